Source: an optimization exercise on an open RTL-to-GDS flow (aim: small area and a short achievable clock period). Production flows keep margins and buffers that such runs may drop.
RTL that was checked went through simulation tests only; none was proved equivalent to the original.
Runs are listed by start time; runs that overlapped did not see each other's results, and the first one shown may already differ from the original design.
The series may have gaps, and a smaller design here may also do less where the tests do not look.
The RTL of runs 2 to 5, 8, 13, 16 and 18 was laid out without a check of its function. No driver is modelled on the clock port, so clocking that relies on it looks cheaper here than on a real chip.

==> flow/design.v <==
package cpu_pkg;
  localparam int unsigned OPCODE_W = 4;
  localparam int unsigned IMM_W    = 4;
  localparam int unsigned INSTR_W  = OPCODE_W + IMM_W;
  localparam logic [OPCODE_W-1:0] HALT_OPCODE_DEFAULT = 4'hF;
  typedef enum logic [1:0] {
    ST_IDLE,
    ST_RUN,
    ST_DRAIN,
    ST_HALT
  } fetch_state_t;
endpackage
import cpu_pkg::*;
module instr_mem #(
  parameter int unsigned DEPTH = 256,
  parameter int unsigned AW    = 8
) (
  input  logic               clk,
  input  logic               we,
  input  logic [AW-1:0]      waddr,
  input  logic [cpu_pkg::INSTR_W-1:0] wdata,
  input  logic [AW-1:0]      raddr,
  output logic [cpu_pkg::INSTR_W-1:0] rdata
);
  logic [INSTR_W-1:0] mem [DEPTH];
  always_ff @(posedge clk) begin
    if (we) mem[waddr] <= wdata;
  end
  assign rdata = mem[raddr];
endmodule
import cpu_pkg::*;
module fetch_unit #(
  parameter int unsigned                   MEM_DEPTH   = 256,
  parameter logic [cpu_pkg::OPCODE_W-1:0]  HALT_OPCODE = cpu_pkg::HALT_OPCODE_DEFAULT
) (
  input  logic         clk,
  input  logic         rst_n,
  input  logic         start,
  input  logic         prog_we,
  input  logic [7:0]   prog_addr,
  input  logic [7:0]   prog_data,
  output logic [7:0]   instr_out,
  output logic         instr_valid,
  input  logic         instr_ready,
  input  logic         jump_en,
  input  logic [7:0]   jump_target,
  output logic [7:0]   pc_out,
  output logic         halted
);
  localparam int unsigned AW = (MEM_DEPTH > 1) ? $clog2(MEM_DEPTH) : 1;
  cpu_pkg::fetch_state_t state_q, state_d;
  logic [AW-1:0]      pc_q, pc_d;
  logic [INSTR_W-1:0] instr_q, instr_d;
  logic               valid_q, valid_d;
  logic [INSTR_W-1:0] mem_rdata;
  logic               loadable;
  assign loadable = (state_q == ST_IDLE) || (state_q == ST_HALT);
  instr_mem #(
    .DEPTH (MEM_DEPTH),
    .AW    (AW)
  ) u_mem (
    .clk   (clk),
    .we    (prog_we && loadable),
    .waddr (prog_addr[AW-1:0]),
    .wdata (prog_data),
    .raddr (pc_q),
    .rdata (mem_rdata)
  );
  always_ff @(posedge clk or negedge rst_n) begin
    if (!rst_n) begin
      state_q <= ST_IDLE;
      pc_q    <= '0;
      instr_q <= '0;
      valid_q <= 1'b0;
    end else begin
      state_q <= state_d;
      pc_q    <= pc_d;
      instr_q <= instr_d;
      valid_q <= valid_d;
    end
  end
  always_comb begin
    state_d = state_q;
    pc_d    = pc_q;
    instr_d = instr_q;
    valid_d = valid_q;
    unique case (state_q)
      ST_IDLE, ST_HALT: begin
        if (start) begin
          pc_d    = '0;
          valid_d = 1'b0;
          state_d = ST_RUN;
        end
      end
      ST_RUN: begin
        if (jump_en) begin
          pc_d    = jump_target[AW-1:0];
          valid_d = 1'b0;
        end else if (!valid_q || instr_ready) begin
          instr_d = mem_rdata;
          valid_d = 1'b1;
          pc_d    = pc_q + AW'(1);
          if (mem_rdata[INSTR_W-1 -: OPCODE_W] == HALT_OPCODE) state_d = ST_DRAIN;
        end
      end
      ST_DRAIN: begin
        if (jump_en) begin
          pc_d    = jump_target[AW-1:0];
          valid_d = 1'b0;
          state_d = ST_RUN;
        end else if (valid_q && instr_ready) begin
          valid_d = 1'b0;
          state_d = ST_HALT;
        end
      end
      default: state_d = ST_IDLE;
    endcase
  end
  assign instr_out   = instr_q;
  assign instr_valid = valid_q;
  assign pc_out      = 8'(pc_q);
  assign halted      = (state_q == ST_HALT);
endmodule
==> flow/run.sh <==
#!/bin/bash
# synth_recipe.tcl (not shown) runs the flow's synth.tcl, then flattens the netlist and writes it again
# the make line also repeats each setting of config.mk as NAME=value (left out here)
make -C /OpenROAD-flow-scripts/flow DESIGN_CONFIG=/design/flow/config.mk WORK_HOME=/design/flow/orfs CLKGATE_MAP_FILE= SYNTH_SCRIPT=/design/flow/synth_recipe.tcl finish
==> flow/config.mk <==
export PLATFORM = sky130hd
export DESIGN_NAME = fetch_unit
export DESIGN_NICKNAME = fetch_unit
export VERILOG_FILES = /design/flow/design.v
export SDC_FILE = /design/flow/constraint.sdc
export NUM_CORES = 4
export LEC_CHECK = 0
export CAP_MARGIN = 20
export CORE_MARGIN = 2
export CORE_UTILIZATION = 40
export SETUP_SLACK_MARGIN = 0.15
export SLEW_MARGIN = 20
==> flow/constraint.sdc <==
create_clock -name core_clock -period 4.1 [get_ports {clk}]
set_input_delay 0.8200 -clock core_clock [delete_from_list [all_inputs] [get_ports {clk}]]
set_output_delay 0.8200 -clock core_clock [all_outputs]
set_load 0.01 [all_outputs]
==> flow_metrics.py, run 1 <==
metrics = {
    "sta": {
        "setup-tns-final_ns": 0,
        "skew_ns": 0.04589,
        "max_slew_margin": 0.2577,
        "rsz0062_at_grt": "no",
        "clock.fmax_ghz": 0.2565,
        "period_minus_slack_ns": 3.899,
        "drv_slew": 0,
        "worst_pin_slew_ns": 1.110,
        "hold_slack_ns": 0.5366,
        "period_share": 0.9511,
        "setup_viol": 0,
        "hold_viol": 0,
    },
    "clocking": {
        "hold_buffers": 0,
        "clk_latency_ns": 0.84,
        "clkSinkCount": 2067,
        "cts_tree": "done",
        "htreeDepth": 4,
        "cts_max_path_buffers": 3,
        "clk_pin_slew_ns": 0.06,
        "numCtsBuffers": 206,
        "clockRootBuffer": "clkbuf_16",
    },
    "floorplanning": {
        "coreArea_sq_mm": 0.1997,
        "dieArea_sq_mm": 0.2044,
        "initial_core_util": 0.4022,
        "die_h_um": 452.1,
        "rows": 164,
        "io_pins": 48,
        "die_w_um": 452.1,
    },
    "logic_synthesis": {
        "syn_inst": 3658,
        "avgSynthCellArea_sq_um": 21.95,
        "synth_cell_types": 61,
        "synthArstFlopShare": 0.009192,
        "synth_edf_count": 2048,
        "ys_top_cells_by_area": "edfxtp_1, mux4_2, mux2i_1",
        "synthMostInstantiatedCell": "edfxtp_1",
        "synth_top_cell_area_share": 0.7658,
        "synth_warnings": 2,
        "ys_seq_area_frac": 0.7717,
        "ys_ff_latch": 2067,
        "synth_common_cells": "edfxtp_1, mux4_2, nor2_1, clkbuf_1, mux2i_1",
        "synthesis.area_sq_mm": 0.08031,
        "ys.flop_type": "edfxtp_1",
        "yosysTopAreaCell": "edfxtp_1",
    },
    "layout": {
        "drive_gt1_frac": 0.3163,
        "nNetsFinal": 4225,
        "multi_input_area_sq_mm": 0.01735,
        "fillers": 16270,
        "seq_area_sq_mm": 0.06199,
        "final_core_util": 0.4726,
        "area_delta_synth_final_pct": 17.48,
    },
    "critical_path": {
        "critical_path_class": "reg -> reg",
        "start_kind": "register",
        "crit_path_end_kind": "register",
        "cp.required_ns": 4.81,
        "worst-path-max-fanout": 29,
        "critPathArrivalTime_ns": 4.61,
    },
    "route": {
        "antenna_left": 0,
        "via_per_inst": 5.733,
        "drt-initial-drc-count": 4959,
        "routedWlPerCell_um": 30.64,
        "dr.pass1.iters": 5,
        "wirelength_mm": 215.3,
        "vias": 40281,
        "drc": 0,
    },
    "grt": {
        "antenna_found_initial": 10,
        "track_usage": 0.2104,
        "grt_max_degree": 145,
        "grt_first_pass_wirelength_mm": 305.9,
        "gr-total-overflow": 0,
        "grt_pass1_vias": 40184,
    },
    "outcome": {
        "status": "no timing/DRC/antenna violations",
    },
    "job": {
        "drv_cap": 0,
    },
    "placed_design": {
        "hpwl_mm": 139.6,
        "place_congestion": 0.8820,
        "port_buffers": 47,
    },
    "hold_path": {
        "hold_path.class": "in -> reg",
    },
}
-- worst paths after layout --
path                         startpoint                to  slack, ns  cells after the start
min in group asynchronous         rst_n        state_q[0]       0.59                      1
max in group asynchronous         rst_n           pc_q[1]       2.71                      1
setup reg to reg                pc_q[3]        state_q[1]       0.20                      9
hold reg to reg              state_q[1]        state_q[1]       0.61                      1
setup / recovery                pc_q[3]        state_q[1]       0.20                      9
hold / removal             prog_data[4]  u_mem.mem[59][4]       0.54                      1
-- per-layer routing --
layer / track usage / wire [um]
met1: 0.2934 / 88610
met2: 0.3325 / 103000
met3: 0.04003 / 16170
met4: 0.07457 / 7544
met5: 0 / 0
-- final cells by class --
cell class              instances  share of cell area
flip-flops and latches       2067              0.6571
multi-input cells            1364              0.1839
clock buffers                 257             0.05756
repair buffers                543             0.05233
well taps                    2656             0.03522
clock inverters               124             0.01335
inverters                       8           0.0003978
diodes                          7           0.0001857
-- critical path, cell delays in order, from the launching register on --
cell and delay, ns:
dfrtp_4 0.72, nor2b_1 0.91, o2111ai_1 0.37, a21boi_0 0.46, nor4_1 0.11, buf_4 0.16
o32ai_1 0.34, nand4_1 0.24, mux2i_1 0.17, a221o_1 0.29
-- timing repair --
item                                    4_1_cts  5_1_grt
resized for setup                             1        1
endpoints found under the setup margin        1        2
setup buffers                                 1        4
-- placed cells by master, fill, tap and decap left out, types with 33 or more instances in the layout --
master           Yosys  final
edfxtp_1          2048   2048
mux4_2             553    553
buf_4               27    439
nor2_1             272    270
clkbuf_16            0    209
mux2i_1            111    111
nand2_1             85     85
buf_12               0     57
clkinv_1             1     54
clkbuf_1           115     46
a22oi_1             44     44
clkdlybuf4s50_1      0     39
a21oi_1             37     37
clkinv_2             0     33
-- cells by family after synthesis --
logic type | count (synthesis) | share of synthesized area
XOR/XNOR | 4 | 0.0004362
AND/OR/NAND/NOR | 458 | 0.02427
multiplexers | 680 | 0.1712
AO/OA/AOI/OAI | 217 | 0.01871
flip-flops | 2067 | 0.7717
buffers and inverters | 227 | 0.01292
adder cells (fa/ha/maj) | 5 | 0.0007790
-- through the flow --
step / setup slack, ns / instances / area, sq um
after floorplan: 0.8340 / 3658 / 80310
after CTS: 0.1849 / 7015 / 94270
after global routing: 0.1748 / 7022 / 94340
after global placement: 0.008701 / 6633 / 87560
final: 0.2006 / 7026 / 94350
after detailed placement: 0.1390 / 6633 / 87560
-- state kept, by name, summed over array words and instances, names as in the netlist --
register,flops
u_mem.mem,2048
pc_q,8
valid_q,1
instr_q,8
state_q,2
Power of run 1 is not shown: the default activity estimate is doubtful for this run.
==> run 2, diff against run 1 <==
==> flow/design.v (replaced) <==
package cpu_pkg;
  localparam int unsigned OPCODE_W = 4;
  localparam int unsigned IMM_W    = 4;
  localparam int unsigned INSTR_W  = OPCODE_W + IMM_W;
  localparam logic [OPCODE_W-1:0] HALT_OPCODE_DEFAULT = 4'hF;
  typedef enum logic [1:0] {
    ST_IDLE,
    ST_RUN,
    ST_DRAIN,
    ST_HALT
  } fetch_state_t;
endpackage
import cpu_pkg::*;
module instr_mem #(
  parameter int unsigned DEPTH = 256,
  parameter int unsigned GRP   = 16
) (
  input  logic                        clk,
  input  logic [DEPTH-1:0]            wsel_a,
  input  logic [DEPTH-1:0]            wsel_b,
  input  logic [cpu_pkg::INSTR_W-1:0] wdata_n,
  input  logic [DEPTH/GRP-1:0]        rhi,
  input  logic [GRP-1:0]              rlo,
  output logic [cpu_pkg::INSTR_W-1:0] rdata
);
  localparam int unsigned W = cpu_pkg::INSTR_W;
  logic [DEPTH*W-1:0] cells_q;
  logic [DEPTH*W-1:0] cells_d;
  always_comb begin
    for (int r = 0; r < DEPTH; r++) begin
      for (int b = 0; b < W; b++) begin
        cells_d[r*W+b] = ~((~cells_q[r*W+b] & ~wsel_a[r]) | (wsel_b[r] & wdata_n[b]));
      end
    end
  end
  always_ff @(posedge clk) begin
    cells_q <= cells_d;
  end
  always_comb begin
    rdata = '0;
    for (int g = 0; g < DEPTH/GRP; g++) begin
      logic [W-1:0] grp;
      grp = '0;
      for (int l = 0; l < GRP; l++) begin
        grp = grp | (cells_q[(g*GRP+l)*W +: W] & {W{rlo[l]}});
      end
      rdata = rdata | (grp & {W{rhi[g]}});
    end
  end
endmodule
import cpu_pkg::*;
module fetch_unit #(
  parameter int unsigned                   MEM_DEPTH   = 256,
  parameter logic [cpu_pkg::OPCODE_W-1:0]  HALT_OPCODE = cpu_pkg::HALT_OPCODE_DEFAULT
) (
  input  logic         clk,
  input  logic         rst_n,
  input  logic         start,
  input  logic         prog_we,
  input  logic [7:0]   prog_addr,
  input  logic [7:0]   prog_data,
  output logic [7:0]   instr_out,
  output logic         instr_valid,
  input  logic         instr_ready,
  input  logic         jump_en,
  input  logic [7:0]   jump_target,
  output logic [7:0]   pc_out,
  output logic         halted
);
  cpu_pkg::fetch_state_t state_q, state_d;
  logic [7:0]         pc_q, pc_d;
  logic [15:0]        pc_hi_q, pc_hi_d;
  logic [15:0]        pc_lo_q, pc_lo_d;
  logic [INSTR_W-1:0] instr_q, instr_d;
  logic               valid_q, valid_d;
  logic               halted_q;
  logic [INSTR_W-1:0] mem_rdata;
  logic               loadable, we;
  logic               fetch, jump;
  logic [15:0]        whi, wlo;
  logic [255:0]       wsel;
  assign loadable = (state_q == ST_IDLE) || (state_q == ST_HALT);
  assign we       = prog_we && loadable;
  always_comb begin
    for (int i = 0; i < 16; i++) begin
      whi[i] = we && (prog_addr[7:4] == i[3:0]);
      wlo[i] = (prog_addr[3:0] == i[3:0]);
    end
    for (int r = 0; r < 256; r++) wsel[r] = whi[r/16] && wlo[r%16];
  end
  instr_mem #(
    .DEPTH (256),
    .GRP   (16)
  ) u_mem (
    .clk     (clk),
    .wsel_a  (wsel),
    .wsel_b  (wsel),
    .wdata_n (~prog_data),
    .rhi     (pc_hi_q),
    .rlo     (pc_lo_q),
    .rdata   (mem_rdata)
  );
  always_ff @(posedge clk or negedge rst_n) begin
    if (!rst_n) begin
      state_q  <= ST_IDLE;
      pc_q     <= '0;
      pc_hi_q  <= 16'h0001;
      pc_lo_q  <= 16'h0001;
      instr_q  <= '0;
      valid_q  <= 1'b0;
      halted_q <= 1'b0;
    end else begin
      state_q  <= state_d;
      pc_q     <= pc_d;
      pc_hi_q  <= pc_hi_d;
      pc_lo_q  <= pc_lo_d;
      instr_q  <= instr_d;
      valid_q  <= valid_d;
      halted_q <= (state_d == ST_HALT);
    end
  end
  assign jump  = jump_en && ((state_q == ST_RUN) || (state_q == ST_DRAIN));
  assign fetch = (state_q == ST_RUN) && !jump_en && (!valid_q || instr_ready);
  always_comb begin
    state_d = state_q;
    valid_d = valid_q;
    unique case (state_q)
      ST_IDLE, ST_HALT: begin
        if (start) begin
          valid_d = 1'b0;
          state_d = ST_RUN;
        end
      end
      ST_RUN: begin
        if (jump_en) begin
          valid_d = 1'b0;
        end else if (!valid_q || instr_ready) begin
          valid_d = 1'b1;
          if (mem_rdata[INSTR_W-1 -: OPCODE_W] == HALT_OPCODE) state_d = ST_DRAIN;
        end
      end
      ST_DRAIN: begin
        if (jump_en) begin
          valid_d = 1'b0;
          state_d = ST_RUN;
        end else if (valid_q && instr_ready) begin
          valid_d = 1'b0;
          state_d = ST_HALT;
        end
      end
      default: state_d = ST_IDLE;
    endcase
  end
  always_comb begin
    pc_d    = pc_q;
    pc_hi_d = pc_hi_q;
    pc_lo_d = pc_lo_q;
    if (loadable && start) begin
      pc_d    = '0;
      pc_hi_d = 16'h0001;
      pc_lo_d = 16'h0001;
    end else if (jump) begin
      pc_d = jump_target;
      for (int i = 0; i < 16; i++) begin
        pc_hi_d[i] = (jump_target[7:4] == i[3:0]);
        pc_lo_d[i] = (jump_target[3:0] == i[3:0]);
      end
    end else if (fetch) begin
      pc_d    = pc_q + 8'd1;
      pc_lo_d = {pc_lo_q[14:0], pc_lo_q[15]};
      if (pc_lo_q[15]) pc_hi_d = {pc_hi_q[14:0], pc_hi_q[15]};
    end
  end
  assign instr_d = fetch ? mem_rdata : instr_q;
  assign instr_out   = instr_q;
  assign instr_valid = valid_q;
  assign pc_out      = pc_q;
  assign halted      = halted_q;
endmodule
--- a/flow/config.mk
+++ b/flow/config.mk
@@ -10,3 +10,4 @@
 export CORE_UTILIZATION = 40
 export SETUP_SLACK_MARGIN = 0.15
 export SLEW_MARGIN = 20
+export SYNTH_HIERARCHICAL = 1
==> flow_metrics.py, run 2 <==
metrics = {
    "critical_path": {
        "worst-path-max-fanout": 31,
        "crit_slowest_cell": "or4_1",
        "reg2reg_depth": 10,
        "r2r_slack_ns": 0.08,
        "reg2reg_from": "pc_lo_q[5]",
        "critPathBufInv": 1,
        "crit_top_cell": "nand4_1",
        "worstPathCellList": "buf_4, a22oi_1, nand4_1, o31ai_1, nand4_1, or4_1, nand4_1, nor3_1, o221a_2, a31oi_1",
        "critPathArrivalTime_ns": 4.78,
        "crit_family": "simple AND/OR/NAND/NOR gates",
        "critical_path_class": "reg -> reg",
        "crit_path_end_kind": "register",
        "reg2reg_to": "halted_q",
        "start_kind": "register",
        "slowest_delay_ns": 0.64,
        "cp.required_ns": 4.86,
    },
    "route": {
        "antenna_left": 0,
        "drt-initial-drc-count": 6393,
        "routedWlPerCell_um": 21.93,
        "drc": 0,
        "wirelength_mm": 256.3,
        "via_per_inst": 5.635,
        "vias": 65864,
        "dr.pass1.iters": 8,
    },
    "logic_synthesis": {
        "ys_ff_latch": 2100,
        "synthMostInstantiatedCell": "nor2_1",
        "synthesis.area_sq_mm": 0.07758,
        "ys_seq_area_frac": 0.5453,
        "synth_edf_count": 0,
        "synth_warnings": 8,
        "ys.flop_type": "dfxtp_1",
        "yosysTopAreaCell": "dfxtp_1",
        "syn_inst": 9261,
        "synth_common_cells": "nor2_1, a21oi_1, dfxtp_1, a22oi_1, buf_1",
        "avgSynthCellArea_sq_um": 8.377,
        "synth_cell_types": 54,
        "ys_top_cells_by_area": "dfxtp_1, a21oi_1, nor2_1",
        "synthArstFlopShare": 0.02476,
        "synth_top_cell_area_share": 0.5285,
    },
    "clocking": {
        "clk_pin_slew_ns": 0.06,
        "cts_max_path_buffers": 3,
        "numCtsBuffers": 204,
        "htreeDepth": 4,
        "cts_tree": "done",
        "clockRootBuffer": "clkbuf_16",
        "clkSinkCount": 2100,
        "clk_latency_ns": 0.84,
    },
    "grt": {
        "gr-total-overflow": 0,
        "antenna_found_initial": 11,
        "grt_first_pass_wirelength_mm": 380.2,
        "grt_max_degree": 97,
        "grt_pass1_vias": 61192,
        "track_usage": 0.2496,
    },
    "floorplanning": {
        "die_w_um": 444.4,
        "initial_core_util": 0.4028,
        "die_h_um": 444.4,
        "rows": 161,
        "io_pins": 48,
        "dieArea_sq_mm": 0.1975,
        "coreArea_sq_mm": 0.1926,
    },
    "layout": {
        "seq_area_sq_mm": 0.04236,
        "area_delta_synth_final_pct": 13.79,
        "post-route-cell-area_sq_mm": 0.08828,
        "drive_gt1_frac": 0.09654,
        "final_core_util": 0.4584,
        "top_register": "u_mem.cells_q",
        "layout_commonest_cell": "nor2_1",
        "nNetsFinal": 9024,
        "multi_input_area_sq_mm": 0.03111,
        "largestRegisters": "u_mem.cells_q x2048, pc_hi_q x16, pc_lo_q x16",
        "fillers": 18429,
        "final_cell_mix": "nor2_1, a21oi_1, dfxtp_1",
        "largest_reg_flops": 2048,
    },
    "sta": {
        "setup_viol": 0,
        "setup-tns-final_ns": 0,
        "rsz0062_at_grt": "no",
        "clock.fmax_ghz": 0.2486,
        "skew_ns": 0.02927,
        "period_share": 0.9810,
        "worst_pin_slew_ns": 0.9822,
        "max_slew_margin": 0.3428,
        "drv_slew": 0,
        "hold_viol": 0,
        "period_minus_slack_ns": 4.022,
    },
    "placed_design": {
        "place_area_sq_mm": 0.08150,
        "place_congestion": 0.8576,
        "hpwl_mm": 164.2,
        "port_buffers": 47,
    },
    "hold_path": {
        "min_to": "u_mem.cells_q[1887]",
        "hold_path.class": "reg -> reg",
        "hold_depth": 2,
        "min_from": "u_mem.cells_q[1887]",
    },
    "outcome": {
        "status": "no timing/DRC/antenna violations",
    },
    "job": {
        "drv_cap": 0,
    },
}
-- run 2: cell count changes after synthesis, moves of 553 or more --
cell | previous run | this run
a22oi_1 | 44 | 1016
mux4_2 | 553 | 0
edfxtp_1 | 2048 | 0
a21oi_1 | 37 | 2052
nor2_1 | 272 | 2313
dfxtp_1 | 0 | 2048
-- run 2: worst max-delay path by stage --
stage,start,endpoint,slack [ns],depth (start not counted)
2_1_floorplan,pc_lo_q[15],halted_q,1.70,11
3_3_place_gp,pc_lo_q[5],halted_q,0.07,11
3_5_place_dp,pc_lo_q[5],halted_q,0.14,11
4_1_cts,pc_lo_q[5],halted_q,0.15,11
5_1_grt,pc_lo_q[14],halted_q,0.15,12
6_report,pc_lo_q[5],halted_q,0.08,10
-- run 2: worst reg2reg max path, delay by kind of cell, from the launching register on --
kind / cells / cell delay (ns)
and+or+nand+nor: 5 / 1.81
AOI/OAI and AO/OA: 4 / 1.16
DFF: 1 / 0.63
buffers and inverters: 1 / 0.35
-- run 2: per-stage QoR --
step	worst slack, ns	instances	hold WS, ns
floorplan	1.701	9261	0.4503
global placement	0.06614	11310	0.4598
detailed placement	0.1400	11310	0.4627
CTS	0.1503	11682	0.1453
global route	0.1512	11685	0.4835
finish	0.07774	11689	0.4714
-- run 2: final cells by class --
type	instances	area share
sequential	2100	0.4799
multi-input combinational	6122	0.3524
clock inverter	66	0.007937
clock buffer	306	0.06823
antenna	6	0.0001701
timing repair buffer	545	0.05420
tap	2526	0.03580
inverter	18	0.001446
-- run 2: cell families (layout without fill, tap and decap cells) --
family	Yosys count	count (layout)	synth area share
AOI/OAI and AO/OA	3286	3286	0.2534
xor gates and xnor gates	7	7	0.0007903
buffers and inverters	1039	935	0.05477
muxes	9	9	0.001290
adders and majority gates	3	3	0.0004839
and+or+nand+nor	2817	2817	0.1440
DFF	2100	2100	0.5453
other	0	6	0
-- run 2: routing by layer --
| metal | track usage | share of wire | up-vias |
|---|---|---|---|
| met5 | 0 | 0.00015 | - |
| met4 | 0.1045 | 0.042 | 6 |
| met3 | 0.03478 | 0.063 | 514 |
| met2 | 0.4073 | 0.46 | 2319 |
| met1 | 0.3310 | 0.43 | 31482 |
| li1 | - | - | 31543 |
-- run 2: timing repair --
action	4_1_cts	5_1_grt
hold buffers	0	1
endpoints found under the setup margin	1	1
setup buffers	0	0
gates resized for setup	0	6
hold endpoints to repair	0	14
pin swaps	1	3
Power of run 2 is not shown: the default activity estimate is doubtful for this run.
==> run 3, diff against run 2 <==
--- a/flow/design.v
+++ b/flow/design.v
@@ -16,9 +16,9 @@
   parameter int unsigned GRP   = 16
 ) (
   input  logic                        clk,
-  input  logic [DEPTH-1:0]            wsel_a,
-  input  logic [DEPTH-1:0]            wsel_b,
-  input  logic [cpu_pkg::INSTR_W-1:0] wdata_n,
+  input  logic [DEPTH-1:0]            wsel,
+  input  logic [DEPTH-1:0]            wsel_n,
+  input  logic [cpu_pkg::INSTR_W-1:0] wcol,
   input  logic [DEPTH/GRP-1:0]        rhi,
   input  logic [GRP-1:0]              rlo,
   output logic [cpu_pkg::INSTR_W-1:0] rdata
@@ -29,7 +29,7 @@
   always_comb begin
     for (int r = 0; r < DEPTH; r++) begin
       for (int b = 0; b < W; b++) begin
-        cells_d[r*W+b] = ~((~cells_q[r*W+b] & ~wsel_a[r]) | (wsel_b[r] & wdata_n[b]));
+        cells_d[r*W+b] = ~((cells_q[r*W+b] | wsel[r]) & (wsel_n[r] | wcol[b]));
       end
     end
   end
@@ -78,7 +78,9 @@
   logic               loadable, we;
   logic               fetch, jump;
   logic [15:0]        whi, wlo;
-  logic [255:0]       wsel;
+  logic [255:0]       wsel, wsel_n;
+  logic               phase_q;
+  logic [INSTR_W-1:0] mem_raw;
   assign loadable = (state_q == ST_IDLE) || (state_q == ST_HALT);
   assign we       = prog_we && loadable;
   always_comb begin
@@ -86,20 +88,27 @@
       whi[i] = we && (prog_addr[7:4] == i[3:0]);
       wlo[i] = (prog_addr[3:0] == i[3:0]);
     end
-    for (int r = 0; r < 256; r++) wsel[r] = whi[r/16] && wlo[r%16];
+    for (int r = 0; r < 256; r++) begin
+      wsel[r]   = whi[r/16] && wlo[r%16];
+      wsel_n[r] = !(whi[r/16] && wlo[r%16]);
+    end
+  end
+  always_ff @(posedge clk) begin
+    phase_q <= !phase_q;
   end
   instr_mem #(
     .DEPTH (256),
     .GRP   (16)
   ) u_mem (
     .clk     (clk),
-    .wsel_a  (wsel),
-    .wsel_b  (wsel),
-    .wdata_n (~prog_data),
+    .wsel    (wsel),
+    .wsel_n  (wsel_n),
+    .wcol    (prog_data ^ {INSTR_W{phase_q}}),
     .rhi     (pc_hi_q),
     .rlo     (pc_lo_q),
-    .rdata   (mem_rdata)
+    .rdata   (mem_raw)
   );
+  assign mem_rdata = mem_raw ^ {INSTR_W{phase_q}};
   always_ff @(posedge clk or negedge rst_n) begin
     if (!rst_n) begin
       state_q  <= ST_IDLE;
==> flow_metrics.py, run 3 <==
metrics = {
    "logic_synthesis": {
        "synth_common_cells": "o22ai_1, dfxtp_1, a22oi_1, nand2_1, buf_1",
        "synth_edf_count": 0,
        "synthMostInstantiatedCell": "o22ai_1",
        "synthesis.area_sq_mm": 0.07398,
        "synth_cell_types": 52,
        "avgSynthCellArea_sq_um": 9.724,
        "synth_warnings": 8,
        "synthArstFlopShare": 0.02475,
        "ys.flop_type": "dfxtp_1",
        "synth_top_cell_area_share": 0.5545,
        "ys_ff_latch": 2101,
        "syn_inst": 7608,
        "ys_top_cells_by_area": "dfxtp_1, o22ai_1, a22oi_1",
        "ys_seq_area_frac": 0.5721,
        "yosysTopAreaCell": "dfxtp_1",
    },
    "clocking": {
        "numCtsBuffers": 205,
        "clockRootBuffer": "clkbuf_16",
        "cts_tree": "done",
        "cts_max_path_buffers": 3,
        "clk_pin_slew_ns": 0.06,
        "clk_latency_ns": 0.87,
        "htreeDepth": 4,
        "clkSinkCount": 2101,
    },
    "layout": {
        "layout_commonest_cell": "o22ai_1",
        "seq_area_sq_mm": 0.04238,
        "final_cell_mix": "o22ai_1, dfxtp_1, a22oi_1",
        "post-route-cell-area_sq_mm": 0.08500,
        "drive_gt1_frac": 0.1165,
        "largestRegisters": "u_mem.cells_q x2048, pc_hi_q x16, pc_lo_q x16",
        "top_register": "u_mem.cells_q",
        "multi_input_area_sq_mm": 0.02761,
        "instances_no_fill": 9852,
        "area_delta_synth_final_pct": 14.89,
        "fillers": 17052,
        "largest_reg_flops": 2048,
        "nNetsFinal": 7243,
    },
    "route": {
        "via_per_inst": 6.614,
        "drc": 0,
        "wirelength_mm": 278.3,
        "drt-initial-drc-count": 8288,
        "dr.pass1.iters": 7,
        "routedWlPerCell_um": 28.24,
        "vias": 65166,
        "antenna_left": 0,
    },
    "sta": {
        "hold_viol": 0,
        "worst_pin_slew_ns": 1.035,
        "clock.fmax_ghz": 0.2487,
        "rsz0062_at_grt": "yes",
        "period_share": 0.9805,
        "drv_slew": 0,
        "period_minus_slack_ns": 4.020,
        "max_slew_margin": 0.3092,
        "skew_ns": 0.03061,
        "setup_viol": 0,
    },
    "critical_path": {
        "cp.required_ns": 4.81,
        "endpoint": "halted_q",
        "start_kind": "register",
        "reg2reg_from": "pc_lo_q[3]",
        "crit_slowest_cell": "or4b_4",
        "crit_top_cell": "nand4_1",
        "reg2reg_to": "halted_q",
        "critical_path_class": "reg -> reg",
        "worstPathCellList": "buf_16, a22oi_1, nand4_1, o31ai_2, nand4_1, buf_4, or4_4, or4b_4, a2111oi_4, or3_4, a22oi_2",
        "worst-path-max-fanout": 17,
        "reg2reg_depth": 11,
        "critPathArrivalTime_ns": 4.73,
        "crit_path_end_kind": "register",
        "slowest_delay_ns": 0.60,
        "worstSetupStartpoint": "pc_lo_q[3]",
        "r2r_slack_ns": 0.08,
    },
    "grt": {
        "grt_pass1_vias": 61540,
        "grt_first_pass_wirelength_mm": 405.5,
        "track_usage": 0.2836,
        "antenna_found_initial": 3,
        "grt_max_degree": 111,
        "gr-total-overflow": 0,
    },
    "floorplanning": {
        "io_pins": 48,
        "initial_core_util": 0.4032,
        "rows": 157,
        "coreArea_sq_mm": 0.1835,
        "dieArea_sq_mm": 0.1884,
        "die_h_um": 434.1,
        "die_w_um": 434.1,
    },
    "placed_design": {
        "place_area_sq_mm": 0.07726,
        "port_buffers": 47,
        "hpwl_mm": 179.7,
        "place_congestion": 0.9362,
        "place_inst": 9440,
    },
    "hold_path": {
        "hold_path.class": "in -> async",
    },
    "job": {
        "drv_cap": 0,
    },
    "outcome": {
        "status": "no timing/DRC/antenna violations",
    },
}
==> run 3: final cells by class <==
cell class / count / area share
antenna: 7 / 0.0002061
tap: 2464 / 0.03627
inverter: 76 / 0.003356
sequential: 2101 / 0.4987
timing repair buffer: 457 / 0.05391
clock inverter: 65 / 0.01036
clock buffer: 313 / 0.07237
multi-input combinational: 4369 / 0.3249
==> run 3: cell families (layout without fill, tap and decap cells) <==
kind of cell	count (synthesis)	after routing	synth area share
buffers and inverters	1138	911	0.06286
AO/OA/AOI/OAI	3307	3307	0.3007
AND/OR/NAND/NOR	1041	1041	0.06168
XOR/XNOR	16	16	0.001894
adder cells (fa/ha/maj)	3	3	0.0005074
other	0	7	0
flip-flops	2101	2101	0.5721
multiplexers	2	2	0.0002875
==> run 3: worst min path at each step <==
| stage | start | slack [ns] | endpoint |
|---|---|---|---|
| 3_3_place_gp | u_mem.cells_q[2007] | 0.44 | u_mem.cells_q[2007] |
| 2_1_floorplan | u_mem.cells_q[847] | 0.42 | u_mem.cells_q[847] |
| 6_report | rst_n | 0.09 | pc_q[1] |
| 4_1_cts | rst_n | 0.07 | pc_lo_q[1] |
| 3_5_place_dp | u_mem.cells_q[1463] | 0.44 | u_mem.cells_q[1463] |
| 5_1_grt | rst_n | 0.12 | pc_lo_q[12] |
==> run 3: metal layers <==
metal  vias to the layer above  track usage  share of wire
met5                         -            0       0.000058
met4                         2       0.1485          0.054
met3                       686      0.07015           0.11
met2                      3795       0.4163           0.43
met1                     32208       0.3839           0.41
li1                      28475            -              -
==> run 3: repair_timing <==
item	4_1_cts	5_1_grt
hold endpoints to repair	0	0
hold buffers	0	0
setup buffers	17	9
resized for setup	28	47
setup endpoints to repair	3	3
pin swaps	9	13
cloned	1	0
==> run 3: through the flow <==
stage,utilization,hold slack (ns),setup TNS [ns],setup slack [ns]
2_1_floorplan,-,0.4227,0,1.005
3_3_place_gp,0.4211,0.4352,-0.4099,-0.1898
3_5_place_dp,0.4211,0.4404,-0.3228,-0.1633
4_1_cts,0.4614,0.06824,0,0.1520
5_1_grt,0.4632,0.1248,0,0.07685
6_report,0.4633,0.09195,0,0.07981
==> run 3: critical path: cells and delay by family (launching register included) <==
| kind | cells | cell delay, ns |
|---|---|---|
| AO/OA/AOI/OAI | 4 | 1.05 |
| buffers and inverters | 2 | 0.44 |
| flip-flops | 1 | 0.54 |
| AND/OR/NAND/NOR | 5 | 1.80 |
Power of run 3 is not shown: the default activity estimate is doubtful for this run.
==> run 4, diff against run 3 <==
--- a/flow/config.mk
+++ b/flow/config.mk
@@ -8,6 +8,6 @@
 export CAP_MARGIN = 20
 export CORE_MARGIN = 2
 export CORE_UTILIZATION = 40
-export SETUP_SLACK_MARGIN = 0.15
+export SETUP_SLACK_MARGIN = 1.7
 export SLEW_MARGIN = 20
 export SYNTH_HIERARCHICAL = 1
==> flow_metrics.py, run 4 <==
metrics = {
    "placed_design": {
        "port_buffers": 47,
        "dp_slack_ns": -0.1423,
        "place_congestion": 0.9456,
        "place_area_sq_mm": 0.07713,
        "hpwl_mm": 179.8,
    },
    "floorplanning": {
        "die_w_um": 434.1,
        "die_h_um": 434.1,
        "initial_core_util": 0.4032,
        "coreArea_sq_mm": 0.1835,
        "io_pins": 48,
        "dieArea_sq_mm": 0.1884,
        "rows": 157,
    },
    "logic_synthesis": {
        "ys_seq_area_frac": 0.5721,
        "ys.flop_type": "dfxtp_1",
        "synthesis.area_sq_mm": 0.07398,
        "avgSynthCellArea_sq_um": 9.724,
        "synth_cell_types": 52,
        "synth_top_cell_area_share": 0.5545,
        "synth_warnings": 8,
        "synthArstFlopShare": 0.02475,
        "synthMostInstantiatedCell": "o22ai_1",
        "synth_edf_count": 0,
        "ys_ff_latch": 2101,
        "yosysTopAreaCell": "dfxtp_1",
        "syn_inst": 7608,
        "ys_top_cells_by_area": "dfxtp_1, o22ai_1, a22oi_1",
        "synth_common_cells": "o22ai_1, dfxtp_1, a22oi_1, nand2_1, buf_1",
    },
    "sta": {
        "rsz0062_at_grt": "yes",
        "period_minus_slack_ns": 4.184,
        "worst_pin_slew_ns": 1.119,
        "setup_ws_ns": -0.08432,
        "clock.fmax_ghz": 0.2390,
        "setup-tns-final_ns": -0.1212,
        "skew_ns": 0.03229,
        "setup_viol": 2,
        "hold_viol": 0,
        "drv_slew": 0,
        "period_share": 1.021,
        "hold_slack_ns": 0.4479,
        "max_slew_margin": 0.2539,
    },
    "grt": {
        "grt_pass1_vias": 62812,
        "grt_first_pass_wirelength_mm": 412.9,
        "gr-total-overflow": 0,
        "antenna_found_initial": 11,
        "track_usage": 0.2885,
        "grt_max_degree": 105,
    },
    "clocking": {
        "cts_max_path_buffers": 3,
        "clk_pin_slew_ns": 0.07,
        "clkSinkCount": 2101,
        "htreeDepth": 4,
        "clk_latency_ns": 0.87,
        "numCtsBuffers": 208,
        "cts_tree": "done",
        "clockRootBuffer": "clkbuf_16",
    },
    "layout": {
        "layout_commonest_cell": "dfxtp_1",
        "nNetsFinal": 7283,
        "post-route-cell-area_sq_mm": 0.08746,
        "largest_reg_flops": 2048,
        "final_cell_mix": "dfxtp_1, o22ai_1, a22oi_1",
        "area_delta_synth_final_pct": 18.22,
        "largestRegisters": "u_mem.cells_q x2048, pc_hi_q x16, pc_lo_q x16",
        "drive_gt1_frac": 0.1784,
        "top_register": "u_mem.cells_q",
    },
    "route": {
        "drt-initial-drc-count": 8658,
        "wirelength_mm": 285.5,
        "via_per_inst": 6.643,
        "antenna_left": 0,
        "drc": 0,
        "vias": 65737,
        "routedWlPerCell_um": 28.85,
        "dr.pass1.iters": 8,
    },
    "outcome": {
        "so_faults": "setup timing",
        "status": "finished with violations",
    },
    "hold_path": {
        "hold_path.class": "reg -> reg",
    },
    "critical_path": {
        "worstPathCellList": "buf_12, buf_12, a22oi_2, nand4_1, o31ai_1, buf_4, nand4_1, buf_4, or4_4, or4b_4, a2111oi_4, buf_4, o21ai_2, a22oi_2",
        "crit_family": "simple AND/OR/NAND/NOR gates",
        "critPathBufInv": 5,
        "critical_path_class": "reg -> reg",
        "critPathArrivalTime_ns": 4.95,
        "crit_path_end_kind": "register",
        "worst-path-max-fanout": 5,
        "cp.required_ns": 4.86,
        "crit_top_cell": "buf_4",
        "start_kind": "register",
        "slowest_delay_ns": 0.57,
        "crit_slowest_cell": "or4b_4",
    },
    "job": {
        "drv_cap": 0,
    },
}
## run 4: cell counts after synthesis
Identical to the previous run, type by type.
## run 4: cell type report
type	count	area, sq um
fill	16848	96010
sequential	2101	42390
multi-input combinational	4369	29010
clock buffer	292	6056
timing repair buffer	494	5298
tap	2464	3083
clock inverter	95	1321
inverter	76	292.8
antenna	4	10.01
## run 4: layer usage
metal	part of all wire	GRT usage	vias up
met5	0.00037	0	-
met4	0.053	0.1539	12
met3	0.11	0.06448	747
met2	0.44	0.4395	3861
met1	0.40	0.3806	32523
li1	-	-	28594
## run 4: kinds of logic after synthesis
kind of cell / synth area share
AO/OA/AOI/OAI: 0.3007
XOR/XNOR: 0.001894
adder cells (fa/ha/maj): 0.0005074
buffers and inverters: 0.06286
flip-flops: 0.5721
multiplexers: 0.0002875
AND/OR/NAND/NOR: 0.06168
## run 4: final timing paths
kind / start / end / slack, ns / cells past startpoint
max: pc_lo_q[7] / halted_q / -0.08 / 14
min in group asynchronous: rst_n / instr_q[6] / 0.51 / 2
max in group asynchronous: rst_n / pc_lo_q[13] / 2.68 / 3
min: u_mem.cells_q[679] / u_mem.cells_q[679] / 0.45 / 1
max reg2reg: pc_lo_q[7] / halted_q / -0.08 / 14
min reg2reg: u_mem.cells_q[679] / u_mem.cells_q[679] / 0.45 / 1
## run 4: timing repair
item	in CTS	in global routing
setup buffers	32	26
gates resized for setup	262	352
hold buffers	1	0
pin swaps	46	43
hold endpoints to repair	21	0
setup endpoints to repair	2111	1463
gates cloned	10	5
## run 4: through the flow
step,utilization,std cells
2_1_floorplan,-,7608
3_3_place_gp,0.4204,9430
3_5_place_dp,0.4204,9430
4_1_cts,0.4686,9860
5_1_grt,0.4767,9892
6_report,0.4767,9895
Power of run 4 is not shown: the default activity estimate is doubtful for this run.
==> run 5, diff against run 4 <==
==> flow/design.v (replaced) <==
package cpu_pkg;
  localparam int unsigned OPCODE_W = 4;
  localparam int unsigned IMM_W    = 4;
  localparam int unsigned INSTR_W  = OPCODE_W + IMM_W;
  localparam logic [OPCODE_W-1:0] HALT_OPCODE_DEFAULT = 4'hF;
  typedef enum logic [1:0] {
    ST_IDLE,
    ST_RUN,
    ST_DRAIN,
    ST_HALT
  } fetch_state_t;
endpackage
import cpu_pkg::*;
module instr_mem (
  input  logic                        clk,
  input  logic [255:0]                wsel,
  input  logic [255:0]                wsel_n,
  input  logic [cpu_pkg::INSTR_W-1:0] wcol,
  input  logic [15:0]                 rhi,
  input  logic [15:0]                 rlo,
  output logic [cpu_pkg::INSTR_W-1:0] rdata
);
  localparam int unsigned W = cpu_pkg::INSTR_W;
  logic [256*W-1:0] cells_q;
  logic [256*W-1:0] cells_d;
  for (genvar r = 0; r < 256; r++) begin : g_row
    for (genvar b = 0; b < W; b++) begin : g_bit
      fu_o22ai u_wr (
        .a1 (cells_q[r*W+b]), .a2 (wsel[r]),
        .b1 (wsel_n[r]),      .b2 (wcol[b]),
        .y  (cells_d[r*W+b])
      );
    end
  end
  always_ff @(posedge clk) begin
    cells_q <= cells_d;
  end
  for (genvar b = 0; b < W; b++) begin : g_rd
    logic [127:0] l1_n;    
    logic [31:0]  l2;      
    logic [15:0]  l3_n;    
    logic [3:0]   l4;      
    logic [1:0]   l5_n;
    for (genvar g = 0; g < 16; g++) begin : g_grp
      for (genvar k = 0; k < 8; k++) begin : g_pair
        fu_a22oi u_l1 (
          .a1 (rlo[2*k]),   .a2 (cells_q[(g*16+2*k)*W+b]),
          .b1 (rlo[2*k+1]), .b2 (cells_q[(g*16+2*k+1)*W+b]),
          .y  (l1_n[g*8+k])
        );
      end
      for (genvar h = 0; h < 2; h++) begin : g_half
        fu_nand4 u_l2 (
          .a (l1_n[g*8+h*4]),   .b (l1_n[g*8+h*4+1]),
          .c (l1_n[g*8+h*4+2]), .d (l1_n[g*8+h*4+3]),
          .y (l2[g*2+h])
        );
      end
      fu_a22oi u_l3 (
        .a1 (rhi[g]), .a2 (l2[g*2]),
        .b1 (rhi[g]), .b2 (l2[g*2+1]),
        .y  (l3_n[g])
      );
    end
    for (genvar q = 0; q < 4; q++) begin : g_quad
      fu_nand4 u_l4 (
        .a (l3_n[q*4]),   .b (l3_n[q*4+1]),
        .c (l3_n[q*4+2]), .d (l3_n[q*4+3]),
        .y (l4[q])
      );
    end
    fu_nor2 u_l5a (.a (l4[0]), .b (l4[1]), .y (l5_n[0]));
    fu_nor2 u_l5b (.a (l4[2]), .b (l4[3]), .y (l5_n[1]));
    fu_nand2 u_l6 (.a (l5_n[0]), .b (l5_n[1]), .y (rdata[b]));
  end
endmodule
module fu_o22ai (input logic a1, a2, b1, b2, output logic y);
  assign y = ~((a1 | a2) & (b1 | b2));
endmodule
module fu_a22oi (input logic a1, a2, b1, b2, output logic y);
  assign y = ~((a1 & a2) | (b1 & b2));
endmodule
module fu_nand4 (input logic a, b, c, d, output logic y);
  assign y = ~(a & b & c & d);
endmodule
module fu_nand2 (input logic a, b, output logic y);
  assign y = ~(a & b);
endmodule
module fu_nor2 (input logic a, b, output logic y);
  assign y = ~(a | b);
endmodule
module fu_mux2 (input logic a0, a1, s, output logic y);
  assign y = s ? a1 : a0;
endmodule
import cpu_pkg::*;
module fetch_unit #(
  parameter int unsigned                   MEM_DEPTH   = 256,
  parameter logic [cpu_pkg::OPCODE_W-1:0]  HALT_OPCODE = cpu_pkg::HALT_OPCODE_DEFAULT
) (
  input  logic         clk,
  input  logic         rst_n,
  input  logic         start,
  input  logic         prog_we,
  input  logic [7:0]   prog_addr,
  input  logic [7:0]   prog_data,
  output logic [7:0]   instr_out,
  output logic         instr_valid,
  input  logic         instr_ready,
  input  logic         jump_en,
  input  logic [7:0]   jump_target,
  output logic [7:0]   pc_out,
  output logic         halted
);
  logic               run_q, drain_q, halt_q;
  logic               run_d, drain_d, halt_d;
  logic [7:0]         pc_q, pc_d;
  logic [15:0]        pc_hi_q, pc_hi_d;
  logic [15:0]        pc_lo_q, pc_lo_d;
  logic [INSTR_W-1:0] instr_q, instr_d;
  logic               valid_q, valid_d;
  logic               phase_q;
  logic [INSTR_W-1:0] mem_raw;
  logic               loadable, we, restart;
  logic               fetch, jump;
  logic [15:0]        whi, wlo;
  logic [255:0]       wsel, wsel_n;
  assign loadable = !run_q && !drain_q;
  assign we       = prog_we && loadable;
  assign restart  = start && loadable;
  always_comb begin
    for (int i = 0; i < 16; i++) begin
      whi[i] = we && (prog_addr[7:4] == i[3:0]);
      wlo[i] = (prog_addr[3:0] == i[3:0]);
    end
    for (int r = 0; r < 256; r++) begin
      wsel[r]   = whi[r/16] && wlo[r%16];
      wsel_n[r] = !(whi[r/16] && wlo[r%16]);
    end
  end
  always_ff @(posedge clk) begin
    phase_q <= !phase_q;
  end
  instr_mem u_mem (
    .clk    (clk),
    .wsel   (wsel),
    .wsel_n (wsel_n),
    .wcol   (prog_data ^ {INSTR_W{phase_q}}),
    .rhi    (pc_hi_q),
    .rlo    (pc_lo_q),
    .rdata  (mem_raw)
  );
  always_ff @(posedge clk or negedge rst_n) begin
    if (!rst_n) begin
      run_q   <= 1'b0;
      drain_q <= 1'b0;
      halt_q  <= 1'b0;
      pc_q    <= '0;
      pc_hi_q <= 16'h0001;
      pc_lo_q <= 16'h0001;
      instr_q <= '0;
      valid_q <= 1'b0;
    end else begin
      run_q   <= run_d;
      drain_q <= drain_d;
      halt_q  <= halt_d;
      pc_q    <= pc_d;
      pc_hi_q <= pc_hi_d;
      pc_lo_q <= pc_lo_d;
      instr_q <= instr_d;
      valid_q <= valid_d;
    end
  end
  assign jump  = jump_en && (run_q || drain_q);
  assign fetch = run_q && !jump_en && (!valid_q || instr_ready);
  fu_fetch_tail u_tail (
    .op      (mem_raw[INSTR_W-1 -: OPCODE_W]),
    .fetch_p (fetch && !phase_q),
    .fetch_n (fetch && phase_q),
    .run     (run_q),
    .run_oth (restart || (drain_q && jump_en)),
    .drn_oth (drain_q && !jump_en && !(valid_q && instr_ready)),
    .run_d   (run_d),
    .drain_d (drain_d)
  );
  assign halt_d = (halt_q && !start) || (drain_q && !jump_en && valid_q && instr_ready);
  always_comb begin
    valid_d = valid_q;
    if (restart || jump) valid_d = 1'b0;
    else if (fetch) valid_d = 1'b1;
    else if (drain_q && instr_ready) valid_d = 1'b0;
  end
  always_comb begin
    pc_d    = pc_q;
    pc_hi_d = pc_hi_q;
    pc_lo_d = pc_lo_q;
    if (restart) begin
      pc_d    = '0;
      pc_hi_d = 16'h0001;
      pc_lo_d = 16'h0001;
    end else if (jump) begin
      pc_d = jump_target;
      for (int i = 0; i < 16; i++) begin
        pc_hi_d[i] = (jump_target[7:4] == i[3:0]);
        pc_lo_d[i] = (jump_target[3:0] == i[3:0]);
      end
    end else if (fetch) begin
      pc_d    = pc_q + 8'd1;
      pc_lo_d = {pc_lo_q[14:0], pc_lo_q[15]};
      if (pc_lo_q[15]) pc_hi_d = {pc_hi_q[14:0], pc_hi_q[15]};
    end
  end
  for (genvar b = 0; b < INSTR_W; b++) begin : g_instr
    fu_mux2 u_mux (
      .a0 (fetch ? phase_q  : instr_q[b]),
      .a1 (fetch ? !phase_q : instr_q[b]),
      .s  (mem_raw[b]),
      .y  (instr_d[b])
    );
  end
  assign instr_out   = instr_q;
  assign instr_valid = valid_q;
  assign pc_out      = pc_q;
  assign halted      = halt_q;
endmodule
module fu_fetch_tail (
  input  logic [3:0] op,
  input  logic       fetch_p,
  input  logic       fetch_n,
  input  logic       run,
  input  logic       run_oth,
  input  logic       drn_oth,
  output logic       run_d,
  output logic       drain_d
);
  logic to_drain;
  assign to_drain = (fetch_p && (&op)) || (fetch_n && !(|op));
  assign drain_d  = to_drain || drn_oth;
  assign run_d    = (run && !to_drain) || run_oth;
endmodule
--- a/flow/config.mk
+++ b/flow/config.mk
@@ -8,6 +8,7 @@
 export CAP_MARGIN = 20
 export CORE_MARGIN = 2
 export CORE_UTILIZATION = 40
-export SETUP_SLACK_MARGIN = 1.7
+export SETUP_SLACK_MARGIN = 1.6
 export SLEW_MARGIN = 20
 export SYNTH_HIERARCHICAL = 1
+export SYNTH_MINIMUM_KEEP_SIZE = 0
==> flow_metrics.py, run 5 <==
metrics = {
    "outcome": {
        "status": "no timing/DRC/antenna violations",
    },
    "logic_synthesis": {
        "ys_top_cells_by_area": "dfxtp_1, a22oi_2, o22ai_1",
        "ys_ff_latch": 2101,
        "yosysTopAreaCell": "dfxtp_1",
        "synth_cell_types": 55,
        "syn_inst": 6550,
        "ys_seq_area_frac": 0.5581,
        "synth_warnings": 8,
        "synthesis.area_sq_mm": 0.07583,
        "synthArstFlopShare": 0.02475,
        "synth_common_cells": "dfxtp_1, o22ai_1, a22oi_2, nand2_1, nor2_1",
        "synth_top_cell_area_share": 0.5409,
        "ys.flop_type": "dfxtp_1",
        "synth_edf_count": 0,
        "avgSynthCellArea_sq_um": 11.58,
    },
    "floorplanning": {
        "coreArea_sq_mm": 0.1880,
        "io_pins": 48,
        "dieArea_sq_mm": 0.1931,
        "initial_core_util": 0.4033,
        "die_w_um": 439.4,
        "rows": 159,
        "die_h_um": 439.4,
    },
    "critical_path": {
        "critical_path_class": "reg -> reg",
        "crit_slowest_cell": "dfrtp_4",
        "slowest_delay_ns": 0.54,
        "start_kind": "register",
        "worst-path-max-fanout": 5,
        "critPathArrivalTime_ns": 3.98,
        "critPathBufInv": 3,
        "worstPathCellList": "buf_12, buf_16, buf_8, a22oi_2, nand4_1, a22oi_2, nand4_1, nor2_1, nand2_2, nor4_4, a2bb2oi_2, a21o_1",
        "crit_path_end_kind": "register",
        "crit_family": "simple AND/OR/NAND/NOR gates",
        "cp.required_ns": 4.87,
    },
    "grt": {
        "antenna_found_initial": 16,
        "gr-total-overflow": 0,
        "grt_first_pass_wirelength_mm": 427.1,
        "grt_pass1_vias": 61585,
        "grt_max_degree": 105,
        "track_usage": 0.2953,
    },
    "clocking": {
        "clkSinkCount": 2101,
        "cts_max_path_buffers": 3,
        "clk_latency_ns": 0.88,
        "cts_tree": "done",
        "htreeDepth": 4,
        "numCtsBuffers": 209,
        "clockRootBuffer": "clkbuf_16",
        "clk_pin_slew_ns": 0.06,
    },
    "layout": {
        "area_delta_synth_final_pct": 19.84,
        "top_register": "u_mem.cells_q",
        "final_cell_mix": "o22ai_1, dfxtp_1, a22oi_2",
        "nNetsFinal": 7054,
        "largestRegisters": "u_mem.cells_q x2048, pc_hi_q x16, pc_lo_q x16",
        "instances_no_fill": 9703,
        "drive_gt1_frac": 0.2946,
        "layout_commonest_cell": "o22ai_1",
        "largest_reg_flops": 2048,
    },
    "route": {
        "via_per_inst": 6.784,
        "dr.pass1.iters": 6,
        "drt-initial-drc-count": 8067,
        "drc": 0,
        "antenna_left": 0,
        "vias": 65828,
        "wirelength_mm": 297.5,
        "routedWlPerCell_um": 30.66,
    },
    "sta": {
        "clock.fmax_ghz": 0.3111,
        "period_share": 0.7840,
        "setup_viol": 0,
        "hold_viol": 0,
        "max_slew_margin": 0.2476,
        "setup-tns-final_ns": 0,
        "setup_ws_ns": 0.8854,
        "drv_slew": 0,
        "worst_pin_slew_ns": 1.129,
        "skew_ns": 0.04200,
        "period_minus_slack_ns": 3.215,
        "rsz0062_at_grt": "yes",
    },
    "placed_design": {
        "hpwl_mm": 185.4,
        "place_inst": 9225,
        "place_congestion": 0.9392,
        "dp_slack_ns": 0.3737,
        "port_buffers": 47,
    },
    "job": {
        "drv_cap": 0,
    },
    "hold_path": {
        "hold_path.class": "reg -> reg",
    },
}
## run 5: final timing paths
check | start | end | slack [ns] | depth (start not counted)
worst max-delay path | pc_lo_q[2] | run_q | 0.89 | 12
worst min-delay path | u_mem.cells_q[281] | u_mem.cells_q[281] | 0.46 | 1
worst max register to register | pc_lo_q[2] | run_q | 0.89 | 12
worst min register to register | u_mem.cells_q[281] | u_mem.cells_q[281] | 0.46 | 1
max in group asynchronous | rst_n | pc_hi_q[0] | 2.68 | 3
min in group asynchronous | rst_n | halt_q | 0.55 | 2
## run 5: repair_timing
action	4_1_cts	5_1_grt
endpoints found under the hold margin	1	0
resized for setup	142	173
setup buffers	66	7
pin swaps	50	40
endpoints found under the setup margin	903	1193
hold buffers	1	0
cloned	8	0
## run 5: cell type report
cell class	count	area (sq um)
diodes	13	32.53
clock buffers	297	6093
clock inverters	86	1030
fillers	16791	97130
inverters	5	18.77
multi-input cells	4353	34040
flip-flops and latches	2101	42390
well taps	2495	3122
repair buffers	353	4144
## run 5: kinds of logic after synthesis
group / share of synthesized area
compound gates: 0.3683
xor+xnor: 0.001155
fa+ha+maj: 0.0001650
buf+inv: 0.005923
flops: 0.5581
mux: 0.001733
simple gates: 0.06462
## run 5: layer usage
layer / track usage / part of all wire / wire, um
met5: 0 / 0.00021 / 61
met4: 0.1712 / 0.057 / 17000
met3: 0.06268 / 0.10 / 29830
met2: 0.4282 / 0.43 / 127900
met1: 0.4042 / 0.41 / 122700
## run 5: modules after synthesis (local to each module, per instance)
module | times used | flops+latches
fetch_unit | 1 | 53
fu_nand4 | 288 | 0
fu_a22oi | 1152 | 0
fu_mux2 | 8 | 0
instr_mem | 1 | 2048
fu_o22ai | 2048 | 0
fu_nand2 | 8 | 0
fu_fetch_tail | 1 | 0
fu_nor2 | 16 | 0
## run 5: metrics by stage
stage | util | hold WS [ns] | instance area, sq um
floorplan | - | 0.4402 | 76000
global placement | 0.4349 | 0.4472 | 81760
detailed placement | 0.4349 | 0.4556 | 81760
CTS | 0.4803 | 0.4638 | 90300
global route | 0.4833 | 0.4703 | 90860
finish | 0.4834 | 0.4607 | 90870
Power of run 5 is not shown: the default activity estimate is doubtful for this run.
==> run 6, diff against run 5 <==
==> flow/design.v (replaced) <==
package cpu_pkg;
  localparam int unsigned OPCODE_W = 4;
  localparam int unsigned IMM_W    = 4;
  localparam int unsigned INSTR_W  = OPCODE_W + IMM_W;
  localparam logic [OPCODE_W-1:0] HALT_OPCODE_DEFAULT = 4'hF;
  typedef enum logic [1:0] {
    ST_IDLE,
    ST_RUN,
    ST_DRAIN,
    ST_HALT
  } fetch_state_t;
endpackage
import cpu_pkg::*;
module instr_mem (
  input  logic                        clk,
  input  logic [255:0]                wsel,
  input  logic [255:0]                wsel_n,
  input  logic [cpu_pkg::INSTR_W-1:0] wcol,
  input  logic [15:0]                 rhi_n,
  input  logic [15:0]                 rlo_n,
  output logic [cpu_pkg::INSTR_W-1:0] rdata_n
);
  localparam int unsigned W = cpu_pkg::INSTR_W;
  logic [256*W-1:0] cells_q;
  logic [256*W-1:0] cells_d;
  logic [255:0]     rsel;
  for (genvar r = 0; r < 256; r++) begin : g_row
    fu_nor2 u_rsel (.a (rhi_n[r/16]), .b (rlo_n[r%16]), .y (rsel[r]));
    for (genvar b = 0; b < W; b++) begin : g_bit
      fu_o22ai u_wr (
        .a1 (cells_q[r*W+b]), .a2 (wsel[r]),
        .b1 (wsel_n[r]),      .b2 (wcol[b]),
        .y  (cells_d[r*W+b])
      );
    end
  end
  always_ff @(posedge clk) begin
    cells_q <= cells_d;
  end
  for (genvar b = 0; b < W; b++) begin : g_rd
    logic [31:0] l2;      
    logic [7:0]  l3_n;    
    logic [1:0]  l4;      
    for (genvar k = 0; k < 32; k++) begin : g_or8
      fu_or8 u_l2 (
        .s (rsel[k*8 +: 8]),
        .d ({cells_q[(k*8+7)*W+b], cells_q[(k*8+6)*W+b], cells_q[(k*8+5)*W+b],
             cells_q[(k*8+4)*W+b], cells_q[(k*8+3)*W+b], cells_q[(k*8+2)*W+b],
             cells_q[(k*8+1)*W+b], cells_q[(k*8+0)*W+b]}),
        .y (l2[k])
      );
    end
    for (genvar k = 0; k < 8; k++) begin : g_l3
      fu_nor4 u_l3 (.a (l2[4*k]), .b (l2[4*k+1]), .c (l2[4*k+2]), .d (l2[4*k+3]), .y (l3_n[k]));
    end
    for (genvar k = 0; k < 2; k++) begin : g_l4
      fu_nand4 u_l4 (.a (l3_n[4*k]), .b (l3_n[4*k+1]), .c (l3_n[4*k+2]), .d (l3_n[4*k+3]), .y (l4[k]));
    end
    fu_nor2 u_l5 (.a (l4[0]), .b (l4[1]), .y (rdata_n[b]));
  end
endmodule
module fu_o22ai (input logic a1, a2, b1, b2, output logic y);
  assign y = ~((a1 | a2) & (b1 | b2));
endmodule
module fu_or8 (input logic [7:0] s, input logic [7:0] d, output logic y);
  assign y = |(s & d);
endmodule
module fu_nand4 (input logic a, b, c, d, output logic y);
  assign y = ~(a & b & c & d);
endmodule
module fu_nor4 (input logic a, b, c, d, output logic y);
  assign y = ~(a | b | c | d);
endmodule
module fu_nor2 (input logic a, b, output logic y);
  assign y = ~(a | b);
endmodule
module fu_mux2 (input logic a0, a1, s, output logic y);
  assign y = s ? a1 : a0;
endmodule
import cpu_pkg::*;
module fetch_unit #(
  parameter int unsigned                   MEM_DEPTH   = 256,
  parameter logic [cpu_pkg::OPCODE_W-1:0]  HALT_OPCODE = cpu_pkg::HALT_OPCODE_DEFAULT
) (
  input  logic         clk,
  input  logic         rst_n,
  input  logic         start,
  input  logic         prog_we,
  input  logic [7:0]   prog_addr,
  input  logic [7:0]   prog_data,
  output logic [7:0]   instr_out,
  output logic         instr_valid,
  input  logic         instr_ready,
  input  logic         jump_en,
  input  logic [7:0]   jump_target,
  output logic [7:0]   pc_out,
  output logic         halted
);
  logic               active_q, active_d;
  logic               halt_q, halt_d;
  logic [7:0]         pc_q, pc_d;
  logic [15:0]        pc_hi_n_q, pc_hi_n_d;
  logic [15:0]        pc_lo_n_q, pc_lo_n_d;
  logic [INSTR_W-1:0] instr_q, instr_d;
  logic               valid_q, valid_d;
  logic               phase_q;
  logic [INSTR_W-1:0] mem_raw_n;
  logic               drain, loadable, we, restart, to_halt;
  logic               fetch, jump;
  logic [15:0]        whi, wlo;
  logic [255:0]       wsel, wsel_n;
  assign drain    = active_q && valid_q && (instr_q[INSTR_W-1 -: OPCODE_W] == HALT_OPCODE);
  assign loadable = !active_q;
  assign we       = prog_we && loadable;
  assign restart  = start && loadable;
  assign jump     = jump_en && active_q;
  assign fetch    = active_q && !drain && !jump_en && (!valid_q || instr_ready);
  assign to_halt  = drain && !jump_en && instr_ready;
  always_comb begin
    for (int i = 0; i < 16; i++) begin
      whi[i] = we && (prog_addr[7:4] == i[3:0]);
      wlo[i] = (prog_addr[3:0] == i[3:0]);
    end
    for (int r = 0; r < 256; r++) begin
      wsel[r]   = whi[r/16] && wlo[r%16];
      wsel_n[r] = !(whi[r/16] && wlo[r%16]);
    end
  end
  always_ff @(posedge clk) begin
    phase_q <= !phase_q;
  end
  instr_mem u_mem (
    .clk     (clk),
    .wsel    (wsel),
    .wsel_n  (wsel_n),
    .wcol    (prog_data ^ {INSTR_W{phase_q}}),
    .rhi_n   (pc_hi_n_q),
    .rlo_n   (pc_lo_n_q),
    .rdata_n (mem_raw_n)
  );
  always_ff @(posedge clk or negedge rst_n) begin
    if (!rst_n) begin
      active_q  <= 1'b0;
      halt_q    <= 1'b0;
      pc_q      <= '0;
      pc_hi_n_q <= 16'hFFFE;
      pc_lo_n_q <= 16'hFFFE;
      instr_q   <= '0;
      valid_q   <= 1'b0;
    end else begin
      active_q  <= active_d;
      halt_q    <= halt_d;
      pc_q      <= pc_d;
      pc_hi_n_q <= pc_hi_n_d;
      pc_lo_n_q <= pc_lo_n_d;
      instr_q   <= instr_d;
      valid_q   <= valid_d;
    end
  end
  assign active_d = restart || (active_q && !to_halt);
  assign halt_d   = (halt_q && !start) || to_halt;
  always_comb begin
    valid_d = valid_q;
    if (restart || jump) valid_d = 1'b0;
    else if (fetch) valid_d = 1'b1;
    else if (to_halt) valid_d = 1'b0;
  end
  always_comb begin
    pc_d      = pc_q;
    pc_hi_n_d = pc_hi_n_q;
    pc_lo_n_d = pc_lo_n_q;
    if (restart) begin
      pc_d      = '0;
      pc_hi_n_d = 16'hFFFE;
      pc_lo_n_d = 16'hFFFE;
    end else if (jump) begin
      pc_d = jump_target;
      for (int i = 0; i < 16; i++) begin
        pc_hi_n_d[i] = (jump_target[7:4] != i[3:0]);
        pc_lo_n_d[i] = (jump_target[3:0] != i[3:0]);
      end
    end else if (fetch) begin
      pc_d      = pc_q + 8'd1;
      pc_lo_n_d = {pc_lo_n_q[14:0], pc_lo_n_q[15]};
      if (!pc_lo_n_q[15]) pc_hi_n_d = {pc_hi_n_q[14:0], pc_hi_n_q[15]};
    end
  end
  for (genvar b = 0; b < INSTR_W; b++) begin : g_instr
    fu_mux2 u_mux (
      .a0 (fetch ? !phase_q : instr_q[b]),
      .a1 (fetch ? phase_q  : instr_q[b]),
      .s  (mem_raw_n[b]),
      .y  (instr_d[b])
    );
  end
  assign instr_out   = instr_q;
  assign instr_valid = valid_q;
  assign pc_out      = pc_q;
  assign halted      = halt_q;
endmodule
==> flow/flow/run.sh (new file) <==
#!/bin/bash
# Own layout flow: the standard ORFS flow (standard.sh, standard synthesis
# unchanged) with a few layout settings changed:
#  - sizing may swap cells across footprints (so port buffers and other
#    cells can be replaced by faster or smaller ones),
#  - ports are buffered with buf_4 instead of the smallest buffer,
#  - CTS without dummy loads,
#  - power recovery (downsizing gates that have slack) after global routing.
# The make output goes to flow_make.log in the work folder; ORFS keeps each
# step's own log under orfs/logs/.
set -euo pipefail
bash standard.sh \
  MATCH_CELL_FOOTPRINT=0 \
  "BUFFER_PORTS_ARGS=-buffer_cell sky130_fd_sc_hd__buf_4" \
  "CTS_ARGS=-sink_clustering_enable -repair_clock_nets -dont_use_dummy_load" \
  RECOVER_POWER=100 \
  finish > flow_make.log 2>&1
==> flow/standard.sh (new file) <==
#!/bin/bash
# synth_recipe.tcl (not shown) runs the flow's synth.tcl, then flattens the netlist and writes it again
# the make line also repeats each setting of config.mk as NAME=value (left out here)
make -C /OpenROAD-flow-scripts/flow DESIGN_CONFIG=/design/flow/config.mk WORK_HOME=/design/flow/orfs CLKGATE_MAP_FILE= SYNTH_SCRIPT=/design/flow/synth_recipe.tcl "${@:-finish}"
removed: flow/run.sh
==> flow_metrics.py, run 6 <==
metrics = {
    "grt": {
        "gr-total-overflow": 0,
        "grt_max_degree": 138,
        "grt_pass1_vias": 61110,
        "grt_first_pass_wirelength_mm": 425.6,
        "antenna_found_initial": 26,
        "track_usage": 0.3151,
    },
    "logic_synthesis": {
        "avgSynthCellArea_sq_um": 10.57,
        "ys.flop_type": "dfxtp_1",
        "ys_seq_area_frac": 0.5997,
        "ys_ff_latch": 2100,
        "synthMostInstantiatedCell": "o22ai_1",
        "synthArstFlopShare": 0.02429,
        "ys_top_cells_by_area": "dfxtp_1, o22ai_1, a22oi_1",
        "synth_edf_count": 0,
        "synth_cell_types": 51,
        "synthesis.area_sq_mm": 0.07059,
        "synth_warnings": 8,
        "synth_common_cells": "o22ai_1, dfxtp_1, a22oi_1, nor2_1, nand2_1",
        "synth_top_cell_area_share": 0.5811,
        "syn_inst": 6681,
        "yosysTopAreaCell": "dfxtp_1",
    },
    "placed_design": {
        "place_area_sq_mm": 0.07564,
        "place_congestion": 0.9893,
        "place_inst": 9167,
        "port_buffers": 47,
        "hpwl_mm": 191.1,
        "dp_slack_ns": 0.2647,
    },
    "route": {
        "top_layer": "met5",
        "wirelength_mm": 296.6,
        "dr.pass1.iters": 7,
        "drt-initial-drc-count": 9888,
        "met3_length_mm": 33.35,
        "via_per_inst": 6.931,
        "wl_met1_mm": 118.3,
        "route.met2.wl_mm": 127.0,
        "vias": 65845,
        "routedWlPerCell_um": 31.22,
        "antenna_left": 0,
        "drc": 0,
    },
    "sta": {
        "drv_slew": 6,
        "rsz0062_at_grt": "yes",
        "clock.fmax_ghz": 0.2813,
        "setup_ws_ns": 0.5450,
        "worst_pin_slew_ns": 1.630,
        "max_slew_margin": -0.09012,
        "setup_viol": 0,
        "skew_ns": 0.07767,
        "period_share": 0.8671,
        "period_minus_slack_ns": 3.555,
        "hold_viol": 0,
        "hold_slack_ns": 0.04306,
    },
    "outcome": {
        "so_faults": "capacitance limit, slew limit",
        "status": "finished with violations",
    },
    "floorplanning": {
        "dieArea_sq_mm": 0.1798,
        "coreArea_sq_mm": 0.1757,
        "initial_core_util": 0.4017,
        "io_pins": 48,
        "die_w_um": 424.1,
        "die_h_um": 424.1,
        "rows": 154,
    },
    "clocking": {
        "numCtsBuffers": 207,
        "cts_max_path_buffers": 3,
        "clk_latency_ns": 0.88,
        "htreeDepth": 4,
        "hold_buffers": 0,
        "clk_pin_slew_ns": 0.06,
        "clkSinkCount": 2100,
        "clockRootBuffer": "clkbuf_16",
        "cts_tree": "done",
    },
    "critical_path": {
        "critical_path_class": "reg -> reg",
        "cp.required_ns": 4.80,
        "start_kind": "register",
        "critPathBufInv": 2,
        "crit_family": "simple AND/OR/NAND/NOR gates",
        "crit_slowest_cell": "nor4_1",
        "critPathArrivalTime_ns": 4.26,
        "worstPathCellList": "buf_12, nor2_2, a22oi_1, nand4_1, nor4_1, buf_4, nand4_1, nor2_2, mux2_4",
        "crit_path_end_kind": "register",
        "slowest_delay_ns": 1.02,
        "worst-path-max-fanout": 8,
    },
    "job": {
        "drv_cap": 1,
    },
    "layout": {
        "top_register": "u_mem.cells_q",
        "nNetsFinal": 7177,
        "largestRegisters": "u_mem.cells_q x2048, pc_hi_n_q x16, pc_lo_n_q x16",
        "drive_gt1_frac": 0.1246,
        "area_delta_synth_final_pct": 18.01,
        "final_cell_mix": "o22ai_1, dfxtp_1, a22oi_1",
        "largest_reg_flops": 2048,
        "layout_commonest_cell": "o22ai_1",
        "instances_no_fill": 9500,
        "post-route-cell-area_sq_mm": 0.08330,
    },
    "hold_path": {
        "hold_path.class": "in -> async",
    },
}
-- run 6: per-module statistics from Yosys (local to each module, per instance) --
| module | cells | cell area [sq um] | flops+latches | times used |
|---|---|---|---|---|
| fu_mux2 | 1 | 15.01 | 0 | 8 |
| fu_nor4 | 1 | 12.51 | 0 | 64 |
| fu_o22ai | 1 | 6.256 | 0 | 2048 |
| fu_or8 | 5 | 36.28 | 0 | 256 |
| fu_nor2 | 1 | 3.754 | 0 | 264 |
| fetch_unit | 953 | 5473 | 52 | 1 |
| fu_nand4 | 1 | 6.256 | 0 | 16 |
| instr_mem | 2048 | 41000 | 2048 | 1 |
-- run 6: final cells by class --
type	count	area [sq um]
timing repair buffer	344	3512
inverter	17	63.81
multi-input combinational	4476	29130
fill	16261	92430
sequential	2100	42440
clock buffer	207	5180
antenna	16	40.04
tap	2340	2928
-- run 6: per-stage QoR --
stage          TNS [ns]  utilization
3_5_place_dp          0       0.4304
3_3_place_gp          0       0.4303
5_1_grt               0       0.4739
4_1_cts               0       0.4723
6_report              0       0.4740
2_1_floorplan   -395.98            -
-- run 6: final timing paths --
path / startpoint / endpoint / slack (ns) / cells after the start
max: pc_hi_n_q[6] / instr_q[4] / 0.54 / 9
min: rst_n / pc_q[5] / 0.04 / 1
min in group core_clock: jump_target[4] / pc_q[4] / 0.27 / 3
min reg2reg: u_mem.cells_q[305] / u_mem.cells_q[305] / 0.44 / 1
max reg2reg: pc_hi_n_q[6] / instr_q[4] / 0.54 / 9
max in group asynchronous: rst_n / pc_lo_n_q[0] / 3.50 / 1
-- run 6: cell families (layout without fill, tap and decap cells) --
logic type	count (synthesis)	after routing	share of synthesized area
compound gates	3144	3145	0.2972
flops	2100	2100	0.5997
simple gates	1294	1294	0.09030
buf+inv	106	568	0.006895
mux	28	28	0.004644
xor+xnor	8	8	0.0009927
fa+ha+maj	1	1	0.0001772
other cells	0	16	0
-- run 6: timing repair --
| item | CTS | global route |
|---|---|---|
| pin swaps | 89 | 113 |
| setup buffers | 89 | 19 |
| gates cloned | 2 | 0 |
| endpoints found under the setup margin | 1414 | 997 |
| resized for setup | 249 | 215 |
-- run 6: layer usage --
layer / up-vias / global-route usage
met2: 4137 / 0.4632
met4: 20 / 0.1730
met3: 828 / 0.08416
met1: 32455 / 0.4191
met5: - / 0
li1: 28405 / -
Power of run 6 is not shown: the default activity estimate is doubtful for this run.
==> run 7, diff against run 6 <==
==> flow/run.sh (new file) <==
#!/bin/bash
# synth_recipe.tcl (not shown) runs the flow's synth.tcl, then flattens the netlist and writes it again
# the make line also repeats each setting of config.mk as NAME=value (left out here)
make -C /OpenROAD-flow-scripts/flow DESIGN_CONFIG=/design/flow/config.mk WORK_HOME=/design/flow/orfs CLKGATE_MAP_FILE= SYNTH_SCRIPT=/design/flow/synth_recipe.tcl finish
removed: flow/flow/run.sh
removed: flow/standard.sh
==> flow_metrics.py, run 7 <==
metrics = {
    "placed_design": {
        "place_congestion": 0.9906,
        "place_area_sq_mm": 0.07591,
        "port_buffers": 47,
        "hpwl_mm": 190.5,
    },
    "clocking": {
        "numCtsBuffers": 208,
        "clkSinkCount": 2100,
        "clk_pin_slew_ns": 0.07,
        "clockRootBuffer": "clkbuf_16",
        "cts_max_path_buffers": 3,
        "htreeDepth": 4,
        "cts_tree": "done",
        "clk_latency_ns": 0.87,
    },
    "logic_synthesis": {
        "synth_warnings": 8,
        "synthesis.area_sq_mm": 0.07059,
        "synthArstFlopShare": 0.02429,
        "synth_common_cells": "o22ai_1, dfxtp_1, a22oi_1, nor2_1, nand2_1",
        "synth_cell_types": 51,
        "synthMostInstantiatedCell": "o22ai_1",
        "ys_seq_area_frac": 0.5997,
        "avgSynthCellArea_sq_um": 10.57,
        "synth_edf_count": 0,
        "ys_ff_latch": 2100,
        "syn_inst": 6681,
        "ys.flop_type": "dfxtp_1",
        "yosysTopAreaCell": "dfxtp_1",
        "ys_top_cells_by_area": "dfxtp_1, o22ai_1, a22oi_1",
        "synth_top_cell_area_share": 0.5811,
    },
    "layout": {
        "nNetsFinal": 7191,
        "final_cell_mix": "o22ai_1, dfxtp_1, a22oi_1",
        "fillers": 15966,
        "drive_gt1_frac": 0.1541,
        "area_delta_synth_final_pct": 21.86,
        "top_register": "u_mem.cells_q",
        "largest_reg_flops": 2048,
        "seq_area_sq_mm": 0.04244,
        "layout_commonest_cell": "o22ai_1",
        "multi_input_area_sq_mm": 0.02944,
        "largestRegisters": "u_mem.cells_q x2048, pc_hi_n_q x16, pc_lo_n_q x16",
        "post-route-cell-area_sq_mm": 0.08602,
    },
    "critical_path": {
        "slowest_delay_ns": 0.72,
        "crit_top_cell": "nand4_1",
        "critPathArrivalTime_ns": 3.78,
        "worstPathCellList": "buf_12, buf_4, nor2_4, a22oi_1, nand4_1, nor4_4, nand4_1, nor2_2, mux2_4",
        "crit_family": "simple AND/OR/NAND/NOR gates",
        "crit_path_end_kind": "register",
        "start_kind": "register",
        "worst-path-max-fanout": 8,
        "crit_slowest_cell": "dfstp_4",
        "critPathBufInv": 2,
        "cp.required_ns": 4.84,
        "critical_path_class": "reg -> reg",
    },
    "route": {
        "drt-initial-drc-count": 10381,
        "wirelength_mm": 297.3,
        "antenna_left": 0,
        "drc": 0,
        "dr.pass1.iters": 7,
        "vias": 66529,
        "routedWlPerCell_um": 30.71,
        "via_per_inst": 6.872,
    },
    "sta": {
        "clock.fmax_ghz": 0.3294,
        "setup_viol": 0,
        "period_minus_slack_ns": 3.035,
        "rsz0062_at_grt": "yes",
        "max_slew_margin": 0.2877,
        "worst_pin_slew_ns": 1.065,
        "hold_viol": 0,
        "period_share": 0.7404,
        "skew_ns": 0.04998,
        "hold_slack_ns": 0.4430,
        "drv_slew": 0,
    },
    "floorplanning": {
        "die_w_um": 424.1,
        "coreArea_sq_mm": 0.1757,
        "rows": 154,
        "io_pins": 48,
        "die_h_um": 424.1,
        "initial_core_util": 0.4017,
        "dieArea_sq_mm": 0.1798,
    },
    "outcome": {
        "status": "no timing/DRC/antenna violations",
    },
    "grt": {
        "track_usage": 0.3153,
        "antenna_found_initial": 19,
        "grt_first_pass_wirelength_mm": 425.9,
        "grt_max_degree": 110,
        "gr-total-overflow": 0,
        "grt_pass1_vias": 61390,
    },
    "hold_path": {
        "hold_path.class": "reg -> reg",
    },
    "job": {
        "drv_cap": 0,
    },
}
## run 7: cell types whose count changed in the layout (fill, tap and decap cells not counted), moves of 10 or more
cell             previous run  this run
nor2_1                    409       350
nor2_2                    116       175
clkinv_2                    0        49
clkbuf_8                    1        49
clkdlybuf4s50_1             0        27
bufinv_16                   0        19
buf_4                     189       202
dfrtp_1                    19         8
dfrtp_2                     1        12
nor4_4                     25        35
## run 7: cell type report
cell class,instances,area share
flip-flops and latches,2100,0.4934
multi-input cells,4475,0.3423
inverters,17,0.0007419
well taps,2340,0.03404
clock buffers,293,0.07017
diodes,7,0.0002036
repair buffers,358,0.04586
clock inverters,91,0.01334
## run 7: repair_timing
action                                  4_1_cts  5_1_grt
setup buffers                                80       27
pin swaps                                   111      119
hold buffers                                  1        0
endpoints found under the hold margin        16        0
gates resized for setup                     239      235
gates cloned                                  2        2
endpoints found under the setup margin      513     1141
## run 7: path summary, 6_finish.rpt
check | slack, ns | startpoint | depth (start not counted) | to
worst max-delay path | 1.06 | pc_hi_n_q[4] | 9 | instr_q[2]
worst min-delay path | 0.44 | u_mem.cells_q[805] | 1 | u_mem.cells_q[805]
worst max register to register | 1.06 | pc_hi_n_q[4] | 9 | instr_q[2]
max in group asynchronous | 2.61 | rst_n | 3 | pc_hi_n_q[11]
min in group asynchronous | 0.62 | rst_n | 2 | instr_q[3]
worst min register to register | 0.44 | u_mem.cells_q[805] | 1 | u_mem.cells_q[805]
## run 7: per-module statistics from Yosys (local to each module, per instance)
| module | times used | cell area (sq um) | flip-flops and latches |
|---|---|---|---|
| fu_nand4 | 16 | 6.256 | 0 |
| fu_nor2 | 264 | 3.754 | 0 |
| fu_or8 | 256 | 36.28 | 0 |
| fu_nor4 | 64 | 12.51 | 0 |
| fu_mux2 | 8 | 15.01 | 0 |
| fetch_unit | 1 | 5473 | 52 |
| instr_mem | 1 | 41000 | 2048 |
| fu_o22ai | 2048 | 6.256 | 0 |
## run 7: cells by family (layout without fill, tap and decap cells)
kind of cell,after synthesis,count (layout),share of synthesized area
compound gates,3144,3144,0.2972
xor+xnor,8,8,0.0009927
fa+ha+maj,1,1,0.0001772
buf+inv,106,759,0.006895
flops,2100,2100,0.5997
mux,28,28,0.004644
other cells,0,7,0
simple gates,1294,1294,0.09030
## run 7: metrics by stage
step | setup WS [ns] | TNS, ns | std cells | utilization
after floorplan | -0.1933 | -395.98 | 6681 | -
after global routing | 1.117 | 0 | 9680 | 0.4895
final | 1.065 | 0 | 9681 | 0.4895
after global placement | 0.2318 | 0 | 9178 | 0.4320
after CTS | 1.197 | 0 | 9645 | 0.4828
after detailed placement | 0.1908 | 0 | 9178 | 0.4320
## run 7: metal layers
layer	vias to the layer above	wire (um)	GRT usage
li1	28596	-	-
met1	32641	118200	0.4175
met2	4354	125100	0.4517
met3	924	33920	0.08746
met4	14	19940	0.1987
met5	-	128	0
Power of run 7 is not shown: the default activity estimate is doubtful for this run.
==> run 8, diff against run 7 <==
--- a/flow/design.v
+++ b/flow/design.v
@@ -17,7 +17,7 @@
   input  logic [255:0]                wsel_n,
   input  logic [cpu_pkg::INSTR_W-1:0] wcol,
   input  logic [15:0]                 rhi_n,
-  input  logic [15:0]                 rlo_n,
+  input  logic [63:0]                 rlo_n,
   output logic [cpu_pkg::INSTR_W-1:0] rdata_n
 );
   localparam int unsigned W = cpu_pkg::INSTR_W;
@@ -25,7 +25,7 @@
   logic [256*W-1:0] cells_d;
   logic [255:0]     rsel;
   for (genvar r = 0; r < 256; r++) begin : g_row
-    fu_nor2 u_rsel (.a (rhi_n[r/16]), .b (rlo_n[r%16]), .y (rsel[r]));
+    fu_nor2 u_rsel (.a (rhi_n[r/16]), .b (rlo_n[(r/64)*16 + r%16]), .y (rsel[r]));
     for (genvar b = 0; b < W; b++) begin : g_bit
       fu_o22ai u_wr (
         .a1 (cells_q[r*W+b]), .a2 (wsel[r]),
@@ -76,6 +76,9 @@
 endmodule
 module fu_mux2 (input logic a0, a1, s, output logic y);
   assign y = s ? a1 : a0;
+endmodule
+module fu_reg16 (input logic clk, input logic [15:0] d, output logic [15:0] q);
+  always_ff @(posedge clk) q <= d;
 endmodule
 import cpu_pkg::*;
 module fetch_unit #(
@@ -100,7 +103,8 @@
   logic               halt_q, halt_d;
   logic [7:0]         pc_q, pc_d;
   logic [15:0]        pc_hi_n_q, pc_hi_n_d;
-  logic [15:0]        pc_lo_n_q, pc_lo_n_d;
+  logic [63:0]        pc_lo_n_q;
+  logic [15:0]        pc_lo_n_d;
   logic [INSTR_W-1:0] instr_q, instr_d;
   logic               valid_q, valid_d;
   logic               phase_q;
@@ -143,20 +147,21 @@
       active_q  <= 1'b0;
       halt_q    <= 1'b0;
       pc_q      <= '0;
-      pc_hi_n_q <= 16'hFFFE;
-      pc_lo_n_q <= 16'hFFFE;
       instr_q   <= '0;
       valid_q   <= 1'b0;
     end else begin
       active_q  <= active_d;
       halt_q    <= halt_d;
       pc_q      <= pc_d;
-      pc_hi_n_q <= pc_hi_n_d;
-      pc_lo_n_q <= pc_lo_n_d;
       instr_q   <= instr_d;
       valid_q   <= valid_d;
     end
   end
+  fu_reg16 u_pc_hi (.clk (clk), .d (pc_hi_n_d), .q (pc_hi_n_q));
+  fu_reg16 u_pc_lo0 (.clk (clk), .d (pc_lo_n_d), .q (pc_lo_n_q[15:0]));
+  fu_reg16 u_pc_lo1 (.clk (clk), .d (pc_lo_n_d), .q (pc_lo_n_q[31:16]));
+  fu_reg16 u_pc_lo2 (.clk (clk), .d (pc_lo_n_d), .q (pc_lo_n_q[47:32]));
+  fu_reg16 u_pc_lo3 (.clk (clk), .d (pc_lo_n_d), .q (pc_lo_n_q[63:48]));
   assign active_d = restart || (active_q && !to_halt);
   assign halt_d   = (halt_q && !start) || to_halt;
   always_comb begin
@@ -168,7 +173,7 @@
   always_comb begin
     pc_d      = pc_q;
     pc_hi_n_d = pc_hi_n_q;
-    pc_lo_n_d = pc_lo_n_q;
+    pc_lo_n_d = pc_lo_n_q[15:0];
     if (restart) begin
       pc_d      = '0;
       pc_hi_n_d = 16'hFFFE;
==> flow/flow/run.sh (new file) <==
#!/bin/bash
# Own layout flow: the standard ORFS flow (standard.sh, standard synthesis
# unchanged) with a few layout settings changed:
#  - sizing may swap cells across footprints (so port buffers and other
#    cells can be replaced by faster or smaller ones),
#  - ports are buffered with buf_4 instead of the smallest buffer,
#  - CTS without dummy loads.
# The make output goes to flow_make.log in the work folder; ORFS keeps each
# step's own log under orfs/logs/.
set -euo pipefail
bash standard.sh \
  MATCH_CELL_FOOTPRINT=0 \
  "BUFFER_PORTS_ARGS=-buffer_cell sky130_fd_sc_hd__buf_4" \
  "CTS_ARGS=-sink_clustering_enable -repair_clock_nets -dont_use_dummy_load" \
  finish > flow_make.log 2>&1
==> flow/standard.sh (new file) <==
#!/bin/bash
# synth_recipe.tcl (not shown) runs the flow's synth.tcl, then flattens the netlist and writes it again
# the make line also repeats each setting of config.mk as NAME=value (left out here)
make -C /OpenROAD-flow-scripts/flow DESIGN_CONFIG=/design/flow/config.mk WORK_HOME=/design/flow/orfs CLKGATE_MAP_FILE= SYNTH_SCRIPT=/design/flow/synth_recipe.tcl "${@:-finish}"
--- a/flow/config.mk
+++ b/flow/config.mk
@@ -7,7 +7,7 @@
 export LEC_CHECK = 0
 export CAP_MARGIN = 20
 export CORE_MARGIN = 2
-export CORE_UTILIZATION = 40
+export CORE_UTILIZATION = 55
 export SETUP_SLACK_MARGIN = 1.6
 export SLEW_MARGIN = 20
 export SYNTH_HIERARCHICAL = 1
removed: flow/run.sh
==> flow_metrics.py, run 8 <==
metrics = {
    "logic_synthesis": {
        "synth_edf_count": 0,
        "ys_ff_latch": 2148,
        "ys_top_cells_by_area": "dfxtp_1, o22ai_1, a22oi_1",
        "syn_inst": 6731,
        "synthArstFlopShare": 0.008845,
        "synth_top_cell_area_share": 0.5957,
        "synth_cell_types": 52,
        "synthMostInstantiatedCell": "dfxtp_1",
        "synth_warnings": 9,
        "yosysTopAreaCell": "dfxtp_1",
        "synthesis.area_sq_mm": 0.07155,
        "ys_seq_area_frac": 0.6023,
        "synth_common_cells": "dfxtp_1, o22ai_1, a22oi_1, nor2_1, nand2_1",
        "avgSynthCellArea_sq_um": 10.63,
        "ys.flop_type": "dfxtp_1",
    },
    "grt": {
        "grt_first_pass_wirelength_mm": 411.3,
        "gr-total-overflow": 0,
        "track_usage": 0.4141,
        "grt_pass1_vias": 61025,
        "antenna_found_initial": 16,
        "grt_max_degree": 116,
    },
    "route": {
        "vias": 65875,
        "routedWlPerCell_um": 32.25,
        "dr.pass1.iters": 7,
        "via_per_inst": 7.433,
        "drt-initial-drc-count": 9430,
        "drc": 0,
        "wirelength_mm": 285.8,
        "antenna_left": 0,
    },
    "sta": {
        "hold_viol": 0,
        "rsz0062_at_grt": "yes",
        "setup_viol": 0,
        "period_minus_slack_ns": 3.105,
        "setup-tns-final_ns": 0,
        "hold_slack_ns": 0.3263,
        "period_share": 0.7573,
        "max_slew_margin": 0.3227,
        "drv_slew": 0,
        "skew_ns": 0.04467,
        "worst_pin_slew_ns": 1.014,
        "clock.fmax_ghz": 0.3221,
    },
    "critical_path": {
        "cp.required_ns": 4.79,
        "crit_slowest_cell": "nand4_1",
        "start_kind": "register",
        "worstPathCellList": "buf_12, clkbuf_16, nor2_2, a22oi_2, nand4_1, nor4_4, nand4_1, nor2_1, mux2_4",
        "crit_path_end_kind": "register",
        "critPathArrivalTime_ns": 3.80,
        "crit_top_cell": "nand4_1",
        "slowest_delay_ns": 0.55,
        "worst-path-max-fanout": 9,
        "critical_path_class": "reg -> reg",
    },
    "layout": {
        "largest_reg_flops": 2048,
        "area_delta_synth_final_pct": 15.35,
        "post-route-cell-area_sq_mm": 0.08253,
        "fillers": 10592,
        "nNetsFinal": 7138,
        "final_cell_mix": "dfxtp_1, o22ai_1, a22oi_1",
        "seq_area_sq_mm": 0.04322,
        "instances_no_fill": 8863,
        "top_register": "u_mem.cells_q",
        "drive_gt1_frac": 0.1254,
        "layout_commonest_cell": "dfxtp_1",
        "multi_input_area_sq_mm": 0.02924,
    },
    "floorplanning": {
        "dieArea_sq_mm": 0.1330,
        "die_h_um": 364.7,
        "rows": 132,
        "die_w_um": 364.7,
        "initial_core_util": 0.5533,
        "coreArea_sq_mm": 0.1293,
        "io_pins": 48,
    },
    "placed_design": {
        "place_congestion": 1.017,
        "place_area_sq_mm": 0.07560,
        "place_inst": 8597,
        "hpwl_mm": 185.3,
        "port_buffers": 47,
    },
    "hold_path": {
        "hold_path.class": "in -> reg",
    },
    "clocking": {
        "clkSinkCount": 2148,
        "clockRootBuffer": "clkbuf_16",
        "cts_tree": "done",
        "cts_max_path_buffers": 3,
        "clk_pin_slew_ns": 0.06,
        "numCtsBuffers": 208,
        "htreeDepth": 4,
        "clk_latency_ns": 0.82,
    },
    "job": {
        "drv_cap": 0,
    },
    "outcome": {
        "status": "no timing/DRC/antenna violations",
    },
}
[run 8: cell count changes after synthesis, sizes merged, moves of 17 or more]
cell,before,now
dfxtp,2049,2129
dfstp,30,0
o22ai,2072,2048
nor3,11,30
nor2,553,571
nand3,34,17
[run 8: per-layer routing]
layer | vias to the layer above | track usage | part of all wire
met2 | 4224 | 0.5886 | 0.42
met1 | 32382 | 0.5566 | 0.40
met4 | 6 | 0.2330 | 0.057
met3 | 842 | 0.1295 | 0.13
met5 | - | 0 | 0.00013
li1 | 28421 | - | -
[run 8: modules after synthesis (local to each module, per instance), a selection]
module / copies in the design / cells inside / flops+latches / area [sq um]
instr_mem: 1 / 2048 / 2048 / 41000
fetch_unit: 1 / 923 / 20 / 4837
fu_reg16: 5 / 16 / 16 / 320.3
fu_mux2: 8 / 1 / 0 / 15.01
fu_nor4: 64 / 1 / 0 / 12.51
fu_o22ai: 2048 / 1 / 0 / 6.256
fu_nand4: 16 / 1 / 0 / 6.256
fu_nor2: 264 / 1 / 0 / 3.754
[run 8: final timing paths]
check / from / end / slack, ns / depth (start not counted)
worst max register to register: u_pc_hi.q[5] / instr_q[6] / 0.99 / 9
min in group asynchronous: rst_n / instr_q[2] / 0.47 / 2
worst min register to register: u_mem.cells_q[1749] / u_mem.cells_q[1749] / 0.44 / 1
worst min-delay path: jump_target[1] / pc_q[1] / 0.33 / 3
worst max-delay path: u_pc_hi.q[5] / instr_q[6] / 0.99 / 9
max in group asynchronous: rst_n / active_q / 3.31 / 2
[run 8: what timing repair did]
item | in CTS | in global routing
hold endpoints to repair | 19 | 0
hold buffers | 1 | 0
setup buffers | 21 | 15
endpoints found under the setup margin | 1984 | 399
resized for setup | 197 | 144
cloned | 3 | 2
pin swaps | 72 | 57
[run 8: cell families (layout without fill, tap and decap cells)]
logic type,Yosys count,after routing,share of synthesized area
AND/OR/NAND/NOR,1310,1310,0.09284
adder cells (fa/ha/maj),1,1,0.0001748
other,0,16,0
AO/OA/AOI/OAI,3158,3159,0.2948
flip-flops,2148,2148,0.6023
multiplexers,8,8,0.001679
buffers and inverters,98,471,0.007187
XOR/XNOR,8,8,0.0009793
[run 8: cell type report]
class / instances / share of cell area
multi-input combinational: 4486 / 0.3543
sequential: 2148 / 0.5237
timing repair buffer: 255 / 0.03167
tap: 1742 / 0.02641
inverter: 8 / 0.0003638
antenna: 16 / 0.0004851
clock buffer: 208 / 0.06307
[run 8: through the flow]
step,utilization,worst slack (ns)
5_1_grt,0.6380,1.040
4_1_cts,0.6328,1.162
2_1_floorplan,-,-0.2002
3_3_place_gp,0.5836,0.3264
6_report,0.6382,0.9950
3_5_place_dp,0.5846,0.5944
[run 8: critical path: cells and delay by family (launching register included)]
| kind | cells | cell delay, ns |
|---|---|---|
| AO/OA/AOI/OAI | 1 | 0.21 |
| buffers and inverters | 2 | 0.30 |
| flip-flops | 1 | 0.42 |
| multiplexers | 1 | 0.32 |
| AND/OR/NAND/NOR | 5 | 1.70 |
Power of run 8 is not shown: the default activity estimate is doubtful for this run.
==> run 9, diff against run 8 <==
--- a/flow/design.v
+++ b/flow/design.v
@@ -16,16 +16,21 @@
   input  logic [255:0]                wsel,
   input  logic [255:0]                wsel_n,
   input  logic [cpu_pkg::INSTR_W-1:0] wcol,
-  input  logic [15:0]                 rhi_n,
-  input  logic [63:0]                 rlo_n,
+  input  logic [15:0]                 rhi,
+  input  logic [15:0]                 rlo_a,
+  input  logic [15:0]                 rlo_b,
   output logic [cpu_pkg::INSTR_W-1:0] rdata_n
 );
   localparam int unsigned W = cpu_pkg::INSTR_W;
   logic [256*W-1:0] cells_q;
   logic [256*W-1:0] cells_d;
-  logic [255:0]     rsel;
+  logic [255:0]     rsel_n;
   for (genvar r = 0; r < 256; r++) begin : g_row
-    fu_nor2 u_rsel (.a (rhi_n[r/16]), .b (rlo_n[(r/64)*16 + r%16]), .y (rsel[r]));
+    fu_nand2 u_rsel (
+      .a (rhi[r/16]),
+      .b ((r < 128) ? rlo_a[r%16] : rlo_b[r%16]),
+      .y (rsel_n[r])
+    );
     for (genvar b = 0; b < W; b++) begin : g_bit
       fu_o22ai u_wr (
         .a1 (cells_q[r*W+b]), .a2 (wsel[r]),
@@ -41,29 +46,29 @@
     logic [31:0] l2;      
     logic [7:0]  l3_n;    
     logic [1:0]  l4;      
-    for (genvar k = 0; k < 32; k++) begin : g_or8
-      fu_or8 u_l2 (
-        .s (rsel[k*8 +: 8]),
-        .d ({cells_q[(k*8+7)*W+b], cells_q[(k*8+6)*W+b], cells_q[(k*8+5)*W+b],
-             cells_q[(k*8+4)*W+b], cells_q[(k*8+3)*W+b], cells_q[(k*8+2)*W+b],
-             cells_q[(k*8+1)*W+b], cells_q[(k*8+0)*W+b]}),
-        .y (l2[k])
+    for (genvar k = 0; k < 32; k++) begin : g_and8
+      fu_and8 u_l2 (
+        .sn (rsel_n[k*8 +: 8]),
+        .d  ({cells_q[(k*8+7)*W+b], cells_q[(k*8+6)*W+b], cells_q[(k*8+5)*W+b],
+              cells_q[(k*8+4)*W+b], cells_q[(k*8+3)*W+b], cells_q[(k*8+2)*W+b],
+              cells_q[(k*8+1)*W+b], cells_q[(k*8+0)*W+b]}),
+        .y  (l2[k])
       );
     end
     for (genvar k = 0; k < 8; k++) begin : g_l3
-      fu_nor4 u_l3 (.a (l2[4*k]), .b (l2[4*k+1]), .c (l2[4*k+2]), .d (l2[4*k+3]), .y (l3_n[k]));
+      fu_nand4 u_l3 (.a (l2[4*k]), .b (l2[4*k+1]), .c (l2[4*k+2]), .d (l2[4*k+3]), .y (l3_n[k]));
     end
     for (genvar k = 0; k < 2; k++) begin : g_l4
-      fu_nand4 u_l4 (.a (l3_n[4*k]), .b (l3_n[4*k+1]), .c (l3_n[4*k+2]), .d (l3_n[4*k+3]), .y (l4[k]));
-    end
-    fu_nor2 u_l5 (.a (l4[0]), .b (l4[1]), .y (rdata_n[b]));
+      fu_nor4 u_l4 (.a (l3_n[4*k]), .b (l3_n[4*k+1]), .c (l3_n[4*k+2]), .d (l3_n[4*k+3]), .y (l4[k]));
+    end
+    fu_nand2 u_l5 (.a (l4[0]), .b (l4[1]), .y (rdata_n[b]));
   end
 endmodule
 module fu_o22ai (input logic a1, a2, b1, b2, output logic y);
   assign y = ~((a1 | a2) & (b1 | b2));
 endmodule
-module fu_or8 (input logic [7:0] s, input logic [7:0] d, output logic y);
-  assign y = |(s & d);
+module fu_and8 (input logic [7:0] sn, input logic [7:0] d, output logic y);
+  assign y = &(sn | d);
 endmodule
 module fu_nand4 (input logic a, b, c, d, output logic y);
   assign y = ~(a & b & c & d);
@@ -71,14 +76,11 @@
 module fu_nor4 (input logic a, b, c, d, output logic y);
   assign y = ~(a | b | c | d);
 endmodule
-module fu_nor2 (input logic a, b, output logic y);
-  assign y = ~(a | b);
+module fu_nand2 (input logic a, b, output logic y);
+  assign y = ~(a & b);
 endmodule
 module fu_mux2 (input logic a0, a1, s, output logic y);
   assign y = s ? a1 : a0;
-endmodule
-module fu_reg16 (input logic clk, input logic [15:0] d, output logic [15:0] q);
-  always_ff @(posedge clk) q <= d;
 endmodule
 import cpu_pkg::*;
 module fetch_unit #(
@@ -102,9 +104,8 @@
   logic               active_q, active_d;
   logic               halt_q, halt_d;
   logic [7:0]         pc_q, pc_d;
-  logic [15:0]        pc_hi_n_q, pc_hi_n_d;
-  logic [63:0]        pc_lo_n_q;
-  logic [15:0]        pc_lo_n_d;
+  logic [15:0]        pc_hi_q, pc_hi_d;
+  logic [15:0]        pc_lo_a_q, pc_lo_b_q, pc_lo_d;
   logic [INSTR_W-1:0] instr_q, instr_d;
   logic               valid_q, valid_d;
   logic               phase_q;
@@ -138,8 +139,9 @@
     .wsel    (wsel),
     .wsel_n  (wsel_n),
     .wcol    (prog_data ^ {INSTR_W{phase_q}}),
-    .rhi_n   (pc_hi_n_q),
-    .rlo_n   (pc_lo_n_q),
+    .rhi     (pc_hi_q),
+    .rlo_a   (pc_lo_a_q),
+    .rlo_b   (pc_lo_b_q),
     .rdata_n (mem_raw_n)
   );
   always_ff @(posedge clk or negedge rst_n) begin
@@ -157,11 +159,11 @@
       valid_q   <= valid_d;
     end
   end
-  fu_reg16 u_pc_hi (.clk (clk), .d (pc_hi_n_d), .q (pc_hi_n_q));
-  fu_reg16 u_pc_lo0 (.clk (clk), .d (pc_lo_n_d), .q (pc_lo_n_q[15:0]));
-  fu_reg16 u_pc_lo1 (.clk (clk), .d (pc_lo_n_d), .q (pc_lo_n_q[31:16]));
-  fu_reg16 u_pc_lo2 (.clk (clk), .d (pc_lo_n_d), .q (pc_lo_n_q[47:32]));
-  fu_reg16 u_pc_lo3 (.clk (clk), .d (pc_lo_n_d), .q (pc_lo_n_q[63:48]));
+  always_ff @(posedge clk) begin
+    pc_hi_q   <= pc_hi_d;
+    pc_lo_a_q <= pc_lo_d;
+    pc_lo_b_q <= pc_lo_d;
+  end
   assign active_d = restart || (active_q && !to_halt);
   assign halt_d   = (halt_q && !start) || to_halt;
   always_comb begin
@@ -171,23 +173,23 @@
     else if (to_halt) valid_d = 1'b0;
   end
   always_comb begin
-    pc_d      = pc_q;
-    pc_hi_n_d = pc_hi_n_q;
-    pc_lo_n_d = pc_lo_n_q[15:0];
+    pc_d    = pc_q;
+    pc_hi_d = pc_hi_q;
+    pc_lo_d = pc_lo_a_q;
     if (restart) begin
-      pc_d      = '0;
-      pc_hi_n_d = 16'hFFFE;
-      pc_lo_n_d = 16'hFFFE;
+      pc_d    = '0;
+      pc_hi_d = 16'h0001;
+      pc_lo_d = 16'h0001;
     end else if (jump) begin
       pc_d = jump_target;
       for (int i = 0; i < 16; i++) begin
-        pc_hi_n_d[i] = (jump_target[7:4] != i[3:0]);
-        pc_lo_n_d[i] = (jump_target[3:0] != i[3:0]);
+        pc_hi_d[i] = (jump_target[7:4] == i[3:0]);
+        pc_lo_d[i] = (jump_target[3:0] == i[3:0]);
       end
     end else if (fetch) begin
-      pc_d      = pc_q + 8'd1;
-      pc_lo_n_d = {pc_lo_n_q[14:0], pc_lo_n_q[15]};
-      if (!pc_lo_n_q[15]) pc_hi_n_d = {pc_hi_n_q[14:0], pc_hi_n_q[15]};
+      pc_d    = pc_q + 8'd1;
+      pc_lo_d = {pc_lo_a_q[14:0], pc_lo_a_q[15]};
+      if (pc_lo_a_q[15]) pc_hi_d = {pc_hi_q[14:0], pc_hi_q[15]};
     end
   end
   for (genvar b = 0; b < INSTR_W; b++) begin : g_instr
==> flow_metrics.py, run 9 <==
metrics = {
    "outcome": {
        "status": "no timing/DRC/antenna violations",
    },
    "logic_synthesis": {
        "synth.area.mux_share": 0.004095,
        "synth_comb_area_leader": "compound AO/OA/AOI/OAI gates",
        "avgSynthCellArea_sq_um": 10.57,
        "synth_common_cells": "o22ai_1, dfxtp_1, nand2_1, nor2_1, nor4_2",
        "ys_ff_latch": 2100,
        "synth_xor_area_frac": 0.0009884,
        "synthAdderAreaFrac": 0.0001765,
        "syn_inst": 6705,
        "ys.flop_type": "dfxtp_1",
        "synthMostInstantiatedCell": "o22ai_1",
        "synth_top_cell_area_share": 0.5876,
        "synthArstFlopShare": 0.009048,
        "synth_cell_types": 65,
        "synth_edf_count": 0,
        "ys_top_cells_by_area": "dfxtp_1, o22ai_1, nor4_2",
        "synthesis.area_sq_mm": 0.07089,
        "synth-simple-area-share": 0.1133,
        "synth_warnings": 8,
        "ys_seq_area_frac": 0.5944,
        "synth_compound_area_frac": 0.2788,
        "yosysTopAreaCell": "dfxtp_1",
    },
    "sta": {
        "max_slew_margin": 0.3299,
        "skew_ns": 0.03394,
        "hold_slack_ns": 0.2584,
        "setup_viol": 0,
        "period_share": 0.7176,
        "drv_slew": 0,
        "hold_viol": 0,
        "worst_pin_slew_ns": 1.005,
        "rsz0062_at_grt": "yes",
        "period_minus_slack_ns": 2.942,
        "clock.fmax_ghz": 0.3399,
    },
    "critical_path": {
        "slowest_delay_ns": 0.40,
        "crit_family": "simple AND/OR/NAND/NOR gates",
        "start_kind": "register",
        "r2r_slack_ns": 1.16,
        "crit_top_cell": "buf_6",
        "reg2reg_to": "instr_q[0]",
        "critPathBufInv": 4,
        "cp.required_ns": 4.79,
        "crit_path_end_kind": "register",
        "crit_slowest_cell": "nor4_4",
        "reg2reg_from": "pc_lo_b_q[2]",
        "reg2reg_depth": 11,
        "critPathArrivalTime_ns": 3.63,
        "critical_path_class": "reg -> reg",
        "worst-path-max-fanout": 8,
        "worstPathCellList": "buf_6, buf_12, buf_6, nand2_2, o22ai_1, nor4_2, nand4_1, nor4_4, buf_4, nand2_1, mux2_4",
    },
    "floorplanning": {
        "initial_core_util": 0.5552,
        "die_h_um": 363.0,
        "io_pins": 48,
        "die_w_um": 363.0,
        "rows": 131,
        "dieArea_sq_mm": 0.1318,
        "coreArea_sq_mm": 0.1277,
    },
    "placed_design": {
        "place_inst": 8489,
        "port_buffers": 47,
        "place_congestion": 0.9952,
        "hpwl_mm": 177.3,
    },
    "hold_path": {
        "hold_depth": 2,
        "min_to": "halt_q",
        "hold_path.class": "in -> reg",
        "min_from": "start",
    },
    "route": {
        "routedWlPerCell_um": 32.40,
        "wirelength_mm": 286.4,
        "via_per_inst": 7.477,
        "drc": 0,
        "vias": 66098,
        "dr.pass1.iters": 8,
        "antenna_left": 0,
        "drt-initial-drc-count": 9194,
    },
    "grt": {
        "grt_first_pass_wirelength_mm": 411.2,
        "grt_pass1_vias": 60098,
        "grt_max_degree": 123,
        "track_usage": 0.4166,
        "gr-total-overflow": 0,
        "antenna_found_initial": 9,
    },
    "layout": {
        "area_delta_synth_final_pct": 18.97,
        "largest_reg_flops": 2048,
        "final_cell_mix": "o22ai_1, dfxtp_1, nand2_1",
        "nNetsFinal": 7207,
        "top_register": "u_mem.cells_q",
        "drive_gt1_frac": 0.1880,
        "largestRegisters": "u_mem.cells_q x2048, pc_hi_q x16, pc_lo_b_q x16",
        "instances_no_fill": 8840,
        "layout_commonest_cell": "o22ai_1",
    },
    "clocking": {
        "clockRootBuffer": "clkbuf_16",
        "cts_max_path_buffers": 3,
        "cts_tree": "done",
        "clk_pin_slew_ns": 0.06,
        "numCtsBuffers": 202,
        "clkSinkCount": 2100,
        "clk_latency_ns": 0.83,
        "htreeDepth": 4,
    },
    "job": {
        "drv_cap": 0,
    },
}
run 9: layout make-up:
cell class	count	area (sq um)
diodes	4	10.01
clock buffers	202	5055
multi-input cells	4502	30940
inverters	7	26.28
well taps	1662	2079
repair buffers	363	3988
fillers	10045	43340
flip-flops and latches	2100	42240
run 9: timing repair:
| item | 4_1_cts | 5_1_grt |
|---|---|---|
| gates resized for setup | 380 | 297 |
| hold buffers | 1 | 0 |
| endpoints found under the hold margin | 19 | 0 |
| setup endpoints to repair | 392 | 704 |
| pin swaps | 104 | 102 |
| setup buffers | 79 | 62 |
| gates cloned | 3 | 0 |
run 9: routing by layer:
metal  track usage  vias up  part of all wire
met5             0        -           0.00038
met4        0.2320       14             0.062
met3        0.1101      877              0.12
met2        0.5951     4288              0.42
met1        0.5717    32382              0.40
li1              -    28537                 -
run 9: Yosys stat by module (local to each module, per instance):
| module | area, sq um | times used | cells inside |
|---|---|---|---|
| fu_mux2 | 15.01 | 8 | 1 |
| fu_o22ai | 6.256 | 2048 | 1 |
| fu_nand2 | 3.754 | 264 | 1 |
| fu_nor4 | 12.51 | 16 | 1 |
| instr_mem | 41000 | 1 | 2048 |
| fu_and8 | 37.54 | 256 | 5 |
| fu_nand4 | 6.256 | 64 | 1 |
| fetch_unit | 5761 | 1 | 977 |
run 9: worst max path at each step:
stage / start / cells past startpoint / slack (ns) / endpoint
final: pc_lo_b_q[2] / 11 / 1.16 / instr_q[0]
after global routing: pc_hi_q[4] / 10 / 1.15 / instr_q[3]
after CTS: pc_lo_b_q[7] / 9 / 1.28 / instr_q[5]
after detailed placement: pc_lo_b_q[7] / 9 / 0.59 / instr_q[5]
after global placement: pc_lo_b_q[7] / 9 / 0.55 / instr_q[5]
after floorplan: prog_data[0] / 2 / -0.19 / u_mem.cells_q[0]
run 9: cells by family after synthesis:
group	after synthesis
mux	25
flops	2100
compound gates	3147
xor+xnor	8
buf+inv	103
fa+ha+maj	1
simple gates	1321
run 9: stage by stage:
stage	utilization	TNS [ns]	cell area [sq um]	setup slack (ns)
2_1_floorplan	-	-395.98	71040	-0.1933
3_3_place_gp	0.5855	0	74750	0.5515
3_5_place_dp	0.5856	0	74770	0.5854
4_1_cts	0.6453	0	82400	1.279
5_1_grt	0.6605	0	84330	1.152
6_report	0.6606	0	84340	1.158
run 9: worst register-to-register path, cell delays in order (launching register included):
cell     delay, ns
dfxtp_4       0.39
buf_6         0.13
buf_12        0.16
buf_6         0.18
nand2_2       0.17
o22ai_1       0.16
nor4_2        0.39
nand4_1       0.29
nor4_4        0.40
buf_4         0.18
nand2_1       0.06
mux2_4        0.31
Power of run 9 is not shown: the default activity estimate is doubtful for this run.
==> run 10, diff against run 9 <==
--- a/flow/design.v
+++ b/flow/design.v
@@ -16,21 +16,16 @@
   input  logic [255:0]                wsel,
   input  logic [255:0]                wsel_n,
   input  logic [cpu_pkg::INSTR_W-1:0] wcol,
-  input  logic [15:0]                 rhi,
-  input  logic [15:0]                 rlo_a,
-  input  logic [15:0]                 rlo_b,
+  input  logic [31:0]                 rhi_n,
+  input  logic [63:0]                 rlo_n,
   output logic [cpu_pkg::INSTR_W-1:0] rdata_n
 );
   localparam int unsigned W = cpu_pkg::INSTR_W;
   logic [256*W-1:0] cells_q;
   logic [256*W-1:0] cells_d;
-  logic [255:0]     rsel_n;
+  logic [255:0]     rsel;
   for (genvar r = 0; r < 256; r++) begin : g_row
-    fu_nand2 u_rsel (
-      .a (rhi[r/16]),
-      .b ((r < 128) ? rlo_a[r%16] : rlo_b[r%16]),
-      .y (rsel_n[r])
-    );
+    fu_nor2 u_rsel (.a (rhi_n[((r%16)/8)*16 + r/16]), .b (rlo_n[(r/64)*16 + r%16]), .y (rsel[r]));
     for (genvar b = 0; b < W; b++) begin : g_bit
       fu_o22ai u_wr (
         .a1 (cells_q[r*W+b]), .a2 (wsel[r]),
@@ -44,31 +39,39 @@
   end
   for (genvar b = 0; b < W; b++) begin : g_rd
     logic [31:0] l2;      
-    logic [7:0]  l3_n;    
-    logic [1:0]  l4;      
-    for (genvar k = 0; k < 32; k++) begin : g_and8
-      fu_and8 u_l2 (
-        .sn (rsel_n[k*8 +: 8]),
-        .d  ({cells_q[(k*8+7)*W+b], cells_q[(k*8+6)*W+b], cells_q[(k*8+5)*W+b],
-              cells_q[(k*8+4)*W+b], cells_q[(k*8+3)*W+b], cells_q[(k*8+2)*W+b],
-              cells_q[(k*8+1)*W+b], cells_q[(k*8+0)*W+b]}),
-        .y  (l2[k])
+    logic [15:0] l3_n;
+    logic [7:0]  l4;
+    logic [3:0]  l5_n;
+    logic [1:0]  l6;
+    for (genvar k = 0; k < 32; k++) begin : g_or8
+      fu_or8 u_l2 (
+        .s (rsel[k*8 +: 8]),
+        .d ({cells_q[(k*8+7)*W+b], cells_q[(k*8+6)*W+b], cells_q[(k*8+5)*W+b],
+             cells_q[(k*8+4)*W+b], cells_q[(k*8+3)*W+b], cells_q[(k*8+2)*W+b],
+             cells_q[(k*8+1)*W+b], cells_q[(k*8+0)*W+b]}),
+        .y (l2[k])
       );
     end
-    for (genvar k = 0; k < 8; k++) begin : g_l3
-      fu_nand4 u_l3 (.a (l2[4*k]), .b (l2[4*k+1]), .c (l2[4*k+2]), .d (l2[4*k+3]), .y (l3_n[k]));
-    end
-    for (genvar k = 0; k < 2; k++) begin : g_l4
-      fu_nor4 u_l4 (.a (l3_n[4*k]), .b (l3_n[4*k+1]), .c (l3_n[4*k+2]), .d (l3_n[4*k+3]), .y (l4[k]));
-    end
-    fu_nand2 u_l5 (.a (l4[0]), .b (l4[1]), .y (rdata_n[b]));
+    for (genvar k = 0; k < 16; k++) begin : g_l3
+      fu_nor2 u_l3 (.a (l2[2*k]), .b (l2[2*k+1]), .y (l3_n[k]));
+    end
+    for (genvar k = 0; k < 8; k++) begin : g_l4
+      fu_nand2 u_l4 (.a (l3_n[2*k]), .b (l3_n[2*k+1]), .y (l4[k]));
+    end
+    for (genvar k = 0; k < 4; k++) begin : g_l5
+      fu_nor2 u_l5 (.a (l4[2*k]), .b (l4[2*k+1]), .y (l5_n[k]));
+    end
+    for (genvar k = 0; k < 2; k++) begin : g_l6
+      fu_nand2 u_l6 (.a (l5_n[2*k]), .b (l5_n[2*k+1]), .y (l6[k]));
+    end
+    fu_nor2 u_l7 (.a (l6[0]), .b (l6[1]), .y (rdata_n[b]));
   end
 endmodule
 module fu_o22ai (input logic a1, a2, b1, b2, output logic y);
   assign y = ~((a1 | a2) & (b1 | b2));
 endmodule
-module fu_and8 (input logic [7:0] sn, input logic [7:0] d, output logic y);
-  assign y = &(sn | d);
+module fu_or8 (input logic [7:0] s, input logic [7:0] d, output logic y);
+  assign y = |(s & d);
 endmodule
 module fu_nand4 (input logic a, b, c, d, output logic y);
   assign y = ~(a & b & c & d);
@@ -79,8 +82,14 @@
 module fu_nand2 (input logic a, b, output logic y);
   assign y = ~(a & b);
 endmodule
+module fu_nor2 (input logic a, b, output logic y);
+  assign y = ~(a | b);
+endmodule
 module fu_mux2 (input logic a0, a1, s, output logic y);
   assign y = s ? a1 : a0;
+endmodule
+module fu_reg16 (input logic clk, input logic [15:0] d, output logic [15:0] q);
+  always_ff @(posedge clk) q <= d;
 endmodule
 import cpu_pkg::*;
 module fetch_unit #(
@@ -104,8 +113,10 @@
   logic               active_q, active_d;
   logic               halt_q, halt_d;
   logic [7:0]         pc_q, pc_d;
-  logic [15:0]        pc_hi_q, pc_hi_d;
-  logic [15:0]        pc_lo_a_q, pc_lo_b_q, pc_lo_d;
+  logic [31:0]        pc_hi_n_q;
+  logic [15:0]        pc_hi_n_d;
+  logic [63:0]        pc_lo_n_q;
+  logic [15:0]        pc_lo_n_d;
   logic [INSTR_W-1:0] instr_q, instr_d;
   logic               valid_q, valid_d;
   logic               phase_q;
@@ -139,9 +150,8 @@
     .wsel    (wsel),
     .wsel_n  (wsel_n),
     .wcol    (prog_data ^ {INSTR_W{phase_q}}),
-    .rhi     (pc_hi_q),
-    .rlo_a   (pc_lo_a_q),
-    .rlo_b   (pc_lo_b_q),
+    .rhi_n   (pc_hi_n_q),
+    .rlo_n   (pc_lo_n_q),
     .rdata_n (mem_raw_n)
   );
   always_ff @(posedge clk or negedge rst_n) begin
@@ -159,11 +169,12 @@
       valid_q   <= valid_d;
     end
   end
-  always_ff @(posedge clk) begin
-    pc_hi_q   <= pc_hi_d;
-    pc_lo_a_q <= pc_lo_d;
-    pc_lo_b_q <= pc_lo_d;
-  end
+  fu_reg16 u_pc_hi0 (.clk (clk), .d (pc_hi_n_d), .q (pc_hi_n_q[15:0]));
+  fu_reg16 u_pc_hi1 (.clk (clk), .d (pc_hi_n_d), .q (pc_hi_n_q[31:16]));
+  fu_reg16 u_pc_lo0 (.clk (clk), .d (pc_lo_n_d), .q (pc_lo_n_q[15:0]));
+  fu_reg16 u_pc_lo1 (.clk (clk), .d (pc_lo_n_d), .q (pc_lo_n_q[31:16]));
+  fu_reg16 u_pc_lo2 (.clk (clk), .d (pc_lo_n_d), .q (pc_lo_n_q[47:32]));
+  fu_reg16 u_pc_lo3 (.clk (clk), .d (pc_lo_n_d), .q (pc_lo_n_q[63:48]));
   assign active_d = restart || (active_q && !to_halt);
   assign halt_d   = (halt_q && !start) || to_halt;
   always_comb begin
@@ -173,23 +184,23 @@
     else if (to_halt) valid_d = 1'b0;
   end
   always_comb begin
-    pc_d    = pc_q;
-    pc_hi_d = pc_hi_q;
-    pc_lo_d = pc_lo_a_q;
+    pc_d      = pc_q;
+    pc_hi_n_d = pc_hi_n_q[15:0];
+    pc_lo_n_d = pc_lo_n_q[15:0];
     if (restart) begin
-      pc_d    = '0;
-      pc_hi_d = 16'h0001;
-      pc_lo_d = 16'h0001;
+      pc_d      = '0;
+      pc_hi_n_d = 16'hFFFE;
+      pc_lo_n_d = 16'hFFFE;
     end else if (jump) begin
       pc_d = jump_target;
       for (int i = 0; i < 16; i++) begin
-        pc_hi_d[i] = (jump_target[7:4] == i[3:0]);
-        pc_lo_d[i] = (jump_target[3:0] == i[3:0]);
+        pc_hi_n_d[i] = (jump_target[7:4] != i[3:0]);
+        pc_lo_n_d[i] = (jump_target[3:0] != i[3:0]);
       end
     end else if (fetch) begin
-      pc_d    = pc_q + 8'd1;
-      pc_lo_d = {pc_lo_a_q[14:0], pc_lo_a_q[15]};
-      if (pc_lo_a_q[15]) pc_hi_d = {pc_hi_q[14:0], pc_hi_q[15]};
+      pc_d      = pc_q + 8'd1;
+      pc_lo_n_d = {pc_lo_n_q[14:0], pc_lo_n_q[15]};
+      if (!pc_lo_n_q[15]) pc_hi_n_d = {pc_hi_n_q[14:0], pc_hi_n_q[15]};
     end
   end
   for (genvar b = 0; b < INSTR_W; b++) begin : g_instr
==> flow/flow/run.sh (replaced) <==
#!/bin/bash
# Own layout flow: the standard ORFS flow (standard.sh, standard synthesis
# unchanged) with a few layout settings changed:
#  - sizing may swap cells across footprints (so port buffers and other
#    cells can be replaced by faster or smaller ones),
#  - ports are buffered with buf_4 instead of the smallest buffer,
#  - CTS without dummy loads, with larger sink clusters (fewer leaf buffers).
# The make output goes to flow_make.log in the work folder; ORFS keeps each
# step's own log under orfs/logs/.
set -euo pipefail
bash standard.sh \
  MATCH_CELL_FOOTPRINT=0 \
  "BUFFER_PORTS_ARGS=-buffer_cell sky130_fd_sc_hd__buf_4" \
  "CTS_ARGS=-sink_clustering_enable -repair_clock_nets -dont_use_dummy_load -sink_clustering_size 25 -sink_clustering_max_diameter 80" \
  finish > flow_make.log 2>&1
--- a/flow/config.mk
+++ b/flow/config.mk
@@ -7,7 +7,8 @@
 export LEC_CHECK = 0
 export CAP_MARGIN = 20
 export CORE_MARGIN = 2
-export CORE_UTILIZATION = 55
+export CORE_UTILIZATION = 60
+export PLACE_DENSITY = 0.8
 export SETUP_SLACK_MARGIN = 1.6
 export SLEW_MARGIN = 20
 export SYNTH_HIERARCHICAL = 1
==> flow_metrics.py, run 10 <==
metrics = {
    "outcome": {
        "status": "no timing/DRC/antenna violations",
    },
    "floorplanning": {
        "die_w_um": 350.1,
        "coreArea_sq_mm": 0.1184,
        "rows": 126,
        "io_pins": 48,
        "dieArea_sq_mm": 0.1226,
        "die_h_um": 350.1,
        "initial_core_util": 0.6070,
    },
    "grt": {
        "antenna_found_initial": 14,
        "track_usage": 0.4134,
        "grt_first_pass_wirelength_mm": 385.3,
        "grt_pass1_vias": 61055,
        "grt_max_degree": 149,
        "gr-total-overflow": 0,
    },
    "critical_path": {
        "cp.required_ns": 4.64,
        "worstPathCellList": "nand2b_1, o2111a_2, buf_4, a31oi_1, a22oi_1",
        "start_kind": "register",
        "crit_family": "compound AO/OA/AOI/OAI gates",
        "critical_path_class": "reg -> reg",
        "critPathBufInv": 1,
        "worst-path-max-fanout": 20,
        "crit_path_end_kind": "register",
        "critPathArrivalTime_ns": 3.16,
        "r2r_slack_ns": 1.48,
        "slowest_delay_ns": 0.63,
        "crit_slowest_cell": "o2111a_2",
    },
    "logic_synthesis": {
        "synth_edf_count": 0,
        "synthesis.area_sq_mm": 0.07187,
        "ys.flop_type": "dfxtp_1",
        "syn_inst": 6907,
        "synth_common_cells": "dfxtp_1, o22ai_1, a22oi_1, nor2_1, nand2_1",
        "synthArstFlopShare": 0.008780,
        "synthMostInstantiatedCell": "dfxtp_1",
        "avgSynthCellArea_sq_um": 10.41,
        "ys_seq_area_frac": 0.6041,
        "synth_top_cell_area_share": 0.5975,
        "yosysTopAreaCell": "dfxtp_1",
        "synth_cell_types": 51,
        "synth_warnings": 9,
        "ys_top_cells_by_area": "dfxtp_1, o22ai_1, a22oi_1",
        "ys_ff_latch": 2164,
    },
    "placed_design": {
        "port_buffers": 47,
        "hpwl_mm": 174.2,
        "dp_slack_ns": 0.9037,
        "place_congestion": 1.050,
        "place_area_sq_mm": 0.07521,
    },
    "clocking": {
        "cts_tree": "done",
        "clockRootBuffer": "clkbuf_16",
        "clk_latency_ns": 0.74,
        "clk_pin_slew_ns": 0.10,
        "cts_max_path_buffers": 3,
        "numCtsBuffers": 96,
        "clkSinkCount": 2164,
        "htreeDepth": 3,
    },
    "sta": {
        "setup_viol": 0,
        "period_minus_slack_ns": 2.617,
        "setup_ws_ns": 1.483,
        "max_slew_margin": 0.1837,
        "drv_slew": 0,
        "hold_viol": 0,
        "setup-tns-final_ns": 0,
        "period_share": 0.6383,
        "rsz0062_at_grt": "yes",
        "clock.fmax_ghz": 0.3821,
        "skew_ns": 0.03123,
        "worst_pin_slew_ns": 1.222,
    },
    "layout": {
        "drive_gt1_frac": 0.09052,
        "nNetsFinal": 7125,
        "top_register": "u_mem.cells_q",
        "area_delta_synth_final_pct": 9.578,
        "final_cell_mix": "dfxtp_1, o22ai_1, a22oi_1",
        "layout_commonest_cell": "dfxtp_1",
        "post-route-cell-area_sq_mm": 0.07876,
        "fillers": 9196,
        "largest_reg_flops": 2048,
    },
    "route": {
        "dr.pass1.iters": 14,
        "via_per_inst": 7.658,
        "drt-initial-drc-count": 12160,
        "drc": 0,
        "antenna_left": 0,
        "wirelength_mm": 265.5,
        "routedWlPerCell_um": 30.53,
        "vias": 66602,
    },
    "hold_path": {
        "hold_path.class": "in -> reg",
    },
    "job": {
        "drv_cap": 0,
    },
}
-- run 10: cell count changes in the layout (fill, tap and decap cells not counted), sizes merged, moves of 13 or more --
cell    previous run  this run
o22ai           3073      2048
clkbuf           207        96
a211oi             0        15
nor3              16        30
nand4             70       260
a31oi              0        16
buf              357       177
a22oi             20      1040
nand2            594       397
nor2             296       731
nor4             275         1
mux2i             17         0
nand3             30        17
dfxtp           2081      2145
-- run 10: final timing paths --
kind / start / to / cells after the start
setup / recovery: valid_q / u_pc_hi1.q[15] / 5
hold / removal: start / halt_q / 2
setup reg to reg: valid_q / u_pc_hi1.q[15] / 5
hold reg to reg: u_mem.cells_q[30] / u_mem.cells_q[30] / 1
max in group asynchronous: rst_n / active_q / 2
min in group asynchronous: rst_n / valid_q / 2
-- run 10: what timing repair did --
| action | 4_1_cts | 5_1_grt |
|---|---|---|
| cloned | 1 | 0 |
| hold endpoints to repair | 19 | 0 |
| setup endpoints to repair | 1071 | 1993 |
| pin swaps | 8 | 14 |
| hold buffers | 1 | 0 |
| setup buffers | 13 | 6 |
| resized for setup | 151 | 178 |
-- run 10: final cells by class --
type / count / area (sq um) / area share
flip-flops and latches: 2164 / 43640 / 0.5541
multi-input cells: 4646 / 28890 / 0.3669
clock buffers: 96 / 2402 / 0.03050
well taps: 1600 / 2002 / 0.02542
repair buffers: 178 / 1780 / 0.02261
inverters: 8 / 30.03 / 0.0003813
diodes: 5 / 12.51 / 0.0001589
-- run 10: stage by stage --
step | hold slack, ns | cells | util
final | 0.3104 | 8697 | 0.6652
after detailed placement | 0.4373 | 8575 | 0.6353
after global routing | 0.3263 | 8694 | 0.6651
after CTS | 0.2947 | 8686 | 0.6600
after global placement | 0.4292 | 8575 | 0.6353
after floorplan | 0.4221 | 6907 | -
-- run 10: logic make-up (layout without fill, tap and decap cells) --
logic type                 count (synthesis)  in the layout  synth area share
AOI/OAI and AO/OA                       3158           3159            0.2935
DFF                                     2164           2164            0.6041
and+or+nand+nor                         1470           1470           0.09242
buffers and inverters                     98            282          0.007155
xor gates and xnor gates                   8              8         0.0009749
muxes                                      8              8          0.001671
adders and majority gates                  1              1         0.0001741
other                                      0              5                 0
-- run 10: layer usage --
layer	up-vias	GRT usage	wire length, um
li1	28344	-	-
met1	32001	0.5461	98480
met2	5179	0.5832	109700
met3	1057	0.1340	38390
met4	21	0.2618	18730
met5	-	0	168
-- run 10: per-module statistics from Yosys, one instance, submodules excluded --
module | cell area [sq um] | cells | copies in the design | flops+latches
instr_mem | 41000 | 2048 | 1 | 2048
fetch_unit | 4837 | 923 | 1 | 20
fu_reg16 | 320.3 | 16 | 6 | 16
fu_or8 | 36.28 | 5 | 256 | 0
fu_mux2 | 15.01 | 1 | 8 | 0
fu_o22ai | 6.256 | 1 | 2048 | 0
fu_nand2 | 3.754 | 1 | 80 | 0
fu_nor2 | 3.754 | 1 | 424 | 0
-- run 10: worst reg2reg max path: stages, from the launching register on --
cell      delay [ns]
dfrtp_1         0.44
nand2b_1        0.41
o2111a_2        0.63
buf_4           0.29
a31oi_1         0.10
a22oi_1         0.57
Power of run 10 is not shown: the default activity estimate is doubtful for this run.
==> run 11, diff against run 10 <==
--- a/flow/config.mk
+++ b/flow/config.mk
@@ -8,7 +8,6 @@
 export CAP_MARGIN = 20
 export CORE_MARGIN = 2
 export CORE_UTILIZATION = 60
-export PLACE_DENSITY = 0.8
 export SETUP_SLACK_MARGIN = 1.6
 export SLEW_MARGIN = 20
 export SYNTH_HIERARCHICAL = 1
==> flow_metrics.py, run 11 <==
metrics = {
    "outcome": {
        "status": "no timing/DRC/antenna violations",
    },
    "sta": {
        "rsz0062_at_grt": "yes",
        "drv_slew": 0,
        "period_minus_slack_ns": 2.658,
        "setup_viol": 0,
        "skew_ns": 0.03455,
        "period_share": 0.6483,
        "worst_pin_slew_ns": 1.121,
        "clock.fmax_ghz": 0.3762,
        "hold_viol": 0,
        "hold_slack_ns": 0.4192,
        "max_slew_margin": 0.2517,
    },
    "logic_synthesis": {
        "ys.flop_type": "dfxtp_1",
        "yosysTopAreaCell": "dfxtp_1",
        "synth_common_cells": "dfxtp_1, o22ai_1, a22oi_1, nor2_1, nand2_1",
        "synthMostInstantiatedCell": "dfxtp_1",
        "synthArstFlopShare": 0.008780,
        "synthesis.area_sq_mm": 0.07187,
        "ys_ff_latch": 2164,
        "avgSynthCellArea_sq_um": 10.41,
        "synth_top_cell_area_share": 0.5975,
        "ys_top_cells_by_area": "dfxtp_1, o22ai_1, a22oi_1",
        "syn_inst": 6907,
        "ys_seq_area_frac": 0.6041,
        "synth_edf_count": 0,
        "synth_warnings": 9,
        "synth_cell_types": 51,
    },
    "route": {
        "vias": 66192,
        "antenna_left": 0,
        "drt-initial-drc-count": 10667,
        "dr.pass1.iters": 7,
        "via_per_inst": 7.577,
        "drc": 0,
        "routedWlPerCell_um": 31.74,
        "wirelength_mm": 277.2,
    },
    "clocking": {
        "cts_tree": "done",
        "clkSinkCount": 2164,
        "clockRootBuffer": "clkbuf_16",
        "numCtsBuffers": 98,
        "clk_latency_ns": 0.73,
        "htreeDepth": 3,
        "cts_max_path_buffers": 3,
        "clk_pin_slew_ns": 0.10,
    },
    "floorplanning": {
        "coreArea_sq_mm": 0.1184,
        "io_pins": 48,
        "rows": 126,
        "die_w_um": 350.1,
        "dieArea_sq_mm": 0.1226,
        "die_h_um": 350.1,
        "initial_core_util": 0.6070,
    },
    "placed_design": {
        "place_congestion": 1.030,
        "port_buffers": 47,
        "place_area_sq_mm": 0.07573,
        "hpwl_mm": 185.8,
    },
    "layout": {
        "final_core_util": 0.6699,
        "largest_reg_flops": 2048,
        "nNetsFinal": 7163,
        "final_cell_mix": "dfxtp_1, o22ai_1, a22oi_1",
        "post-route-cell-area_sq_mm": 0.07932,
        "layout_commonest_cell": "dfxtp_1",
        "top_register": "u_mem.cells_q",
        "area_delta_synth_final_pct": 10.36,
        "drive_gt1_frac": 0.09776,
    },
    "critical_path": {
        "reg2reg_from": "u_pc_hi0.q[15]",
        "r2r_slack_ns": 1.44,
        "reg2reg_to": "instr_q[5]",
        "critPathArrivalTime_ns": 3.25,
        "cp.required_ns": 4.69,
        "critical_path_class": "reg -> reg",
        "endpoint": "instr_q[5]",
        "worstSetupStartpoint": "u_pc_hi0.q[15]",
        "crit_path_end_kind": "register",
        "worst-path-max-fanout": 10,
        "reg2reg_depth": 9,
        "start_kind": "register",
    },
    "grt": {
        "antenna_found_initial": 21,
        "grt_pass1_vias": 60693,
        "track_usage": 0.4346,
        "grt_max_degree": 97,
        "grt_first_pass_wirelength_mm": 400.3,
        "gr-total-overflow": 0,
    },
    "job": {
        "drv_cap": 0,
    },
    "hold_path": {
        "hold_path.class": "in -> reg",
    },
}
run 11: cell count changes in the layout (fill, tap and decap cells not counted), sizes merged:
cell | before | now
buf | 177 | 213
clkbuf | 96 | 98
diode | 5 | 6
run 11: metal layers:
layer | vias to the layer above | track usage | share of wire
met5 | - | 0.007457 | 0.0011
met4 | 28 | 0.2720 | 0.072
met3 | 927 | 0.1142 | 0.13
met2 | 4661 | 0.6244 | 0.42
met1 | 32188 | 0.5824 | 0.38
li1 | 28388 | - | -
run 11: final cells by class:
| type | count | area (sq um) |
|---|---|---|
| fillers | 9451 | 39080 |
| inverters | 8 | 30.03 |
| flip-flops and latches | 2164 | 43650 |
| well taps | 1600 | 2002 |
| diodes | 6 | 15.01 |
| repair buffers | 214 | 2201 |
| clock buffers | 98 | 2452 |
| multi-input cells | 4646 | 28970 |
run 11: cells by family (layout without fill, tap and decap cells):
kind of cell               after synthesis  in the layout  share of synthesized area
AOI/OAI and AO/OA                     3158           3159                     0.2935
xor gates and xnor gates                 8              8                  0.0009749
adders and majority gates                1              1                  0.0001741
buffers and inverters                   98            320                   0.007155
DFF                                   2164           2164                     0.6041
muxes                                    8              8                   0.001671
other                                    0              6                          0
and+or+nand+nor                       1470           1470                    0.09242
run 11: per-module statistics from Yosys (local to each module, per instance):
module,cells,flops+latches,cell area [sq um]
fu_reg16,16,16,320.3
fu_o22ai,1,0,6.256
fu_nand2,1,0,3.754
fu_mux2,1,0,15.01
fu_nor2,1,0,3.754
instr_mem,2048,2048,41000
fu_or8,5,0,36.28
fetch_unit,923,20,4837
run 11: worst min-delay path by stage:
stage | startpoint | endpoint | slack, ns | depth (start not counted)
floorplan | u_mem.cells_q[0] | u_mem.cells_q[0] | 0.42 | 1
global placement | u_mem.cells_q[2004] | u_mem.cells_q[2004] | 0.43 | 1
detailed placement | u_mem.cells_q[1169] | u_mem.cells_q[1169] | 0.44 | 1
CTS | start | halt_q | 0.38 | 2
global route | jump_target[4] | pc_q[4] | 0.41 | 3
finish | jump_target[4] | pc_q[4] | 0.42 | 3
run 11: repair_timing:
action | 4_1_cts | 5_1_grt
endpoints found under the hold margin | 15 | 0
cloned | 1 | 0
pin swaps | 8 | 15
hold buffers | 1 | 0
setup buffers | 9 | 4
endpoints found under the setup margin | 1728 | 239
gates resized for setup | 263 | 89
run 11: worst max-delay path, stage by stage (launching register included):
cell and delay (ns):
dfxtp_4 0.49, nor2_1 0.23, a22oi_1 0.32, nand4_1 0.20
nor2_2 0.24, nand2_1 0.15, nor2_2 0.30, nand2_1 0.11
nor2_1 0.16, mux2_4 0.31
run 11: metrics by stage:
| step | TNS (ns) | setup slack [ns] | instances |
|---|---|---|---|
| 2_1_floorplan | -405.37 | -0.2002 | 6907 |
| 3_3_place_gp | 0 | 0.9212 | 8617 |
| 3_5_place_dp | 0 | 0.8263 | 8617 |
| 4_1_cts | 0 | 1.517 | 8726 |
| 5_1_grt | 0 | 1.471 | 8731 |
| 6_report | 0 | 1.442 | 8736 |
Power of run 11 is not shown: the default activity estimate is doubtful for this run.
==> run 12, diff against run 11 <==
--- a/flow/design.v
+++ b/flow/design.v
@@ -16,7 +16,7 @@
   input  logic [255:0]                wsel,
   input  logic [255:0]                wsel_n,
   input  logic [cpu_pkg::INSTR_W-1:0] wcol,
-  input  logic [31:0]                 rhi_n,
+  input  logic [63:0]                 rhi_n,
   input  logic [63:0]                 rlo_n,
   output logic [cpu_pkg::INSTR_W-1:0] rdata_n
 );
@@ -25,7 +25,7 @@
   logic [256*W-1:0] cells_d;
   logic [255:0]     rsel;
   for (genvar r = 0; r < 256; r++) begin : g_row
-    fu_nor2 u_rsel (.a (rhi_n[((r%16)/8)*16 + r/16]), .b (rlo_n[(r/64)*16 + r%16]), .y (rsel[r]));
+    fu_nor2 u_rsel (.a (rhi_n[((r%16)/4)*16 + r/16]), .b (rlo_n[(r/64)*16 + r%16]), .y (rsel[r]));
     for (genvar b = 0; b < W; b++) begin : g_bit
       fu_o22ai u_wr (
         .a1 (cells_q[r*W+b]), .a2 (wsel[r]),
@@ -113,7 +113,7 @@
   logic               active_q, active_d;
   logic               halt_q, halt_d;
   logic [7:0]         pc_q, pc_d;
-  logic [31:0]        pc_hi_n_q;
+  logic [63:0]        pc_hi_n_q;
   logic [15:0]        pc_hi_n_d;
   logic [63:0]        pc_lo_n_q;
   logic [15:0]        pc_lo_n_d;
@@ -123,7 +123,9 @@
   logic [INSTR_W-1:0] mem_raw_n;
   logic               drain, loadable, we, restart, to_halt;
   logic               fetch, jump;
-  logic [15:0]        whi, wlo;
+  logic [15:0]        whi_q, wlo_q;
+  logic [INSTR_W-1:0] wdata_q;
+  logic               byp_q;
   logic [255:0]       wsel, wsel_n;
   assign drain    = active_q && valid_q && (instr_q[INSTR_W-1 -: OPCODE_W] == HALT_OPCODE);
   assign loadable = !active_q;
@@ -132,14 +134,18 @@
   assign jump     = jump_en && active_q;
   assign fetch    = active_q && !drain && !jump_en && (!valid_q || instr_ready);
   assign to_halt  = drain && !jump_en && instr_ready;
+  always_ff @(posedge clk) begin
+    for (int i = 0; i < 16; i++) begin
+      whi_q[i] <= we && (prog_addr[7:4] == i[3:0]);
+      wlo_q[i] <= (prog_addr[3:0] == i[3:0]);
+    end
+    wdata_q <= prog_data;
+    byp_q   <= we && (prog_addr == 8'd0);
+  end
   always_comb begin
-    for (int i = 0; i < 16; i++) begin
-      whi[i] = we && (prog_addr[7:4] == i[3:0]);
-      wlo[i] = (prog_addr[3:0] == i[3:0]);
-    end
     for (int r = 0; r < 256; r++) begin
-      wsel[r]   = whi[r/16] && wlo[r%16];
-      wsel_n[r] = !(whi[r/16] && wlo[r%16]);
+      wsel[r]   = whi_q[r/16] && wlo_q[r%16];
+      wsel_n[r] = !(whi_q[r/16] && wlo_q[r%16]);
     end
   end
   always_ff @(posedge clk) begin
@@ -149,7 +155,7 @@
     .clk     (clk),
     .wsel    (wsel),
     .wsel_n  (wsel_n),
-    .wcol    (prog_data ^ {INSTR_W{phase_q}}),
+    .wcol    (wdata_q ^ {INSTR_W{phase_q}}),
     .rhi_n   (pc_hi_n_q),
     .rlo_n   (pc_lo_n_q),
     .rdata_n (mem_raw_n)
@@ -171,6 +177,8 @@
   end
   fu_reg16 u_pc_hi0 (.clk (clk), .d (pc_hi_n_d), .q (pc_hi_n_q[15:0]));
   fu_reg16 u_pc_hi1 (.clk (clk), .d (pc_hi_n_d), .q (pc_hi_n_q[31:16]));
+  fu_reg16 u_pc_hi2 (.clk (clk), .d (pc_hi_n_d), .q (pc_hi_n_q[47:32]));
+  fu_reg16 u_pc_hi3 (.clk (clk), .d (pc_hi_n_d), .q (pc_hi_n_q[63:48]));
   fu_reg16 u_pc_lo0 (.clk (clk), .d (pc_lo_n_d), .q (pc_lo_n_q[15:0]));
   fu_reg16 u_pc_lo1 (.clk (clk), .d (pc_lo_n_d), .q (pc_lo_n_q[31:16]));
   fu_reg16 u_pc_lo2 (.clk (clk), .d (pc_lo_n_d), .q (pc_lo_n_q[47:32]));
@@ -205,8 +213,8 @@
   end
   for (genvar b = 0; b < INSTR_W; b++) begin : g_instr
     fu_mux2 u_mux (
-      .a0 (fetch ? !phase_q : instr_q[b]),
-      .a1 (fetch ? phase_q  : instr_q[b]),
+      .a0 (fetch ? (byp_q ? wdata_q[b] : !phase_q) : instr_q[b]),
+      .a1 (fetch ? (byp_q ? wdata_q[b] : phase_q)  : instr_q[b]),
       .s  (mem_raw_n[b]),
       .y  (instr_d[b])
     );
==> flow_metrics.py, run 12 <==
metrics = {
    "layout": {
        "fillers": 9734,
        "largest_reg_flops": 2048,
        "final_cell_mix": "dfxtp_1, o22ai_1, a22oi_1",
        "area_delta_synth_final_pct": 8.607,
        "seq_area_sq_mm": 0.04505,
        "top_register": "u_mem.cells_q",
        "layout_commonest_cell": "dfxtp_1",
        "drive_gt1_frac": 0.06340,
        "nNetsFinal": 7115,
        "multi_input_area_sq_mm": 0.02707,
    },
    "route": {
        "antenna_left": 0,
        "routedWlPerCell_um": 29.61,
        "wl_met1_mm": 104.9,
        "via_per_inst": 7.363,
        "met3_length_mm": 30.68,
        "top_layer": "met5",
        "drc": 0,
        "route.met2.wl_mm": 110.0,
        "vias": 64223,
        "dr.pass1.iters": 10,
        "wirelength_mm": 258.2,
        "drt-initial-drc-count": 9932,
    },
    "logic_synthesis": {
        "syn_inst": 6937,
        "avgSynthCellArea_sq_um": 10.48,
        "synthArstFlopShare": 0.008494,
        "synthMostInstantiatedCell": "dfxtp_1",
        "ys_top_cells_by_area": "dfxtp_1, o22ai_1, a22oi_1",
        "ys_ff_latch": 2237,
        "ys_seq_area_frac": 0.6172,
        "ys.flop_type": "dfxtp_1",
        "synth_cell_types": 49,
        "yosysTopAreaCell": "dfxtp_1",
        "synth_top_cell_area_share": 0.6107,
        "synth_common_cells": "dfxtp_1, o22ai_1, a22oi_1, nor2_1, nand2_1",
        "synthesis.area_sq_mm": 0.07271,
        "synth_warnings": 9,
        "synth_edf_count": 0,
    },
    "floorplanning": {
        "die_w_um": 352.1,
        "io_pins": 48,
        "die_h_um": 352.1,
        "initial_core_util": 0.6053,
        "coreArea_sq_mm": 0.1201,
        "rows": 127,
        "dieArea_sq_mm": 0.1240,
    },
    "critical_path": {
        "slowest_delay_ns": 0.48,
        "worstPathCellList": "nor2_1, a22oi_1, nand4_1, nor2_1, nand2_1, nor2_2, nand2_1, nor2_1, mux2_4",
        "crit_family": "simple AND/OR/NAND/NOR gates",
        "critPathBufInv": 0,
        "crit_slowest_cell": "dfxtp_1",
        "crit_top_cell": "nor2_1",
        "start_kind": "register",
        "crit_cells": 9,
        "worstSetupStartpoint": "u_pc_lo2.q[4]",
        "worst-path-max-fanout": 8,
        "cp.required_ns": 4.70,
        "critPathArrivalTime_ns": 3.19,
        "reg2reg_depth": 9,
        "reg2reg_from": "u_pc_lo2.q[4]",
        "crit_path_end_kind": "register",
        "critical_path_class": "reg -> reg",
    },
    "clocking": {
        "cts_tree": "done",
        "numCtsBuffers": 101,
        "clockRootBuffer": "clkbuf_16",
        "clkSinkCount": 2237,
        "cts_max_path_buffers": 3,
        "htreeDepth": 3,
        "clk_pin_slew_ns": 0.10,
        "clk_latency_ns": 0.73,
    },
    "sta": {
        "max_slew_margin": 0.2027,
        "hold_viol": 0,
        "worst_pin_slew_ns": 1.196,
        "skew_ns": 0.04327,
        "period_minus_slack_ns": 2.590,
        "setup_viol": 0,
        "clock.fmax_ghz": 0.3861,
        "setup-tns-final_ns": 0,
        "period_share": 0.6317,
        "drv_slew": 0,
        "rsz0062_at_grt": "yes",
    },
    "hold_path": {
        "hold_path.class": "in -> reg",
        "hold_depth": 1,
        "min_from": "prog_data[2]",
    },
    "job": {
        "drv_cap": 0,
    },
    "placed_design": {
        "port_buffers": 47,
        "place_congestion": 1.005,
        "hpwl_mm": 172.0,
    },
    "grt": {
        "grt_first_pass_wirelength_mm": 379.2,
        "gr-total-overflow": 0,
        "antenna_found_initial": 32,
        "grt_pass1_vias": 59130,
        "track_usage": 0.3965,
        "grt_max_degree": 166,
    },
    "outcome": {
        "status": "no timing/DRC/antenna violations",
    },
}
==> run 12: cell types whose count changed after synthesis, moves of 16 or more <==
| cell | delta |
|---|---|
| dfxtp_1 | +73 |
| nand2_2 | -20 |
| a32oi_1 | +29 |
| clkbuf_1 | +30 |
| o21ai_0 | -21 |
| nand2_1 | +63 |
| inv_1 | +251 |
| a31oi_1 | -16 |
| nor2_1 | -248 |
| buf_2 | -33 |
| a21oi_1 | +18 |
==> run 12: cell type report <==
class,count,area share
timing repair buffer,122,0.01603
inverter,259,0.01231
sequential,2237,0.5705
multi-input combinational,4363,0.3427
clock buffer,101,0.03200
tap,1612,0.02554
antenna,28,0.0008872
==> run 12: layer usage <==
metal / global-route usage / vias up
li1: - / 28063
met1: 0.5561 / 31424
met2: 0.5735 / 3991
met3: 0.1047 / 711
met4: 0.1785 / 34
met5: 0.004231 / -
==> run 12: per-stage QoR <==
stage	hold WS, ns	setup WS [ns]	utilization	cell area (sq um)	instances
finish	0.1886	1.510	0.6574	78970	8722
global placement	0.4293	0.5438	0.6298	75660	8572
floorplan	0.4221	0.07529	-	72880	6937
global route	0.1640	1.500	0.6569	78910	8698
detailed placement	0.4373	0.8572	0.6311	75820	8585
CTS	0.1558	1.539	0.6543	78600	8688
==> run 12: timing repair <==
| action | in CTS | in global routing |
|---|---|---|
| endpoints found under the hold margin | 18 | 0 |
| pin swaps | 2 | 6 |
| endpoints found under the setup margin | 81 | 25 |
| hold buffers | 1 | 0 |
| setup buffers | 0 | 5 |
| cloned | 1 | 1 |
| resized for setup | 109 | 92 |
==> run 12: cells by family (layout without fill, tap and decap cells) <==
kind of cell | count (synthesis) | count (layout) | share of synthesized area
muxes | 10 | 10 | 0.001944
buffers and inverters | 339 | 482 | 0.01817
adders and majority gates | 1 | 1 | 0.0001720
DFF | 2237 | 2237 | 0.6172
xor gates and xnor gates | 9 | 9 | 0.001084
and+or+nand+nor | 1205 | 1207 | 0.07292
AOI/OAI and AO/OA | 3136 | 3136 | 0.2885
other | 0 | 28 | 0
==> run 12: final timing paths <==
kind	endpoint	slack (ns)
worst max-delay path	instr_q[3]	1.51
worst min-delay path	wdata_q[2]	0.19
worst max register to register	instr_q[3]	1.51
worst min register to register	u_mem.cells_q[969]	0.45
max in group asynchronous	active_q	3.17
min in group asynchronous	instr_q[7]	0.62
==> run 12: modules after synthesis, one instance, submodules excluded <==
| module | cell area, sq um | flip-flops and latches |
|---|---|---|
| fu_nor2 | 3.754 | 0 |
| fu_o22ai | 6.256 | 0 |
| fu_or8 | 36.28 | 0 |
| instr_mem | 41000 | 2048 |
| fetch_unit | 5039 | 61 |
| fu_nand2 | 3.754 | 0 |
| fu_mux2 | 15.01 | 0 |
| fu_reg16 | 320.3 | 16 |
Power of run 12 is not shown: the default activity estimate is doubtful for this run.
==> run 13, diff against run 12 <==
--- a/flow/design.v
+++ b/flow/design.v
@@ -88,8 +88,25 @@
 module fu_mux2 (input logic a0, a1, s, output logic y);
   assign y = s ? a1 : a0;
 endmodule
-module fu_reg16 (input logic clk, input logic [15:0] d, output logic [15:0] q);
-  always_ff @(posedge clk) q <= d;
+module fu_pcsel (
+  input  logic        clk,
+  input  logic        active,
+  input  logic        valid,
+  input  logic        halt_op_n,
+  input  logic        jump_en,
+  input  logic        ready,
+  input  logic        start,
+  input  logic        step,
+  input  logic [15:0] jt_n,
+  output logic [15:0] q
+);
+  logic fetch;
+  assign fetch = active && !jump_en && (!valid || (ready && halt_op_n));
+  always_ff @(posedge clk) begin
+    if (start && !active) q <= 16'hFFFE;
+    else if (jump_en && active) q <= jt_n;
+    else if (fetch && step) q <= {q[14:0], q[15]};
+  end
 endmodule
 import cpu_pkg::*;
 module fetch_unit #(
@@ -114,9 +131,9 @@
   logic               halt_q, halt_d;
   logic [7:0]         pc_q, pc_d;
   logic [63:0]        pc_hi_n_q;
-  logic [15:0]        pc_hi_n_d;
   logic [63:0]        pc_lo_n_q;
-  logic [15:0]        pc_lo_n_d;
+  logic [15:0]        jt_hi_n, jt_lo_n;
+  logic               halt_op_n;
   logic [INSTR_W-1:0] instr_q, instr_d;
   logic               valid_q, valid_d;
   logic               phase_q;
@@ -127,7 +144,8 @@
   logic [INSTR_W-1:0] wdata_q;
   logic               byp_q;
   logic [255:0]       wsel, wsel_n;
-  assign drain    = active_q && valid_q && (instr_q[INSTR_W-1 -: OPCODE_W] == HALT_OPCODE);
+  assign halt_op_n = !(instr_q[INSTR_W-1 -: OPCODE_W] == HALT_OPCODE);
+  assign drain    = active_q && valid_q && !halt_op_n;
   assign loadable = !active_q;
   assign we       = prog_we && loadable;
   assign restart  = start && loadable;
@@ -175,14 +193,36 @@
       valid_q   <= valid_d;
     end
   end
-  fu_reg16 u_pc_hi0 (.clk (clk), .d (pc_hi_n_d), .q (pc_hi_n_q[15:0]));
-  fu_reg16 u_pc_hi1 (.clk (clk), .d (pc_hi_n_d), .q (pc_hi_n_q[31:16]));
-  fu_reg16 u_pc_hi2 (.clk (clk), .d (pc_hi_n_d), .q (pc_hi_n_q[47:32]));
-  fu_reg16 u_pc_hi3 (.clk (clk), .d (pc_hi_n_d), .q (pc_hi_n_q[63:48]));
-  fu_reg16 u_pc_lo0 (.clk (clk), .d (pc_lo_n_d), .q (pc_lo_n_q[15:0]));
-  fu_reg16 u_pc_lo1 (.clk (clk), .d (pc_lo_n_d), .q (pc_lo_n_q[31:16]));
-  fu_reg16 u_pc_lo2 (.clk (clk), .d (pc_lo_n_d), .q (pc_lo_n_q[47:32]));
-  fu_reg16 u_pc_lo3 (.clk (clk), .d (pc_lo_n_d), .q (pc_lo_n_q[63:48]));
+  always_comb begin
+    for (int i = 0; i < 16; i++) begin
+      jt_hi_n[i] = (jump_target[7:4] != i[3:0]);
+      jt_lo_n[i] = (jump_target[3:0] != i[3:0]);
+    end
+  end
+  fu_pcsel u_pc_hi0 (.clk (clk), .active (active_q), .valid (valid_q), .halt_op_n (halt_op_n),
+                     .jump_en (jump_en), .ready (instr_ready), .start (start),
+                     .step (!pc_lo_n_q[15]), .jt_n (jt_hi_n), .q (pc_hi_n_q[15:0]));
+  fu_pcsel u_pc_hi1 (.clk (clk), .active (active_q), .valid (valid_q), .halt_op_n (halt_op_n),
+                     .jump_en (jump_en), .ready (instr_ready), .start (start),
+                     .step (!pc_lo_n_q[31]), .jt_n (jt_hi_n), .q (pc_hi_n_q[31:16]));
+  fu_pcsel u_pc_hi2 (.clk (clk), .active (active_q), .valid (valid_q), .halt_op_n (halt_op_n),
+                     .jump_en (jump_en), .ready (instr_ready), .start (start),
+                     .step (!pc_lo_n_q[47]), .jt_n (jt_hi_n), .q (pc_hi_n_q[47:32]));
+  fu_pcsel u_pc_hi3 (.clk (clk), .active (active_q), .valid (valid_q), .halt_op_n (halt_op_n),
+                     .jump_en (jump_en), .ready (instr_ready), .start (start),
+                     .step (!pc_lo_n_q[63]), .jt_n (jt_hi_n), .q (pc_hi_n_q[63:48]));
+  fu_pcsel u_pc_lo0 (.clk (clk), .active (active_q), .valid (valid_q), .halt_op_n (halt_op_n),
+                     .jump_en (jump_en), .ready (instr_ready), .start (start),
+                     .step (1'b1), .jt_n (jt_lo_n), .q (pc_lo_n_q[15:0]));
+  fu_pcsel u_pc_lo1 (.clk (clk), .active (active_q), .valid (valid_q), .halt_op_n (halt_op_n),
+                     .jump_en (jump_en), .ready (instr_ready), .start (start),
+                     .step (1'b1), .jt_n (jt_lo_n), .q (pc_lo_n_q[31:16]));
+  fu_pcsel u_pc_lo2 (.clk (clk), .active (active_q), .valid (valid_q), .halt_op_n (halt_op_n),
+                     .jump_en (jump_en), .ready (instr_ready), .start (start),
+                     .step (1'b1), .jt_n (jt_lo_n), .q (pc_lo_n_q[47:32]));
+  fu_pcsel u_pc_lo3 (.clk (clk), .active (active_q), .valid (valid_q), .halt_op_n (halt_op_n),
+                     .jump_en (jump_en), .ready (instr_ready), .start (start),
+                     .step (1'b1), .jt_n (jt_lo_n), .q (pc_lo_n_q[63:48]));
   assign active_d = restart || (active_q && !to_halt);
   assign halt_d   = (halt_q && !start) || to_halt;
   always_comb begin
@@ -192,24 +232,10 @@
     else if (to_halt) valid_d = 1'b0;
   end
   always_comb begin
-    pc_d      = pc_q;
-    pc_hi_n_d = pc_hi_n_q[15:0];
-    pc_lo_n_d = pc_lo_n_q[15:0];
-    if (restart) begin
-      pc_d      = '0;
-      pc_hi_n_d = 16'hFFFE;
-      pc_lo_n_d = 16'hFFFE;
-    end else if (jump) begin
-      pc_d = jump_target;
-      for (int i = 0; i < 16; i++) begin
-        pc_hi_n_d[i] = (jump_target[7:4] != i[3:0]);
-        pc_lo_n_d[i] = (jump_target[3:0] != i[3:0]);
-      end
-    end else if (fetch) begin
-      pc_d      = pc_q + 8'd1;
-      pc_lo_n_d = {pc_lo_n_q[14:0], pc_lo_n_q[15]};
-      if (!pc_lo_n_q[15]) pc_hi_n_d = {pc_hi_n_q[14:0], pc_hi_n_q[15]};
-    end
+    pc_d = pc_q;
+    if (restart) pc_d = '0;
+    else if (jump) pc_d = jump_target;
+    else if (fetch) pc_d = pc_q + 8'd1;
   end
   for (genvar b = 0; b < INSTR_W; b++) begin : g_instr
     fu_mux2 u_mux (
==> flow_metrics.py, run 13 <==
metrics = {
    "logic_synthesis": {
        "synthMostInstantiatedCell": "dfxtp_1",
        "synth_cell_types": 47,
        "synth_common_cells": "dfxtp_1, o22ai_1, a22oi_1, nor2_1, nand2_1",
        "syn_inst": 7488,
        "ys.flop_type": "dfxtp_1",
        "avgSynthCellArea_sq_um": 10.10,
        "synth_edf_count": 0,
        "ys_seq_area_frac": 0.5932,
        "ys_top_cells_by_area": "dfxtp_1, o22ai_1, a22oi_1",
        "synthArstFlopShare": 0.008494,
        "synth_top_cell_area_share": 0.5869,
        "yosysTopAreaCell": "dfxtp_1",
        "ys_ff_latch": 2237,
        "synth_warnings": 9,
        "synthesis.area_sq_mm": 0.07566,
    },
    "floorplanning": {
        "io_pins": 48,
        "die_h_um": 359.1,
        "die_w_um": 359.1,
        "dieArea_sq_mm": 0.1290,
        "coreArea_sq_mm": 0.1254,
        "initial_core_util": 0.6033,
        "rows": 130,
    },
    "critical_path": {
        "crit_path_end_kind": "register",
        "start_kind": "register",
        "critical_path_class": "reg -> reg",
        "cp.required_ns": 4.74,
        "worst-path-max-fanout": 8,
        "critPathArrivalTime_ns": 3.26,
    },
    "grt": {
        "track_usage": 0.4046,
        "antenna_found_initial": 18,
        "grt_pass1_vias": 62763,
        "grt_max_degree": 159,
        "grt_first_pass_wirelength_mm": 403.0,
        "gr-total-overflow": 0,
    },
    "layout": {
        "top_register": "u_mem.cells_q",
        "final_core_util": 0.6506,
        "nNetsFinal": 7608,
        "largest_reg_flops": 2048,
        "drive_gt1_frac": 0.06442,
        "final_cell_mix": "dfxtp_1, o22ai_1, a22oi_1",
        "area_delta_synth_final_pct": 7.832,
        "layout_commonest_cell": "dfxtp_1",
        "instances_no_fill": 9231,
    },
    "job": {
        "drv_cap": 0,
    },
    "placed_design": {
        "hpwl_mm": 180.4,
        "dp_slack_ns": 0.9500,
        "place_congestion": 1.011,
        "place_inst": 9120,
        "port_buffers": 47,
    },
    "clocking": {
        "cts_max_path_buffers": 3,
        "numCtsBuffers": 103,
        "clockRootBuffer": "clkbuf_16",
        "clk_pin_slew_ns": 0.10,
        "htreeDepth": 3,
        "clk_latency_ns": 0.75,
        "cts_tree": "done",
        "clkSinkCount": 2237,
    },
    "sta": {
        "clock.fmax_ghz": 0.3823,
        "max_slew_margin": 0.1678,
        "hold_viol": 0,
        "period_share": 0.6381,
        "skew_ns": 0.04037,
        "setup_ws_ns": 1.484,
        "rsz0062_at_grt": "yes",
        "setup_viol": 0,
        "drv_slew": 0,
        "period_minus_slack_ns": 2.616,
        "setup-tns-final_ns": 0,
        "worst_pin_slew_ns": 1.248,
    },
    "outcome": {
        "status": "no timing/DRC/antenna violations",
    },
    "route": {
        "drt-initial-drc-count": 10145,
        "via_per_inst": 7.442,
        "dr.pass1.iters": 8,
        "drc": 0,
        "vias": 68698,
        "antenna_left": 0,
        "wirelength_mm": 274.8,
        "routedWlPerCell_um": 29.77,
    },
    "hold_path": {
        "hold_path.class": "in -> reg",
    },
}
run 13: changes by cell type after synthesis, moves of 9 or more:
cell	previous run	this run
buf_6	3	18
a32oi_1	30	1
a31oi_1	0	130
nand2_1	430	395
nand3_1	4	21
o22ai_1	2048	2057
o21ai_1	0	16
inv_1	258	271
a21oi_1	18	140
clkbuf_1	67	89
nor2_1	468	585
o21ai_0	2	122
run 13: cell type report:
type | instances | area, sq um
antenna | 6 | 15.01
clock buffer | 103 | 2577
fill | 10297 | 43820
inverter | 272 | 1023
multi-input combinational | 4860 | 29770
sequential | 2237 | 45110
tap | 1650 | 2064
timing repair buffer | 103 | 1026
run 13: metal layers:
metal,routed length (um),up-vias,global-route usage
li1,-,30018,-
met3,32020,838,0.09077
met1,109300,33338,0.5572
met4,15690,16,0.2001
met5,114,-,0
met2,117600,4488,0.6008
run 13: repair_timing:
action | 4_1_cts | 5_1_grt
endpoints found under the setup margin | 21 | 31
pin swaps | 3 | 14
setup buffers | 1 | 0
hold endpoints to repair | 19 | 0
resized for setup | 144 | 127
hold buffers | 1 | 0
run 13: Yosys stat by module, one instance, submodules excluded:
module,cells inside,flip-flops and latches
fu_pcsel,94,16
fu_or8,5,0
fetch_unit,848,61
fu_nor2,1,0
fu_nand2,1,0
fu_o22ai,1,0
fu_mux2,1,0
instr_mem,2048,2048
run 13: critical path, cell delays in order (launching register included):
cell,delay (ns)
dfxtp_1,0.53
nor2_1,0.22
a22oi_1,0.28
nand4_1,0.19
nor2_1,0.38
nand2_1,0.10
nor2_1,0.15
nand2_1,0.15
nor2_1,0.18
mux2_4,0.31
run 13: worst paths after layout:
kind	start	end	slack, ns	cells after the start
max reg2reg	u_pc_hi1.q[12]	instr_q[5]	1.48	9
min reg2reg	u_mem.cells_q[1304]	u_mem.cells_q[1304]	0.45	1
min	prog_data[1]	wdata_q[1]	0.18	1
min in group asynchronous	rst_n	pc_q[7]	0.50	2
max	u_pc_hi1.q[12]	instr_q[5]	1.48	9
max in group asynchronous	rst_n	valid_q	3.31	2
run 13: kinds of logic (layout without fill, tap and decap cells):
logic type,after synthesis,count (layout),synth area share
buffers and inverters,398,478,0.02208
multiplexers,17,17,0.003324
XOR/XNOR,8,8,0.0009261
AO/OA/AOI/OAI,3516,3516,0.3045
flip-flops,2237,2237,0.5932
other,1,14,0.00004956
AND/OR/NAND/NOR,1310,1310,0.07582
adder cells (fa/ha/maj),1,1,0.0001653
run 13: stage by stage:
stage          hold slack [ns]  area [sq um]
5_1_grt                 0.1533         81570
4_1_cts                 0.1457         81210
2_1_floorplan           0.4221         75850
6_report                0.1762         81590
3_5_place_dp            0.4373         78290
3_3_place_gp            0.4291         78280
Power of run 13 is not shown: the default activity estimate is doubtful for this run.
==> run 14, diff against run 13 <==
==> flow/design.v: back to that of run 12 <==
--- a/flow/config.mk
+++ b/flow/config.mk
@@ -8,7 +8,7 @@
 export CAP_MARGIN = 20
 export CORE_MARGIN = 2
 export CORE_UTILIZATION = 60
-export SETUP_SLACK_MARGIN = 1.6
+export SETUP_SLACK_MARGIN = 2.4
 export SLEW_MARGIN = 20
 export SYNTH_HIERARCHICAL = 1
 export SYNTH_MINIMUM_KEEP_SIZE = 0
==> flow_metrics.py, run 14 <==
metrics = {
    "clocking": {
        "cts_max_path_buffers": 3,
        "cts_tree": "done",
        "clk_latency_ns": 0.74,
        "clockRootBuffer": "clkbuf_16",
        "clkSinkCount": 2237,
        "numCtsBuffers": 101,
        "clk_pin_slew_ns": 0.10,
        "htreeDepth": 3,
    },
    "layout": {
        "top_register": "u_mem.cells_q",
        "instances_no_fill": 8913,
        "layout_commonest_cell": "dfxtp_1",
        "nNetsFinal": 7321,
        "largest_reg_flops": 2048,
        "final_cell_mix": "dfxtp_1, o22ai_1, a22oi_1",
        "post-route-cell-area_sq_mm": 0.08452,
        "seq_area_sq_mm": 0.04528,
        "fillers": 8951,
        "multi_input_area_sq_mm": 0.02932,
        "drive_gt1_frac": 0.1559,
        "area_delta_synth_final_pct": 16.23,
    },
    "grt": {
        "grt_first_pass_wirelength_mm": 398.8,
        "grt_pass1_vias": 61014,
        "gr-total-overflow": 0,
        "antenna_found_initial": 37,
        "track_usage": 0.4209,
        "grt_max_degree": 83,
    },
    "critical_path": {
        "critical_path_class": "reg -> reg",
        "cp.required_ns": 4.69,
        "reg2reg_to": "instr_q[4]",
        "reg2reg_from": "u_pc_lo1.q[13]",
        "start_kind": "register",
        "r2r_slack_ns": 1.69,
        "worstSetupStartpoint": "u_pc_lo1.q[13]",
        "crit_path_end_kind": "register",
        "critPathArrivalTime_ns": 3.00,
        "endpoint": "instr_q[4]",
        "worst-path-max-fanout": 8,
        "reg2reg_depth": 9,
    },
    "placed_design": {
        "place_area_sq_mm": 0.07582,
        "hpwl_mm": 172.0,
        "port_buffers": 47,
        "place_inst": 8585,
        "place_congestion": 1.005,
    },
    "sta": {
        "drv_slew": 0,
        "hold_viol": 0,
        "setup-tns-final_ns": 0,
        "hold_slack_ns": 0.1807,
        "rsz0062_at_grt": "yes",
        "clock.fmax_ghz": 0.4149,
        "skew_ns": 0.04068,
        "worst_pin_slew_ns": 1.220,
        "setup_viol": 0,
        "period_minus_slack_ns": 2.410,
        "period_share": 0.5878,
        "max_slew_margin": 0.1853,
    },
    "route": {
        "drc": 0,
        "vias": 67093,
        "via_per_inst": 7.528,
        "drt-initial-drc-count": 11293,
        "dr.pass1.iters": 10,
        "antenna_left": 0,
        "wirelength_mm": 284.2,
        "routedWlPerCell_um": 31.88,
    },
    "logic_synthesis": {
        "ys.flop_type": "dfxtp_1",
        "synth_edf_count": 0,
        "ys_top_cells_by_area": "dfxtp_1, o22ai_1, a22oi_1",
        "ys_ff_latch": 2237,
        "synth_common_cells": "dfxtp_1, o22ai_1, a22oi_1, nor2_1, nand2_1",
        "synth_cell_types": 49,
        "synthesis.area_sq_mm": 0.07271,
        "synth_warnings": 9,
        "avgSynthCellArea_sq_um": 10.48,
        "yosysTopAreaCell": "dfxtp_1",
        "synthMostInstantiatedCell": "dfxtp_1",
        "synth_top_cell_area_share": 0.6107,
        "ys_seq_area_frac": 0.6172,
        "synthArstFlopShare": 0.008494,
        "syn_inst": 6937,
    },
    "floorplanning": {
        "coreArea_sq_mm": 0.1201,
        "die_w_um": 352.1,
        "rows": 127,
        "io_pins": 48,
        "initial_core_util": 0.6053,
        "die_h_um": 352.1,
        "dieArea_sq_mm": 0.1240,
    },
    "hold_path": {
        "min_from": "prog_data[2]",
        "hold_path.class": "in -> reg",
    },
    "job": {
        "drv_cap": 0,
    },
    "outcome": {
        "status": "no timing/DRC/antenna violations",
    },
}
-- run 14: worst max-delay path: stages (launching register included) --
cell,delay (ns)
dfxtp_4,0.46
nor2_2,0.15
a22oi_2,0.26
nand4_1,0.29
nor2_2,0.30
nand2_1,0.13
nor2_2,0.15
nand2_4,0.09
nor2_4,0.12
mux2_4,0.30
-- run 14: cell families (layout without fill, tap and decap cells) --
family,Yosys count,count (layout),share of synthesized area
adders and majority gates,1,1,0.0001720
muxes,10,10,0.001944
buffers and inverters,339,682,0.01817
other,0,13,0
AOI/OAI and AO/OA,3136,3136,0.2885
xor gates and xnor gates,9,9,0.001084
and+or+nand+nor,1205,1213,0.07292
DFF,2237,2237,0.6172
-- run 14: layout make-up --
cell class / instances / share of cell area
antenna: 13 / 0.0003849
tap: 1612 / 0.02386
inverter: 259 / 0.01150
timing repair buffer: 322 / 0.05171
clock buffer: 101 / 0.02990
sequential: 2237 / 0.5357
multi-input combinational: 4369 / 0.3469
-- run 14: modules after synthesis, one instance, submodules excluded --
module | cell area (sq um) | flops+latches
fu_nor2 | 3.754 | 0
fu_nand2 | 3.754 | 0
fu_reg16 | 320.3 | 16
fetch_unit | 5039 | 61
fu_mux2 | 15.01 | 0
instr_mem | 41000 | 2048
fu_or8 | 36.28 | 0
fu_o22ai | 6.256 | 0
-- run 14: worst min path at each step --
stage / endpoint / slack (ns) / cells past startpoint
after floorplan: u_mem.cells_q[0] / 0.42 / 1
after global placement: u_mem.cells_q[1468] / 0.43 / 1
after detailed placement: u_mem.cells_q[1798] / 0.44 / 1
after CTS: wdata_q[2] / 0.16 / 1
after global routing: wdata_q[2] / 0.16 / 1
final: wdata_q[2] / 0.18 / 1
-- run 14: per-stage QoR --
stage | setup slack, ns | utilization
after floorplan | 0.07529 | -
after global placement | 0.5438 | 0.6298
after detailed placement | 0.8572 | 0.6311
after CTS | 1.860 | 0.6893
after global routing | 1.776 | 0.7033
final | 1.690 | 0.7035
-- run 14: what timing repair did --
item                                    in CTS  in global routing
hold buffers                                 1                  0
setup buffers                              141                 27
endpoints found under the setup margin    2216                848
cloned                                      24                 21
hold endpoints to repair                    18                  0
pin swaps                                  167                112
gates resized for setup                    768                267
-- run 14: per-layer routing --
metal  up-vias  GRT usage  share of wire
li1      28501          -              -
met1     32612     0.5821           0.39
met2      4886     0.6136           0.42
met3      1055     0.1209           0.13
met4        39     0.1845          0.058
met5         -          0         0.0015
Power of run 14 is not shown: the default activity estimate is doubtful for this run.
==> run 15, diff against run 14 <==
--- a/flow/config.mk
+++ b/flow/config.mk
@@ -8,7 +8,7 @@
 export CAP_MARGIN = 20
 export CORE_MARGIN = 2
 export CORE_UTILIZATION = 60
-export SETUP_SLACK_MARGIN = 2.4
+export SETUP_SLACK_MARGIN = 2.0
 export SLEW_MARGIN = 20
 export SYNTH_HIERARCHICAL = 1
 export SYNTH_MINIMUM_KEEP_SIZE = 0
==> flow_metrics.py, run 15 <==
metrics = {
    "logic_synthesis": {
        "synth_cell_types": 49,
        "synth_compound_area_frac": 0.2885,
        "ys.flop_type": "dfxtp_1",
        "ys_ff_latch": 2237,
        "yosysTopAreaCell": "dfxtp_1",
        "synth_comb_area_leader": "compound AO/OA/AOI/OAI gates",
        "synthMostInstantiatedCell": "dfxtp_1",
        "synth_xor_area_frac": 0.001084,
        "ys_seq_area_frac": 0.6172,
        "syn_inst": 6937,
        "synthArstFlopShare": 0.008494,
        "synth_warnings": 9,
        "synthesis.area_sq_mm": 0.07271,
        "synth_edf_count": 0,
        "synthAdderAreaFrac": 0.0001721,
        "synth-simple-area-share": 0.07292,
        "synth_top_cell_area_share": 0.6107,
        "avgSynthCellArea_sq_um": 10.48,
        "ys_top_cells_by_area": "dfxtp_1, o22ai_1, a22oi_1",
        "synth.area.mux_share": 0.001944,
        "synth_common_cells": "dfxtp_1, o22ai_1, a22oi_1, nor2_1, nand2_1",
    },
    "sta": {
        "period_minus_slack_ns": 2.326,
        "setup_viol": 0,
        "hold_slack_ns": 0.1880,
        "worst_pin_slew_ns": 1.086,
        "max_slew_margin": 0.2706,
        "rsz0062_at_grt": "yes",
        "drv_slew": 0,
        "skew_ns": 0.04353,
        "setup-tns-final_ns": 0,
        "period_share": 0.5672,
        "hold_viol": 0,
        "clock.fmax_ghz": 0.4300,
    },
    "hold_path": {
        "hold_path.class": "in -> reg",
        "min_from": "prog_data[2]",
    },
    "critical_path": {
        "critPathBufInv": 0,
        "worstSetupStartpoint": "u_pc_lo3.q[4]",
        "reg2reg_from": "u_pc_lo3.q[4]",
        "start_kind": "register",
        "crit_family": "simple AND/OR/NAND/NOR gates",
        "worstPathCellList": "nor2_2, a22oi_2, nand4_1, nor2_1, nand2_2, nor2_4, nand2_1, nor2_2, mux2_4",
        "critPathArrivalTime_ns": 2.94,
        "r2r_slack_ns": 1.77,
        "worst-path-max-fanout": 8,
        "critical_path_class": "reg -> reg",
        "crit_path_end_kind": "register",
        "slowest_delay_ns": 0.47,
        "cp.required_ns": 4.71,
        "crit_top_cell": "nor2_2",
        "crit_slowest_cell": "dfxtp_4",
    },
    "clocking": {
        "htreeDepth": 3,
        "numCtsBuffers": 101,
        "cts_max_path_buffers": 3,
        "cts_tree": "done",
        "clockRootBuffer": "clkbuf_16",
        "clk_latency_ns": 0.74,
        "clk_pin_slew_ns": 0.10,
        "clkSinkCount": 2237,
    },
    "route": {
        "drt-initial-drc-count": 9668,
        "wirelength_mm": 262.9,
        "via_per_inst": 7.387,
        "vias": 64779,
        "antenna_left": 0,
        "drc": 0,
        "dr.pass1.iters": 9,
        "routedWlPerCell_um": 29.98,
    },
    "layout": {
        "drive_gt1_frac": 0.1273,
        "largest_reg_flops": 2048,
        "top_register": "u_mem.cells_q",
        "seq_area_sq_mm": 0.04527,
        "nNetsFinal": 7168,
        "final_core_util": 0.6777,
        "area_delta_synth_final_pct": 11.97,
        "final_cell_mix": "dfxtp_1, o22ai_1, a22oi_1",
        "multi_input_area_sq_mm": 0.02866,
        "layout_commonest_cell": "dfxtp_1",
        "fillers": 9451,
    },
    "outcome": {
        "status": "no timing/DRC/antenna violations",
    },
    "grt": {
        "grt_pass1_vias": 59520,
        "grt_max_degree": 166,
        "track_usage": 0.3999,
        "gr-total-overflow": 0,
        "grt_first_pass_wirelength_mm": 382.6,
        "antenna_found_initial": 36,
    },
    "floorplanning": {
        "rows": 127,
        "initial_core_util": 0.6053,
        "io_pins": 48,
        "die_w_um": 352.1,
        "die_h_um": 352.1,
        "coreArea_sq_mm": 0.1201,
        "dieArea_sq_mm": 0.1240,
    },
    "job": {
        "drv_cap": 0,
    },
    "placed_design": {
        "hpwl_mm": 172.0,
        "place_congestion": 1.005,
        "port_buffers": 47,
    },
}
## run 15: cell counts after synthesis
No cell type changed its count.
## run 15: path summary, 6_finish.rpt
kind                                       to  depth (start not counted)
max                                instr_q[6]                          9
min                                wdata_q[2]                          1
max reg2reg                        instr_q[6]                          9
min reg2reg                u_mem.cells_q[952]                          1
max in group asynchronous            active_q                          2
min in group asynchronous          instr_q[7]                          2
## run 15: metal layers
metal | global-route usage | routed length, um
met3 | 0.1140 | 31830
met4 | 0.1755 | 12710
met1 | 0.5548 | 106200
met5 | 0.002308 | 266
met2 | 0.5814 | 111800
## run 15: cell type report
class | count | area share
timing repair buffer | 173 | 0.02345
clock buffer | 101 | 0.03104
multi-input combinational | 4365 | 0.3520
inverter | 259 | 0.01194
antenna | 22 | 0.0006762
tap | 1612 | 0.02477
sequential | 2237 | 0.5561
## run 15: what timing repair did
item / in CTS / in global routing
gates cloned: 3 / 3
endpoints found under the hold margin: 18 / 0
setup endpoints to repair: 1657 / 261
hold buffers: 1 / 0
pin swaps: 109 / 90
setup buffers: 43 / 11
resized for setup: 544 / 220
## run 15: per-module statistics from Yosys (local to each module, per instance)
module	flip-flops and latches	area, sq um	times used
instr_mem	2048	41000	1
fu_nand2	0	3.754	80
fu_reg16	16	320.3	8
fu_o22ai	0	6.256	2048
fu_or8	0	36.28	256
fu_mux2	0	15.01	8
fetch_unit	61	5039	1
fu_nor2	0	3.754	424
## run 15: kinds of logic after synthesis
| kind of cell | after synthesis |
|---|---|
| buffers and inverters | 339 |
| adders and majority gates | 1 |
| and+or+nand+nor | 1205 |
| DFF | 2237 |
| AOI/OAI and AO/OA | 3136 |
| xor gates and xnor gates | 9 |
| muxes | 10 |
## run 15: metrics by stage
stage | area, sq um | instances | setup slack, ns
after floorplan | 72880 | 6937 | 0.07529
after global placement | 75660 | 8572 | 0.5438
after detailed placement | 75820 | 8585 | 0.8572
after CTS | 80470 | 8733 | 1.755
after global routing | 81380 | 8753 | 1.803
final | 81420 | 8769 | 1.774
Power of run 15 is not shown: the default activity estimate is doubtful for this run.
==> run 16, diff against run 15 <==
--- a/flow/design.v
+++ b/flow/design.v
@@ -85,11 +85,23 @@
 module fu_nor2 (input logic a, b, output logic y);
   assign y = ~(a | b);
 endmodule
-module fu_mux2 (input logic a0, a1, s, output logic y);
-  assign y = s ? a1 : a0;
+module fu_mux2i (input logic a0, a1, s, output logic y);
+  assign y = ~(s ? a1 : a0);
 endmodule
 module fu_reg16 (input logic clk, input logic [15:0] d, output logic [15:0] q);
   always_ff @(posedge clk) q <= d;
+endmodule
+module fu_oreg8 (input logic clk, rst_n, input logic [7:0] d, output logic [7:0] q);
+  always_ff @(posedge clk or negedge rst_n) begin
+    if (!rst_n) q <= '0;
+    else q <= d;
+  end
+endmodule
+module fu_oreg1 (input logic clk, rst_n, d, output logic q);
+  always_ff @(posedge clk or negedge rst_n) begin
+    if (!rst_n) q <= 1'b0;
+    else q <= d;
+  end
 endmodule
 import cpu_pkg::*;
 module fetch_unit #(
@@ -212,15 +224,15 @@
     end
   end
   for (genvar b = 0; b < INSTR_W; b++) begin : g_instr
-    fu_mux2 u_mux (
-      .a0 (fetch ? (byp_q ? wdata_q[b] : !phase_q) : instr_q[b]),
-      .a1 (fetch ? (byp_q ? wdata_q[b] : phase_q)  : instr_q[b]),
+    fu_mux2i u_mux (
+      .a0 (!(fetch ? (byp_q ? wdata_q[b] : !phase_q) : instr_q[b])),
+      .a1 (!(fetch ? (byp_q ? wdata_q[b] : phase_q)  : instr_q[b])),
       .s  (mem_raw_n[b]),
       .y  (instr_d[b])
     );
   end
-  assign instr_out   = instr_q;
-  assign instr_valid = valid_q;
-  assign pc_out      = pc_q;
+  fu_oreg8 u_oinstr (.clk (clk), .rst_n (rst_n), .d (instr_d), .q (instr_out));
+  fu_oreg8 u_opc    (.clk (clk), .rst_n (rst_n), .d (pc_d),    .q (pc_out));
+  fu_oreg1 u_ovalid (.clk (clk), .rst_n (rst_n), .d (valid_d), .q (instr_valid));
   assign halted      = halt_q;
 endmodule
==> flow_metrics.py, run 16 <==
metrics = {
    "outcome": {
        "status": "no timing/DRC/antenna violations",
    },
    "layout": {
        "area_delta_synth_final_pct": 11.83,
        "nNetsFinal": 7201,
        "layout_commonest_cell": "dfxtp_1",
        "drive_gt1_frac": 0.1214,
        "largest_reg_flops": 2048,
        "final_cell_mix": "dfxtp_1, o22ai_1, a22oi_1",
        "top_register": "u_mem.cells_q",
    },
    "clocking": {
        "clockRootBuffer": "clkbuf_16",
        "hold_buffers": 0,
        "htreeDepth": 3,
        "clkSinkCount": 2254,
        "numCtsBuffers": 103,
        "cts_tree": "done",
        "clk_latency_ns": 0.77,
        "cts_max_path_buffers": 3,
        "clk_pin_slew_ns": 0.10,
    },
    "grt": {
        "grt_first_pass_wirelength_mm": 377.0,
        "track_usage": 0.3941,
        "antenna_found_initial": 19,
        "grt_max_degree": 159,
        "gr-total-overflow": 0,
        "grt_pass1_vias": 59414,
    },
    "sta": {
        "hold_viol": 0,
        "worst_pin_slew_ns": 1.060,
        "max_slew_margin": 0.2933,
        "clock.fmax_ghz": 0.4312,
        "drv_slew": 0,
        "rsz0062_at_grt": "yes",
        "setup_ws_ns": 1.781,
        "setup-tns-final_ns": 0,
        "setup_viol": 0,
        "period_share": 0.5656,
        "skew_ns": 0.04567,
        "period_minus_slack_ns": 2.319,
    },
    "logic_synthesis": {
        "avgSynthCellArea_sq_um": 10.52,
        "synth_common_cells": "dfxtp_1, o22ai_1, a22oi_1, nor2_1, nand2_1",
        "synthArstFlopShare": 0.01597,
        "syn_inst": 6959,
        "synth_top_cell_area_share": 0.6066,
        "ys_top_cells_by_area": "dfxtp_1, o22ai_1, a22oi_1",
        "synth_edf_count": 0,
        "yosysTopAreaCell": "dfxtp_1",
        "synthMostInstantiatedCell": "dfxtp_1",
        "ys_ff_latch": 2254,
        "synthesis.area_sq_mm": 0.07320,
        "ys.flop_type": "dfxtp_1",
        "ys_seq_area_frac": 0.6189,
        "synth_warnings": 11,
        "synth_cell_types": 43,
    },
    "critical_path": {
        "worst-path-max-fanout": 8,
        "crit_family": "simple AND/OR/NAND/NOR gates",
        "endpoint": "u_oinstr.q[3]",
        "slowest_delay_ns": 0.49,
        "start_kind": "register",
        "r2r_slack_ns": 1.78,
        "worstSetupStartpoint": "u_pc_lo0.q[0]",
        "worstPathCellList": "nor2_4, a22oi_2, nand4_1, nor2_2, nand2_2, nor2_4, nand2_4, nor2_4, mux2i_2",
        "crit_slowest_cell": "dfxtp_4",
        "cp.required_ns": 4.72,
        "reg2reg_depth": 9,
        "critPathArrivalTime_ns": 2.94,
        "reg2reg_from": "u_pc_lo0.q[0]",
        "critPathBufInv": 0,
        "crit_cells": 9,
        "critical_path_class": "reg -> reg",
        "crit_top_cell": "nor2_4",
        "crit_path_end_kind": "register",
        "reg2reg_to": "u_oinstr.q[3]",
    },
    "floorplanning": {
        "initial_core_util": 0.6029,
        "coreArea_sq_mm": 0.1214,
        "die_h_um": 353.3,
        "io_pins": 48,
        "die_w_um": 353.3,
        "dieArea_sq_mm": 0.1248,
        "rows": 128,
    },
    "placed_design": {
        "port_buffers": 47,
        "dp_slack_ns": 0.6919,
        "hpwl_mm": 171.7,
        "place_congestion": 0.9722,
    },
    "route": {
        "wirelength_mm": 258.8,
        "antenna_left": 0,
        "dr.pass1.iters": 7,
        "via_per_inst": 7.323,
        "drt-initial-drc-count": 9150,
        "vias": 64478,
        "drc": 0,
        "routedWlPerCell_um": 29.39,
    },
    "hold_path": {
        "hold_path.class": "in -> async",
    },
    "job": {
        "drv_cap": 0,
    },
}
run 16: logic make-up (layout without fill, tap and decap cells):
kind of cell,count (synthesis),in the layout,synth area share
AOI/OAI and AO/OA,3174,3177,0.2893
DFF,2254,2254,0.6189
and+or+nand+nor,1165,1165,0.07120
buffers and inverters,347,553,0.01805
xor gates and xnor gates,9,9,0.001077
muxes,9,9,0.001248
adders and majority gates,1,1,0.0001709
other,0,12,0
run 16: cell type report:
cell class / count / area (sq um)
multi-input cells: 4361 / 28530
well taps: 1625 / 2033
fillers: 9632 / 39540
repair buffers: 189 / 2022
flip-flops and latches: 2254 / 45680
clock buffers: 103 / 2577
inverters: 261 / 983.4
diodes: 12 / 30.03
run 16: worst min path at each step:
stage	from	end	slack (ns)	cells after the start
2_1_floorplan	u_mem.cells_q[0]	u_mem.cells_q[0]	0.42	1
3_3_place_gp	u_mem.cells_q[1181]	u_mem.cells_q[1181]	0.43	1
3_5_place_dp	u_mem.cells_q[849]	u_mem.cells_q[849]	0.44	1
4_1_cts	rst_n	u_ovalid.q	0.04	1
5_1_grt	rst_n	u_ovalid.q	0.06	1
6_report	rst_n	u_ovalid.q	0.05	1
run 16: per-layer routing:
layer  up-vias  share of wire  track usage
li1      28324              -            -
met1     31538           0.40       0.5480
met2      3882           0.43       0.5785
met3       722           0.11      0.09271
met4        12          0.055       0.1915
met5         -        0.00030            0
run 16: per-module statistics from Yosys (local to each module, per instance), a selection:
module      area, sq um  flip-flops and latches  cells inside
fu_or8            36.28                       0             5
fu_oreg8          200.2                       8             8
fu_mux2i          10.01                       0             1
fu_o22ai          6.256                       0             1
fetch_unit         5135                      61           926
fu_oreg1          25.02                       1             1
run 16: per-stage QoR:
stage                       util  cell area (sq um)  hold slack, ns  std cells
after global routing      0.6741              81830         0.06256       8796
after global placement    0.6274              76160          0.4292       8607
final                     0.6743              81860         0.05173       8805
after floorplan                -              73360          0.4221       6959
after detailed placement  0.6297              76440          0.4373       8623
after CTS                 0.6689              81200         0.04014       8775
run 16: repair_timing:
| action | CTS | global route |
|---|---|---|
| setup buffers | 47 | 16 |
| endpoints found under the setup margin | 1761 | 197 |
| resized for setup | 565 | 133 |
| pin swaps | 108 | 74 |
| cloned | 2 | 2 |
Power of run 16 is not shown: the default activity estimate is doubtful for this run.
==> run 17, diff against run 16 <==
--- a/flow/design.v
+++ b/flow/design.v
@@ -85,23 +85,11 @@
 module fu_nor2 (input logic a, b, output logic y);
   assign y = ~(a | b);
 endmodule
-module fu_mux2i (input logic a0, a1, s, output logic y);
-  assign y = ~(s ? a1 : a0);
+module fu_mux2 (input logic a0, a1, s, output logic y);
+  assign y = s ? a1 : a0;
 endmodule
 module fu_reg16 (input logic clk, input logic [15:0] d, output logic [15:0] q);
   always_ff @(posedge clk) q <= d;
-endmodule
-module fu_oreg8 (input logic clk, rst_n, input logic [7:0] d, output logic [7:0] q);
-  always_ff @(posedge clk or negedge rst_n) begin
-    if (!rst_n) q <= '0;
-    else q <= d;
-  end
-endmodule
-module fu_oreg1 (input logic clk, rst_n, d, output logic q);
-  always_ff @(posedge clk or negedge rst_n) begin
-    if (!rst_n) q <= 1'b0;
-    else q <= d;
-  end
 endmodule
 import cpu_pkg::*;
 module fetch_unit #(
@@ -224,15 +212,15 @@
     end
   end
   for (genvar b = 0; b < INSTR_W; b++) begin : g_instr
-    fu_mux2i u_mux (
-      .a0 (!(fetch ? (byp_q ? wdata_q[b] : !phase_q) : instr_q[b])),
-      .a1 (!(fetch ? (byp_q ? wdata_q[b] : phase_q)  : instr_q[b])),
+    fu_mux2 u_mux (
+      .a0 (fetch ? (byp_q ? wdata_q[b] : !phase_q) : instr_q[b]),
+      .a1 (fetch ? (byp_q ? wdata_q[b] : phase_q)  : instr_q[b]),
       .s  (mem_raw_n[b]),
       .y  (instr_d[b])
     );
   end
-  fu_oreg8 u_oinstr (.clk (clk), .rst_n (rst_n), .d (instr_d), .q (instr_out));
-  fu_oreg8 u_opc    (.clk (clk), .rst_n (rst_n), .d (pc_d),    .q (pc_out));
-  fu_oreg1 u_ovalid (.clk (clk), .rst_n (rst_n), .d (valid_d), .q (instr_valid));
+  assign instr_out   = instr_q;
+  assign instr_valid = valid_q;
+  assign pc_out      = pc_q;
   assign halted      = halt_q;
 endmodule
--- a/flow/config.mk
+++ b/flow/config.mk
@@ -8,7 +8,7 @@
 export CAP_MARGIN = 20
 export CORE_MARGIN = 2
 export CORE_UTILIZATION = 60
-export SETUP_SLACK_MARGIN = 2.0
+export SETUP_SLACK_MARGIN = 2.2
 export SLEW_MARGIN = 20
 export SYNTH_HIERARCHICAL = 1
 export SYNTH_MINIMUM_KEEP_SIZE = 0
==> flow_metrics.py, run 17 <==
metrics = {
    "outcome": {
        "status": "no timing/DRC/antenna violations",
    },
    "logic_synthesis": {
        "syn_inst": 6937,
        "yosysTopAreaCell": "dfxtp_1",
        "synth_cell_types": 49,
        "avgSynthCellArea_sq_um": 10.48,
        "synth_top_cell_area_share": 0.6107,
        "ys_seq_area_frac": 0.6172,
        "ys_ff_latch": 2237,
        "synthArstFlopShare": 0.008494,
        "ys.flop_type": "dfxtp_1",
        "synthesis.area_sq_mm": 0.07271,
        "synth_edf_count": 0,
        "synthMostInstantiatedCell": "dfxtp_1",
        "ys_top_cells_by_area": "dfxtp_1, o22ai_1, a22oi_1",
        "synth_common_cells": "dfxtp_1, o22ai_1, a22oi_1, nor2_1, nand2_1",
        "synth_warnings": 9,
    },
    "placed_design": {
        "place_congestion": 1.005,
        "port_buffers": 47,
        "hpwl_mm": 172.0,
    },
    "grt": {
        "grt_busiest_layer": "met2",
        "gr-total-overflow": 0,
        "antenna_found_initial": 26,
        "grt_util_met3": 0.1201,
        "grt_pass1_vias": 60146,
        "grtUsageMet2": 0.5950,
        "track_usage": 0.4110,
        "grt_first_pass_wirelength_mm": 390.9,
        "grtUsageMet1": 0.5662,
        "grt_max_degree": 92,
    },
    "route": {
        "routedWlPerCell_um": 30.79,
        "drc": 0,
        "drt-initial-drc-count": 10242,
        "wirelength_mm": 271.7,
        "vias": 65410,
        "dr.pass1.iters": 10,
        "via_per_inst": 7.411,
        "antenna_left": 0,
    },
    "clocking": {
        "clkSinkCount": 2237,
        "clk_pin_slew_ns": 0.10,
        "numCtsBuffers": 101,
        "clockRootBuffer": "clkbuf_16",
        "htreeDepth": 3,
        "clk_latency_ns": 0.74,
        "cts_max_path_buffers": 3,
        "cts_tree": "done",
    },
    "hold_path": {
        "hold_path.class": "in -> reg",
    },
    "critical_path": {
        "crit_slowest_cell": "dfxtp_4",
        "worstPathCellList": "nor2_1, a22oi_2, nand4_1, nor2_1, nand2_1, nor2_1, nand2_1, nor2_1, mux2_4",
        "critical_path_class": "reg -> reg",
        "crit_path_end_kind": "register",
        "crit_top_cell": "nor2_1",
        "worst-path-max-fanout": 8,
        "cp.required_ns": 4.73,
        "start_kind": "register",
        "critPathArrivalTime_ns": 3.01,
        "slowest_delay_ns": 0.46,
    },
    "floorplanning": {
        "die_w_um": 352.1,
        "die_h_um": 352.1,
        "rows": 127,
        "coreArea_sq_mm": 0.1201,
        "io_pins": 48,
        "dieArea_sq_mm": 0.1240,
        "initial_core_util": 0.6053,
    },
    "layout": {
        "final_cell_mix": "dfxtp_1, o22ai_1, a22oi_1",
        "top_register": "u_mem.cells_q",
        "nNetsFinal": 7229,
        "layout_commonest_cell": "dfxtp_1",
        "area_delta_synth_final_pct": 13.38,
        "largest_reg_flops": 2048,
        "drive_gt1_frac": 0.1327,
    },
    "sta": {
        "skew_ns": 0.04421,
        "hold_viol": 0,
        "setup_viol": 0,
        "worst_pin_slew_ns": 1.231,
        "rsz0062_at_grt": "yes",
        "drv_slew": 0,
        "max_slew_margin": 0.1779,
        "period_minus_slack_ns": 2.376,
        "clock.fmax_ghz": 0.4208,
        "setup-tns-final_ns": 0,
        "period_share": 0.5796,
    },
    "job": {
        "drv_cap": 0,
    },
}
-- run 17: cell count changes after synthesis, moves of 17 or more --
cell	before	now
a211oi_1	18	0
a31oi_1	17	0
a32oi_1	2	30
dfrtp_1	36	19
nand2_1	352	430
nor3_1	34	14
o21ai_0	20	2
-- run 17: repair_timing --
item,in CTS,in global routing
endpoints found under the setup margin,2207,1372
resized for setup,606,242
pin swaps,127,75
hold buffers,1,0
setup buffers,68,35
endpoints found under the hold margin,18,0
cloned,12,6
-- run 17: final cells by class --
class	instances	area, sq um
Tap cell	1612	2017
Fill cell	9271	37690
Sequential cell	2237	45260
Antenna cell	18	45.04
Multi-Input combinational cell	4367	28840
Clock buffer	101	2527
Inverter	259	972.2
Timing Repair Buffer	232	2776
-- run 17: cell families (layout without fill, tap and decap cells) --
kind of cell	after synthesis	count (layout)	synth area share
buffers and inverters	339	592	0.01817
adder cells (fa/ha/maj)	1	1	0.0001720
other	0	18	0
AND/OR/NAND/NOR	1205	1211	0.07292
flip-flops	2237	2237	0.6172
AO/OA/AOI/OAI	3136	3136	0.2885
multiplexers	10	10	0.001944
XOR/XNOR	9	9	0.001084
-- run 17: layer usage --
layer,wire [um],vias to the layer above,share of wire
met2,116000,4306,0.43
met5,305,-,0.0011
met4,13690,24,0.050
li1,-,28287,-
met1,107300,31985,0.40
met3,34460,808,0.13
-- run 17: Yosys stat by module (local to each module, per instance), excerpt --
module      cells  cell area, sq um  flops+latches
fu_reg16       16             320.3             16
instr_mem    2048             41000           2048
fetch_unit    921              5039             61
fu_mux2         1             15.01              0
fu_or8          5             36.28              0
fu_o22ai        1             6.256              0
fu_nor2         1             3.754              0
-- run 17: through the flow --
| stage | hold slack (ns) | util | setup slack [ns] | instance area [sq um] | instances |
|---|---|---|---|---|---|
| 2_1_floorplan | 0.4221 | - | 0.07529 | 72880 | 6937 |
| 3_3_place_gp | 0.4293 | 0.6298 | 0.5438 | 75660 | 8572 |
| 3_5_place_dp | 0.4373 | 0.6311 | 0.8572 | 75820 | 8585 |
| 4_1_cts | 0.1558 | 0.6748 | 1.858 | 81070 | 8767 |
| 5_1_grt | 0.1639 | 0.6859 | 1.758 | 82400 | 8810 |
| 6_report | 0.1874 | 0.6863 | 1.724 | 82440 | 8826 |
-- run 17: final timing paths --
kind	from	endpoint	slack, ns	cells after the start
min in group asynchronous	rst_n	instr_q[2]	0.61	2
worst max-delay path	u_pc_lo1.q[10]	instr_q[5]	1.72	9
worst min register to register	u_mem.cells_q[1278]	u_mem.cells_q[1278]	0.45	1
worst max register to register	u_pc_lo1.q[10]	instr_q[5]	1.72	9
worst min-delay path	prog_data[2]	wdata_q[2]	0.19	1
max in group asynchronous	rst_n	active_q	3.16	2
-- run 17: worst max-delay path: cells and delay by family, from the launching register on --
kind            cells  cell delay, ns
mux                 1            0.31
compound gates      1            0.35
simple gates        7            1.16
flops               1            0.46
Power of run 17 is not shown: the default activity estimate is doubtful for this run.
==> run 18, diff against run 17 <==
--- a/flow/design.v
+++ b/flow/design.v
@@ -85,11 +85,23 @@
 module fu_nor2 (input logic a, b, output logic y);
   assign y = ~(a | b);
 endmodule
-module fu_mux2 (input logic a0, a1, s, output logic y);
-  assign y = s ? a1 : a0;
+module fu_mux2i (input logic a0, a1, s, output logic y);
+  assign y = ~(s ? a1 : a0);
 endmodule
 module fu_reg16 (input logic clk, input logic [15:0] d, output logic [15:0] q);
   always_ff @(posedge clk) q <= d;
+endmodule
+module fu_oreg8 (input logic clk, rst_n, input logic [7:0] d, output logic [7:0] q);
+  always_ff @(posedge clk or negedge rst_n) begin
+    if (!rst_n) q <= '0;
+    else q <= d;
+  end
+endmodule
+module fu_oreg1 (input logic clk, rst_n, d, output logic q);
+  always_ff @(posedge clk or negedge rst_n) begin
+    if (!rst_n) q <= 1'b0;
+    else q <= d;
+  end
 endmodule
 import cpu_pkg::*;
 module fetch_unit #(
@@ -212,15 +224,15 @@
     end
   end
   for (genvar b = 0; b < INSTR_W; b++) begin : g_instr
-    fu_mux2 u_mux (
-      .a0 (fetch ? (byp_q ? wdata_q[b] : !phase_q) : instr_q[b]),
-      .a1 (fetch ? (byp_q ? wdata_q[b] : phase_q)  : instr_q[b]),
+    fu_mux2i u_mux (
+      .a0 (!(fetch ? (byp_q ? wdata_q[b] : !phase_q) : instr_q[b])),
+      .a1 (!(fetch ? (byp_q ? wdata_q[b] : phase_q)  : instr_q[b])),
       .s  (mem_raw_n[b]),
       .y  (instr_d[b])
     );
   end
-  assign instr_out   = instr_q;
-  assign instr_valid = valid_q;
-  assign pc_out      = pc_q;
+  fu_oreg8 u_oinstr (.clk (clk), .rst_n (rst_n), .d (instr_d), .q (instr_out));
+  fu_oreg8 u_opc    (.clk (clk), .rst_n (rst_n), .d (pc_d),    .q (pc_out));
+  fu_oreg1 u_ovalid (.clk (clk), .rst_n (rst_n), .d (valid_d), .q (instr_valid));
   assign halted      = halt_q;
 endmodule
==> flow_metrics.py, run 18 <==
metrics = {
    "floorplanning": {
        "die_w_um": 353.3,
        "die_h_um": 353.3,
        "dieArea_sq_mm": 0.1248,
        "rows": 128,
        "initial_core_util": 0.6029,
        "coreArea_sq_mm": 0.1214,
        "io_pins": 48,
    },
    "placed_design": {
        "hpwl_mm": 171.7,
        "place_congestion": 0.9722,
        "place_area_sq_mm": 0.07644,
        "port_buffers": 47,
        "place_inst": 8623,
    },
    "sta": {
        "setup_viol": 0,
        "max_slew_margin": 0.3738,
        "clock.fmax_ghz": 0.4319,
        "hold_slack_ns": 0.05474,
        "worst_pin_slew_ns": 0.9374,
        "skew_ns": 0.04824,
        "period_share": 0.5648,
        "drv_slew": 0,
        "period_minus_slack_ns": 2.316,
        "rsz0062_at_grt": "yes",
        "hold_viol": 0,
    },
    "critical_path": {
        "crit_family": "simple AND/OR/NAND/NOR gates",
        "critPathArrivalTime_ns": 2.93,
        "start_kind": "register",
        "cp.required_ns": 4.72,
        "crit_path_end_kind": "register",
        "crit_top_cell": "nor2_2",
        "worst-path-max-fanout": 8,
        "crit_slowest_cell": "dfxtp_2",
        "slowest_delay_ns": 0.45,
        "worstPathCellList": "nor2_1, a22oi_2, nand4_1, nor2_2, nand2_1, nor2_2, nand2_4, nor2_4, mux2i_2",
        "critPathBufInv": 0,
        "critical_path_class": "reg -> reg",
    },
    "logic_synthesis": {
        "synthesis.area_sq_mm": 0.07320,
        "ys_top_cells_by_area": "dfxtp_1, o22ai_1, a22oi_1",
        "avgSynthCellArea_sq_um": 10.52,
        "ys_ff_latch": 2254,
        "synth_common_cells": "dfxtp_1, o22ai_1, a22oi_1, nor2_1, nand2_1",
        "synthMostInstantiatedCell": "dfxtp_1",
        "ys_seq_area_frac": 0.6189,
        "yosysTopAreaCell": "dfxtp_1",
        "syn_inst": 6959,
        "synthArstFlopShare": 0.01597,
        "synth_top_cell_area_share": 0.6066,
        "synth_cell_types": 43,
        "synth_warnings": 11,
        "ys.flop_type": "dfxtp_1",
        "synth_edf_count": 0,
    },
    "route": {
        "drc": 0,
        "antenna_left": 0,
        "wirelength_mm": 268.0,
        "vias": 65531,
        "drt-initial-drc-count": 9783,
        "dr.pass1.iters": 7,
        "routedWlPerCell_um": 30.24,
        "via_per_inst": 7.394,
    },
    "layout": {
        "drive_gt1_frac": 0.1530,
        "instances_no_fill": 8863,
        "final_core_util": 0.6896,
        "post-route-cell-area_sq_mm": 0.08371,
        "final_cell_mix": "dfxtp_1, o22ai_1, a22oi_1",
        "largest_reg_flops": 2048,
        "top_register": "u_mem.cells_q",
        "nNetsFinal": 7266,
        "area_delta_synth_final_pct": 14.37,
        "layout_commonest_cell": "dfxtp_1",
    },
    "clocking": {
        "htreeDepth": 3,
        "hold_buffers": 0,
        "cts_tree": "done",
        "clkSinkCount": 2254,
        "clockRootBuffer": "clkbuf_16",
        "numCtsBuffers": 103,
        "clk_latency_ns": 0.77,
        "clk_pin_slew_ns": 0.09,
        "cts_max_path_buffers": 3,
    },
    "outcome": {
        "status": "no timing/DRC/antenna violations",
    },
    "grt": {
        "track_usage": 0.3980,
        "grt_max_degree": 134,
        "antenna_found_initial": 18,
        "grt_pass1_vias": 59892,
        "gr-total-overflow": 0,
        "grt_first_pass_wirelength_mm": 380.5,
    },
    "job": {
        "drv_cap": 0,
    },
    "hold_path": {
        "hold_path.class": "in -> async",
    },
}
==> run 18: final timing paths <==
path                                          from                  to  slack (ns)  cells after the start
worst max-delay path                 u_pc_lo1.q[8]       u_oinstr.q[3]        1.78                      9
worst min-delay path                         rst_n          u_ovalid.q        0.05                      1
worst max register to register       u_pc_lo1.q[8]       u_oinstr.q[3]        1.78                      9
worst min register to register  u_mem.cells_q[204]  u_mem.cells_q[204]        0.45                      1
max in group asynchronous                    rst_n       u_oinstr.q[3]        3.54                      1
min in group core_clock               prog_data[5]          wdata_q[5]        0.17                      1
==> run 18: logic make-up (layout without fill, tap and decap cells) <==
kind of cell	Yosys count	count (layout)	synth area share
other cells	0	5	0
xor+xnor	9	9	0.001077
fa+ha+maj	1	1	0.0001709
buf+inv	347	619	0.01805
mux	9	9	0.001248
compound gates	3174	3176	0.2893
simple gates	1165	1165	0.07120
flops	2254	2254	0.6189
==> run 18: final cells by class <==
| cell class | instances | area, sq um |
|---|---|---|
| Sequential cell | 2254 | 45730 |
| Fill cell | 9358 | 37690 |
| Multi-Input combinational cell | 4360 | 29350 |
| Timing Repair Buffer | 255 | 3024 |
| Clock buffer | 103 | 2577 |
| Tap cell | 1625 | 2033 |
| Inverter | 261 | 983.4 |
| Antenna cell | 5 | 12.51 |
==> run 18: per-module statistics from Yosys, one instance, submodules excluded <==
module	cell area, sq um	flops+latches	times used
fetch_unit	5135	61	1
fu_mux2i	10.01	0	8
fu_nand2	3.754	0	80
fu_nor2	3.754	0	424
fu_o22ai	6.256	0	2048
fu_or8	36.28	0	256
fu_oreg1	25.02	1	1
fu_oreg8	200.2	8	2
fu_reg16	320.3	16	8
instr_mem	41000	2048	1
==> run 18: stage by stage <==
stage / setup TNS [ns] / setup WS [ns]
2_1_floorplan: 0 / 0.06187
3_3_place_gp: -0.2645 / -0.06732
3_5_place_dp: 0 / 0.6919
4_1_cts: 0 / 1.864
5_1_grt: 0 / 1.800
6_report: 0 / 1.784
==> run 18: routing by layer <==
metal / global-route usage / part of all wire / up-vias
met5: 0 / 0.00056 / -
met4: 0.1990 / 0.056 / 24
met3: 0.09664 / 0.12 / 802
met2: 0.5818 / 0.43 / 4239
met1: 0.5513 / 0.40 / 32006
li1: - / - / 28460
==> run 18: worst reg2reg max path, delay by kind of cell (launching register included) <==
| family | cells | cell delay, ns |
|---|---|---|
| and+or+nand+nor | 7 | 1.23 |
| DFF | 1 | 0.45 |
| muxes | 1 | 0.26 |
| AOI/OAI and AO/OA | 1 | 0.24 |
==> run 18: what timing repair did <==
action | 4_1_cts | 5_1_grt
gates cloned | 4 | 7
pin swaps | 151 | 115
setup endpoints to repair | 2195 | 895
resized for setup | 639 | 337
setup buffers | 73 | 48
Power of run 18 is not shown: the default activity estimate is doubtful for this run.
==> run 19, diff against run 18 <==
--- a/flow/design.v
+++ b/flow/design.v
@@ -85,23 +85,11 @@
 module fu_nor2 (input logic a, b, output logic y);
   assign y = ~(a | b);
 endmodule
-module fu_mux2i (input logic a0, a1, s, output logic y);
-  assign y = ~(s ? a1 : a0);
+module fu_mux2 (input logic a0, a1, s, output logic y);
+  assign y = s ? a1 : a0;
 endmodule
 module fu_reg16 (input logic clk, input logic [15:0] d, output logic [15:0] q);
   always_ff @(posedge clk) q <= d;
-endmodule
-module fu_oreg8 (input logic clk, rst_n, input logic [7:0] d, output logic [7:0] q);
-  always_ff @(posedge clk or negedge rst_n) begin
-    if (!rst_n) q <= '0;
-    else q <= d;
-  end
-endmodule
-module fu_oreg1 (input logic clk, rst_n, d, output logic q);
-  always_ff @(posedge clk or negedge rst_n) begin
-    if (!rst_n) q <= 1'b0;
-    else q <= d;
-  end
 endmodule
 import cpu_pkg::*;
 module fetch_unit #(
@@ -224,15 +212,15 @@
     end
   end
   for (genvar b = 0; b < INSTR_W; b++) begin : g_instr
-    fu_mux2i u_mux (
-      .a0 (!(fetch ? (byp_q ? wdata_q[b] : !phase_q) : instr_q[b])),
-      .a1 (!(fetch ? (byp_q ? wdata_q[b] : phase_q)  : instr_q[b])),
+    fu_mux2 u_mux (
+      .a0 (fetch ? (byp_q ? wdata_q[b] : !phase_q) : instr_q[b]),
+      .a1 (fetch ? (byp_q ? wdata_q[b] : phase_q)  : instr_q[b]),
       .s  (mem_raw_n[b]),
       .y  (instr_d[b])
     );
   end
-  fu_oreg8 u_oinstr (.clk (clk), .rst_n (rst_n), .d (instr_d), .q (instr_out));
-  fu_oreg8 u_opc    (.clk (clk), .rst_n (rst_n), .d (pc_d),    .q (pc_out));
-  fu_oreg1 u_ovalid (.clk (clk), .rst_n (rst_n), .d (valid_d), .q (instr_valid));
+  assign instr_out   = instr_q;
+  assign instr_valid = valid_q;
+  assign pc_out      = pc_q;
   assign halted      = halt_q;
 endmodule
--- a/flow/config.mk
+++ b/flow/config.mk
@@ -7,8 +7,8 @@
 export LEC_CHECK = 0
 export CAP_MARGIN = 20
 export CORE_MARGIN = 2
-export CORE_UTILIZATION = 60
-export SETUP_SLACK_MARGIN = 2.2
+export CORE_UTILIZATION = 70
+export SETUP_SLACK_MARGIN = 2.0
 export SLEW_MARGIN = 20
 export SYNTH_HIERARCHICAL = 1
 export SYNTH_MINIMUM_KEEP_SIZE = 0
==> flow_metrics.py, run 19 <==
metrics = {
    "route": {
        "wirelength_mm": 255.0,
        "dr.pass1.iters": 9,
        "via_per_inst": 7.758,
        "drt-initial-drc-count": 11567,
        "routedWlPerCell_um": 29.85,
        "drc": 0,
        "antenna_left": 0,
        "vias": 66281,
    },
    "sta": {
        "setup_viol": 0,
        "hold_viol": 0,
        "worst_pin_slew_ns": 1.348,
        "setup-tns-final_ns": 0,
        "period_minus_slack_ns": 2.396,
        "max_slew_margin": 0.09469,
        "rsz0062_at_grt": "yes",
        "period_share": 0.5844,
        "drv_slew": 0,
        "clock.fmax_ghz": 0.4174,
        "skew_ns": 0.04736,
    },
    "critical_path": {
        "slowest_delay_ns": 0.54,
        "reg2reg_from": "u_pc_lo0.q[6]",
        "worstPathCellList": "nor2_4, a22oi_2, nand4_1, nor2_2, nand2_2, nor2_4, nand2_4, nor2_4, mux2_4",
        "r2r_slack_ns": 1.70,
        "reg2reg_depth": 9,
        "start_kind": "register",
        "cp.required_ns": 4.74,
        "worst-path-max-fanout": 8,
        "critPathArrivalTime_ns": 3.03,
        "crit_slowest_cell": "dfxtp_4",
        "critical_path_class": "reg -> reg",
        "crit_top_cell": "nor2_4",
        "crit_path_end_kind": "register",
        "reg2reg_to": "instr_q[7]",
    },
    "floorplanning": {
        "initial_core_util": 0.7036,
        "io_pins": 48,
        "coreArea_sq_mm": 0.1033,
        "rows": 118,
        "die_h_um": 326.3,
        "dieArea_sq_mm": 0.1065,
        "die_w_um": 326.3,
    },
    "layout": {
        "largest_reg_flops": 2048,
        "layout_commonest_cell": "dfxtp_1",
        "seq_area_sq_mm": 0.04517,
        "multi_input_area_sq_mm": 0.02848,
        "top_register": "u_mem.cells_q",
        "fillers": 6849,
        "area_delta_synth_final_pct": 11.17,
        "final_cell_mix": "dfxtp_1, o22ai_1, a22oi_1",
        "drive_gt1_frac": 0.1114,
        "nNetsFinal": 7170,
    },
    "grt": {
        "grt_pass1_vias": 60455,
        "grt_max_degree": 142,
        "grt_first_pass_wirelength_mm": 374.8,
        "gr-total-overflow": 0,
        "track_usage": 0.4554,
        "antenna_found_initial": 21,
    },
    "placed_design": {
        "hpwl_mm": 164.4,
        "port_buffers": 47,
        "place_congestion": 1.040,
    },
    "job": {
        "drv_cap": 0,
    },
    "logic_synthesis": {
        "synth_compound_area_frac": 0.2885,
        "synth.area.mux_share": 0.001944,
        "ys_ff_latch": 2237,
        "synthAdderAreaFrac": 0.0001721,
        "synth_common_cells": "dfxtp_1, o22ai_1, a22oi_1, nor2_1, nand2_1",
        "synth_warnings": 9,
        "synthesis.area_sq_mm": 0.07271,
        "synth_cell_types": 49,
        "synthArstFlopShare": 0.008494,
        "syn_inst": 6937,
        "synth_edf_count": 0,
        "synth_top_cell_area_share": 0.6107,
        "ys.flop_type": "dfxtp_1",
        "synth-simple-area-share": 0.07292,
        "ys_top_cells_by_area": "dfxtp_1, o22ai_1, a22oi_1",
        "ys_seq_area_frac": 0.6172,
        "avgSynthCellArea_sq_um": 10.48,
        "synthMostInstantiatedCell": "dfxtp_1",
        "synth_xor_area_frac": 0.001084,
        "yosysTopAreaCell": "dfxtp_1",
        "synth_comb_area_leader": "compound AO/OA/AOI/OAI gates",
    },
    "clocking": {
        "cts_tree": "done",
        "cts_max_path_buffers": 3,
        "numCtsBuffers": 99,
        "htreeDepth": 3,
        "clkSinkCount": 2237,
        "clk_pin_slew_ns": 0.10,
        "clk_latency_ns": 0.74,
        "clockRootBuffer": "clkbuf_16",
    },
    "hold_path": {
        "hold_path.class": "in -> reg",
        "hold_depth": 1,
        "min_to": "wdata_q[1]",
        "min_from": "prog_data[1]",
    },
    "outcome": {
        "status": "no timing/DRC/antenna violations",
    },
}
run 19: area by class of cell:
| type | count | share of cell area |
|---|---|---|
| antenna | 27 | 0.0008358 |
| clock buffer | 99 | 0.03065 |
| inverter | 259 | 0.01203 |
| multi-input combinational | 4365 | 0.3524 |
| sequential | 2237 | 0.5588 |
| tap | 1380 | 0.02136 |
| timing repair buffer | 177 | 0.02397 |
run 19: metal layers:
metal  vias up  wire, um  global-route usage  share of wire
li1      28195         -                   -              -
met1     31845     94940              0.6148           0.37
met2      5176    107000              0.6546           0.42
met3      1055     37260              0.1517           0.15
met4        10     15660              0.2311          0.061
met5         -       180                   0        0.00071
run 19: metrics by stage:
step	hold slack, ns	area [sq um]	utilization	worst slack [ns]	std cells
after global placement	0.4293	75410	0.7297	0.6429	8339
after CTS	0.1649	80130	0.7753	1.845	8500
after detailed placement	0.4373	75600	0.7315	0.8922	8354
after global routing	0.1716	80780	0.7817	1.678	8522
after floorplan	0.4221	72880	-	0.07529	6937
final	0.1875	80840	0.7822	1.704	8544
run 19: timing repair:
item | in CTS | in global routing
setup endpoints to repair | 1842 | 180
hold buffers | 1 | 0
endpoints found under the hold margin | 14 | 0
cloned | 4 | 0
gates resized for setup | 514 | 105
pin swaps | 115 | 57
setup buffers | 42 | 17
run 19: worst max-delay path, delay by kind of cell, from the launching register on:
kind / cells / cell delay [ns]
muxes: 1 / 0.30
AOI/OAI and AO/OA: 1 / 0.25
and+or+nand+nor: 7 / 1.21
DFF: 1 / 0.54
run 19: cell families (layout without fill, tap and decap cells):
family | after synthesis | count (layout)
compound gates | 3136 | 3136
flops | 2237 | 2237
simple gates | 1205 | 1207
buf+inv | 339 | 535
mux | 10 | 10
xor+xnor | 9 | 11
fa+ha+maj | 1 | 1
other cells | 0 | 27
run 19: worst max path at each step:
stage / startpoint / end / slack (ns) / depth (start not counted)
floorplan: phase_q / u_mem.cells_q[1002] / 0.08 / 3
global placement: jump_en / u_pc_lo3.q[10] / 0.64 / 5
detailed placement: u_pc_lo2.q[13] / instr_q[5] / 0.89 / 9
CTS: u_pc_lo2.q[11] / instr_q[5] / 1.84 / 9
global route: u_pc_hi2.q[3] / instr_q[0] / 1.68 / 9
finish: u_pc_lo0.q[6] / instr_q[7] / 1.70 / 9
run 19: per-module statistics from Yosys, one instance, submodules excluded:
module,area (sq um),copies in the design,flip-flops and latches
fu_nor2,3.754,424,0
fu_o22ai,6.256,2048,0
fu_or8,36.28,256,0
fu_nand2,3.754,80,0
fu_mux2,15.01,8,0
fu_reg16,320.3,8,16
instr_mem,41000,1,2048
fetch_unit,5039,1,61
Power of run 19 is not shown: the default activity estimate is doubtful for this run.
==> run 20, diff against run 19 <==
--- a/flow/design.v
+++ b/flow/design.v
@@ -16,16 +16,14 @@
   input  logic [255:0]                wsel,
   input  logic [255:0]                wsel_n,
   input  logic [cpu_pkg::INSTR_W-1:0] wcol,
-  input  logic [63:0]                 rhi_n,
-  input  logic [63:0]                 rlo_n,
+  input  logic [31:0]                 rhi,
+  input  logic [127:0]                rlo,
   output logic [cpu_pkg::INSTR_W-1:0] rdata_n
 );
   localparam int unsigned W = cpu_pkg::INSTR_W;
   logic [256*W-1:0] cells_q;
   logic [256*W-1:0] cells_d;
-  logic [255:0]     rsel;
   for (genvar r = 0; r < 256; r++) begin : g_row
-    fu_nor2 u_rsel (.a (rhi_n[((r%16)/4)*16 + r/16]), .b (rlo_n[(r/64)*16 + r%16]), .y (rsel[r]));
     for (genvar b = 0; b < W; b++) begin : g_bit
       fu_o22ai u_wr (
         .a1 (cells_q[r*W+b]), .a2 (wsel[r]),
@@ -39,13 +37,13 @@
   end
   for (genvar b = 0; b < W; b++) begin : g_rd
     logic [31:0] l2;      
-    logic [15:0] l3_n;
+    logic [15:0] l3_n;    
     logic [7:0]  l4;
     logic [3:0]  l5_n;
     logic [1:0]  l6;
     for (genvar k = 0; k < 32; k++) begin : g_or8
       fu_or8 u_l2 (
-        .s (rsel[k*8 +: 8]),
+        .s (rlo[(k/4)*16 + (k%2)*8 +: 8]),
         .d ({cells_q[(k*8+7)*W+b], cells_q[(k*8+6)*W+b], cells_q[(k*8+5)*W+b],
              cells_q[(k*8+4)*W+b], cells_q[(k*8+3)*W+b], cells_q[(k*8+2)*W+b],
              cells_q[(k*8+1)*W+b], cells_q[(k*8+0)*W+b]}),
@@ -53,7 +51,7 @@
       );
     end
     for (genvar k = 0; k < 16; k++) begin : g_l3
-      fu_nor2 u_l3 (.a (l2[2*k]), .b (l2[2*k+1]), .y (l3_n[k]));
+      fu_o21ai u_l3 (.a1 (l2[2*k]), .a2 (l2[2*k+1]), .b1 (rhi[(b/4)*16 + k]), .y (l3_n[k]));
     end
     for (genvar k = 0; k < 8; k++) begin : g_l4
       fu_nand2 u_l4 (.a (l3_n[2*k]), .b (l3_n[2*k+1]), .y (l4[k]));
@@ -72,6 +70,9 @@
 endmodule
 module fu_or8 (input logic [7:0] s, input logic [7:0] d, output logic y);
   assign y = |(s & d);
+endmodule
+module fu_o21ai (input logic a1, a2, b1, output logic y);
+  assign y = ~((a1 | a2) & b1);
 endmodule
 module fu_nand4 (input logic a, b, c, d, output logic y);
   assign y = ~(a & b & c & d);
@@ -113,10 +114,10 @@
   logic               active_q, active_d;
   logic               halt_q, halt_d;
   logic [7:0]         pc_q, pc_d;
-  logic [63:0]        pc_hi_n_q;
-  logic [15:0]        pc_hi_n_d;
-  logic [63:0]        pc_lo_n_q;
-  logic [15:0]        pc_lo_n_d;
+  logic [31:0]        pc_hi_q;
+  logic [15:0]        pc_hi_d;
+  logic [127:0]       pc_lo_q;
+  logic [15:0]        pc_lo_d;
   logic [INSTR_W-1:0] instr_q, instr_d;
   logic               valid_q, valid_d;
   logic               phase_q;
@@ -156,8 +157,8 @@
     .wsel    (wsel),
     .wsel_n  (wsel_n),
     .wcol    (wdata_q ^ {INSTR_W{phase_q}}),
-    .rhi_n   (pc_hi_n_q),
-    .rlo_n   (pc_lo_n_q),
+    .rhi     (pc_hi_q),
+    .rlo     (pc_lo_q),
     .rdata_n (mem_raw_n)
   );
   always_ff @(posedge clk or negedge rst_n) begin
@@ -175,14 +176,16 @@
       valid_q   <= valid_d;
     end
   end
-  fu_reg16 u_pc_hi0 (.clk (clk), .d (pc_hi_n_d), .q (pc_hi_n_q[15:0]));
-  fu_reg16 u_pc_hi1 (.clk (clk), .d (pc_hi_n_d), .q (pc_hi_n_q[31:16]));
-  fu_reg16 u_pc_hi2 (.clk (clk), .d (pc_hi_n_d), .q (pc_hi_n_q[47:32]));
-  fu_reg16 u_pc_hi3 (.clk (clk), .d (pc_hi_n_d), .q (pc_hi_n_q[63:48]));
-  fu_reg16 u_pc_lo0 (.clk (clk), .d (pc_lo_n_d), .q (pc_lo_n_q[15:0]));
-  fu_reg16 u_pc_lo1 (.clk (clk), .d (pc_lo_n_d), .q (pc_lo_n_q[31:16]));
-  fu_reg16 u_pc_lo2 (.clk (clk), .d (pc_lo_n_d), .q (pc_lo_n_q[47:32]));
-  fu_reg16 u_pc_lo3 (.clk (clk), .d (pc_lo_n_d), .q (pc_lo_n_q[63:48]));
+  fu_reg16 u_pc_hi0 (.clk (clk), .d (pc_hi_d), .q (pc_hi_q[15:0]));
+  fu_reg16 u_pc_hi1 (.clk (clk), .d (pc_hi_d), .q (pc_hi_q[31:16]));
+  fu_reg16 u_pc_lo0 (.clk (clk), .d (pc_lo_d), .q (pc_lo_q[15:0]));
+  fu_reg16 u_pc_lo1 (.clk (clk), .d (pc_lo_d), .q (pc_lo_q[31:16]));
+  fu_reg16 u_pc_lo2 (.clk (clk), .d (pc_lo_d), .q (pc_lo_q[47:32]));
+  fu_reg16 u_pc_lo3 (.clk (clk), .d (pc_lo_d), .q (pc_lo_q[63:48]));
+  fu_reg16 u_pc_lo4 (.clk (clk), .d (pc_lo_d), .q (pc_lo_q[79:64]));
+  fu_reg16 u_pc_lo5 (.clk (clk), .d (pc_lo_d), .q (pc_lo_q[95:80]));
+  fu_reg16 u_pc_lo6 (.clk (clk), .d (pc_lo_d), .q (pc_lo_q[111:96]));
+  fu_reg16 u_pc_lo7 (.clk (clk), .d (pc_lo_d), .q (pc_lo_q[127:112]));
   assign active_d = restart || (active_q && !to_halt);
   assign halt_d   = (halt_q && !start) || to_halt;
   always_comb begin
@@ -192,23 +195,23 @@
     else if (to_halt) valid_d = 1'b0;
   end
   always_comb begin
-    pc_d      = pc_q;
-    pc_hi_n_d = pc_hi_n_q[15:0];
-    pc_lo_n_d = pc_lo_n_q[15:0];
+    pc_d    = pc_q;
+    pc_hi_d = pc_hi_q[15:0];
+    pc_lo_d = pc_lo_q[15:0];
     if (restart) begin
-      pc_d      = '0;
-      pc_hi_n_d = 16'hFFFE;
-      pc_lo_n_d = 16'hFFFE;
+      pc_d    = '0;
+      pc_hi_d = 16'h0001;
+      pc_lo_d = 16'h0001;
     end else if (jump) begin
       pc_d = jump_target;
       for (int i = 0; i < 16; i++) begin
-        pc_hi_n_d[i] = (jump_target[7:4] != i[3:0]);
-        pc_lo_n_d[i] = (jump_target[3:0] != i[3:0]);
+        pc_hi_d[i] = (jump_target[7:4] == i[3:0]);
+        pc_lo_d[i] = (jump_target[3:0] == i[3:0]);
       end
     end else if (fetch) begin
-      pc_d      = pc_q + 8'd1;
-      pc_lo_n_d = {pc_lo_n_q[14:0], pc_lo_n_q[15]};
-      if (!pc_lo_n_q[15]) pc_hi_n_d = {pc_hi_n_q[14:0], pc_hi_n_q[15]};
+      pc_d    = pc_q + 8'd1;
+      pc_lo_d = {pc_lo_q[14:0], pc_lo_q[15]};
+      if (pc_lo_q[15]) pc_hi_d = {pc_hi_q[14:0], pc_hi_q[15]};
     end
   end
   for (genvar b = 0; b < INSTR_W; b++) begin : g_instr
--- a/flow/config.mk
+++ b/flow/config.mk
@@ -7,7 +7,7 @@
 export LEC_CHECK = 0
 export CAP_MARGIN = 20
 export CORE_MARGIN = 2
-export CORE_UTILIZATION = 70
+export CORE_UTILIZATION = 60
 export SETUP_SLACK_MARGIN = 2.0
 export SLEW_MARGIN = 20
 export SYNTH_HIERARCHICAL = 1
==> flow_metrics.py, run 20 <==
metrics = {
    "outcome": {
        "status": "no timing/DRC/antenna violations",
    },
    "critical_path": {
        "worst-path-max-fanout": 18,
        "start_kind": "register",
        "critical_path_class": "reg -> reg",
        "reg2reg_from": "u_pc_lo0.q[1]",
        "crit_top_cell": "nand2_1",
        "cp.required_ns": 4.69,
        "worstSetupStartpoint": "u_pc_lo0.q[1]",
        "crit_slowest_cell": "dfxtp_4",
        "crit_path_end_kind": "register",
        "critPathArrivalTime_ns": 2.87,
        "worstPathCellList": "a22oi_1, nand4_1, o21ai_1, nand2_1, nor2_2, nand2_1, nor2_4, mux2_4",
        "slowest_delay_ns": 0.45,
    },
    "layout": {
        "area_delta_synth_final_pct": 10.93,
        "layout_commonest_cell": "dfxtp_1",
        "largest_reg_flops": 2048,
        "final_cell_mix": "dfxtp_1, o22ai_1, a22oi_1",
        "top_register": "u_mem.cells_q",
        "instances_no_fill": 8572,
        "nNetsFinal": 6985,
        "drive_gt1_frac": 0.1053,
    },
    "sta": {
        "period_share": 0.5551,
        "setup-tns-final_ns": 0,
        "clock.fmax_ghz": 0.4394,
        "worst_pin_slew_ns": 1.036,
        "period_minus_slack_ns": 2.276,
        "setup_viol": 0,
        "drv_slew": 0,
        "max_slew_margin": 0.3093,
        "rsz0062_at_grt": "yes",
        "skew_ns": 0.06452,
        "hold_viol": 0,
    },
    "logic_synthesis": {
        "synthArstFlopShare": 0.008374,
        "ys_top_cells_by_area": "dfxtp_1, o22ai_1, a22oi_1",
        "avgSynthCellArea_sq_um": 10.80,
        "synth_common_cells": "dfxtp_1, o22ai_1, a22oi_1, nand2_1, inv_1",
        "synth_top_cell_area_share": 0.6176,
        "synthMostInstantiatedCell": "dfxtp_1",
        "ys_seq_area_frac": 0.6241,
        "yosysTopAreaCell": "dfxtp_1",
        "synth_cell_types": 51,
        "ys.flop_type": "dfxtp_1",
        "ys_ff_latch": 2269,
        "synth_warnings": 9,
        "syn_inst": 6753,
        "synthesis.area_sq_mm": 0.07294,
        "synth_edf_count": 0,
    },
    "grt": {
        "antenna_found_initial": 20,
        "gr-total-overflow": 0,
        "track_usage": 0.3795,
        "grt_pass1_vias": 57499,
        "grt_first_pass_wirelength_mm": 366.9,
        "grt_max_degree": 139,
    },
    "floorplanning": {
        "rows": 127,
        "die_h_um": 352.7,
        "io_pins": 48,
        "initial_core_util": 0.6063,
        "die_w_um": 352.7,
        "dieArea_sq_mm": 0.1244,
        "coreArea_sq_mm": 0.1203,
    },
    "clocking": {
        "clockRootBuffer": "clkbuf_16",
        "numCtsBuffers": 103,
        "cts_max_path_buffers": 3,
        "htreeDepth": 3,
        "clk_latency_ns": 0.74,
        "cts_tree": "done",
        "clkSinkCount": 2269,
        "clk_pin_slew_ns": 0.10,
    },
    "route": {
        "dr.pass1.iters": 8,
        "drc": 0,
        "vias": 63144,
        "routedWlPerCell_um": 28.98,
        "antenna_left": 0,
        "drt-initial-drc-count": 8603,
        "wirelength_mm": 248.4,
        "via_per_inst": 7.366,
    },
    "placed_design": {
        "port_buffers": 47,
        "hpwl_mm": 158.0,
        "place_congestion": 0.9204,
        "place_inst": 8370,
    },
    "hold_path": {
        "hold_path.class": "in -> reg",
        "min_from": "prog_data[7]",
    },
    "job": {
        "drv_cap": 0,
    },
}
## run 20: cell count changes in the layout (fill, tap and decap cells not counted), moves of 25 or more
cell | before | now
nand2_1 | 392 | 349
nor2_1 | 295 | 35
nor2_2 | 127 | 11
nor2_4 | 47 | 22
o21ai_1 | 0 | 70
o21ai_2 | 0 | 58
## run 20: layer usage
metal  part of all wire  up-vias  global-route usage
li1                   -    27826                   -
met1               0.41    31337              0.5380
met2               0.43     3366              0.5636
met3               0.10      591             0.06763
met4              0.053       24              0.1782
met5            0.00061        -                   0
## run 20: kinds of logic (layout without fill, tap and decap cells)
group,after synthesis,count (layout),synth area share
buffers and inverters,360,558,0.01918
AO/OA/AOI/OAI,3291,3292,0.2997
multiplexers,10,10,0.001921
AND/OR/NAND/NOR,813,813,0.05381
other,0,8,0
adder cells (fa/ha/maj),1,1,0.0001715
XOR/XNOR,9,9,0.001081
flip-flops,2269,2269,0.6241
## run 20: final timing paths
path / cells after the start / slack (ns) / to
setup reg to reg: 8 / 1.82 / instr_q[6]
setup / recovery: 8 / 1.82 / instr_q[6]
min in group asynchronous: 2 / 0.55 / halt_q
max in group asynchronous: 2 / 3.22 / active_q
hold reg to reg: 1 / 0.45 / u_mem.cells_q[705]
hold / removal: 1 / 0.21 / wdata_q[7]
## run 20: through the flow
step                area (sq um)  worst slack [ns]  hold WS [ns]    util
floorplan                  73100           0.07529        0.4221       -
global placement           75780            0.9489        0.4289  0.6300
detailed placement         75800            0.9861        0.4373  0.6302
CTS                        80370             1.819        0.1835  0.6682
global route               80900             1.811        0.1820  0.6725
finish                     80910             1.824        0.2148  0.6726
## run 20: modules after synthesis (local to each module, per instance)
module      flops+latches  area (sq um)
instr_mem            2048         41000
fetch_unit             61          5421
fu_reg16               16         320.3
fu_or8                  0         36.28
fu_mux2                 0         15.01
fu_o22ai                0         6.256
fu_o21ai                0         5.005
fu_nand2                0         3.754
fu_nor2                 0         3.754
## run 20: final cells by class
type | count | area, sq um
repair buffers | 192 | 1994
multi-input cells | 4125 | 27430
clock buffers | 103 | 2577
well taps | 1612 | 2017
diodes | 8 | 20.02
inverters | 263 | 991.0
fillers | 9406 | 39380
flip-flops and latches | 2269 | 45880
## run 20: worst max-delay path: cells and delay by family, from the launching register on
kind / cells / cell delay (ns)
multiplexers: 1 / 0.30
flip-flops: 1 / 0.45
AND/OR/NAND/NOR: 5 / 0.82
AO/OA/AOI/OAI: 2 / 0.54
## run 20: what timing repair did
item	CTS	global route
gates resized for setup	438	79
gates cloned	1	1
hold buffers	1	0
hold endpoints to repair	13	0
pin swaps	106	106
endpoints found under the setup margin	1963	243
setup buffers	64	24
Power of run 20 is not shown: the default activity estimate is doubtful for this run.
==> run 21, diff against run 20 <==
--- a/flow/config.mk
+++ b/flow/config.mk
@@ -8,7 +8,7 @@
 export CAP_MARGIN = 20
 export CORE_MARGIN = 2
 export CORE_UTILIZATION = 60
-export SETUP_SLACK_MARGIN = 2.0
+export SETUP_SLACK_MARGIN = 1.9
 export SLEW_MARGIN = 20
 export SYNTH_HIERARCHICAL = 1
 export SYNTH_MINIMUM_KEEP_SIZE = 0
==> flow_metrics.py, run 21 <==
metrics = {
    "critical_path": {
        "start_kind": "register",
        "cp.required_ns": 4.69,
        "worst-path-max-fanout": 16,
        "reg2reg_depth": 8,
        "critPathArrivalTime_ns": 2.95,
        "worstSetupStartpoint": "u_pc_lo1.q[8]",
        "reg2reg_from": "u_pc_lo1.q[8]",
        "critical_path_class": "reg -> reg",
        "crit_path_end_kind": "register",
    },
    "clocking": {
        "cts_tree": "done",
        "cts_max_path_buffers": 3,
        "numCtsBuffers": 103,
        "htreeDepth": 3,
        "clockRootBuffer": "clkbuf_16",
        "clk_pin_slew_ns": 0.09,
        "clk_latency_ns": 0.74,
        "clkSinkCount": 2269,
    },
    "sta": {
        "hold_viol": 0,
        "setup_viol": 0,
        "rsz0062_at_grt": "yes",
        "drv_slew": 0,
        "setup-tns-final_ns": 0,
        "clock.fmax_ghz": 0.4230,
        "worst_pin_slew_ns": 1.093,
        "period_share": 0.5766,
        "skew_ns": 0.06770,
        "max_slew_margin": 0.2700,
        "period_minus_slack_ns": 2.364,
    },
    "route": {
        "dr.pass1.iters": 6,
        "drc": 0,
        "met3_length_mm": 24.25,
        "wl_met1_mm": 101.7,
        "top_layer": "met5",
        "routedWlPerCell_um": 28.89,
        "via_per_inst": 7.379,
        "vias": 62934,
        "antenna_left": 0,
        "drt-initial-drc-count": 8300,
        "wirelength_mm": 246.4,
        "route.met2.wl_mm": 106.7,
    },
    "grt": {
        "grt_pass1_vias": 57178,
        "grt_max_degree": 139,
        "track_usage": 0.3766,
        "gr-total-overflow": 0,
        "grt_first_pass_wirelength_mm": 364.0,
        "antenna_found_initial": 20,
    },
    "hold_path": {
        "hold_path.class": "in -> reg",
        "hold_depth": 1,
        "min_from": "prog_data[7]",
    },
    "layout": {
        "area_delta_synth_final_pct": 9.797,
        "layout_commonest_cell": "dfxtp_1",
        "top_register": "u_mem.cells_q",
        "instances_no_fill": 8529,
        "drive_gt1_frac": 0.08886,
        "largest_reg_flops": 2048,
        "nNetsFinal": 6943,
        "final_cell_mix": "dfxtp_1, o22ai_1, a22oi_1",
    },
    "logic_synthesis": {
        "synthMostInstantiatedCell": "dfxtp_1",
        "ys.flop_type": "dfxtp_1",
        "ys_ff_latch": 2269,
        "yosysTopAreaCell": "dfxtp_1",
        "synthesis.area_sq_mm": 0.07294,
        "syn_inst": 6753,
        "synthArstFlopShare": 0.008374,
        "ys_top_cells_by_area": "dfxtp_1, o22ai_1, a22oi_1",
        "synth_cell_types": 51,
        "synth_top_cell_area_share": 0.6176,
        "synth_edf_count": 0,
        "avgSynthCellArea_sq_um": 10.80,
        "synth_common_cells": "dfxtp_1, o22ai_1, a22oi_1, nand2_1, inv_1",
        "synth_warnings": 9,
        "ys_seq_area_frac": 0.6241,
    },
    "floorplanning": {
        "rows": 127,
        "initial_core_util": 0.6063,
        "dieArea_sq_mm": 0.1244,
        "die_h_um": 352.7,
        "coreArea_sq_mm": 0.1203,
        "die_w_um": 352.7,
        "io_pins": 48,
    },
    "job": {
        "drv_cap": 0,
    },
    "placed_design": {
        "place_inst": 8370,
        "hpwl_mm": 158.0,
        "place_congestion": 0.9204,
        "port_buffers": 47,
    },
    "outcome": {
        "status": "no timing/DRC/antenna violations",
    },
}
run 21: cell count changes in the layout (fill, tap and decap cells not counted), moves of 5 or more:
cell / delta
buf_6: -20
nand2_4: -6
dfxtp_1: +7
nor2_4: -8
nand2_1: +5
buf_4: -16
a22oi_2: -42
o21ai_2: -17
a22oi_1: +42
o21ai_1: +17
dfxtp_4: -7
run 21: repair_timing:
action / CTS / global route
pin swaps: 51 / 55
resized for setup: 284 / 114
setup buffers: 31 / 17
endpoints found under the setup margin: 1046 / 162
endpoints found under the hold margin: 13 / 0
hold buffers: 1 / 0
run 21: per-stage QoR:
step / hold WS (ns) / util / instance area [sq um] / setup slack (ns)
after CTS: 0.1835 / 0.6609 / 79500 / 1.758
final: 0.2172 / 0.6657 / 80080 / 1.736
after global placement: 0.4289 / 0.6300 / 75780 / 0.9489
after detailed placement: 0.4373 / 0.6302 / 75800 / 0.9861
after global routing: 0.1817 / 0.6656 / 80060 / 1.765
after floorplan: 0.4221 / - / 73100 / 0.07529
run 21: logic make-up after synthesis:
kind of cell,after synthesis,share of synthesized area
buf+inv,360,0.01918
mux,10,0.001921
compound gates,3291,0.2997
fa+ha+maj,1,0.0001715
xor+xnor,9,0.001081
simple gates,813,0.05381
flops,2269,0.6241
run 21: per-layer routing:
metal,track usage,vias to the layer above
met5,0,-
met4,0.1812,20
met3,0.06655,583
met2,0.5565,3403
met1,0.5350,31195
li1,-,27733
run 21: final timing paths:
kind | endpoint | slack [ns]
worst max register to register | instr_q[0] | 1.74
min in group asynchronous | pc_q[7] | 0.54
max in group asynchronous | pc_q[4] | 3.22
worst min register to register | u_mem.cells_q[778] | 0.45
worst min-delay path | wdata_q[7] | 0.22
worst max-delay path | instr_q[0] | 1.74
run 21: final cells by class:
class	instances	area, sq um
Sequential cell	2269	45860
Tap cell	1612	2017
Inverter	263	991.0
Timing Repair Buffer	151	1573
Clock buffer	103	2577
Fill cell	9485	40210
Antenna cell	7	17.52
Multi-Input combinational cell	4124	27050
run 21: modules after synthesis (local to each module, per instance):
module	flip-flops and latches	cells	times used	cell area, sq um
fetch_unit	61	961	1	5421
fu_mux2	0	1	8	15.01
fu_nand2	0	1	80	3.754
fu_nor2	0	1	40	3.754
fu_o21ai	0	1	128	5.005
fu_o22ai	0	1	2048	6.256
fu_or8	0	5	256	36.28
fu_reg16	16	16	10	320.3
instr_mem	2048	2048	1	41000
run 21: critical path, cell delays in order, from the launching register on:
cell and delay, ns:
dfxtp_4 0.44, a22oi_1 0.32, nand4_1 0.21, o21ai_1 0.26, nand2_1 0.22, nor2_1 0.24
nand2_1 0.09, nor2_1 0.13, mux2_4 0.30
Power of run 21 is not shown: the default activity estimate is doubtful for this run.
==> run 22, diff against run 21 <==
--- a/flow/design.v
+++ b/flow/design.v
@@ -86,8 +86,8 @@
 module fu_nor2 (input logic a, b, output logic y);
   assign y = ~(a | b);
 endmodule
-module fu_mux2 (input logic a0, a1, s, output logic y);
-  assign y = s ? a1 : a0;
+module fu_mux2i (input logic a0, a1, s, output logic y);
+  assign y = ~(s ? a1 : a0);
 endmodule
 module fu_reg16 (input logic clk, input logic [15:0] d, output logic [15:0] q);
   always_ff @(posedge clk) q <= d;
@@ -215,9 +215,9 @@
     end
   end
   for (genvar b = 0; b < INSTR_W; b++) begin : g_instr
-    fu_mux2 u_mux (
-      .a0 (fetch ? (byp_q ? wdata_q[b] : !phase_q) : instr_q[b]),
-      .a1 (fetch ? (byp_q ? wdata_q[b] : phase_q)  : instr_q[b]),
+    fu_mux2i u_mux (
+      .a0 (!(fetch ? (byp_q ? wdata_q[b] : !phase_q) : instr_q[b])),
+      .a1 (!(fetch ? (byp_q ? wdata_q[b] : phase_q)  : instr_q[b])),
       .s  (mem_raw_n[b]),
       .y  (instr_d[b])
     );
--- a/flow/config.mk
+++ b/flow/config.mk
@@ -8,7 +8,7 @@
 export CAP_MARGIN = 20
 export CORE_MARGIN = 2
 export CORE_UTILIZATION = 60
-export SETUP_SLACK_MARGIN = 1.9
+export SETUP_SLACK_MARGIN = 2.0
 export SLEW_MARGIN = 20
 export SYNTH_HIERARCHICAL = 1
 export SYNTH_MINIMUM_KEEP_SIZE = 0
==> flow_metrics.py, run 22 <==
metrics = {
    "outcome": {
        "status": "no timing/DRC/antenna violations",
    },
    "grt": {
        "track_usage": 0.3810,
        "antenna_found_initial": 17,
        "grt_pass1_vias": 57531,
        "grt_first_pass_wirelength_mm": 367.2,
        "gr-total-overflow": 0,
        "grt_max_degree": 139,
    },
    "route": {
        "drc": 0,
        "antenna_left": 0,
        "wirelength_mm": 248.8,
        "via_per_inst": 7.416,
        "routedWlPerCell_um": 29.19,
        "vias": 63217,
        "dr.pass1.iters": 8,
        "drt-initial-drc-count": 9166,
    },
    "logic_synthesis": {
        "syn_inst": 6731,
        "synth_xor_area_frac": 0.0009619,
        "synthMostInstantiatedCell": "dfxtp_1",
        "synthesis.area_sq_mm": 0.07284,
        "avgSynthCellArea_sq_um": 10.82,
        "synthArstFlopShare": 0.008374,
        "synth_warnings": 9,
        "synth_compound_area_frac": 0.3017,
        "ys_top_cells_by_area": "dfxtp_1, o22ai_1, a22oi_1",
        "synth_cell_types": 51,
        "synth_top_cell_area_share": 0.6183,
        "ys_ff_latch": 2269,
        "synth_common_cells": "dfxtp_1, o22ai_1, a22oi_1, nand2_1, inv_1",
        "yosysTopAreaCell": "dfxtp_1",
        "synth_comb_area_leader": "compound AO/OA/AOI/OAI gates",
        "synth.area.mux_share": 0.001512,
        "ys.flop_type": "dfxtp_1",
        "ys_seq_area_frac": 0.6249,
        "synth_edf_count": 0,
        "synthAdderAreaFrac": 0.0001718,
        "synth-simple-area-share": 0.05186,
    },
    "sta": {
        "setup-tns-final_ns": 0,
        "hold_viol": 0,
        "worst_pin_slew_ns": 0.9333,
        "setup_viol": 0,
        "period_share": 0.5422,
        "period_minus_slack_ns": 2.223,
        "max_slew_margin": 0.3769,
        "clock.fmax_ghz": 0.4499,
        "drv_slew": 0,
        "skew_ns": 0.05413,
        "rsz0062_at_grt": "yes",
    },
    "hold_path": {
        "hold_path.class": "in -> reg",
        "min_from": "prog_data[2]",
    },
    "layout": {
        "final_core_util": 0.6666,
        "post-route-cell-area_sq_mm": 0.08007,
        "fillers": 9645,
        "drive_gt1_frac": 0.08365,
        "seq_area_sq_mm": 0.04585,
        "area_delta_synth_final_pct": 9.924,
        "instances_no_fill": 8524,
        "final_cell_mix": "dfxtp_1, o22ai_1, a22oi_1",
        "multi_input_area_sq_mm": 0.02689,
        "top_register": "u_mem.cells_q",
        "layout_commonest_cell": "dfxtp_1",
        "nNetsFinal": 6931,
        "largest_reg_flops": 2048,
    },
    "critical_path": {
        "critPathBufInv": 1,
        "critPathArrivalTime_ns": 1.40,
        "worst-path-max-fanout": 2,
        "reg2reg_from": "u_pc_lo4.q[5]",
        "crit_path_end_kind": "primary output",
        "critical_path_class": "reg -> out",
        "worstPathCellList": "buf_6",
        "cp.required_ns": 3.28,
        "slowest_delay_ns": 0.50,
        "start_kind": "register",
        "crit_slowest_cell": "dfrtp_2",
        "crit_family": "flip-flops",
        "worstSetupStartpoint": "instr_q[1]",
    },
    "floorplanning": {
        "io_pins": 48,
        "rows": 127,
        "coreArea_sq_mm": 0.1201,
        "dieArea_sq_mm": 0.1242,
        "initial_core_util": 0.6064,
        "die_w_um": 352.4,
        "die_h_um": 352.4,
    },
    "clocking": {
        "numCtsBuffers": 102,
        "clk_pin_slew_ns": 0.09,
        "cts_tree": "done",
        "htreeDepth": 3,
        "clk_latency_ns": 0.74,
        "clockRootBuffer": "clkbuf_16",
        "clkSinkCount": 2269,
        "cts_max_path_buffers": 3,
    },
    "job": {
        "drv_cap": 0,
    },
    "placed_design": {
        "place_area_sq_mm": 0.07587,
        "port_buffers": 47,
        "place_congestion": 0.9500,
        "place_inst": 8349,
        "hpwl_mm": 158.3,
    },
}
run 22: changes by cell type after synthesis, moves of 15 or more:
| cell | previous run | this run |
|---|---|---|
| nand3_1 | 13 | 35 |
| nor4_1 | 20 | 3 |
| o21ai_0 | 18 | 3 |
| nor3_1 | 38 | 11 |
run 22: layout make-up:
type	count	share of cell area
inverters	261	0.01223
flip-flops and latches	2269	0.5726
diodes	14	0.0004375
repair buffers	156	0.02188
well taps	1612	0.02519
clock buffers	102	0.03188
multi-input cells	4110	0.3358
run 22: cells by family (layout without fill, tap and decap cells):
family / count (synthesis) / after routing
other cells: 0 / 14
flops: 2269 / 2269
buf+inv: 354 / 519
mux: 11 / 11
simple gates: 784 / 785
xor+xnor: 8 / 8
fa+ha+maj: 1 / 1
compound gates: 3304 / 3305
run 22: layer usage:
layer	part of all wire	global-route usage	vias up
met3	0.12	0.08781	540
met5	0.00026	0	-
met1	0.42	0.5626	31320
li1	-	-	27666
met4	0.040	0.1452	12
met2	0.42	0.5403	3679
run 22: final timing paths:
kind	endpoint	slack, ns	cells past startpoint
worst min register to register	u_mem.cells_q[1952]	0.44	1
max in group asynchronous	active_q	3.25	2
worst max register to register	instr_q[7]	1.89	8
worst max-delay path	instr_out[1]	1.88	1
worst min-delay path	wdata_q[2]	0.18	1
min in group asynchronous	halt_q	0.53	2
run 22: Yosys stat by module, one instance, submodules excluded:
module | flip-flops and latches | cell area [sq um] | cells
fu_nor2 | 0 | 3.754 | 1
fu_reg16 | 16 | 320.3 | 16
instr_mem | 2048 | 41000 | 2048
fu_nand2 | 0 | 3.754 | 1
fu_o21ai | 0 | 5.005 | 1
fu_or8 | 0 | 36.28 | 5
fu_o22ai | 0 | 6.256 | 1
fu_mux2i | 0 | 10.01 | 1
fetch_unit | 61 | 5370 | 939
run 22: metrics by stage:
| stage | hold slack, ns | worst slack (ns) |
|---|---|---|
| 2_1_floorplan | 0.4221 | 0.06701 |
| 3_3_place_gp | 0.4293 | 0.6686 |
| 3_5_place_dp | 0.4374 | 1.083 |
| 4_1_cts | 0.1559 | 1.872 |
| 5_1_grt | 0.1610 | 1.857 |
| 6_report | 0.1823 | 1.877 |
run 22: what timing repair did:
action,in CTS,in global routing
resized for setup,202,155
endpoints found under the setup margin,2169,199
hold buffers,1,0
setup buffers,48,6
hold endpoints to repair,19,0
gates cloned,2,2
pin swaps,10,13
Power of run 22 is not shown: the default activity estimate is doubtful for this run.
==> run 23, diff against run 22 <==
--- a/flow/flow/run.sh
+++ b/flow/flow/run.sh
@@ -11,5 +11,5 @@
 bash standard.sh \
   MATCH_CELL_FOOTPRINT=0 \
   "BUFFER_PORTS_ARGS=-buffer_cell sky130_fd_sc_hd__buf_4" \
-  "CTS_ARGS=-sink_clustering_enable -repair_clock_nets -dont_use_dummy_load -sink_clustering_size 25 -sink_clustering_max_diameter 80" \
+  "CTS_ARGS=-sink_clustering_enable -repair_clock_nets -dont_use_dummy_load -sink_clustering_size 30 -sink_clustering_max_diameter 90" \
   finish > flow_make.log 2>&1
==> flow_metrics.py, run 23 <==
metrics = {
    "hold_path": {
        "hold_depth": 1,
        "hold_path.class": "in -> reg",
        "min_to": "wdata_q[2]",
        "min_from": "prog_data[2]",
    },
    "logic_synthesis": {
        "syn_inst": 6731,
        "synth_cell_types": 51,
        "synthMostInstantiatedCell": "dfxtp_1",
        "synth_edf_count": 0,
        "synth_warnings": 9,
        "ys_ff_latch": 2269,
        "ys_top_cells_by_area": "dfxtp_1, o22ai_1, a22oi_1",
        "avgSynthCellArea_sq_um": 10.82,
        "synth_top_cell_area_share": 0.6183,
        "synthesis.area_sq_mm": 0.07284,
        "synthArstFlopShare": 0.008374,
        "ys_seq_area_frac": 0.6249,
        "synth_common_cells": "dfxtp_1, o22ai_1, a22oi_1, nand2_1, inv_1",
        "yosysTopAreaCell": "dfxtp_1",
        "ys.flop_type": "dfxtp_1",
    },
    "route": {
        "routedWlPerCell_um": 29.29,
        "vias": 63143,
        "wirelength_mm": 249.2,
        "drt-initial-drc-count": 8940,
        "via_per_inst": 7.421,
        "drc": 0,
        "antenna_left": 0,
        "dr.pass1.iters": 6,
    },
    "layout": {
        "final_cell_mix": "dfxtp_1, o22ai_1, a22oi_1",
        "top_register": "u_mem.cells_q",
        "seq_area_sq_mm": 0.04585,
        "area_delta_synth_final_pct": 9.485,
        "fillers": 9714,
        "nNetsFinal": 6919,
        "largest_reg_flops": 2048,
        "drive_gt1_frac": 0.08147,
        "multi_input_area_sq_mm": 0.02689,
        "layout_commonest_cell": "dfxtp_1",
    },
    "floorplanning": {
        "coreArea_sq_mm": 0.1201,
        "dieArea_sq_mm": 0.1242,
        "rows": 127,
        "die_w_um": 352.4,
        "initial_core_util": 0.6064,
        "die_h_um": 352.4,
        "io_pins": 48,
    },
    "clocking": {
        "htreeDepth": 3,
        "clkSinkCount": 2269,
        "cts_max_path_buffers": 3,
        "clk_pin_slew_ns": 0.11,
        "clk_latency_ns": 0.73,
        "clockRootBuffer": "clkbuf_16",
        "numCtsBuffers": 85,
        "cts_tree": "done",
    },
    "grt": {
        "grt_first_pass_wirelength_mm": 367.0,
        "track_usage": 0.3806,
        "grt_busiest_layer": "met1",
        "gr-total-overflow": 0,
        "grt_max_degree": 139,
        "grtUsageMet2": 0.5433,
        "grt_util_met3": 0.08191,
        "grtUsageMet1": 0.5649,
        "antenna_found_initial": 18,
        "grt_pass1_vias": 57277,
    },
    "sta": {
        "setup-tns-final_ns": 0,
        "rsz0062_at_grt": "yes",
        "period_minus_slack_ns": 2.207,
        "skew_ns": 0.03753,
        "drv_slew": 0,
        "max_slew_margin": 0.3907,
        "hold_viol": 0,
        "worst_pin_slew_ns": 0.9127,
        "setup_viol": 0,
        "period_share": 0.5382,
        "clock.fmax_ghz": 0.4532,
    },
    "critical_path": {
        "cp.required_ns": 3.28,
        "start_kind": "register",
        "slowest_delay_ns": 0.51,
        "critPathBufInv": 1,
        "worst-path-max-fanout": 2,
        "critical_path_class": "reg -> out",
        "worstPathCellList": "buf_6",
        "r2r_slack_ns": 1.91,
        "reg2reg_from": "u_pc_lo1.q[11]",
        "crit_family": "flip-flops",
        "reg2reg_to": "instr_q[6]",
        "crit_path_end_kind": "primary output",
        "crit_slowest_cell": "dfrtp_2",
        "critPathArrivalTime_ns": 1.39,
        "reg2reg_depth": 9,
    },
    "job": {
        "drv_cap": 0,
    },
    "placed_design": {
        "port_buffers": 47,
        "place_congestion": 0.9500,
        "hpwl_mm": 158.3,
    },
    "outcome": {
        "status": "no timing/DRC/antenna violations",
    },
}
run 23: cell counts after synthesis:
No cell type changed its count.
run 23: cell families after synthesis:
kind of cell / after synthesis / synth area share
XOR/XNOR: 8 / 0.0009619
flip-flops: 2269 / 0.6249
multiplexers: 11 / 0.001512
AO/OA/AOI/OAI: 3304 / 0.3017
AND/OR/NAND/NOR: 784 / 0.05186
buffers and inverters: 354 / 0.01895
adder cells (fa/ha/maj): 1 / 0.0001717
run 23: timing repair:
item                                    4_1_cts  5_1_grt
gates resized for setup                     216      141
endpoints found under the setup margin     2148      215
pin swaps                                    11       17
cloned                                        2        2
hold buffers                                  1        0
endpoints found under the hold margin        15        0
setup buffers                                45       14
run 23: how the worst max path moves through the flow:
stage	startpoint	to	slack (ns)	cells past startpoint
floorplan	phase_q	u_mem.cells_q[1002]	0.07	3
global placement	jump_en	u_pc_lo4.q[2]	0.67	5
detailed placement	jump_en	u_pc_lo6.q[15]	1.08	5
CTS	instr_q[1]	instr_out[1]	1.89	1
global route	instr_q[3]	instr_out[3]	1.88	1
finish	instr_q[3]	instr_out[3]	1.89	1
run 23: per-module statistics from Yosys, one instance, submodules excluded:
module,area (sq um),flops+latches,cells
instr_mem,41000,2048,2048
fu_o21ai,5.005,0,1
fetch_unit,5370,61,939
fu_mux2i,10.01,0,1
fu_nor2,3.754,0,1
fu_nand2,3.754,0,1
fu_or8,36.28,0,5
fu_o22ai,6.256,0,1
fu_reg16,320.3,16,16
run 23: worst reg2reg max path, cell delays in order, from the launching register on:
cell      delay, ns
dfxtp_4        0.38
clkbuf_8       0.18
a22oi_1        0.26
nand4_1        0.20
o21ai_2        0.25
nand2_1        0.17
nor2_1         0.14
nand2_1        0.18
nor2_2         0.17
mux2i_1        0.19
run 23: metrics by stage:
| stage | hold slack, ns | setup slack, ns | cells | util | cell area (sq um) |
|---|---|---|---|---|---|
| 3_3_place_gp | 0.4293 | 0.6686 | 8347 | 0.6311 | 75810 |
| 2_1_floorplan | 0.4221 | 0.06701 | 6731 | - | 73010 |
| 4_1_cts | 0.1609 | 1.886 | 8482 | 0.6577 | 79010 |
| 5_1_grt | 0.1679 | 1.878 | 8500 | 0.6637 | 79730 |
| 3_5_place_dp | 0.4374 | 1.083 | 8349 | 0.6316 | 75870 |
| 6_report | 0.1845 | 1.893 | 8509 | 0.6639 | 79750 |
run 23: layer usage:
metal,wire length (um),vias up
met5,99,-
met4,9708,18
met3,29410,549
met2,105000,3548
met1,104900,31408
li1,-,27620
run 23: area by class of cell:
class	instances	area share
antenna	11	0.0003451
clock buffer	85	0.02667
inverter	261	0.01228
multi-input combinational	4110	0.3372
sequential	2269	0.5749
tap	1612	0.02529
timing repair buffer	161	0.02330
Power of run 23 is not shown: the default activity estimate is doubtful for this run.

[afterwards: timing with drivers on the ports]
In the flow no input, the clock included, has a driving cell. The finished layouts below were timed again as built, in two steps. Step 1 (the two cells are an assumption about what drives the block):
set clk [get_ports {clk}]
set_driving_cell -lib_cell sky130_fd_sc_hd__clkbuf_16 $clk
set_driving_cell -lib_cell sky130_fd_sc_hd__buf_2 [delete_from_list [all_inputs] $clk]
Step 2 also shifts input and output timing later by t, the mid clock arrival at the registers, as if the neighbouring blocks saw the same clock. a / b / c = no drivers / after step 1 / after step 2; a / b = the first two.
| run | shift t [ns] | slack for setup (ns) | hold slack, ns | clock arrival spread, ns |
|---|---|---|---|---|
| run 1 | 0.907 | 0.201 / 0.201 / 0.201 | 0.537 / 0.489 / 0.609 | 0.051 / 0.051 |
| run 2 | 0.922 | 0.078 / 0.078 / 0.078 | 0.471 / 0.445 / 0.471 | 0.032 / 0.032 |
| run 3 | 0.939 | 0.080 / 0.080 / 0.080 | 0.092 / 0.030 / 0.446 | 0.037 / 0.037 |
| run 4 | 0.947 | -0.084 / -0.084 / -0.084 | 0.448 / 0.444 / 0.448 | 0.037 / 0.037 |
| run 5 | 0.944 | 0.885 / 0.885 / 0.593 | 0.461 / 0.461 / 0.461 | 0.050 / 0.049 |
| run 6 | 0.923 | 0.545 / 0.545 / 0.307 | 0.043 / 0.028 / 0.442 | 0.094 / 0.093 |
| run 7 | 0.935 | 1.065 / 1.065 / 0.627 | 0.443 / 0.443 / 0.443 | 0.050 / 0.050 |
| run 8 | 0.888 | 0.995 / 0.995 / 0.771 | 0.326 / 0.275 / 0.442 | 0.052 / 0.052 |
| run 9 | 0.898 | 1.158 / 1.158 / 0.809 | 0.258 / 0.200 / 0.442 | 0.040 / 0.040 |
| run 10 | 0.795 | 1.483 / 1.483 / 0.716 | 0.310 / 0.266 / 0.448 | 0.039 / 0.040 |
| run 11 | 0.793 | 1.442 / 1.442 / 0.688 | 0.419 / 0.366 / 0.447 | 0.035 / 0.036 |
| run 12 | 0.792 | 1.510 / 1.510 / 1.073 | 0.189 / 0.137 / 0.447 | 0.044 / 0.043 |
| run 13 | 0.815 | 1.484 / 1.484 / 1.237 | 0.176 / 0.126 / 0.448 | 0.054 / 0.053 |
| run 14 | 0.801 | 1.690 / 1.690 / 1.474 | 0.181 / 0.127 / 0.447 | 0.045 / 0.045 |
| run 15 | 0.795 | 1.774 / 1.774 / 1.287 | 0.188 / 0.134 / 0.448 | 0.045 / 0.045 |
| run 16 | 0.829 | 1.781 / 1.781 / 1.312 | 0.052 / -0.004 / 0.447 | 0.046 / 0.045 |
| run 17 | 0.797 | 1.724 / 1.724 / 1.449 | 0.187 / 0.134 / 0.448 | 0.045 / 0.045 |
| run 18 | 0.825 | 1.784 / 1.784 / 1.491 | 0.055 / 0.000 / 0.445 | 0.049 / 0.049 |
| run 19 | 0.795 | 1.704 / 1.704 / 1.260 | 0.187 / 0.143 / 0.447 | 0.053 / 0.053 |
| run 20 | 0.788 | 1.824 / 1.824 / 1.252 | 0.215 / 0.162 / 0.448 | 0.067 / 0.067 |
| run 21 | 0.786 | 1.736 / 1.736 / 1.234 | 0.217 / 0.165 / 0.447 | 0.072 / 0.072 |
| run 22 | 0.799 | 1.877 / 1.797 / 1.259 | 0.182 / 0.128 / 0.445 | 0.064 / 0.064 |
| run 23 | 0.789 | 1.893 / 1.814 / 1.291 | 0.184 / 0.130 / 0.448 | 0.042 / 0.042 |
The setup slack of run 10, which loses most, moves by 0.000 ns with the drivers and by -0.767 ns with both steps.
